Source: an optimization exercise on an open RTL-to-GDS flow (aim: small area, a short achievable clock period and few clock cycles). Production flows keep margins and buffers that such runs may drop.
In this exercise RTL edits were held to simulation tests only and were not proved equivalent to the original.
The runs stand in the order in which they began. Some may have run side by side, so a run need not build on the results above it, and the first need not be the original design.
Not every run is shown, and edits may drop behaviour that the tests do not exercise.

===== run.sh =====
#!/bin/bash
# synth_recipe.tcl (not shown) runs the flow's synth.tcl, then flattens the netlist and writes it again
# the make line also repeats each setting of config.mk as NAME=value (left out here)
make -C /OpenROAD-flow-scripts/flow DESIGN_CONFIG=/design/flow/config.mk WORK_HOME=/design/flow/orfs CLKGATE_MAP_FILE= SYNTH_SCRIPT=/design/flow/synth_recipe.tcl finish

===== constraint.sdc =====
create_clock -name core_clock -period 10.0 [get_ports {i_clk}]
set_input_delay 2.0000 -clock core_clock [delete_from_list [all_inputs] [get_ports {i_clk}]]
set_output_delay 2.0000 -clock core_clock [all_outputs]
set_load 0.01 [all_outputs]

===== design.v =====
package ecc_pkg;
    localparam int MUL_STEPS = 32;
endpackage
`timescale 1ns/1ps
module ecc_mul_step #(
    parameter int WIDTH = 32
) (
    input  logic [WIDTH-1:0] i_p,
    input  logic [WIDTH-1:0] i_z,
    input  logic [WIDTH-1:0] i_a,
    input  logic             i_b,
    output logic [WIDTH-1:0] o_z
);
    localparam int W = WIDTH + 3;
    logic [W-1:0] s, t, n1, n2;
    logic [W-1:0] c1s, c1c, c2s, c2c;
    logic [W-1:0] y0, y1, y2;
    assign s  = {2'b0, i_z, 1'b0};
    assign t  = {3'b0, i_a} & {W{i_b}};
    assign n1 = ~{3'b0, i_p};
    assign n2 = ~{2'b0, i_p, 1'b0};
    assign c1s = s ^ t ^ n1;
    assign c1c = {((s & t) | (s & n1) | (t & n1)), 1'b0};
    assign c2s = s ^ t ^ n2;
    assign c2c = {((s & t) | (s & n2) | (t & n2)), 1'b0};
    assign y0 = s + t;
    assign y1 = c1s + c1c + {{(W-1){1'b0}}, 1'b1};
    assign y2 = c2s + c2c + {{(W-1){1'b0}}, 1'b1};
    always_comb begin
        if (!y2[W-1])      o_z = y2[WIDTH-1:0];
        else if (!y1[W-1]) o_z = y1[WIDTH-1:0];
        else               o_z = y0[WIDTH-1:0];
    end
endmodule
module ecc_mod_sub #(
    parameter int WIDTH = 32
) (
    input  logic [WIDTH-1:0] i_p,
    input  logic [WIDTH-1:0] i_u,
    input  logic [WIDTH-1:0] i_v,
    output logic [WIDTH-1:0] o_d
);
    localparam int W = WIDTH + 2;
    logic [W-1:0] u, nv, pp;
    logic [W-1:0] cs, cc;
    logic [W-1:0] d0, d1;
    assign u  = {2'b0, i_u};
    assign nv = ~{2'b0, i_v};
    assign pp = {2'b0, i_p};
    assign cs = u ^ nv ^ pp;
    assign cc = {((u & nv) | (u & pp) | (nv & pp)), 1'b0};
    assign d0 = u + nv + {{(W-1){1'b0}}, 1'b1};
    assign d1 = cs + cc + {{(W-1){1'b0}}, 1'b1};
    assign o_d = d0[W-1] ? d1[WIDTH-1:0] : d0[WIDTH-1:0];
endmodule
`timescale 1ns/1ps
module ecc_point_add #(
    parameter int WIDTH = 32
) (
    input  logic             i_clk,
    input  logic             i_rst_n,
    input  logic             i_start,
    input  logic [WIDTH-1:0] i_p,
    input  logic [WIDTH-1:0] i_x1,
    input  logic [WIDTH-1:0] i_y1,
    input  logic [WIDTH-1:0] i_x2,
    input  logic [WIDTH-1:0] i_y2,
    output logic [WIDTH-1:0] o_x3,
    output logic [WIDTH-1:0] o_y3,
    output logic [WIDTH-1:0] o_z3,
    output logic             o_done
);
    localparam int TB = 7;
    localparam int T_END = 101;
    logic          start_d;
    logic          busy;
    logic          done_q;
    logic [TB-1:0] t;
    logic          accept;
    logic [WIDTH-1:0] p_q, x1_q, y1_q, h_q, r_q, x3_q, y3_q, z1_q, z2_q;
    assign accept = i_start & ~start_d & ~busy;
    always_ff @(posedge i_clk or negedge i_rst_n) begin
        if (!i_rst_n) begin
            start_d <= 1'b0;
            busy    <= 1'b0;
            done_q  <= 1'b0;
            t       <= '0;
        end else begin
            start_d <= i_start;
            if (accept) begin
                busy   <= 1'b1;
                done_q <= 1'b0;
                t      <= '0;
            end else if (busy) begin
                t <= t + 1'b1;
                if (t == 7'd101) begin
                    busy   <= 1'b0;
                    done_q <= 1'b1;
                end
            end
        end
    end
    logic m1_l1, m1_l2, m1_l3, m2_l1, m2_l2, m2_u, m2_l3;
    logic m1_last1, m1_last2, m2_last1, m2_last2;
    logic s_h, s_r, s_x3, s_t, s_y3;
    assign m1_l1 = busy && t >= 7'd1  && t <= 7'd32;
    assign m2_l1 = busy && t >= 7'd2  && t <= 7'd33;
    assign m1_l2 = busy && t >= 7'd34 && t <= 7'd65;
    assign m2_l2 = m1_l2;
    assign m2_u  = busy && t == 7'd66;
    assign m1_l3 = busy && t >= 7'd66 && t <= 7'd97;
    assign m2_l3 = busy && t >= 7'd69 && t <= 7'd100;
    assign m1_last1 = busy && t == 7'd32;
    assign m2_last1 = busy && t == 7'd33;
    assign m1_last2 = busy && t == 7'd65;
    assign m2_last2 = m1_last2;
    assign s_h  = busy && t == 7'd0;
    assign s_r  = busy && t == 7'd1;
    assign s_x3 = busy && t == 7'd67;
    assign s_t  = busy && t == 7'd68;
    assign s_y3 = busy && t == 7'd101;
    logic [WIDTH-1:0] m1_a, m1_z;
    logic             m1_b;
    always_comb begin
        if (m1_l1) begin
            m1_a = h_q;
            m1_b = x3_q[WIDTH-1];
        end else if (m1_l2) begin
            m1_a = x3_q;
            m1_b = h_q[WIDTH-1];
        end else begin
            m1_a = x3_q;
            m1_b = y1_q[WIDTH-1];
        end
    end
    ecc_mul_step #(.WIDTH(WIDTH)) mul1_i (
        .i_p (p_q),
        .i_z (z1_q),
        .i_a (m1_a),
        .i_b (m1_b),
        .o_z (m1_z)
    );
    logic [WIDTH-1:0] m2_a, m2_z;
    logic             m2_b;
    always_comb begin
        if (m2_l1) begin
            m2_a = r_q;
            m2_b = y3_q[WIDTH-1];
        end else if (m2_l3) begin
            m2_a = x1_q;
            m2_b = r_q[WIDTH-1];
        end else begin
            m2_a = x3_q;
            m2_b = m2_u | x1_q[WIDTH-1];
        end
    end
    ecc_mul_step #(.WIDTH(WIDTH)) mul2_i (
        .i_p (p_q),
        .i_z (z2_q),
        .i_a (m2_a),
        .i_b (m2_b),
        .o_z (m2_z)
    );
    logic [WIDTH-1:0] sub_u, sub_v, sub_d;
    always_comb begin
        if (s_h) begin
            sub_u = z1_q;
            sub_v = x1_q;
        end else if (s_r) begin
            sub_u = z2_q;
            sub_v = y1_q;
        end else if (s_x3) begin
            sub_u = y3_q;
            sub_v = z2_q;
        end else if (s_t) begin
            sub_u = x1_q;
            sub_v = y3_q;
        end else begin
            sub_u = z2_q;
            sub_v = z1_q;
        end
    end
    ecc_mod_sub #(.WIDTH(WIDTH)) sub_i (
        .i_p (p_q),
        .i_u (sub_u),
        .i_v (sub_v),
        .o_d (sub_d)
    );
    always_ff @(posedge i_clk) begin
        if (!busy) begin
            p_q  <= i_p;
            x1_q <= i_x1;
            y1_q <= i_y1;
            z1_q <= i_x2;
            z2_q <= i_y2;
        end else begin
            if (s_h || m1_last1 || m1_last2)   z1_q <= '0;
            else if (m1_l1 || m1_l2 || m1_l3)  z1_q <= m1_z;
            if (s_r || m2_last1 || s_x3)             z2_q <= '0;
            else if (m2_l1 || m2_l2 || m2_u || m2_l3) z2_q <= m2_z;
            if (m2_last2)   x1_q <= m2_z;
            else if (m2_l2) x1_q <= x1_q << 1;
            else if (s_t)   x1_q <= sub_d;
            if (m1_l3) y1_q <= y1_q << 1;
        end
        if (busy) begin
            if (s_h)        h_q <= sub_d;
            else if (m1_l2) h_q <= {h_q[WIDTH-2:0], h_q[WIDTH-1]};
            if (s_r)        r_q <= sub_d;
            else if (m2_l3) r_q <= r_q << 1;
            if (s_h)                       x3_q <= sub_d;
            else if (m1_last1 || m1_last2) x3_q <= m1_z;
            else if (m1_l1)                x3_q <= x3_q << 1;
            else if (s_y3)                 x3_q <= y3_q;
            if (s_r || s_x3 || s_y3) y3_q <= sub_d;
            else if (m2_last1)       y3_q <= m2_z;
            else if (m2_l1)          y3_q <= y3_q << 1;
        end
    end
    assign o_x3   = x3_q;
    assign o_y3   = y3_q;
    assign o_z3   = h_q;
    assign o_done = done_q;
endmodule

===== config.mk =====
export PLATFORM = sky130hd
export DESIGN_NAME = ecc_point_add
export DESIGN_NICKNAME = ecc_point_add
export VERILOG_FILES = /design/flow/design.v
export SDC_FILE = /design/flow/constraint.sdc
export NUM_CORES = 4
export LEC_CHECK = 0
export CAP_MARGIN = 20
export CORE_MARGIN = 2
export CORE_UTILIZATION = 40
export PLACE_DENSITY = 0.6
export SLEW_MARGIN = 20

==> flow_metrics.py, run 1 <==
metrics = {
    "global_route": {
        "grt_start_max_net_pins": 73,
        "number_of_antenna_violations_at_the_first_check_in_global_routing": 6,
        "grt_remaining_overflow": 0,
        "wire_length_of_the_first_global_routing_pass_mm": 213.6,
        "first_global_vias": 31732,
        "grt_use_total_pct": 32.49,
    },
    "synth": {
        "synth.distinct_cells": 95,
        "synth_flop_cell": "edfxtp_1",
        "synth.mux.area_fraction_pct": 3.415,
        "complex_gate_fraction_of_the_synthesized_area_pct": 26.66,
        "synth_warnings": 2,
        "synth_adder_area_share_pct": 18.81,
        "fraction_of_registers_with_async_set_or_reset_after_synthesis_pct": 3.356,
        "synthXorXnorAreaFrac_pct": 4.492,
        "synth_comb_area_leader": "compound AO/OA/AOI/OAI gates",
        "syn_inst": 4071,
        "synth-edff-count": 288,
        "mapped_cell_area_sq_um": 34510,
        "ys_ff_latch": 298,
        "synth_simple_gate_area_share_pct": 16.10,
        "synth_sequential_area_ratio_pct": 25.78,
        "post_synth.cell_area_avg_sq_um": 8.477,
    },
    "worst_setup_path": {
        "worstSetupStartpoint": "t[1]$_DFFE_PN0P_",
        "crit_path_max_fanout": 30,
        "path_class": "reg2reg",
        "worst_path_required_time_ns": 10.42,
        "timing.critical_path.from_type": "flop",
        "worst_setup_path_end_kind": "flop",
        "reg2reg_from": "t[1]$_DFFE_PN0P_",
        "worst_ep_arrival_time_ns": 8.91,
    },
    "clock_network": {
        "cts_root_buffer": "clkbuf_16",
        "post_cts.repair.setup_buffers": 0,
        "ctsHoldBuffers": 0,
        "clock_tree_from_tritoncts": "built",
        "h-tree-depth": 2,
        "cts.reportedPaths.clkPinSlew_ns": 0.06,
        "post_cts.resized_instances": 0,
        "worst_skew_pair.late_latency_ns": 0.59,
        "clock-sinks": 298,
        "max-clock-path-buffers": 3,
        "tritoncts.num_buffers": 41,
    },
    "timing": {
        "fin_hold_ws_ns": 0.5501,
        "setup_viol": 0,
        "timing.final.crit_period_ns": 8.487,
        "final_min_period_over_clock_period_pct": 84.87,
        "hold_violations": 0,
        "grt_setup_unrepaired": "no",
        "max_freq_mhz": 117.8,
        "fin_tns_setup_ns": 0,
        "tightestPinTransition_ns": 1.195,
        "slew_headroom_pct": 18.03,
        "maxSlewViolCount": 0,
        "final.setup_skew_ns": 0.02193,
    },
    "floorplanning": {
        "die_area_sq_um": 88650,
        "fp.dieW_um": 297.7,
        "core_sq_um": 85280,
        "start_util_pct": 40.47,
        "die_height_um": 297.7,
        "design.portCount": 260,
        "placement_rows": 107,
    },
    "detailed_routing": {
        "vias_per_instance": 6.293,
        "post_drt_wl_per_cell_um": 27.48,
        "vias": 34118,
        "initialDrtViolationCount": 3917,
        "remaining_drc_errors": 0,
        "drt_pass1_iterations": 7,
        "final_antenna_net_count": 0,
        "drt_wl_total_mm": 149.0,
    },
    "final_layout": {
        "syn_to_final_growth_pct": 15.02,
        "layout_common_cells": "nand2_1 (562), a21oi_1 (335), nor2_1 (313)",
        "drive_above_1_share_pct": 5.381,
        "num-nets-final": 4826,
        "layoutNonFillerInstCount": 5422,
        "layout.cells.most_common": "nand2_1",
    },
    "place": {
        "buffer_ports.inserted": 259,
        "routabilityCongestion": 1.007,
        "dp.cells": 5343,
        "detailed_placer_s_ending_hpwl_mm": 118.7,
    },
    "hold_path": {
        "hold_path_startpoint": "r_q[24]$_DFFE_PP_",
        "worstHoldPathType": "reg2reg",
    },
    "run": {
        "max_cap_violations": 0,
    },
    "outcome": {
        "run_status": "timing/DRC/antenna clean",
    },
}
==> flip-flops by register name, summed over array words and instances (netlist names) <==
signal   cells
y1_q        32
t            7
p_q         32
start_d      1
busy         1
done_q       1
x1_q        32
r_q         32
z2_q        32
x3_q        32
h_q         32
z1_q        32
y3_q        32
==> kinds of logic (layout without fill, tap and decap cells) <==
| group | Yosys count | count (layout) |
|---|---|---|
| adder cells (fa/ha/maj) | 421 | 421 |
| multiplexers | 113 | 113 |
| XOR/XNOR | 177 | 177 |
| AO/OA/AOI/OAI | 1382 | 1382 |
| flip-flops | 298 | 298 |
| AND/OR/NAND/NOR | 1253 | 1253 |
| other | 0 | 4 |
| buffers and inverters | 427 | 630 |
==> worst paths after layout <==
path	depth (start not counted)	endpoint	slack [ns]
max	26	x3_q[0]$_DFFE_PP_	1.51
min	2	r_q[25]$_DFFE_PP_	0.55
max reg2reg	26	x3_q[0]$_DFFE_PP_	1.51
min reg2reg	2	r_q[25]$_DFFE_PP_	0.55
max in group asynchronous	1	busy$_DFF_PN0_	7.72
min in group asynchronous	1	t[0]$_DFFE_PN0P_	1.82
==> cells in the mapped netlist, drive strengths merged (33+ instances only) <==
master / number / area, sq um
nand2b: 35 / 226.5
o22ai: 47 / 294.0
a211oi: 84 / 630.6
mux2: 35 / 397.9
and3: 43 / 269.0
mux2i: 78 / 780.8
o21a: 40 / 300.3
clkbuf: 152 / 570.6
nand2: 564 / 2117
xor2: 60 / 525.5
o21ai: 256 / 1285
a21oi: 338 / 1695
a31oi: 76 / 496.7
nor2: 318 / 1194
ha: 258 / 3228
edfxtp: 288 / 8648
buf: 41 / 186.4
a21o: 165 / 1239
inv: 234 / 878.3
o211ai: 40 / 300.3
xnor2: 117 / 1025
fa: 163 / 3263
nor3: 63 / 331.6
o221ai: 33 / 295.3
nand3: 75 / 375.4
o2bb2ai: 34 / 297.8
==> per-layer routing <==
layer  global-route usage (%)  vias to the layer above  wire length [um]
met4                    23.71                        4             12880
li1                         -                    15378                 -
met1                    41.92                    16308             58600
met2                    49.73                     1945             64750
met3                    4.631                      483             12750
met5                        0                        -                29
==> area by class of cell <==
type	instances	area (sq um)
clock inverters	23	197.7
flip-flops and latches	298	8900
fillers	8441	45590
diodes	4	10.01
repair buffers	321	3058
inverters	234	880.8
well taps	1144	1431
multi-input cells	3346	24120
clock buffers	52	1097
==> critical path, stage by stage (launching register included) <==
cell,delay (ns)
dfrtp_1,0.52
inv_1,0.14
ha_1,0.33
or3_4,0.38
nor3_2,0.17
or3_2,0.55
nand3_1,0.18
inv_1,0.14
a21oi_2,0.04
buf_4,0.29
nor2_1,0.30
inv_1,0.14
fa_1,0.49
inv_1,0.05
ha_1,0.36
a211oi_1,0.14
o21ai_1,0.25
a31oi_1,0.25
a211o_1,0.43
a211o_1,0.34
a21oi_2,0.43
or2_1,0.66
buf_4,0.38
a21oi_1,0.25
a21oi_1,0.73
a21oi_1,0.17
mux2i_1,0.16
==> metrics by stage <==
stage               setup WS [ns]  util (%)  cell area [sq um]
global route                1.169     46.53              39680
finish                      1.513     46.55              39690
detailed placement          1.862     45.01              38380
CTS                         1.823     46.53              39680
floorplan                   3.641         -              34510
global placement            2.007     45.00              38380
Testbench counts, summed over its fixed seeds: cycles 19,776.
Power of run 1 is left out: the tool's default activity adds up to more than one toggle a clock period on the data nets, which glitch-free logic cannot reach.
==> inputs of run 2 (changes only) <==
==> design.v (replaced) <==
package ecc_pkg;
    localparam int MUL_CYCLES = 16;
endpackage
`timescale 1ns/1ps
module ecc_sign7 (
    input  logic [6:0] i_x,
    input  logic [6:0] i_y,
    output logic       o_s
);
    logic [5:0] g0, p0;
    logic [5:0] g1, p1;
    logic [5:0] g2, p2;
    logic       c6;
    assign g0 = i_x[5:0] & i_y[5:0];
    assign p0 = i_x[5:0] | i_y[5:0];
    assign g1[0] = g0[0];
    assign p1[0] = p0[0];
    assign g1[5:1] = g0[5:1] | (p0[5:1] & g0[4:0]);
    assign p1[5:1] = p0[5:1] & p0[4:0];
    assign g2[1:0] = g1[1:0];
    assign p2[1:0] = p1[1:0];
    assign g2[5:2] = g1[5:2] | (p1[5:2] & g1[3:0]);
    assign p2[5:2] = p1[5:2] & p1[3:0];
    assign c6 = g2[5] | (p2[5] & g2[1]);
    assign o_s = i_x[6] ^ i_y[6] ^ c6;
endmodule
module ecc_qsel (
    input  logic [6:0] i_x,
    input  logic [6:0] i_y,
    input  logic [6:0] i_npt,
    output logic [1:0] o_q
);
    logic [6:0] as, ac, bs, bc;
    logic       n0, n1, n2;
    assign as = i_x ^ i_y ^ 7'd5;
    assign ac = {(i_x[5:0] & i_y[5:0]) | ((i_x[5:0] | i_y[5:0]) & 6'b000101), 1'b0};
    assign bs = i_x ^ i_y ^ i_npt;
    assign bc = {(i_x[5:0] & i_y[5:0]) | (i_x[5:0] & i_npt[5:0]) | (i_y[5:0] & i_npt[5:0]), 1'b0};
    ecc_sign7 s0_i (.i_x(as),  .i_y(ac),  .o_s(n0));
    ecc_sign7 s1_i (.i_x(i_x), .i_y(i_y), .o_s(n1));
    ecc_sign7 s2_i (.i_x(bs),  .i_y(bc),  .o_s(n2));
    always_comb begin
        if (!n2)      o_q = 2'd3;
        else if (!n1) o_q = 2'd2;
        else if (!n0) o_q = 2'd1;
        else          o_q = 2'd0;
    end
endmodule
module ecc_mul_r4 (
    input  logic [31:0] i_p,
    input  logic [33:0] i_zs,
    input  logic [33:0] i_zc,
    input  logic [31:0] i_pp1,
    input  logic [31:0] i_pp0,
    input  logic [4:0]  i_t1,
    input  logic [3:0]  i_t0,
    output logic [33:0] o_zs,
    output logic [33:0] o_zc
);
    logic [6:0]  npt;
    logic [6:0]  e1x, e1y, e1z, e1s, e1c;
    logic [6:0]  f1, f2, f3, f4, g1s, g1c, g2s, g2c;
    logic [6:0]  v1m_h, v1p_h, v1t_h;
    logic [6:0]  hms, hmc, hps, hpc, hts, htc;
    logic [1:0]  q1, q2;                
    logic [1:0]  q2m, q2z, q2p, q2t;
    logic [33:0] v1, v2;
    logic        cin1, cin2;
    logic [33:0] t1s, t1c, t2s, t2c, t3s, t3c, t4s, t4c;
    assign npt = ~{3'b000, i_p[31:28]};
    assign e1x = i_zs[33:27];
    assign e1y = i_zc[33:27];
    assign e1z = {3'b000, i_t1[4:1]};
    assign e1s = e1x ^ e1y ^ e1z;
    assign e1c = {(e1x[5:0] & e1y[5:0]) | (e1x[5:0] & e1z[5:0]) | (e1y[5:0] & e1z[5:0]), 1'b0};
    ecc_qsel q1_i (.i_x(e1s), .i_y(e1c), .i_npt(npt), .o_q(q1));
    assign f1 = i_zs[32:26];
    assign f2 = i_zc[32:26];
    assign f3 = {2'b00, i_t1};
    assign f4 = {3'b000, i_t0};
    assign g1s = f1 ^ f2 ^ f3;
    assign g1c = {(f1[5:0] & f2[5:0]) | (f1[5:0] & f3[5:0]) | (f2[5:0] & f3[5:0]), 1'b0};
    assign g2s = g1s ^ g1c ^ f4;
    assign g2c = {(g1s[5:0] & g1c[5:0]) | (g1s[5:0] & f4[5:0]) | (g1c[5:0] & f4[5:0]), 1'b0};
    assign v1m_h = {2'b00, i_p[31:27]};
    assign v1p_h = {2'b11, ~i_p[31:27]};
    assign v1t_h = {1'b1, ~i_p[31:26]};
    assign hms = g2s ^ g2c ^ v1m_h;
    assign hmc = {(g2s[5:0] & g2c[5:0]) | (g2s[5:0] & v1m_h[5:0]) | (g2c[5:0] & v1m_h[5:0]), 1'b0};
    assign hps = g2s ^ g2c ^ v1p_h;
    assign hpc = {(g2s[5:0] & g2c[5:0]) | (g2s[5:0] & v1p_h[5:0]) | (g2c[5:0] & v1p_h[5:0]), 1'b0};
    assign hts = g2s ^ g2c ^ v1t_h;
    assign htc = {(g2s[5:0] & g2c[5:0]) | (g2s[5:0] & v1t_h[5:0]) | (g2c[5:0] & v1t_h[5:0]), 1'b0};
    ecc_qsel q2m_i (.i_x(hms), .i_y(hmc), .i_npt(npt), .o_q(q2m));
    ecc_qsel q2z_i (.i_x(g2s), .i_y(g2c), .i_npt(npt), .o_q(q2z));
    ecc_qsel q2p_i (.i_x(hps), .i_y(hpc), .i_npt(npt), .o_q(q2p));
    ecc_qsel q2t_i (.i_x(hts), .i_y(htc), .i_npt(npt), .o_q(q2t));
    always_comb begin
        case (q1)
            2'd0:    q2 = q2m;
            2'd1:    q2 = q2z;
            2'd2:    q2 = q2p;
            default: q2 = q2t;
        endcase
    end
    always_comb begin
        case (q1)
            2'd0:    v1 = {1'b0, i_p, 1'b0};
            2'd1:    v1 = '0;
            2'd2:    v1 = ~{1'b0, i_p, 1'b0};
            default: v1 = ~{i_p, 2'b00};
        endcase
        case (q2)
            2'd0:    v2 = {2'b00, i_p};
            2'd1:    v2 = '0;
            2'd2:    v2 = ~{2'b00, i_p};
            default: v2 = ~{1'b0, i_p, 1'b0};
        endcase
    end
    assign cin1 = q1[1];
    assign cin2 = q2[1];
    logic [33:0] x1, x2, x3, x4;
    assign x1 = {i_zs[31:0], 2'b00};
    assign x2 = {i_zc[31:0], 2'b00};
    assign x3 = {1'b0, i_pp1, 1'b0};
    assign x4 = {2'b00, i_pp0};
    assign t1s = x1 ^ x2 ^ x3;
    assign t1c = {(x1[32:0] & x2[32:0]) | (x1[32:0] & x3[32:0]) | (x2[32:0] & x3[32:0]), 1'b0};
    assign t2s = t1s ^ t1c ^ x4;
    assign t2c = {(t1s[32:0] & t1c[32:0]) | (t1s[32:0] & x4[32:0]) | (t1c[32:0] & x4[32:0]), 1'b0};
    assign t3s = t2s ^ t2c ^ v1;
    assign t3c = {(t2s[32:0] & t2c[32:0]) | (t2s[32:0] & v1[32:0]) | (t2c[32:0] & v1[32:0]), cin1};
    assign t4s = t3s ^ t3c ^ v2;
    assign t4c = {(t3s[32:0] & t3c[32:0]) | (t3s[32:0] & v2[32:0]) | (t3c[32:0] & v2[32:0]), cin2};
    assign o_zs = t4s;
    assign o_zc = t4c;
endmodule
module ecc_mod_conv (
    input  logic [31:0] i_p,
    input  logic [33:0] i_u,
    input  logic [33:0] i_w,
    input  logic        i_cin,
    output logic [31:0] o_r
);
    logic [33:0] cs, cc, d0, d1, pp;
    assign pp = {2'b00, i_p};
    assign cs = i_u ^ i_w ^ pp;
    assign cc = {(i_u[32:0] & i_w[32:0]) | (i_u[32:0] & pp[32:0]) | (i_w[32:0] & pp[32:0]), 1'b0};
    assign d0 = i_u + i_w + {33'd0, i_cin};
    assign d1 = cs + cc + {33'd0, i_cin};
    assign o_r = d0[33] ? d1[31:0] : d0[31:0];
endmodule
`timescale 1ns/1ps
module ecc_point_add #(
    parameter int WIDTH = 32
) (
    input  logic             i_clk,
    input  logic             i_rst_n,
    input  logic             i_start,
    input  logic [WIDTH-1:0] i_p,
    input  logic [WIDTH-1:0] i_x1,
    input  logic [WIDTH-1:0] i_y1,
    input  logic [WIDTH-1:0] i_x2,
    input  logic [WIDTH-1:0] i_y2,
    output logic [WIDTH-1:0] o_x3,
    output logic [WIDTH-1:0] o_y3,
    output logic [WIDTH-1:0] o_z3,
    output logic             o_done
);
    localparam int NF = 24;
    localparam int F_SUBH   = 0;    
    localparam int F_SUBR   = 1;    
    localparam int F_M1L1   = 2;    
    localparam int F_M2L1   = 3;    
    localparam int F_CV1HH  = 4;    
    localparam int F_CV2RR  = 5;    
    localparam int F_M1L2   = 6;    
    localparam int F_M2L2   = 7;    
    localparam int F_CV1HHH = 8;    
    localparam int F_CV2V   = 9;    
    localparam int F_M1L3   = 10;   
    localparam int F_S36    = 11;   
    localparam int F_S37    = 12;   
    localparam int F_S39    = 13;   
    localparam int F_M2L3   = 14;   
    localparam int F_CV1W   = 15;   
    localparam int F_CV2RT  = 16;   
    localparam int F_FIN    = 17;   
    localparam int F_DSH    = 18;   
    localparam int F_DX     = 19;   
    localparam int F_DY     = 20;   
    localparam int F_DH     = 21;   
    localparam int F_M1     = 22;   
    localparam int F_M2     = 23;   
    function automatic logic [NF-1:0] decode(input logic [5:0] tt);
        logic [NF-1:0] f;
        f = '0;
        f[F_SUBH]   = (tt == 6'd0);
        f[F_SUBR]   = (tt == 6'd1);
        f[F_M1L1]   = (tt >= 6'd1)  && (tt <= 6'd16);
        f[F_M2L1]   = (tt >= 6'd2)  && (tt <= 6'd17);
        f[F_CV1HH]  = (tt == 6'd17);
        f[F_CV2RR]  = (tt == 6'd18);
        f[F_M1L2]   = (tt >= 6'd18) && (tt <= 6'd33);
        f[F_M2L2]   = (tt >= 6'd19) && (tt <= 6'd34);
        f[F_CV1HHH] = (tt == 6'd34);
        f[F_CV2V]   = (tt == 6'd35);
        f[F_M1L3]   = (tt >= 6'd35) && (tt <= 6'd50);
        f[F_S36]    = (tt == 6'd36);
        f[F_S37]    = (tt == 6'd37) || (tt == 6'd38);
        f[F_S39]    = (tt == 6'd39);
        f[F_M2L3]   = (tt >= 6'd40) && (tt <= 6'd55);
        f[F_CV1W]   = (tt == 6'd51);
        f[F_CV2RT]  = (tt == 6'd56);
        f[F_FIN]    = (tt == 6'd57);
        f[F_M1]     = f[F_M1L1] | f[F_M1L2] | f[F_M1L3];
        f[F_M2]     = f[F_M2L1] | f[F_M2L2] | f[F_M2L3];
        decode = f;
    endfunction
    logic          start_d, busy, done_q, dn;
    logic [5:0]    t;
    logic [1:0]    dph;
    logic [NF-1:0] f;
    logic          accept, stall, finish;
    logic          busy_n, dn_n;
    logic [5:0]    t_n;
    logic [1:0]    dph_n;
    logic [NF-1:0] f_n;
    logic [31:0] p_q, x1_q, y1_q, h_q, r_q, x3_q, y3_q;
    logic [33:0] zs1_q, zc1_q, zs2_q, zc2_q;
    assign accept = i_start & ~start_d & ~busy;
    assign stall  = f[F_SUBR] & ~p_q[31];
    assign finish = (f[F_FIN] | f[F_DH]) & p_q[0];
    always_comb begin
        busy_n = busy;
        dn_n   = dn;
        t_n    = t;
        dph_n  = dph;
        if (accept) begin
            busy_n = 1'b1;
            dn_n   = 1'b0;
            t_n    = '0;
        end else if (busy) begin
            if (finish) begin
                busy_n = 1'b0;
                dn_n   = 1'b0;
            end else if (f[F_FIN] | dn) begin
                dn_n  = 1'b1;
                dph_n = (f[F_FIN] | f[F_DH]) ? 2'd0 : dph + 2'd1;
            end else if (!stall) begin
                t_n = t + 6'd1;
            end
        end
        f_n = '0;
        if (busy_n && !dn_n) f_n = decode(t_n);
        if (busy_n && dn_n) begin
            f_n[F_DSH] = (dph_n == 2'd0);
            f_n[F_DX]  = (dph_n == 2'd1);
            f_n[F_DY]  = (dph_n == 2'd2);
            f_n[F_DH]  = (dph_n == 2'd3);
        end
    end
    always_ff @(posedge i_clk or negedge i_rst_n) begin
        if (!i_rst_n) begin
            start_d <= 1'b0;
            busy    <= 1'b0;
            dn      <= 1'b0;
            done_q  <= 1'b0;
            t       <= '0;
            dph     <= '0;
            f       <= '0;
        end else begin
            start_d <= i_start;
            busy    <= busy_n;
            dn      <= dn_n;
            t       <= t_n;
            dph     <= dph_n;
            f       <= f_n;
            if (accept)      done_q <= 1'b0;
            else if (finish) done_q <= 1'b1;
        end
    end
    logic        go;
    logic [31:0] cv_r;
    logic [31:0] x3_d, h_d, y1_d, y3_d, x1_d, r_d;
    assign go = ~stall;
    always_comb begin
        x3_d = x3_q;
        if (f[F_SUBH] | f[F_CV1HH] | f[F_CV1HHH] | f[F_DX]) x3_d = cv_r;
        else if (f[F_M1L1] & go)                           x3_d = {x3_q[29:0], 2'b00};
        else if (f[F_FIN])                                 x3_d = y3_q;
        h_d = h_q;
        if (f[F_SUBH] | f[F_DH]) h_d = cv_r;
        else if (f[F_M1L2])      h_d = {h_q[29:0], h_q[31:30]};
        y3_d = y3_q;
        if ((f[F_SUBR] & go) | f[F_CV2RR] | f[F_S36] | f[F_S37] | f[F_FIN] | f[F_DY]) y3_d = cv_r;
        else if (f[F_M2L1])                                                          y3_d = {y3_q[29:0], 2'b00};
        r_d = r_q;
        if (f[F_SUBR] & go)  r_d = cv_r;
        else if (f[F_M2L3])  r_d = {r_q[29:0], 2'b00};
        if (!busy) begin
            x1_d = i_x1;
            y1_d = i_y1;
        end else begin
            x1_d = x1_q;
            if (f[F_CV2V] | f[F_S39] | f[F_CV2RT]) x1_d = cv_r;
            else if (f[F_M2L2])                    x1_d = {x1_q[29:0], 2'b00};
            y1_d = y1_q;
            if (f[F_CV1W])      y1_d = cv_r;
            else if (f[F_M1L3]) y1_d = {y1_q[29:0], 2'b00};
        end
    end
    logic        g1h_hi, g1x_hi, g1h_lo, g1x_lo, b1_hi, b1_lo;
    logic        g2r_hi, g2x_hi, g2a_hi, g2r_lo, g2x_lo, g2a_lo, b2_hi, b2_lo;
    logic [4:0]  at1, at2;
    logic [31:0] m1_pp1, m1_pp0, m2_pp1, m2_pp0;
    logic [33:0] m1_zs, m1_zc, m2_zs, m2_zc;
    always_ff @(posedge i_clk or negedge i_rst_n) begin
        if (!i_rst_n) begin
            g1h_hi <= 1'b0; g1x_hi <= 1'b0; g1h_lo <= 1'b0; g1x_lo <= 1'b0;
            b1_hi  <= 1'b0; b1_lo  <= 1'b0;
            g2r_hi <= 1'b0; g2x_hi <= 1'b0; g2a_hi <= 1'b0;
            g2r_lo <= 1'b0; g2x_lo <= 1'b0; g2a_lo <= 1'b0;
            b2_hi  <= 1'b0; b2_lo  <= 1'b0;
        end else begin
            g1h_hi <= f_n[F_M1L1] & x3_d[31];
            g1h_lo <= f_n[F_M1L1] & x3_d[30];
            g1x_hi <= (f_n[F_M1L2] & h_d[31]) | (f_n[F_M1L3] & y1_d[31]);
            g1x_lo <= (f_n[F_M1L2] & h_d[30]) | (f_n[F_M1L3] & y1_d[30]);
            b1_hi  <= (f_n[F_M1L1] & x3_d[31]) | (f_n[F_M1L2] & h_d[31]) | (f_n[F_M1L3] & y1_d[31]);
            b1_lo  <= (f_n[F_M1L1] & x3_d[30]) | (f_n[F_M1L2] & h_d[30]) | (f_n[F_M1L3] & y1_d[30]);
            g2r_hi <= f_n[F_M2L1] & y3_d[31];
            g2r_lo <= f_n[F_M2L1] & y3_d[30];
            g2x_hi <= f_n[F_M2L2] & x1_d[31];
            g2x_lo <= f_n[F_M2L2] & x1_d[30];
            g2a_hi <= f_n[F_M2L3] & r_d[31];
            g2a_lo <= f_n[F_M2L3] & r_d[30];
            b2_hi  <= (f_n[F_M2L1] & y3_d[31]) | (f_n[F_M2L2] & x1_d[31]) | (f_n[F_M2L3] & r_d[31]);
            b2_lo  <= (f_n[F_M2L1] & y3_d[30]) | (f_n[F_M2L2] & x1_d[30]) | (f_n[F_M2L3] & r_d[30]);
        end
    end
    always_ff @(posedge i_clk) begin
        at1 <= f_n[F_M1L1] ? h_d[31:27] : x3_d[31:27];
        if (f_n[F_M2L1])      at2 <= r_d[31:27];
        else if (f_n[F_M2L2]) at2 <= x3_d[31:27];
        else                  at2 <= x1_d[31:27];
    end
    assign m1_pp1 = ({32{g1h_hi}} & h_q) | ({32{g1x_hi}} & x3_q);
    assign m1_pp0 = ({32{g1h_lo}} & h_q) | ({32{g1x_lo}} & x3_q);
    assign m2_pp1 = ({32{g2r_hi}} & r_q) | ({32{g2x_hi}} & x3_q) | ({32{g2a_hi}} & x1_q);
    assign m2_pp0 = ({32{g2r_lo}} & r_q) | ({32{g2x_lo}} & x3_q) | ({32{g2a_lo}} & x1_q);
    ecc_mul_r4 mul1_i (
        .i_p   (p_q),
        .i_zs  (zs1_q),
        .i_zc  (zc1_q),
        .i_pp1 (m1_pp1),
        .i_pp0 (m1_pp0),
        .i_t1  (at1 & {5{b1_hi}}),
        .i_t0  (at1[4:1] & {4{b1_lo}}),
        .o_zs  (m1_zs),
        .o_zc  (m1_zc)
    );
    ecc_mul_r4 mul2_i (
        .i_p   (p_q),
        .i_zs  (zs2_q),
        .i_zc  (zc2_q),
        .i_pp1 (m2_pp1),
        .i_pp0 (m2_pp0),
        .i_t1  (at2 & {5{b2_hi}}),
        .i_t0  (at2[4:1] & {4{b2_lo}}),
        .o_zs  (m2_zs),
        .o_zc  (m2_zc)
    );
    logic [33:0] cv_u, cv_w;
    logic        cv_cin;
    always_comb begin
        cv_u   = {2'b00, x1_q};
        cv_w   = ~{2'b00, y1_q};
        cv_cin = 1'b1;
        if (f[F_SUBH]) begin
            cv_u = zs1_q;
            cv_w = ~{2'b00, x1_q};
        end else if (f[F_SUBR]) begin
            cv_u = zs2_q;
            cv_w = ~{2'b00, y1_q};
        end else if (f[F_CV1HH] | f[F_CV1HHH] | f[F_CV1W]) begin
            cv_u   = zs1_q;
            cv_w   = zc1_q;
            cv_cin = 1'b0;
        end else if (f[F_CV2RR] | f[F_CV2V] | f[F_CV2RT]) begin
            cv_u   = zs2_q;
            cv_w   = zc2_q;
            cv_cin = 1'b0;
        end else if (f[F_S36]) begin
            cv_u = {2'b00, y3_q};
            cv_w = ~{2'b00, x3_q};
        end else if (f[F_S37]) begin
            cv_u = {2'b00, y3_q};
            cv_w = ~{2'b00, x1_q};
        end else if (f[F_S39]) begin
            cv_u = {2'b00, x1_q};
            cv_w = ~{2'b00, y3_q};
        end else if (f[F_DX]) begin
            cv_u = {2'b00, x3_q};
            cv_w = ~{2'b00, p_q};
        end else if (f[F_DY]) begin
            cv_u = {2'b00, y3_q};
            cv_w = ~{2'b00, p_q};
        end else if (f[F_DH]) begin
            cv_u = {2'b00, h_q};
            cv_w = ~{2'b00, p_q};
        end
    end
    ecc_mod_conv conv_i (
        .i_p   (p_q),
        .i_u   (cv_u),
        .i_w   (cv_w),
        .i_cin (cv_cin),
        .o_r   (cv_r)
    );
    always_ff @(posedge i_clk) begin
        x1_q <= x1_d;
        y1_q <= y1_d;
        if (!busy) begin
            p_q   <= i_p;
            zs1_q <= {2'b00, i_x2};
            zc1_q <= '0;
            zs2_q <= {2'b00, i_y2};
            zc2_q <= '0;
        end else begin
            if (stall)           p_q <= {p_q[30:0], 1'b0};
            else if (f[F_DSH])   p_q <= {1'b0, p_q[31:1]};
            if (f[F_SUBH] | f[F_CV1HH] | f[F_CV1HHH] | f[F_CV1W]) begin
                zs1_q <= '0;
                zc1_q <= '0;
            end else if (f[F_M1] & go) begin
                zs1_q <= m1_zs;
                zc1_q <= m1_zc;
            end
            if ((f[F_SUBR] & go) | f[F_CV2RR] | f[F_CV2V] | f[F_CV2RT]) begin
                zs2_q <= '0;
                zc2_q <= '0;
            end else if (f[F_M2]) begin
                zs2_q <= m2_zs;
                zc2_q <= m2_zc;
            end
        end
        if (busy) begin
            h_q  <= h_d;
            r_q  <= r_d;
            x3_q <= x3_d;
            y3_q <= y3_d;
        end
    end
    assign o_x3   = x3_q;
    assign o_y3   = y3_q;
    assign o_z3   = h_q;
    assign o_done = done_q;
endmodule
==> flow_metrics.py, run 2 <==
metrics = {
    "place": {
        "detailed_placer_s_ending_hpwl_mm": 154.0,
        "placement.cell_area_sq_um": 47160,
        "routabilityCongestion": 1.040,
        "buffer_ports.inserted": 259,
    },
    "timing": {
        "timing.final.crit_period_ns": 7.808,
        "max_freq_mhz": 128.1,
        "maxSlewViolCount": 0,
        "grt_setup_unrepaired": "no",
        "final_min_period_over_clock_period_pct": 78.08,
        "slew_headroom_pct": 13.33,
        "setup_viol": 0,
        "hold_violations": 0,
        "fin_hold_ws_ns": 0.5007,
        "fin_tns_setup_ns": 0,
        "final.setup_skew_ns": 0.03995,
        "tightestPinTransition_ns": 1.264,
    },
    "synth": {
        "mapped_cell_area_sq_um": 43170,
        "complex_gate_fraction_of_the_synthesized_area_pct": 24.37,
        "synth_warnings": 3,
        "synth.most_common_cell": "inv_1",
        "synth_comb_area_leader": "compound AO/OA/AOI/OAI gates",
        "synth_adder_area_share_pct": 23.00,
        "synth_top_cells_by_area": "edfxtp_1 (20%), fa_1 (17%), ha_1 (5.6%), a21oi_1 (5.2%), inv_1 (4.2%)",
        "synthTopCellsByCount": "inv_1 (484), a21oi_1 (452), nor2_1 (428)",
        "synth.mux.area_fraction_pct": 3.745,
        "synth-edff-count": 281,
        "synth.distinct_cells": 85,
        "synth_flop_cell": "edfxtp_1",
        "synthXorXnorAreaFrac_pct": 2.739,
        "syn_inst": 4883,
        "synth_sequential_area_ratio_pct": 26.57,
        "synth_simple_gate_area_share_pct": 11.81,
        "top_cell_type_by_total_area_after_synthesis": "edfxtp_1",
        "synth_top_cell_area_share_pct": 19.55,
        "ys_ff_latch": 420,
        "fraction_of_registers_with_async_set_or_reset_after_synthesis_pct": 11.90,
        "post_synth.cell_area_avg_sq_um": 8.840,
    },
    "final_layout": {
        "postLayoutCellArea_sq_um": 48940,
        "num-nets-final": 5657,
        "antenna-diode-count": 0,
        "final-seq-area_sq_um": 11490,
        "multi_input_comb_area_sq_um": 28490,
        "layout.cells.most_common": "inv_1",
        "total_of_fill_cells_in_the_finished_design": 10341,
        "syn_to_final_growth_pct": 13.39,
        "layout_common_cells": "inv_1 (482), a21oi_1 (450), nor2_1 (420)",
        "drive_above_1_share_pct": 6.398,
        "finish.utilization_pct": 45.72,
    },
    "detailed_routing": {
        "drt_wl_total_mm": 200.2,
        "vias": 40983,
        "remaining_drc_errors": 0,
        "post_drt_wl_per_cell_um": 31.33,
        "final_antenna_net_count": 0,
        "vias_per_instance": 6.415,
        "initialDrtViolationCount": 6491,
        "drt_pass1_iterations": 11,
    },
    "worst_setup_path": {
        "worst_setup_path_end_kind": "flop",
        "crit_path_max_fanout": 36,
        "worst_ep_arrival_time_ns": 8.21,
        "cp_top_family": "adder cells",
        "timing.critical_path.to": "zs1_q[3]$_DFFE_PP_",
        "timing.critical_path.from_type": "flop",
        "path_class": "reg2reg",
        "r2r_slack_ns": 2.19,
        "worstSetupStartpoint": "b1_hi$_DFF_PN0_",
        "reg2reg_from": "b1_hi$_DFF_PN0_",
        "timing.critical_path.slowest_stage_cell": "or2_2",
        "worst_path_required_time_ns": 10.40,
        "worst-path-stages": 19,
        "worst_r2r_path_depth": 19,
        "worst_path_largest_cell_delay_ns": 0.96,
        "worst_path_most_repeated_cell": "fa_1",
        "cp.buffers_inverters": 3,
        "crit-reg2reg-capture": "zs1_q[3]$_DFFE_PP_",
        "timing.critical_path.cells": "and2_1 -> fa_1 -> fa_1 -> inv_1 -> fa_1 -> inv_1 -> fa_1 -> a32oi_1 -> a211oi_1 -> nor4_1 -> a2111oi_0 -> nand3_1 -> o211ai_1 -> o31a_2 -> buf_4 -> or2_2 -> o22ai_1 -> fa_1 -> a22o_1",
    },
    "clock_network": {
        "cts.reportedPaths.clkPinSlew_ns": 0.06,
        "worst_skew_pair.late_latency_ns": 0.66,
        "clock_tree_from_tritoncts": "built",
        "tritoncts.num_buffers": 53,
        "h-tree-depth": 2,
        "max-clock-path-buffers": 3,
        "cts_root_buffer": "clkbuf_16",
        "ctsHoldBuffers": 0,
        "post_cts.repair.setup_buffers": 0,
        "clock-sinks": 420,
        "post_cts.resized_instances": 0,
    },
    "floorplanning": {
        "core_sq_um": 107100,
        "start_util_pct": 40.32,
        "placement_rows": 120,
        "fp.dieW_um": 332.5,
        "die_area_sq_um": 110600,
        "design.portCount": 260,
        "die_height_um": 332.5,
    },
    "global_route": {
        "number_of_antenna_violations_at_the_first_check_in_global_routing": 6,
        "wire_length_of_the_first_global_routing_pass_mm": 284.6,
        "grt_use_total_pct": 35.28,
        "grt_start_max_net_pins": 99,
        "first_global_vias": 38756,
        "grt_remaining_overflow": 0,
    },
    "hold_path": {
        "worstHoldPathType": "reg2reg",
    },
    "outcome": {
        "run_status": "timing/DRC/antenna clean",
    },
    "run": {
        "max_cap_violations": 0,
    },
}
run 2: changes by cell type after synthesis, sizes merged, moves of 70 or more:
cell	delta
clkbuf	+181
dfxtp	+89
fa	+195
nand2	-199
inv	+251
mux2i	+70
nor2	+111
a22oi	+98
a21o	-115
a21oi	+116
run 2: final cells by class:
cell class              instances  share of cell area, %
clock buffers                  64                  2.835
clock inverters                35                 0.8001
multi-input cells            3590                  58.21
flip-flops and latches        420                  23.47
inverters                     486                  3.737
repair buffers                391                  7.362
well taps                    1403                  3.587
run 2: per-stage QoR:
| step | instances | setup slack (ns) |
|---|---|---|
| floorplan | 4883 | 3.705 |
| global placement | 6290 | 2.378 |
| detailed placement | 6290 | 2.264 |
| CTS | 6389 | 2.252 |
| global route | 6389 | 1.782 |
| finish | 6389 | 2.192 |
run 2: worst min-delay path by stage:
stage | from | end | slack (ns) | depth (start not counted)
after detailed placement | dph[1]$_DFF_PN0_ | f[19]$_DFF_PN0_ | 0.49 | 1
final | dph[1]$_DFF_PN0_ | f[19]$_DFF_PN0_ | 0.50 | 1
after floorplan | dph[1]$_DFF_PN0_ | f[19]$_DFF_PN0_ | 0.44 | 1
after global routing | dph[1]$_DFF_PN0_ | f[19]$_DFF_PN0_ | 0.52 | 1
after CTS | dph[1]$_DFF_PN0_ | f[19]$_DFF_PN0_ | 0.50 | 1
after global placement | dph[1]$_DFF_PN0_ | f[19]$_DFF_PN0_ | 0.48 | 1
run 2: cells by family after synthesis:
family / count (synthesis)
AO/OA/AOI/OAI: 1556
multiplexers: 160
flip-flops: 420
buffers and inverters: 873
XOR/XNOR: 135
adder cells (fa/ha/maj): 585
AND/OR/NAND/NOR: 1154
run 2: per-layer routing:
layer | global-route usage (%) | share of wire [%] | vias up | routed length, um
met1 | 51.67 | 42 | 20261 | 84730
met5 | 0 | 0.012 | - | 25
met4 | 8.627 | 2.7 | 4 | 5392
met3 | 12.82 | 15 | 346 | 30390
li1 | - | - | 17471 | -
met2 | 48.73 | 40 | 2901 | 79630
run 2: worst reg2reg max path, cell delays in order (launching register included):
cell and delay (ns):
dfrtp_1 0.46, and2_1 0.19, fa_1 0.52, fa_1 0.65
inv_1 0.17, fa_1 0.59, inv_1 0.09, fa_1 0.51
a32oi_1 0.06, a211oi_1 0.35, nor4_1 0.09, a2111oi_0 0.81
nand3_1 0.15, o211ai_1 0.22, o31a_2 0.22, buf_4 0.53
or2_2 0.98, o22ai_1 0.26, fa_1 0.51, a22o_1 0.22
Testbench counts for the RTL of run 2, summed over its fixed seeds: cycles 11,328.
Power of run 2 is left out for the same reason.
==> inputs of run 3 (changes only) <==
--- a/config.mk
+++ b/config.mk
@@ -10,3 +10,4 @@
 export CORE_UTILIZATION = 40
 export PLACE_DENSITY = 0.6
+export SETUP_SLACK_MARGIN = 4
 export SLEW_MARGIN = 20
==> flow_metrics.py, run 3 <==
metrics = {
    "global_route": {
        "grt_remaining_overflow": 0,
        "number_of_antenna_violations_at_the_first_check_in_global_routing": 8,
        "grt_start_max_net_pins": 71,
        "wire_length_of_the_first_global_routing_pass_mm": 287.2,
        "grt_use_total_pct": 35.58,
        "first_global_vias": 39826,
    },
    "detailed_routing": {
        "drt_wl_total_mm": 204.5,
        "vias": 42189,
        "drt_pass1_iterations": 12,
        "final_antenna_net_count": 0,
        "initialDrtViolationCount": 6099,
        "remaining_drc_errors": 0,
        "vias_per_instance": 6.445,
        "post_drt_wl_per_cell_um": 31.24,
    },
    "synth": {
        "synth_adder_area_share_pct": 23.00,
        "synth_flop_cell": "edfxtp_1",
        "synth_simple_gate_area_share_pct": 11.81,
        "synth.most_common_cell": "inv_1",
        "synthTopCellsByCount": "inv_1 (484), a21oi_1 (452), nor2_1 (428)",
        "synth_comb_area_leader": "compound AO/OA/AOI/OAI gates",
        "synthXorXnorAreaFrac_pct": 2.739,
        "synth.distinct_cells": 85,
        "synth_top_cell_area_share_pct": 19.55,
        "synth_sequential_area_ratio_pct": 26.57,
        "post_synth.cell_area_avg_sq_um": 8.840,
        "fraction_of_registers_with_async_set_or_reset_after_synthesis_pct": 11.90,
        "synth.mux.area_fraction_pct": 3.745,
        "synth-edff-count": 281,
        "ys_ff_latch": 420,
        "mapped_cell_area_sq_um": 43170,
        "top_cell_type_by_total_area_after_synthesis": "edfxtp_1",
        "synth_warnings": 3,
        "syn_inst": 4883,
        "synth_top_cells_by_area": "edfxtp_1 (20%), fa_1 (17%), ha_1 (5.6%), a21oi_1 (5.2%), inv_1 (4.2%)",
        "complex_gate_fraction_of_the_synthesized_area_pct": 24.37,
    },
    "timing": {
        "maxSlewViolCount": 0,
        "hold_violations": 0,
        "grt_setup_unrepaired": "yes",
        "fin_tns_setup_ns": 0,
        "tightestPinTransition_ns": 1.216,
        "setup_viol": 0,
        "final_min_period_over_clock_period_pct": 62.99,
        "timing.final.crit_period_ns": 6.299,
        "slew_headroom_pct": 18.65,
        "max_freq_mhz": 158.8,
        "final.setup_skew_ns": 0.04965,
        "fin_hold_ws_ns": 0.4961,
    },
    "hold_path": {
        "hold_path_startpoint": "zc1_q[22]$_SDFFE_PP0P_",
        "holdPathEnd": "zc1_q[22]$_SDFFE_PP0P_",
        "worstHoldPathType": "reg2reg",
        "timing.hold.worst_path_depth": 2,
    },
    "floorplanning": {
        "die_area_sq_um": 110600,
        "core_sq_um": 107100,
        "design.portCount": 260,
        "die_height_um": 332.5,
        "placement_rows": 120,
        "fp.dieW_um": 332.5,
        "start_util_pct": 40.32,
    },
    "place": {
        "detailed_placer_s_ending_hpwl_mm": 151.3,
        "buffer_ports.inserted": 259,
        "routabilityCongestion": 1.049,
        "placement.cell_area_sq_um": 47090,
    },
    "final_layout": {
        "num-nets-final": 5815,
        "postLayoutCellArea_sq_um": 52850,
        "syn_to_final_growth_pct": 22.44,
        "finish.utilization_pct": 49.37,
        "layout_common_cells": "inv_1 (467), a21oi_1 (425), nor2_1 (413)",
        "layout.cells.most_common": "inv_1",
        "drive_above_1_share_pct": 16.39,
    },
    "clock_network": {
        "tritoncts.num_buffers": 50,
        "h-tree-depth": 2,
        "worst_skew_pair.late_latency_ns": 0.65,
        "clock-sinks": 420,
        "cts_root_buffer": "clkbuf_16",
        "cts.reportedPaths.clkPinSlew_ns": 0.06,
        "max-clock-path-buffers": 3,
        "clock_tree_from_tritoncts": "built",
    },
    "run": {
        "max_cap_violations": 0,
    },
    "worst_setup_path": {
        "worst_r2r_path_depth": 20,
        "worst_path_required_time_ns": 10.38,
        "timing.critical_path.from_type": "flop",
        "worst_setup_path_end_kind": "flop",
        "crit-reg2reg-capture": "zs1_q[17]$_DFFE_PP_",
        "worst_ep_arrival_time_ns": 6.67,
        "worst_path_largest_cell_delay_ns": 0.63,
        "path_class": "reg2reg",
        "worst_path_most_repeated_cell": "fa_2",
        "timing.critical_path.slowest_stage_cell": "fa_2",
        "r2r_slack_ns": 3.70,
        "crit_path_max_fanout": 15,
        "timing.critical_path.cells": "inv_2 -> fa_1 -> fa_2 -> fa_2 -> buf_6 -> fa_1 -> nor3_1 -> maj3_2 -> maj3_2 -> maj3_1 -> o21ai_2 -> xnor2_1 -> nor3_1 -> o31a_2 -> buf_12 -> or2_4 -> buf_16 -> a2bb2oi_2 -> fa_2 -> o2bb2ai_1",
        "reg2reg_from": "zs1_q[27]$_DFFE_PP_",
    },
    "outcome": {
        "run_status": "timing/DRC/antenna clean",
    },
}
==> run 3: changes by cell type in the layout (fill, tap and decap cells not counted), moves of 39 or more <==
cell | before | now
buf_4 | 130 | 216
fa_2 | 0 | 68
a211oi_1 | 135 | 92
a211oi_2 | 1 | 40
fa_1 | 358 | 290
o21ai_0 | 281 | 230
==> run 3: metal layers <==
metal  up-vias  wire length (um)  global-route usage [%]  part of all wire (%)
met5         -               142                  0.6947                 0.069
met4         8              7423                   10.76                   3.6
met3       443             31620                   12.95                    15
met2      3094             82130                   49.21                    40
met1     20823             83180                   51.20                    41
li1      17821                 -                       -                     -
==> run 3: metrics by stage <==
stage               instances  worst slack (ns)
finish                   6546             3.701
CTS                      6457             3.659
detailed placement       6275             2.496
floorplan                4883             3.984
global placement         6275             2.549
global route             6545             3.544
==> run 3: worst max path at each step <==
stage,from,end,slack [ns],cells after the start
2_1_floorplan,b1_hi$_DFF_PN0_,zs1_q[3]$_DFFE_PP_,3.98,21
3_3_place_gp,f[4]$_DFF_PN0_,y1_q[16]$_DFFE_PP_,2.55,16
3_5_place_dp,f[4]$_DFF_PN0_,y1_q[16]$_DFFE_PP_,2.50,16
4_1_cts,b1_hi$_DFF_PN0_,zs1_q[30]$_DFFE_PP_,3.66,20
5_1_grt,zs1_q[27]$_DFFE_PP_,zs1_q[30]$_DFFE_PP_,3.54,20
6_report,zs1_q[27]$_DFFE_PP_,zs1_q[17]$_DFFE_PP_,3.70,20
==> run 3: critical path: cells and delay by family (launching register included) <==
kind	cells	cell delay (ns)
flip-flops	1	0.49
XOR/XNOR	1	0.16
AO/OA/AOI/OAI	4	0.75
adder cells (fa/ha/maj)	8	3.63
buffers and inverters	4	0.58
AND/OR/NAND/NOR	3	0.44
==> run 3: cell type report <==
cell class	count	area, sq um
Antenna cell	1	2.502
Clock buffer	61	1366
Clock inverter	33	426.7
Fill cell	10003	54200
Inverter	486	1843
Multi-Input combinational cell	3592	30500
Sequential cell	420	11510
Tap cell	1403	1755
Timing Repair Buffer	550	5444
==> run 3: kinds of logic (layout without fill, tap and decap cells) <==
group | after synthesis | after routing
xor gates and xnor gates | 135 | 135
and+or+nand+nor | 1154 | 1155
muxes | 160 | 160
other | 0 | 1
adders and majority gates | 585 | 585
AOI/OAI and AO/OA | 1556 | 1557
DFF | 420 | 420
buffers and inverters | 873 | 1130
==> run 3: what timing repair did <==
action	4_1_cts	5_1_grt
gates resized for setup	255	314
setup buffers	76	84
pin swaps	103	139
hold buffers	0	0
gates cloned	12	4
endpoints found under the setup margin	348	345
endpoints found under the hold margin	0	0
Power of run 3 is left out for the same reason.
==> inputs of run 4 (changes only) <==
--- a/design.v
+++ b/design.v
@@ -25,19 +25,27 @@
     assign o_s = i_x[6] ^ i_y[6] ^ c6;
 endmodule
-module ecc_qsel (
+module ecc_csa7 (
     input  logic [6:0] i_x,
     input  logic [6:0] i_y,
-    input  logic [6:0] i_npt,
+    input  logic [6:0] i_z,
+    output logic [6:0] o_s,
+    output logic [6:0] o_c
+);
+    assign o_s = i_x ^ i_y ^ i_z;
+    assign o_c = {(i_x[5:0] & i_y[5:0]) | (i_x[5:0] & i_z[5:0]) | (i_y[5:0] & i_z[5:0]), 1'b0};
+endmodule
+module ecc_qsel (
+    input  logic [6:0] i_s0,
+    input  logic [6:0] i_c0,
+    input  logic [6:0] i_s1,
+    input  logic [6:0] i_c1,
+    input  logic [6:0] i_s2,
+    input  logic [6:0] i_c2,
     output logic [1:0] o_q
 );
-    logic [6:0] as, ac, bs, bc;
-    logic       n0, n1, n2;
-    assign as = i_x ^ i_y ^ 7'd5;
-    assign ac = {(i_x[5:0] & i_y[5:0]) | ((i_x[5:0] | i_y[5:0]) & 6'b000101), 1'b0};
-    assign bs = i_x ^ i_y ^ i_npt;
-    assign bc = {(i_x[5:0] & i_y[5:0]) | (i_x[5:0] & i_npt[5:0]) | (i_y[5:0] & i_npt[5:0]), 1'b0};
-    ecc_sign7 s0_i (.i_x(as),  .i_y(ac),  .o_s(n0));
-    ecc_sign7 s1_i (.i_x(i_x), .i_y(i_y), .o_s(n1));
-    ecc_sign7 s2_i (.i_x(bs),  .i_y(bc),  .o_s(n2));
+    logic n0, n1, n2;
+    ecc_sign7 s0_i (.i_x(i_s0), .i_y(i_c0), .o_s(n0));
+    ecc_sign7 s1_i (.i_x(i_s1), .i_y(i_c1), .o_s(n1));
+    ecc_sign7 s2_i (.i_x(i_s2), .i_y(i_c2), .o_s(n2));
     always_comb begin
         if (!n2)      o_q = 2'd3;
@@ -53,51 +61,77 @@
     input  logic [31:0] i_pp1,
     input  logic [31:0] i_pp0,
-    input  logic [4:0]  i_t1,
-    input  logic [3:0]  i_t0,
+    input  logic        i_first,
+    input  logic [6:0]  i_e10,
+    input  logic [6:0]  i_e11,
+    input  logic [6:0]  i_e12,
+    input  logic [6:0]  i_e2,
+    input  logic [4:0]  i_f1,
+    input  logic [3:0]  i_f0,
+    input  logic [6:0]  i_km0,
+    input  logic [6:0]  i_km2,
+    input  logic [6:0]  i_kp0,
+    input  logic [6:0]  i_kp2,
+    input  logic [6:0]  i_kt0,
+    input  logic [6:0]  i_kt2,
     output logic [33:0] o_zs,
     output logic [33:0] o_zc
 );
     logic [6:0]  npt;
-    logic [6:0]  e1x, e1y, e1z, e1s, e1c;
-    logic [6:0]  f1, f2, f3, f4, g1s, g1c, g2s, g2c;
+    logic [6:0]  s10, c10, s11, c11, s12, c12;
+    logic [6:0]  gs, gc;
     logic [6:0]  v1m_h, v1p_h, v1t_h;
-    logic [6:0]  hms, hmc, hps, hpc, hts, htc;
-    logic [1:0]  q1, q2;                
-    logic [1:0]  q2m, q2z, q2p, q2t;
+    logic [6:0]  km0, km1, km2, kp0, kp1, kp2, kt0, kt1, kt2, kz2;
+    logic [6:0]  ms0, mc0, ms1, mc1, ms2, mc2;
+    logic [6:0]  zs0, zc0, zs2, zc2;
+    logic [6:0]  ps0, pc0, ps1, pc1, ps2, pc2;
+    logic [6:0]  ts0, tc0, ts1, tc1, ts2, tc2;
+    logic [6:0]  ef, efn;
+    logic [1:0]  q1e, q1, q2;           
+    logic [1:0]  q2m, q2z, q2p, q2t, q2f;
     logic [33:0] v1, v2;
     logic        cin1, cin2;
     logic [33:0] t1s, t1c, t2s, t2c, t3s, t3c, t4s, t4c;
     assign npt = ~{3'b000, i_p[31:28]};
-    assign e1x = i_zs[33:27];
-    assign e1y = i_zc[33:27];
-    assign e1z = {3'b000, i_t1[4:1]};
-    assign e1s = e1x ^ e1y ^ e1z;
-    assign e1c = {(e1x[5:0] & e1y[5:0]) | (e1x[5:0] & e1z[5:0]) | (e1y[5:0] & e1z[5:0]), 1'b0};
-    ecc_qsel q1_i (.i_x(e1s), .i_y(e1c), .i_npt(npt), .o_q(q1));
-    assign f1 = i_zs[32:26];
-    assign f2 = i_zc[32:26];
-    assign f3 = {2'b00, i_t1};
-    assign f4 = {3'b000, i_t0};
-    assign g1s = f1 ^ f2 ^ f3;
-    assign g1c = {(f1[5:0] & f2[5:0]) | (f1[5:0] & f3[5:0]) | (f2[5:0] & f3[5:0]), 1'b0};
-    assign g2s = g1s ^ g1c ^ f4;
-    assign g2c = {(g1s[5:0] & g1c[5:0]) | (g1s[5:0] & f4[5:0]) | (g1c[5:0] & f4[5:0]), 1'b0};
+    ecc_csa7 e10_i (.i_x(i_zs[33:27]), .i_y(i_zc[33:27]), .i_z(i_e10), .o_s(s10), .o_c(c10));
+    ecc_csa7 e11_i (.i_x(i_zs[33:27]), .i_y(i_zc[33:27]), .i_z(i_e11), .o_s(s11), .o_c(c11));
+    ecc_csa7 e12_i (.i_x(i_zs[33:27]), .i_y(i_zc[33:27]), .i_z(i_e12), .o_s(s12), .o_c(c12));
+    ecc_qsel q1_i (.i_s0(s10), .i_c0(c10), .i_s1(s11), .i_c1(c11), .i_s2(s12), .i_c2(c12), .o_q(q1e));
+    assign q1 = i_first ? 2'd1 : q1e;
+    ecc_csa7 e2_i (.i_x(i_zs[32:26]), .i_y(i_zc[32:26]), .i_z(i_e2), .o_s(gs), .o_c(gc));
     assign v1m_h = {2'b00, i_p[31:27]};
     assign v1p_h = {2'b11, ~i_p[31:27]};
     assign v1t_h = {1'b1, ~i_p[31:26]};
-    assign hms = g2s ^ g2c ^ v1m_h;
-    assign hmc = {(g2s[5:0] & g2c[5:0]) | (g2s[5:0] & v1m_h[5:0]) | (g2c[5:0] & v1m_h[5:0]), 1'b0};
-    assign hps = g2s ^ g2c ^ v1p_h;
-    assign hpc = {(g2s[5:0] & g2c[5:0]) | (g2s[5:0] & v1p_h[5:0]) | (g2c[5:0] & v1p_h[5:0]), 1'b0};
-    assign hts = g2s ^ g2c ^ v1t_h;
-    assign htc = {(g2s[5:0] & g2c[5:0]) | (g2s[5:0] & v1t_h[5:0]) | (g2c[5:0] & v1t_h[5:0]), 1'b0};
-    ecc_qsel q2m_i (.i_x(hms), .i_y(hmc), .i_npt(npt), .o_q(q2m));
-    ecc_qsel q2z_i (.i_x(g2s), .i_y(g2c), .i_npt(npt), .o_q(q2z));
-    ecc_qsel q2p_i (.i_x(hps), .i_y(hpc), .i_npt(npt), .o_q(q2p));
-    ecc_qsel q2t_i (.i_x(hts), .i_y(htc), .i_npt(npt), .o_q(q2t));
+    assign km0 = i_km0;
+    assign km1 = v1m_h;
+    assign km2 = i_km2;
+    assign kp0 = i_kp0;
+    assign kp1 = v1p_h;
+    assign kp2 = i_kp2;
+    assign kt0 = i_kt0;
+    assign kt1 = v1t_h;
+    assign kt2 = i_kt2;
+    assign kz2 = npt;
+    ecc_csa7 m0_i (.i_x(gs), .i_y(gc), .i_z(km0), .o_s(ms0), .o_c(mc0));
+    ecc_csa7 m1_i (.i_x(gs), .i_y(gc), .i_z(km1), .o_s(ms1), .o_c(mc1));
+    ecc_csa7 m2_i (.i_x(gs), .i_y(gc), .i_z(km2), .o_s(ms2), .o_c(mc2));
+    ecc_csa7 z0_i (.i_x(gs), .i_y(gc), .i_z(7'd5), .o_s(zs0), .o_c(zc0));
+    ecc_csa7 z2_i (.i_x(gs), .i_y(gc), .i_z(kz2), .o_s(zs2), .o_c(zc2));
+    ecc_csa7 p0_i (.i_x(gs), .i_y(gc), .i_z(kp0), .o_s(ps0), .o_c(pc0));
+    ecc_csa7 p1_i (.i_x(gs), .i_y(gc), .i_z(kp1), .o_s(ps1), .o_c(pc1));
+    ecc_csa7 p2_i (.i_x(gs), .i_y(gc), .i_z(kp2), .o_s(ps2), .o_c(pc2));
+    ecc_csa7 t0_i (.i_x(gs), .i_y(gc), .i_z(kt0), .o_s(ts0), .o_c(tc0));
+    ecc_csa7 t1_i (.i_x(gs), .i_y(gc), .i_z(kt1), .o_s(ts1), .o_c(tc1));
+    ecc_csa7 t2_i (.i_x(gs), .i_y(gc), .i_z(kt2), .o_s(ts2), .o_c(tc2));
+    ecc_qsel q2m_i (.i_s0(ms0), .i_c0(mc0), .i_s1(ms1), .i_c1(mc1), .i_s2(ms2), .i_c2(mc2), .o_q(q2m));
+    ecc_qsel q2z_i (.i_s0(zs0), .i_c0(zc0), .i_s1(gs),  .i_c1(gc),  .i_s2(zs2), .i_c2(zc2), .o_q(q2z));
+    ecc_qsel q2p_i (.i_s0(ps0), .i_c0(pc0), .i_s1(ps1), .i_c1(pc1), .i_s2(ps2), .i_c2(pc2), .o_q(q2p));
+    ecc_qsel q2t_i (.i_s0(ts0), .i_c0(tc0), .i_s1(ts1), .i_c1(tc1), .i_s2(ts2), .i_c2(tc2), .o_q(q2t));
+    assign ef  = {2'b00, i_f1} + {3'b000, i_f0};
+    assign efn = ef + npt;
+    assign q2f = efn[6] ? 2'd2 : 2'd3;
     always_comb begin
         case (q1)
             2'd0:    q2 = q2m;
-            2'd1:    q2 = q2z;
+            2'd1:    q2 = i_first ? q2f : q2z;
             2'd2:    q2 = q2p;
             default: q2 = q2t;
@@ -168,5 +202,5 @@
     output logic             o_done
 );
-    localparam int NF = 24;
+    localparam int NF = 26;
     localparam int F_SUBH   = 0;    
     localparam int F_SUBR   = 1;    
@@ -193,4 +227,6 @@
     localparam int F_M1     = 22;   
     localparam int F_M2     = 23;   
+    localparam int F_M1F    = 24;   
+    localparam int F_M2F    = 25;   
     function automatic logic [NF-1:0] decode(input logic [5:0] tt);
         logic [NF-1:0] f;
@@ -214,4 +250,6 @@
         f[F_CV2RT]  = (tt == 6'd56);
         f[F_FIN]    = (tt == 6'd57);
+        f[F_M1F]    = (tt == 6'd1) || (tt == 6'd18) || (tt == 6'd35);
+        f[F_M2F]    = (tt == 6'd2) || (tt == 6'd19) || (tt == 6'd40);
         f[F_M1]     = f[F_M1L1] | f[F_M1L2] | f[F_M1L3];
         f[F_M2]     = f[F_M2L1] | f[F_M2L2] | f[F_M2L3];
@@ -230,5 +268,6 @@
     logic [33:0] zs1_q, zc1_q, zs2_q, zc2_q;
     assign accept = i_start & ~start_d & ~busy;
-    assign stall  = f[F_SUBR] & ~p_q[31];
+    logic pn_q;
+    assign stall  = f[F_SUBR] & ~pn_q;
     assign finish = (f[F_FIN] | f[F_DH]) & p_q[0];
     always_comb begin
@@ -311,7 +350,6 @@
         end
     end
-    logic        g1h_hi, g1x_hi, g1h_lo, g1x_lo, b1_hi, b1_lo;
-    logic        g2r_hi, g2x_hi, g2a_hi, g2r_lo, g2x_lo, g2a_lo, b2_hi, b2_lo;
-    logic [4:0]  at1, at2;
+    logic        g1h_hi, g1x_hi, g1h_lo, g1x_lo;
+    logic        g2r_hi, g2x_hi, g2a_hi, g2r_lo, g2x_lo, g2a_lo;
     logic [31:0] m1_pp1, m1_pp0, m2_pp1, m2_pp0;
     logic [33:0] m1_zs, m1_zc, m2_zs, m2_zc;
@@ -319,8 +357,6 @@
         if (!i_rst_n) begin
             g1h_hi <= 1'b0; g1x_hi <= 1'b0; g1h_lo <= 1'b0; g1x_lo <= 1'b0;
-            b1_hi  <= 1'b0; b1_lo  <= 1'b0;
             g2r_hi <= 1'b0; g2x_hi <= 1'b0; g2a_hi <= 1'b0;
             g2r_lo <= 1'b0; g2x_lo <= 1'b0; g2a_lo <= 1'b0;
-            b2_hi  <= 1'b0; b2_lo  <= 1'b0;
         end else begin
             g1h_hi <= f_n[F_M1L1] & x3_d[31];
@@ -328,6 +364,4 @@
             g1x_hi <= (f_n[F_M1L2] & h_d[31]) | (f_n[F_M1L3] & y1_d[31]);
             g1x_lo <= (f_n[F_M1L2] & h_d[30]) | (f_n[F_M1L3] & y1_d[30]);
-            b1_hi  <= (f_n[F_M1L1] & x3_d[31]) | (f_n[F_M1L2] & h_d[31]) | (f_n[F_M1L3] & y1_d[31]);
-            b1_lo  <= (f_n[F_M1L1] & x3_d[30]) | (f_n[F_M1L2] & h_d[30]) | (f_n[F_M1L3] & y1_d[30]);
             g2r_hi <= f_n[F_M2L1] & y3_d[31];
             g2r_lo <= f_n[F_M2L1] & y3_d[30];
@@ -336,13 +370,55 @@
             g2a_hi <= f_n[F_M2L3] & r_d[31];
             g2a_lo <= f_n[F_M2L3] & r_d[30];
-            b2_hi  <= (f_n[F_M2L1] & y3_d[31]) | (f_n[F_M2L2] & x1_d[31]) | (f_n[F_M2L3] & r_d[31]);
-            b2_lo  <= (f_n[F_M2L1] & y3_d[30]) | (f_n[F_M2L2] & x1_d[30]) | (f_n[F_M2L3] & r_d[30]);
         end
     end
+    logic [4:0] a1t, a2t;
+    logic [3:0] b1s, b2s;
+    logic [6:0] npt;
+    logic [6:0] e1_10, e1_11, e1_12, e1_2, e2_10, e2_11, e2_12, e2_2;
+    logic [6:0] e1_10d, e1_11d, e1_12d, e1_2d, e2_10d, e2_11d, e2_12d, e2_2d;
+    assign npt = ~{3'b000, p_q[31:28]};
+    logic [6:0] k_m0, k_m2, k_p0, k_p2, k_t0, k_t2;
+    always_ff @(posedge i_clk) begin
+        pn_q <= p_q[31];
+        k_m0 <= {2'b00, p_q[31:27]} + 7'd5;
+        k_m2 <= {2'b00, p_q[31:27]} + npt;
+        k_p0 <= {2'b11, ~p_q[31:27]} + 7'd5;
+        k_p2 <= {2'b11, ~p_q[31:27]} + npt;
+        k_t0 <= {1'b1, ~p_q[31:26]} + 7'd5;
+        k_t2 <= {1'b1, ~p_q[31:26]} + npt;
+    end
+    always_comb begin
+        a1t = f[F_M1L1] ? h_q[31:27] : x3_q[31:27];
+        if (f[F_M1L1])      b1s = x3_q[31:28];
+        else if (f[F_M1L2]) b1s = h_q[31:28];
+        else                b1s = y1_q[31:28];
+        if (f[F_M2L1]) begin
+            a2t = r_q[31:27];
+            b2s = y3_q[31:28];
+        end else if (f[F_M2L2]) begin
+            a2t = x3_q[31:27];
+            b2s = x1_q[31:28];
+        end else begin
+            a2t = x1_q[31:27];
+            b2s = r_q[31:28];
+        end
+        e1_11d = {3'b000, a1t[4:1] & {4{b1s[1]}}};
+        e1_10d = e1_11d + 7'd5;
+        e1_12d = e1_11d + npt;
+        e1_2d  = {2'b00, a1t & {5{b1s[1]}}} + {3'b000, a1t[4:1] & {4{b1s[0]}}};
+        e2_11d = {3'b000, a2t[4:1] & {4{b2s[1]}}};
+        e2_10d = e2_11d + 7'd5;
+        e2_12d = e2_11d + npt;
+        e2_2d  = {2'b00, a2t & {5{b2s[1]}}} + {3'b000, a2t[4:1] & {4{b2s[0]}}};
+    end
     always_ff @(posedge i_clk) begin
-        at1 <= f_n[F_M1L1] ? h_d[31:27] : x3_d[31:27];
-        if (f_n[F_M2L1])      at2 <= r_d[31:27];
-        else if (f_n[F_M2L2]) at2 <= x3_d[31:27];
-        else                  at2 <= x1_d[31:27];
+        e1_10 <= e1_10d;
+        e1_11 <= e1_11d;
+        e1_12 <= e1_12d;
+        e1_2  <= e1_2d;
+        e2_10 <= e2_10d;
+        e2_11 <= e2_11d;
+        e2_12 <= e2_12d;
+        e2_2  <= e2_2d;
     end
     assign m1_pp1 = ({32{g1h_hi}} & h_q) | ({32{g1x_hi}} & x3_q);
@@ -351,65 +427,105 @@
     assign m2_pp0 = ({32{g2r_lo}} & r_q) | ({32{g2x_lo}} & x3_q) | ({32{g2a_lo}} & x1_q);
     ecc_mul_r4 mul1_i (
-        .i_p   (p_q),
-        .i_zs  (zs1_q),
-        .i_zc  (zc1_q),
-        .i_pp1 (m1_pp1),
-        .i_pp0 (m1_pp0),
-        .i_t1  (at1 & {5{b1_hi}}),
-        .i_t0  (at1[4:1] & {4{b1_lo}}),
-        .o_zs  (m1_zs),
-        .o_zc  (m1_zc)
+        .i_p     (p_q),
+        .i_zs    (zs1_q),
+        .i_zc    (zc1_q),
+        .i_pp1   (m1_pp1),
+        .i_pp0   (m1_pp0),
+        .i_first (f[F_M1F]),
+        .i_e10   (e1_10),
+        .i_e11   (e1_11),
+        .i_e12   (e1_12),
+        .i_e2    (e1_2),
+        .i_f1    (a1t & {5{b1s[3]}}),
+        .i_f0    (a1t[4:1] & {4{b1s[2]}}),
+        .i_km0   (k_m0),
+        .i_km2   (k_m2),
+        .i_kp0   (k_p0),
+        .i_kp2   (k_p2),
+        .i_kt0   (k_t0),
+        .i_kt2   (k_t2),
+        .o_zs    (m1_zs),
+        .o_zc    (m1_zc)
     );
     ecc_mul_r4 mul2_i (
-        .i_p   (p_q),
-        .i_zs  (zs2_q),
-        .i_zc  (zc2_q),
-        .i_pp1 (m2_pp1),
-        .i_pp0 (m2_pp0),
-        .i_t1  (at2 & {5{b2_hi}}),
-        .i_t0  (at2[4:1] & {4{b2_lo}}),
-        .o_zs  (m2_zs),
-        .o_zc  (m2_zc)
+        .i_p     (p_q),
+        .i_zs    (zs2_q),
+        .i_zc    (zc2_q),
+        .i_pp1   (m2_pp1),
+        .i_pp0   (m2_pp0),
+        .i_first (f[F_M2F]),
+        .i_e10   (e2_10),
+        .i_e11   (e2_11),
+        .i_e12   (e2_12),
+        .i_e2    (e2_2),
+        .i_f1    (a2t & {5{b2s[3]}}),
+        .i_f0    (a2t[4:1] & {4{b2s[2]}}),
+        .i_km0   (k_m0),
+        .i_km2   (k_m2),
+        .i_kp0   (k_p0),
+        .i_kp2   (k_p2),
+        .i_kt0   (k_t0),
+        .i_kt2   (k_t2),
+        .o_zs    (m2_zs),
+        .o_zc    (m2_zc)
     );
     logic [33:0] cv_u, cv_w;
     logic        cv_cin;
+    logic [5:0] cs_u, cs_u_n;
+    logic [6:0] cs_w, cs_w_n;
+    logic       cs_c, cs_c_n;
     always_comb begin
-        cv_u   = {2'b00, x1_q};
-        cv_w   = ~{2'b00, y1_q};
-        cv_cin = 1'b1;
-        if (f[F_SUBH]) begin
-            cv_u = zs1_q;
-            cv_w = ~{2'b00, x1_q};
-        end else if (f[F_SUBR]) begin
-            cv_u = zs2_q;
-            cv_w = ~{2'b00, y1_q};
-        end else if (f[F_CV1HH] | f[F_CV1HHH] | f[F_CV1W]) begin
-            cv_u   = zs1_q;
-            cv_w   = zc1_q;
-            cv_cin = 1'b0;
-        end else if (f[F_CV2RR] | f[F_CV2V] | f[F_CV2RT]) begin
-            cv_u   = zs2_q;
-            cv_w   = zc2_q;
-            cv_cin = 1'b0;
-        end else if (f[F_S36]) begin
-            cv_u = {2'b00, y3_q};
-            cv_w = ~{2'b00, x3_q};
-        end else if (f[F_S37]) begin
-            cv_u = {2'b00, y3_q};
-            cv_w = ~{2'b00, x1_q};
-        end else if (f[F_S39]) begin
-            cv_u = {2'b00, x1_q};
-            cv_w = ~{2'b00, y3_q};
-        end else if (f[F_DX]) begin
-            cv_u = {2'b00, x3_q};
-            cv_w = ~{2'b00, p_q};
-        end else if (f[F_DY]) begin
-            cv_u = {2'b00, y3_q};
-            cv_w = ~{2'b00, p_q};
-        end else if (f[F_DH]) begin
-            cv_u = {2'b00, h_q};
-            cv_w = ~{2'b00, p_q};
+        cs_u_n = '0;
+        cs_w_n = '0;
+        cs_c_n = 1'b1;
+        if (f_n[F_SUBH]) begin
+            cs_u_n[0] = 1'b1; cs_w_n[0] = 1'b1;
+        end else if (f_n[F_SUBR]) begin
+            cs_u_n[1] = 1'b1; cs_w_n[1] = 1'b1;
+        end else if (f_n[F_CV1HH] | f_n[F_CV1HHH] | f_n[F_CV1W]) begin
+            cs_u_n[0] = 1'b1; cs_w_n[2] = 1'b1; cs_c_n = 1'b0;
+        end else if (f_n[F_CV2RR] | f_n[F_CV2V] | f_n[F_CV2RT]) begin
+            cs_u_n[1] = 1'b1; cs_w_n[3] = 1'b1; cs_c_n = 1'b0;
+        end else if (f_n[F_S36]) begin
+            cs_u_n[2] = 1'b1; cs_w_n[4] = 1'b1;
+        end else if (f_n[F_S37]) begin
+            cs_u_n[2] = 1'b1; cs_w_n[0] = 1'b1;
+        end else if (f_n[F_S39]) begin
+            cs_u_n[3] = 1'b1; cs_w_n[5] = 1'b1;
+        end else if (f_n[F_DX]) begin
+            cs_u_n[4] = 1'b1; cs_w_n[6] = 1'b1;
+        end else if (f_n[F_DY]) begin
+            cs_u_n[2] = 1'b1; cs_w_n[6] = 1'b1;
+        end else if (f_n[F_DH]) begin
+            cs_u_n[5] = 1'b1; cs_w_n[6] = 1'b1;
+        end else begin
+            cs_u_n[3] = 1'b1; cs_w_n[1] = 1'b1;
+        end
+    end
+    always_ff @(posedge i_clk or negedge i_rst_n) begin
+        if (!i_rst_n) begin
+            cs_u <= '0;
+            cs_w <= '0;
+            cs_c <= 1'b0;
+        end else begin
+            cs_u <= cs_u_n;
+            cs_w <= cs_w_n;
+            cs_c <= cs_c_n;
         end
     end
+    assign cv_u = ({34{cs_u[0]}} & zs1_q)
+                | ({34{cs_u[1]}} & zs2_q)
+                | ({34{cs_u[2]}} & {2'b00, y3_q})
+                | ({34{cs_u[3]}} & {2'b00, x1_q})
+                | ({34{cs_u[4]}} & {2'b00, x3_q})
+                | ({34{cs_u[5]}} & {2'b00, h_q});
+    assign cv_w = ({34{cs_w[0]}} & ~{2'b00, x1_q})
+                | ({34{cs_w[1]}} & ~{2'b00, y1_q})
+                | ({34{cs_w[2]}} & zc1_q)
+                | ({34{cs_w[3]}} & zc2_q)
+                | ({34{cs_w[4]}} & ~{2'b00, x3_q})
+                | ({34{cs_w[5]}} & ~{2'b00, y3_q})
+                | ({34{cs_w[6]}} & ~{2'b00, p_q});
+    assign cv_cin = cs_c;
     ecc_mod_conv conv_i (
         .i_p   (p_q),
@@ -429,5 +545,5 @@
             zc2_q <= '0;
         end else begin
-            if (stall)           p_q <= {p_q[30:0], 1'b0};
+            if (stall & ~p_q[31]) p_q <= {p_q[30:0], 1'b0};
             else if (f[F_DSH])   p_q <= {1'b0, p_q[31:1]};
             if (f[F_SUBH] | f[F_CV1HH] | f[F_CV1HHH] | f[F_CV1W]) begin
==> flow_metrics.py, run 4 <==
metrics = {
    "outcome": {
        "run_status": "timing/DRC/antenna clean",
    },
    "final_layout": {
        "layout.cells.most_common": "fa_1",
        "layout_common_cells": "fa_1 (418), inv_1 (404), a21oi_1 (358)",
        "finish.utilization_pct": 46.33,
        "num-nets-final": 5517,
        "drive_above_1_share_pct": 7.159,
        "total_of_fill_cells_in_the_finished_design": 10568,
        "syn_to_final_growth_pct": 14.72,
    },
    "floorplanning": {
        "start_util_pct": 40.38,
        "core_sq_um": 110800,
        "placement_rows": 122,
        "fp.dieW_um": 338.5,
        "die_area_sq_um": 114600,
        "die_height_um": 338.5,
        "design.portCount": 260,
    },
    "clock_network": {
        "h-tree-depth": 3,
        "clock-sinks": 503,
        "cts.reportedPaths.clkPinSlew_ns": 0.06,
        "cts_root_buffer": "clkbuf_16",
        "tritoncts.num_buffers": 67,
        "ctsHoldBuffers": 0,
        "clock_tree_from_tritoncts": "built",
        "max-clock-path-buffers": 3,
        "worst_skew_pair.late_latency_ns": 0.65,
    },
    "place": {
        "placement.setup.worst_slack_ns": 3.281,
        "routabilityCongestion": 1.015,
        "buffer_ports.inserted": 259,
        "detailed_placer_s_ending_hpwl_mm": 148.5,
    },
    "worst_setup_path": {
        "worst_path_largest_cell_delay_ns": 0.78,
        "worst_ep_arrival_time_ns": 6.36,
        "timing.critical_path.cells": "inv_1 -> buf_4 -> o22ai_1 -> or4b_2 -> ha_1 -> a21oi_1 -> o21ai_0 -> a311oi_2 -> o211ai_1 -> a31oi_1 -> xnor2_2 -> buf_4 -> mux2i_1 -> a211oi_1 -> a21o_1",
        "timing.critical_path.slowest_stage_cell": "mux2i_1",
        "worst_setup_path_end_kind": "flop",
        "path_class": "reg2reg",
        "timing.critical_path.from_type": "flop",
        "worst_path_most_repeated_cell": "buf_4",
        "crit_path_max_fanout": 31,
        "worst_path_required_time_ns": 10.39,
        "r2r_slack_ns": 4.03,
    },
    "synth": {
        "syn_inst": 4623,
        "fraction_of_registers_with_async_set_or_reset_after_synthesis_pct": 12.33,
        "top_cell_type_by_total_area_after_synthesis": "edfxtp_1",
        "synth.distinct_cells": 89,
        "synth_warnings": 3,
        "synth_flop_cell": "edfxtp_1",
        "mapped_cell_area_sq_um": 44750,
        "synth_sequential_area_ratio_pct": 29.55,
        "synth_top_cells_by_area": "edfxtp_1 (19%), fa_1 (19%), dfxtp_1 (7.0%), xnor2_1 (4.7%), ha_1 (4.4%)",
        "synth.most_common_cell": "fa_1",
        "post_synth.cell_area_avg_sq_um": 9.681,
        "synth_top_cell_area_share_pct": 19.06,
        "synthTopCellsByCount": "fa_1 (425), inv_1 (409), a21oi_1 (358)",
        "synth-edff-count": 284,
        "ys_ff_latch": 503,
    },
    "timing": {
        "tightestPinTransition_ns": 1.048,
        "slew_headroom_pct": 30.13,
        "timing.final.crit_period_ns": 5.969,
        "max_freq_mhz": 167.5,
        "setup_viol": 0,
        "grt_setup_unrepaired": "yes",
        "hold_violations": 0,
        "maxSlewViolCount": 0,
        "final_critical_path_setup_slack_ns": 4.031,
        "fin_tns_setup_ns": 0,
        "final.setup_skew_ns": 0.03693,
        "final_min_period_over_clock_period_pct": 59.69,
    },
    "detailed_routing": {
        "vias": 40297,
        "drt_pass1_iterations": 15,
        "final_antenna_net_count": 0,
        "post_drt_wl_per_cell_um": 31.25,
        "vias_per_instance": 6.388,
        "drt_wl_total_mm": 197.1,
        "initialDrtViolationCount": 6460,
        "remaining_drc_errors": 0,
    },
    "run": {
        "max_cap_violations": 0,
    },
    "global_route": {
        "first_global_vias": 38356,
        "grt_remaining_overflow": 0,
        "grt_use_total_pct": 33.35,
        "grt_start_max_net_pins": 71,
        "wire_length_of_the_first_global_routing_pass_mm": 279.0,
        "number_of_antenna_violations_at_the_first_check_in_global_routing": 6,
    },
    "hold_path": {
        "worstHoldPathType": "reg2reg",
    },
}
run 4: cells by family (layout without fill, tap and decap cells):
family / Yosys count / in the layout / share of synthesized area [%]
AND/OR/NAND/NOR: 983 / 983 / 10.48
XOR/XNOR: 281 / 281 / 5.594
other: 0 / 1 / 0
AO/OA/AOI/OAI: 1424 / 1424 / 21.87
flip-flops: 503 / 503 / 29.55
buffers and inverters: 726 / 922 / 6.307
adder cells (fa/ha/maj): 627 / 627 / 24.43
multiplexers: 79 / 79 / 1.775
run 4: per-stage QoR:
stage,instance area [sq um],instances,hold slack (ns)
after floorplan,44750,4623,0.4198
after CTS,51110,6289,0.5205
after global routing,51340,6307,0.5543
final,51340,6308,0.5247
after detailed placement,48840,6166,0.5129
after global placement,48840,6166,0.5005
run 4: path summary, 6_finish.rpt:
check | start | endpoint | depth (start not counted)
setup / recovery | cs_w[1]$_DFF_PN0_ | y1_q[18]$_DFFE_PP_ | 15
hold / removal | zc1_q[2]$_SDFFE_PP0P_ | zc1_q[2]$_SDFFE_PP0P_ | 2
setup reg to reg | cs_w[1]$_DFF_PN0_ | y1_q[18]$_DFFE_PP_ | 15
hold reg to reg | zc1_q[2]$_SDFFE_PP0P_ | zc1_q[2]$_SDFFE_PP0P_ | 2
max in group asynchronous | i_rst_n | busy$_DFF_PN0_ | 2
min in group asynchronous | i_rst_n | cs_u[5]$_DFF_PN0_ | 2
run 4: layer usage:
layer	share of wire, %	GRT usage (%)	vias up	routed length (um)
met5	0.21	2.292	-	405
li1	-	-	16922	-
met3	17	15.62	363	32690
met4	3.3	10.44	14	6494
met2	39	44.23	2903	76950
met1	41	47.21	20095	80570
run 4: critical path, delay by kind of cell, from the launching register on:
kind | cells | cell delay (ns)
AOI/OAI and AO/OA | 8 | 2.24
xor gates and xnor gates | 1 | 0.15
adders and majority gates | 1 | 0.26
buffers and inverters | 3 | 1.05
DFF | 1 | 0.46
muxes | 1 | 0.78
and+or+nand+nor | 1 | 0.74
run 4: area by class of cell:
type | count | area [sq um] | area share [%]
diodes | 1 | 2.502 | 0.004874
clock buffers | 97 | 1954 | 3.806
clock inverters | 19 | 190.2 | 0.3704
inverters | 417 | 1602 | 3.119
multi-input cells | 3394 | 28890 | 56.27
flip-flops and latches | 503 | 13230 | 25.77
well taps | 1488 | 1862 | 3.626
repair buffers | 388 | 3603 | 7.018
repair inverters | 1 | 7.507 | 0.01462
run 4: timing repair:
action,in CTS,in global routing
pin swaps,2,5
cloned,0,1
resized for setup,23,22
hold endpoints to repair,0,0
setup buffers,7,16
setup endpoints to repair,281,139
Testbench counts for the RTL of run 4, summed over its fixed seeds: cycles 11,328.
Power of run 4 is left out for the same reason.
==> inputs of run 5 (changes only) <==
--- a/design.v
+++ b/design.v
@@ -78,53 +78,25 @@
 );
     logic [6:0]  npt;
-    logic [6:0]  s10, c10, s11, c11, s12, c12;
-    logic [6:0]  gs, gc;
+    logic [6:0]  z1t, gs, gc, g;
     logic [6:0]  v1m_h, v1p_h, v1t_h;
-    logic [6:0]  km0, km1, km2, kp0, kp1, kp2, kt0, kt1, kt2, kz2;
-    logic [6:0]  ms0, mc0, ms1, mc1, ms2, mc2;
-    logic [6:0]  zs0, zc0, zs2, zc2;
-    logic [6:0]  ps0, pc0, ps1, pc1, ps2, pc2;
-    logic [6:0]  ts0, tc0, ts1, tc1, ts2, tc2;
-    logic [6:0]  ef, efn;
     logic [1:0]  q1e, q1, q2;           
     logic [1:0]  q2m, q2z, q2p, q2t, q2f;
+    logic [6:0]  ef, efn;
     logic [33:0] v1, v2;
     logic        cin1, cin2;
     logic [33:0] t1s, t1c, t2s, t2c, t3s, t3c, t4s, t4c;
     assign npt = ~{3'b000, i_p[31:28]};
-    ecc_csa7 e10_i (.i_x(i_zs[33:27]), .i_y(i_zc[33:27]), .i_z(i_e10), .o_s(s10), .o_c(c10));
-    ecc_csa7 e11_i (.i_x(i_zs[33:27]), .i_y(i_zc[33:27]), .i_z(i_e11), .o_s(s11), .o_c(c11));
-    ecc_csa7 e12_i (.i_x(i_zs[33:27]), .i_y(i_zc[33:27]), .i_z(i_e12), .o_s(s12), .o_c(c12));
-    ecc_qsel q1_i (.i_s0(s10), .i_c0(c10), .i_s1(s11), .i_c1(c11), .i_s2(s12), .i_c2(c12), .o_q(q1e));
+    assign z1t = i_zs[33:27] + i_zc[33:27];
+    ecc_qsel q1_i (.i_s0(z1t), .i_c0(i_e10), .i_s1(z1t), .i_c1(i_e11), .i_s2(z1t), .i_c2(i_e12), .o_q(q1e));
     assign q1 = i_first ? 2'd1 : q1e;
     ecc_csa7 e2_i (.i_x(i_zs[32:26]), .i_y(i_zc[32:26]), .i_z(i_e2), .o_s(gs), .o_c(gc));
+    assign g = gs + gc;
     assign v1m_h = {2'b00, i_p[31:27]};
     assign v1p_h = {2'b11, ~i_p[31:27]};
     assign v1t_h = {1'b1, ~i_p[31:26]};
-    assign km0 = i_km0;
-    assign km1 = v1m_h;
-    assign km2 = i_km2;
-    assign kp0 = i_kp0;
-    assign kp1 = v1p_h;
-    assign kp2 = i_kp2;
-    assign kt0 = i_kt0;
-    assign kt1 = v1t_h;
-    assign kt2 = i_kt2;
-    assign kz2 = npt;
-    ecc_csa7 m0_i (.i_x(gs), .i_y(gc), .i_z(km0), .o_s(ms0), .o_c(mc0));
-    ecc_csa7 m1_i (.i_x(gs), .i_y(gc), .i_z(km1), .o_s(ms1), .o_c(mc1));
-    ecc_csa7 m2_i (.i_x(gs), .i_y(gc), .i_z(km2), .o_s(ms2), .o_c(mc2));
-    ecc_csa7 z0_i (.i_x(gs), .i_y(gc), .i_z(7'd5), .o_s(zs0), .o_c(zc0));
-    ecc_csa7 z2_i (.i_x(gs), .i_y(gc), .i_z(kz2), .o_s(zs2), .o_c(zc2));
-    ecc_csa7 p0_i (.i_x(gs), .i_y(gc), .i_z(kp0), .o_s(ps0), .o_c(pc0));
-    ecc_csa7 p1_i (.i_x(gs), .i_y(gc), .i_z(kp1), .o_s(ps1), .o_c(pc1));
-    ecc_csa7 p2_i (.i_x(gs), .i_y(gc), .i_z(kp2), .o_s(ps2), .o_c(pc2));
-    ecc_csa7 t0_i (.i_x(gs), .i_y(gc), .i_z(kt0), .o_s(ts0), .o_c(tc0));
-    ecc_csa7 t1_i (.i_x(gs), .i_y(gc), .i_z(kt1), .o_s(ts1), .o_c(tc1));
-    ecc_csa7 t2_i (.i_x(gs), .i_y(gc), .i_z(kt2), .o_s(ts2), .o_c(tc2));
-    ecc_qsel q2m_i (.i_s0(ms0), .i_c0(mc0), .i_s1(ms1), .i_c1(mc1), .i_s2(ms2), .i_c2(mc2), .o_q(q2m));
-    ecc_qsel q2z_i (.i_s0(zs0), .i_c0(zc0), .i_s1(gs),  .i_c1(gc),  .i_s2(zs2), .i_c2(zc2), .o_q(q2z));
-    ecc_qsel q2p_i (.i_s0(ps0), .i_c0(pc0), .i_s1(ps1), .i_c1(pc1), .i_s2(ps2), .i_c2(pc2), .o_q(q2p));
-    ecc_qsel q2t_i (.i_s0(ts0), .i_c0(tc0), .i_s1(ts1), .i_c1(tc1), .i_s2(ts2), .i_c2(tc2), .o_q(q2t));
+    ecc_qsel q2m_i (.i_s0(g), .i_c0(i_km0), .i_s1(g), .i_c1(v1m_h), .i_s2(g), .i_c2(i_km2), .o_q(q2m));
+    ecc_qsel q2z_i (.i_s0(g), .i_c0(7'd5),  .i_s1(g), .i_c1(7'd0),  .i_s2(g), .i_c2(npt),   .o_q(q2z));
+    ecc_qsel q2p_i (.i_s0(g), .i_c0(i_kp0), .i_s1(g), .i_c1(v1p_h), .i_s2(g), .i_c2(i_kp2), .o_q(q2p));
+    ecc_qsel q2t_i (.i_s0(g), .i_c0(i_kt0), .i_s1(g), .i_c1(v1t_h), .i_s2(g), .i_c2(i_kt2), .o_q(q2t));
     assign ef  = {2'b00, i_f1} + {3'b000, i_f0};
     assign efn = ef + npt;
==> flow/run.sh (new file) <==
#!/bin/bash
# Standard layout (standard.sh: synthesis, floorplan, place, CTS,
# route, finish), with gate resizing not held to each cell's footprint.
set -euo pipefail
bash standard.sh MATCH_CELL_FOOTPRINT=0 finish > standard_make.log 2>&1
==> standard.sh (new file) <==
#!/bin/bash
# synth_recipe.tcl (not shown) runs the flow's synth.tcl, then flattens the netlist and writes it again
# the make line also repeats each setting of config.mk as NAME=value (left out here)
make -C /OpenROAD-flow-scripts/flow DESIGN_CONFIG=/design/flow/config.mk WORK_HOME=/design/flow/orfs CLKGATE_MAP_FILE= SYNTH_SCRIPT=/design/flow/synth_recipe.tcl "${@:-finish}"
--- a/config.mk
+++ b/config.mk
@@ -10,4 +10,4 @@
 export CORE_UTILIZATION = 40
 export PLACE_DENSITY = 0.6
-export SETUP_SLACK_MARGIN = 4
+export SETUP_SLACK_MARGIN = 5
 export SLEW_MARGIN = 20
removed: run.sh
==> flow_metrics.py, run 5 <==
metrics = {
    "timing": {
        "slew_headroom_pct": 17.22,
        "fin_tns_setup_ns": 0,
        "hold_violations": 0,
        "tightestPinTransition_ns": 1.242,
        "timing.final.crit_period_ns": 5.397,
        "grt_setup_unrepaired": "yes",
        "final_critical_path_setup_slack_ns": 4.603,
        "final.setup_skew_ns": 0.02597,
        "final_min_period_over_clock_period_pct": 53.97,
        "max_freq_mhz": 185.3,
        "setup_viol": 0,
        "maxSlewViolCount": 0,
    },
    "synth": {
        "top_cell_type_by_total_area_after_synthesis": "edfxtp_1",
        "syn_inst": 4346,
        "synth.distinct_cells": 96,
        "post_synth.cell_area_avg_sq_um": 9.581,
        "synth-edff-count": 284,
        "mapped_cell_area_sq_um": 41640,
        "fraction_of_registers_with_async_set_or_reset_after_synthesis_pct": 12.33,
        "synth_top_cell_area_share_pct": 20.48,
        "synth_flop_cell": "edfxtp_1",
        "synthTopCellsByCount": "a21oi_1 (336), nor2_1 (334), inv_1 (328)",
        "synth.most_common_cell": "a21oi_1",
        "synth_sequential_area_ratio_pct": 31.75,
        "ys_ff_latch": 503,
        "synth_top_cells_by_area": "edfxtp_1 (20%), fa_1 (15%), dfxtp_1 (7.5%), ha_1 (4.6%), a21oi_1 (4.0%)",
        "synth_warnings": 3,
    },
    "floorplanning": {
        "fp.dieW_um": 326.7,
        "design.portCount": 260,
        "core_sq_um": 103300,
        "placement_rows": 118,
        "die_area_sq_um": 106700,
        "start_util_pct": 40.29,
        "die_height_um": 326.7,
    },
    "final_layout": {
        "layout_common_cells": "nor2_1 (325), a21oi_1 (322), inv_1 (321)",
        "postLayoutCellArea_sq_um": 51420,
        "multi_input_comb_area_sq_um": 27730,
        "drive_above_1_share_pct": 16.06,
        "syn_to_final_growth_pct": 23.48,
        "total_of_fill_cells_in_the_finished_design": 9579,
        "finish.utilization_pct": 49.75,
        "final-seq-area_sq_um": 13240,
        "num-nets-final": 5272,
        "layout.cells.most_common": "nor2_1",
    },
    "global_route": {
        "grt_use_total_pct": 35.57,
        "number_of_antenna_violations_at_the_first_check_in_global_routing": 3,
        "wire_length_of_the_first_global_routing_pass_mm": 275.4,
        "first_global_vias": 37805,
        "grt_start_max_net_pins": 71,
        "grt_remaining_overflow": 0,
    },
    "detailed_routing": {
        "vias": 40047,
        "vias_per_instance": 6.582,
        "drt_wl_total_mm": 197.3,
        "drt_pass1_iterations": 15,
        "remaining_drc_errors": 0,
        "post_drt_wl_per_cell_um": 32.43,
        "final_antenna_net_count": 0,
        "initialDrtViolationCount": 6403,
    },
    "clock_network": {
        "cts.reportedPaths.clkPinSlew_ns": 0.07,
        "tritoncts.num_buffers": 60,
        "clock_tree_from_tritoncts": "built",
        "max-clock-path-buffers": 3,
        "clock-sinks": 503,
        "worst_skew_pair.late_latency_ns": 0.70,
        "h-tree-depth": 2,
        "cts_root_buffer": "clkbuf_16",
    },
    "worst_setup_path": {
        "timing.critical_path.from_type": "flop",
        "crit_path_max_fanout": 16,
        "path_class": "reg2reg",
        "worst_path_required_time_ns": 10.42,
        "worst_setup_path_end_kind": "flop",
        "worst_ep_arrival_time_ns": 5.82,
    },
    "place": {
        "detailed_placer_s_ending_hpwl_mm": 141.6,
        "routabilityCongestion": 1.044,
        "placement.cell_area_sq_um": 45970,
        "placement.setup.worst_slack_ns": 3.297,
        "buffer_ports.inserted": 259,
    },
    "run": {
        "max_cap_violations": 0,
    },
    "hold_path": {
        "worstHoldPathType": "reg2reg",
    },
    "outcome": {
        "run_status": "timing/DRC/antenna clean",
    },
}
## run 5: cell count changes in the layout (fill, tap and decap cells not counted), moves of 42 or more
cell | before | now
a211oi_1 | 122 | 61
buf_4 | 124 | 217
fa_1 | 418 | 258
fa_2 | 7 | 49
inv_1 | 404 | 321
xnor2_1 | 237 | 135
## run 5: path summary, 6_finish.rpt
| path | cells after the start | slack [ns] | startpoint | to |
|---|---|---|---|---|
| setup / recovery | 18 | 4.60 | zs1_q[27]$_DFFE_PP_ | zs1_q[22]$_DFFE_PP_ |
| min in group asynchronous | 2 | 1.48 | i_rst_n | t[4]$_DFF_PN0_ |
| max in group asynchronous | 2 | 7.88 | i_rst_n | cs_w[0]$_DFF_PN0_ |
| hold reg to reg | 2 | 0.51 | zc1_q[1]$_SDFFE_PP0P_ | zc1_q[1]$_SDFFE_PP0P_ |
| hold / removal | 2 | 0.51 | zc1_q[1]$_SDFFE_PP0P_ | zc1_q[1]$_SDFFE_PP0P_ |
| setup reg to reg | 18 | 4.60 | zs1_q[27]$_DFFE_PP_ | zs1_q[22]$_DFFE_PP_ |
## run 5: per-layer routing
| layer | track usage [%] | share of wire (%) |
|---|---|---|
| met1 | 49.03 | 39 |
| met2 | 49.65 | 41 |
| met3 | 14.59 | 16 |
| met4 | 13.09 | 4.5 |
| met5 | 0 | 0.0071 |
## run 5: area by class of cell
class	count	area share, %
repair buffers	539	10.40
flip-flops and latches	503	25.76
clock inverters	39	0.8054
inverters	334	2.528
clock buffers	73	3.178
well taps	1380	3.358
multi-input cells	3210	53.92
diodes	4	0.01947
repair inverters	2	0.02920
## run 5: kinds of logic (layout without fill, tap and decap cells)
| group | after synthesis | count (layout) | share of synthesized area (%) |
|---|---|---|---|
| compound gates | 1440 | 1440 | 24.22 |
| simple gates | 949 | 955 | 10.84 |
| buf+inv | 639 | 987 | 5.874 |
| flops | 503 | 503 | 31.75 |
| fa+ha+maj | 498 | 498 | 20.27 |
| xor+xnor | 205 | 205 | 4.330 |
| mux | 112 | 112 | 2.710 |
| other cells | 0 | 4 | 0 |
## run 5: what timing repair did
item                       4_1_cts  5_1_grt
pin swaps                       93       76
cloned                          21        8
hold endpoints to repair         0        0
setup endpoints to repair      337      300
setup buffers                   78       58
gates resized for setup        269      152
hold buffers                     0        0
## run 5: worst max-delay path: stages, from the launching register on
cell,delay (ns)
edfxtp_1,0.45
fa_1,0.56
ha_2,0.18
inv_2,0.04
fa_2,0.65
inv_4,0.08
maj3_2,0.31
maj3_2,0.30
maj3_2,0.31
maj3_2,0.34
xnor2_2,0.14
a211o_1,0.34
o211ai_4,0.13
buf_12,0.18
nor2b_4,0.17
buf_12,0.18
a22oi_1,0.13
fa_1,0.57
o2bb2ai_1,0.07
## run 5: stage by stage
stage / instances / hold slack, ns
floorplan: 4346 / 0.4505
global placement: 5800 / 0.4878
detailed placement: 5801 / 0.4939
CTS: 6012 / 0.5092
global route: 6080 / 0.5293
finish: 6084 / 0.5142
Testbench counts for the RTL of run 5, summed over its fixed seeds: cycles 11,328.
Power of run 5 is left out for the same reason.
==> inputs of run 6 (changes only) <==
--- a/design.v
+++ b/design.v
@@ -25,4 +25,26 @@
     assign o_s = i_x[6] ^ i_y[6] ^ c6;
 endmodule
+module ecc_add7 (
+    input  logic [6:0] i_x,
+    input  logic [6:0] i_y,
+    output logic [6:0] o_s
+);
+    logic [6:0] g0, p0, h;
+    logic [6:0] g1, p1, g2, p2, g3;
+    assign g0 = i_x & i_y;
+    assign p0 = i_x | i_y;
+    assign h  = i_x ^ i_y;
+    assign g1[0]   = g0[0];
+    assign p1[0]   = p0[0];
+    assign g1[6:1] = g0[6:1] | (p0[6:1] & g0[5:0]);
+    assign p1[6:1] = p0[6:1] & p0[5:0];
+    assign g2[1:0] = g1[1:0];
+    assign p2[1:0] = p1[1:0];
+    assign g2[6:2] = g1[6:2] | (p1[6:2] & g1[4:0]);
+    assign p2[6:2] = p1[6:2] & p1[4:0];
+    assign g3[3:0] = g2[3:0];
+    assign g3[6:4] = g2[6:4] | (p2[6:4] & g2[2:0]);
+    assign o_s = h ^ {g3[5:0], 1'b0};
+endmodule
 module ecc_csa7 (
     input  logic [6:0] i_x,
@@ -68,10 +90,4 @@
     input  logic [4:0]  i_f1,
     input  logic [3:0]  i_f0,
-    input  logic [6:0]  i_km0,
-    input  logic [6:0]  i_km2,
-    input  logic [6:0]  i_kp0,
-    input  logic [6:0]  i_kp2,
-    input  logic [6:0]  i_kt0,
-    input  logic [6:0]  i_kt2,
     output logic [33:0] o_zs,
     output logic [33:0] o_zc
@@ -87,12 +103,19 @@
     logic [33:0] t1s, t1c, t2s, t2c, t3s, t3c, t4s, t4c;
     assign npt = ~{3'b000, i_p[31:28]};
-    assign z1t = i_zs[33:27] + i_zc[33:27];
+    ecc_add7 z1t_i (.i_x(i_zs[33:27]), .i_y(i_zc[33:27]), .o_s(z1t));
     ecc_qsel q1_i (.i_s0(z1t), .i_c0(i_e10), .i_s1(z1t), .i_c1(i_e11), .i_s2(z1t), .i_c2(i_e12), .o_q(q1e));
     assign q1 = i_first ? 2'd1 : q1e;
     ecc_csa7 e2_i (.i_x(i_zs[32:26]), .i_y(i_zc[32:26]), .i_z(i_e2), .o_s(gs), .o_c(gc));
-    assign g = gs + gc;
+    ecc_add7 g_i (.i_x(gs), .i_y(gc), .o_s(g));
     assign v1m_h = {2'b00, i_p[31:27]};
     assign v1p_h = {2'b11, ~i_p[31:27]};
     assign v1t_h = {1'b1, ~i_p[31:26]};
+    logic [6:0] i_km0, i_km2, i_kp0, i_kp2, i_kt0, i_kt2;
+    assign i_km0 = v1m_h + 7'd5;
+    assign i_km2 = v1m_h + npt;
+    assign i_kp0 = v1p_h + 7'd5;
+    assign i_kp2 = v1p_h + npt;
+    assign i_kt0 = v1t_h + 7'd5;
+    assign i_kt2 = v1t_h + npt;
     ecc_qsel q2m_i (.i_s0(g), .i_c0(i_km0), .i_s1(g), .i_c1(v1m_h), .i_s2(g), .i_c2(i_km2), .o_q(q2m));
     ecc_qsel q2z_i (.i_s0(g), .i_c0(7'd5),  .i_s1(g), .i_c1(7'd0),  .i_s2(g), .i_c2(npt),   .o_q(q2z));
@@ -240,6 +263,5 @@
     logic [33:0] zs1_q, zc1_q, zs2_q, zc2_q;
     assign accept = i_start & ~start_d & ~busy;
-    logic pn_q;
-    assign stall  = f[F_SUBR] & ~pn_q;
+    assign stall  = f[F_SUBR] & ~p_q[31];
     assign finish = (f[F_FIN] | f[F_DH]) & p_q[0];
     always_comb begin
@@ -350,14 +372,4 @@
     logic [6:0] e1_10d, e1_11d, e1_12d, e1_2d, e2_10d, e2_11d, e2_12d, e2_2d;
     assign npt = ~{3'b000, p_q[31:28]};
-    logic [6:0] k_m0, k_m2, k_p0, k_p2, k_t0, k_t2;
-    always_ff @(posedge i_clk) begin
-        pn_q <= p_q[31];
-        k_m0 <= {2'b00, p_q[31:27]} + 7'd5;
-        k_m2 <= {2'b00, p_q[31:27]} + npt;
-        k_p0 <= {2'b11, ~p_q[31:27]} + 7'd5;
-        k_p2 <= {2'b11, ~p_q[31:27]} + npt;
-        k_t0 <= {1'b1, ~p_q[31:26]} + 7'd5;
-        k_t2 <= {1'b1, ~p_q[31:26]} + npt;
-    end
     always_comb begin
         a1t = f[F_M1L1] ? h_q[31:27] : x3_q[31:27];
@@ -411,10 +423,4 @@
         .i_f1    (a1t & {5{b1s[3]}}),
         .i_f0    (a1t[4:1] & {4{b1s[2]}}),
-        .i_km0   (k_m0),
-        .i_km2   (k_m2),
-        .i_kp0   (k_p0),
-        .i_kp2   (k_p2),
-        .i_kt0   (k_t0),
-        .i_kt2   (k_t2),
         .o_zs    (m1_zs),
         .o_zc    (m1_zc)
@@ -433,10 +439,4 @@
         .i_f1    (a2t & {5{b2s[3]}}),
         .i_f0    (a2t[4:1] & {4{b2s[2]}}),
-        .i_km0   (k_m0),
-        .i_km2   (k_m2),
-        .i_kp0   (k_p0),
-        .i_kp2   (k_p2),
-        .i_kt0   (k_t0),
-        .i_kt2   (k_t2),
         .o_zs    (m2_zs),
         .o_zc    (m2_zc)
@@ -517,5 +517,5 @@
             zc2_q <= '0;
         end else begin
-            if (stall & ~p_q[31]) p_q <= {p_q[30:0], 1'b0};
+            if (stall)           p_q <= {p_q[30:0], 1'b0};
             else if (f[F_DSH])   p_q <= {1'b0, p_q[31:1]};
             if (f[F_SUBH] | f[F_CV1HH] | f[F_CV1HHH] | f[F_CV1W]) begin
==> flow_metrics.py, run 6 <==
metrics = {
    "final_layout": {
        "total_of_fill_cells_in_the_finished_design": 9402,
        "layout.cells.most_common": "inv_1",
        "syn_to_final_growth_pct": 25.75,
        "layout_common_cells": "inv_1 (346), a21oi_1 (340), edfxtp_1 (284)",
        "drive_above_1_share_pct": 18.65,
        "num-nets-final": 5277,
        "finish.utilization_pct": 50.70,
    },
    "global_route": {
        "grt_remaining_overflow": 0,
        "grt_use_total_pct": 37.24,
        "wire_length_of_the_first_global_routing_pass_mm": 278.5,
        "grt_start_max_net_pins": 70,
        "number_of_antenna_violations_at_the_first_check_in_global_routing": 8,
        "first_global_vias": 37881,
    },
    "hold_path": {
        "worstHoldPathType": "reg2reg",
    },
    "timing": {
        "maxSlewViolCount": 0,
        "fin_hold_ws_ns": 0.5166,
        "grt_setup_unrepaired": "yes",
        "max_freq_mhz": 181.5,
        "fin_tns_setup_ns": 0,
        "final.setup_skew_ns": 0.03968,
        "timing.final.crit_period_ns": 5.508,
        "setup_viol": 0,
        "slew_headroom_pct": 20.92,
        "tightestPinTransition_ns": 1.186,
        "hold_violations": 0,
        "final_min_period_over_clock_period_pct": 55.08,
    },
    "clock_network": {
        "h-tree-depth": 2,
        "ctsHoldBuffers": 0,
        "clock_tree_from_tritoncts": "built",
        "tritoncts.num_buffers": 57,
        "clock-sinks": 464,
        "worst_skew_pair.late_latency_ns": 0.69,
        "cts.reportedPaths.clkPinSlew_ns": 0.06,
        "max-clock-path-buffers": 3,
        "cts_root_buffer": "clkbuf_16",
    },
    "synth": {
        "top_cell_type_by_total_area_after_synthesis": "edfxtp_1",
        "synth_sequential_area_ratio_pct": 30.33,
        "fraction_of_registers_with_async_set_or_reset_after_synthesis_pct": 13.36,
        "syn_inst": 4326,
        "ys_ff_latch": 464,
        "synth_flop_cell": "edfxtp_1",
        "post_synth.cell_area_avg_sq_um": 9.482,
        "synth_top_cell_area_share_pct": 20.79,
        "synth_warnings": 3,
        "synth.most_common_cell": "inv_1",
        "mapped_cell_area_sq_um": 41020,
        "synthTopCellsByCount": "inv_1 (365), a21oi_1 (362), fa_1 (307)",
        "synth-edff-count": 284,
        "synth.distinct_cells": 90,
        "synth_top_cells_by_area": "edfxtp_1 (21%), fa_1 (15%), dfxtp_1 (5.8%), ha_1 (5.1%), a21oi_1 (4.4%)",
    },
    "floorplanning": {
        "fp.dieW_um": 324.2,
        "start_util_pct": 40.32,
        "design.portCount": 260,
        "die_height_um": 324.2,
        "placement_rows": 117,
        "core_sq_um": 101700,
        "die_area_sq_um": 105100,
    },
    "worst_setup_path": {
        "worst_setup_path_end_kind": "flop",
        "worst_path_required_time_ns": 10.39,
        "worst_ep_arrival_time_ns": 5.89,
        "path_class": "reg2reg",
        "timing.critical_path.from_type": "flop",
        "crit_path_max_fanout": 49,
    },
    "place": {
        "detailed_placer_s_ending_hpwl_mm": 143.4,
        "routabilityCongestion": 1.034,
        "buffer_ports.inserted": 259,
    },
    "detailed_routing": {
        "drt_pass1_iterations": 9,
        "initialDrtViolationCount": 6284,
        "final_antenna_net_count": 0,
        "remaining_drc_errors": 0,
        "vias_per_instance": 6.606,
        "post_drt_wl_per_cell_um": 33.30,
        "drt_wl_total_mm": 201.8,
        "vias": 40034,
    },
    "outcome": {
        "run_status": "timing/DRC/antenna clean",
    },
    "run": {
        "max_cap_violations": 0,
    },
}
## run 6: cell count changes after synthesis, moves of 29 or more
cell     previous run  this run
a31oi_1            26        56
o21ai_0           183       154
inv_1             328       365
dfxtp_1           157       118
nor2_1            334       290
o22a_1             58        87
xnor2_1           145       191
## run 6: path summary, 6_finish.rpt
kind                                          from            endpoint  slack, ns  cells after the start
worst max register to register      f[3]$_DFF_PN0_  zs2_q[0]$_DFFE_PP_       4.49                     21
max in group asynchronous                  i_rst_n      busy$_DFF_PN0_       7.86                      2
min in group asynchronous                  i_rst_n     f[25]$_DFF_PN0_       1.49                      2
worst min-delay path            done_q$_DFFE_PN0P_  done_q$_DFFE_PN0P_       0.52                      2
worst min register to register  done_q$_DFFE_PN0P_  done_q$_DFFE_PN0P_       0.52                      2
worst max-delay path                f[3]$_DFF_PN0_  zs2_q[0]$_DFFE_PP_       4.49                     21
## run 6: logic make-up after synthesis
kind of cell               synth area share [%]
muxes                                     2.245
adders and majority gates                 21.49
AOI/OAI and AO/OA                         24.32
DFF                                       30.33
buffers and inverters                     6.375
and+or+nand+nor                           10.22
xor gates and xnor gates                  5.018
## run 6: layout make-up
type | instances | area, sq um | area share [%]
repair buffers | 554 | 5638 | 10.93
multi-input cells | 3186 | 28340 | 54.95
well taps | 1368 | 1712 | 3.318
clock inverters | 30 | 245.2 | 0.4755
inverters | 373 | 1470 | 2.850
diodes | 6 | 15.01 | 0.02911
flip-flops and latches | 464 | 12480 | 24.19
repair inverters | 3 | 36.28 | 0.07035
clock buffers | 76 | 1642 | 3.183
## run 6: routing by layer
layer  wire length [um]  global-route usage (%)  vias up
met5                 27                       0        -
met1              79990                   52.18    20079
met2              81100                   51.62     2989
met4               8534                   11.87        6
met3              32120                   15.51      468
li1                   -                       -    16492
## run 6: timing repair
item | in CTS | in global routing
gates resized for setup | 388 | 229
setup endpoints to repair | 338 | 329
cloned | 25 | 6
pin swaps | 205 | 108
setup buffers | 86 | 64
## run 6: worst max-delay path, cell delays in order (launching register included)
cell and delay [ns]:
dfrtp_2 0.34, buf_4 0.54, nor2_1 0.13, a21oi_1 0.35, nor2_1 0.09, ha_1 0.25, fa_1 0.56, ha_1 0.23
a31oi_1 0.22, nor2b_1 0.07, o21ai_0 0.20, o31ai_1 0.11, o41ai_1 0.26, buf_4 0.21, nand4_1 0.16, buf_4 0.21
o32a_4 0.29, buf_12 0.19, nor2b_4 0.13, xnor2_2 0.09, fa_2 0.53, o2bb2ai_1 0.06
## run 6: metrics by stage
| step | cells | setup slack [ns] | instance area (sq um) |
|---|---|---|---|
| final | 6060 | 4.492 | 51580 |
| after global routing | 6054 | 4.336 | 51560 |
| after CTS | 5981 | 4.479 | 49800 |
| after detailed placement | 5764 | 3.210 | 45190 |
| after global placement | 5764 | 3.296 | 45190 |
| after floorplan | 4326 | 4.854 | 41140 |
Testbench counts for the RTL of run 6, summed over its fixed seeds: cycles 11,328.
Power of run 6 is left out for the same reason.
==> inputs of run 7 (changes only) <==
--- a/config.mk
+++ b/config.mk
@@ -12,2 +12,4 @@
 export SETUP_SLACK_MARGIN = 5
 export SLEW_MARGIN = 20
+export SYNTH_HIERARCHICAL = 1
+export SYNTH_MINIMUM_KEEP_SIZE = 0
==> flow_metrics.py, run 7 <==
metrics = {
    "synth": {
        "synth_top_cells_by_area": "edfxtp_1 (19%), fa_1 (14%), dfxtp_1 (5.3%), ha_1 (5.1%), inv_1 (4.7%)",
        "synth.mux.area_fraction_pct": 3.596,
        "ys_ff_latch": 464,
        "syn_inst": 5087,
        "synth.most_common_cell": "inv_1",
        "synth_top_cell_area_share_pct": 18.97,
        "fraction_of_registers_with_async_set_or_reset_after_synthesis_pct": 13.36,
        "synth_flop_cell": "edfxtp_1",
        "synthTopCellsByCount": "inv_1 (561), nand2_1 (522), nor2_1 (475)",
        "top_cell_type_by_total_area_after_synthesis": "edfxtp_1",
        "synthXorXnorAreaFrac_pct": 4.450,
        "mapped_cell_area_sq_um": 44960,
        "synth_comb_area_leader": "compound AO/OA/AOI/OAI gates",
        "synth_simple_gate_area_share_pct": 15.35,
        "synth_sequential_area_ratio_pct": 27.68,
        "synth_warnings": 9,
        "post_synth.cell_area_avg_sq_um": 8.838,
        "synth_adder_area_share_pct": 19.10,
        "complex_gate_fraction_of_the_synthesized_area_pct": 21.87,
        "synth-edff-count": 284,
        "synth.distinct_cells": 104,
    },
    "final_layout": {
        "num-nets-final": 6297,
        "finish.utilization_pct": 52.76,
        "syn_to_final_growth_pct": 30.41,
        "layout_common_cells": "inv_1 (543), nand2_1 (486), nor2_1 (440)",
        "layout.cells.most_common": "inv_1",
        "drive_above_1_share_pct": 21.06,
        "layoutNonFillerInstCount": 7174,
        "total_of_fill_cells_in_the_finished_design": 10033,
    },
    "hold_path": {
        "timing.hold.worst_path_depth": 2,
        "hold_path_startpoint": "zs1_q[33]$_SDFFE_PP0P_",
        "holdPathEnd": "zs1_q[33]$_SDFFE_PP0P_",
        "worstHoldPathType": "reg2reg",
    },
    "clock_network": {
        "h-tree-depth": 2,
        "max-clock-path-buffers": 3,
        "ctsHoldBuffers": 0,
        "clock_tree_from_tritoncts": "built",
        "clock-sinks": 464,
        "worst_skew_pair.late_latency_ns": 0.69,
        "cts_root_buffer": "clkbuf_16",
        "cts.reportedPaths.clkPinSlew_ns": 0.07,
        "tritoncts.num_buffers": 58,
    },
    "floorplanning": {
        "die_height_um": 339.3,
        "start_util_pct": 40.46,
        "design.portCount": 260,
        "placement_rows": 122,
        "die_area_sq_um": 115100,
        "core_sq_um": 111100,
        "fp.dieW_um": 339.3,
    },
    "detailed_routing": {
        "initialDrtViolationCount": 7756,
        "remaining_drc_errors": 0,
        "post_drt_wl_per_cell_um": 30.82,
        "vias_per_instance": 6.385,
        "vias": 45809,
        "final_antenna_net_count": 0,
        "drt_pass1_iterations": 10,
        "drt_wl_total_mm": 221.1,
    },
    "timing": {
        "slew_headroom_pct": 19.61,
        "final.setup_skew_ns": 0.02062,
        "fin_tns_setup_ns": 0,
        "maxSlewViolCount": 0,
        "max_freq_mhz": 180.7,
        "setup_viol": 0,
        "hold_violations": 0,
        "grt_setup_unrepaired": "yes",
        "final_min_period_over_clock_period_pct": 55.35,
        "timing.final.crit_period_ns": 5.535,
        "tightestPinTransition_ns": 1.206,
    },
    "worst_setup_path": {
        "reg2reg_from": "zs2_q[27]$_DFFE_PP_",
        "timing.critical_path.from_type": "flop",
        "path_class": "reg2reg",
        "worst_r2r_path_depth": 23,
        "worst_setup_path_end_kind": "flop",
        "worst_path_required_time_ns": 10.45,
        "worst_ep_arrival_time_ns": 5.99,
        "r2r_slack_ns": 4.47,
        "crit-reg2reg-capture": "zs2_q[24]$_DFFE_PP_",
        "crit_path_max_fanout": 9,
    },
    "run": {
        "max_cap_violations": 0,
    },
    "outcome": {
        "run_status": "timing/DRC/antenna clean",
    },
    "global_route": {
        "grt_use_total_pct": 36.20,
        "wire_length_of_the_first_global_routing_pass_mm": 304.7,
        "grt_remaining_overflow": 0,
        "number_of_antenna_violations_at_the_first_check_in_global_routing": 5,
        "first_global_vias": 43037,
        "grt_start_max_net_pins": 79,
    },
    "place": {
        "routabilityCongestion": 0.9937,
        "buffer_ports.inserted": 259,
        "dp.cells": 6729,
        "detailed_placer_s_ending_hpwl_mm": 142.5,
    },
}
[run 7: cell types whose count changed in the layout (fill, tap and decap cells not counted), moves of 49 or more]
cell	previous run	this run
nand2_1	200	486
inv_1	346	543
nor2_1	279	440
a21oi_1	340	210
conb_1	0	108
a22o_1	50	133
o22a_1	87	5
mux2i_1	45	115
a31oi_1	51	118
o2bb2ai_1	64	5
xnor2_1	174	118
a221o_1	7	62
buf_12	27	79
a211oi_1	63	14
[run 7: modules after synthesis (local to each module, per instance)]
| module | copies in the design | area [sq um] | cells inside |
|---|---|---|---|
| ecc_point_add | 1 | 24090 | 2570 |
| ecc_mul_r4 | 2 | 5829 | 637 |
| ecc_mod_conv | 1 | 4324 | 533 |
| ecc_add7 | 4 | 407.9 | 53 |
| ecc_csa7 | 2 | 155.1 | 9 |
| ecc_sign7 | 30 | 92.59 | 15 |
| ecc_qsel | 10 | 16.27 | 3 |
[run 7: cell families after synthesis]
logic type	count (synthesis)
and+or+nand+nor	1498
AOI/OAI and AO/OA	1368
buffers and inverters	878
adders and majority gates	498
DFF	464
xor gates and xnor gates	221
muxes	153
other	7
[run 7: area by class of cell]
cell class              instances  area [sq um]  area share [%]
inverters                     565          2172           3.705
flip-flops and latches        464         12480           21.29
well taps                    1488          1862           3.176
multi-input cells            3867         32650           55.68
repair buffers                680          7435           12.68
clock inverters                36         429.2          0.7320
diodes                          1         2.502        0.004268
clock buffers                  73          1600           2.730
[run 7: through the flow]
stage / worst slack (ns) / hold WS [ns] / instance area, sq um
2_1_floorplan: 4.884 / 0.4325 / 45540
3_3_place_gp: 3.164 / 0.4684 / 49460
3_5_place_dp: 3.086 / 0.4664 / 49460
4_1_cts: 4.626 / 0.4916 / 55650
5_1_grt: 4.312 / 0.5186 / 58630
6_report: 4.465 / 0.4920 / 58630
[run 7: worst max-delay path: stages, from the launching register on]
cell and delay [ns]:
edfxtp_1 0.46, buf_6 0.16, fa_2 0.60, fa_2 0.24
nor2b_4 0.22, nor2_4 0.06, o21bai_4 0.20, xor2_4 0.25
buf_6 0.14, clkbuf_16 0.14, a31oi_4 0.09, nor2_2 0.15
a21oi_2 0.05, xnor2_1 0.23, nand2_1 0.13, mux4_2 0.54
buf_6 0.16, nor2_8 0.16, buf_12 0.14, o21a_4 0.15
buf_12 0.17, a221o_1 0.19, fa_2 0.45, a22o_1 0.21
[run 7: repair_timing]
item | in CTS | in global routing
setup buffers | 187 | 96
gates resized for setup | 361 | 374
pin swaps | 124 | 124
cloned | 38 | 13
setup endpoints to repair | 338 | 324
[run 7: worst max path at each step]
stage / from / end / slack [ns] / cells past startpoint
floorplan: p_q[29]$_DFFE_PP_ / zs1_q[26]$_DFFE_PP_ / 4.88 / 20
global placement: zs2_q[27]$_DFFE_PP_ / zs2_q[27]$_DFFE_PP_ / 3.16 / 18
detailed placement: zs2_q[27]$_DFFE_PP_ / zs2_q[27]$_DFFE_PP_ / 3.09 / 18
CTS: zs1_q[27]$_DFFE_PP_ / zs1_q[30]$_DFFE_PP_ / 4.63 / 20
global route: zs1_q[27]$_DFFE_PP_ / zs1_q[30]$_DFFE_PP_ / 4.31 / 20
finish: zs2_q[27]$_DFFE_PP_ / zs2_q[24]$_DFFE_PP_ / 4.47 / 23
[run 7: layer usage]
layer,up-vias,wire length (um),GRT usage [%]
met1,22167,83460,48.46
met3,811,35550,14.59
met2,3771,87940,50.25
li1,19050,-,-
met4,10,13990,17.72
met5,-,131,0.8170
Power of run 7 is left out for the same reason.
==> inputs of run 8 (changes only) <==
==> design.v: back to that of run 5 <==
--- a/config.mk
+++ b/config.mk
@@ -8,8 +8,6 @@
 export CAP_MARGIN = 20
 export CORE_MARGIN = 2
-export CORE_UTILIZATION = 40
-export PLACE_DENSITY = 0.6
+export CORE_UTILIZATION = 55
+export PLACE_DENSITY = 0.7
 export SETUP_SLACK_MARGIN = 5
 export SLEW_MARGIN = 20
-export SYNTH_HIERARCHICAL = 1
-export SYNTH_MINIMUM_KEEP_SIZE = 0
==> flow_metrics.py, run 8 <==
metrics = {
    "synth": {
        "synth-edff-count": 284,
        "synth.distinct_cells": 96,
        "synth_sequential_area_ratio_pct": 31.75,
        "post_synth.cell_area_avg_sq_um": 9.581,
        "synth_warnings": 3,
        "fraction_of_registers_with_async_set_or_reset_after_synthesis_pct": 12.33,
        "top_cell_type_by_total_area_after_synthesis": "edfxtp_1",
        "synth.most_common_cell": "a21oi_1",
        "ys_ff_latch": 503,
        "syn_inst": 4346,
        "mapped_cell_area_sq_um": 41640,
        "synth_top_cells_by_area": "edfxtp_1 (20%), fa_1 (15%), dfxtp_1 (7.5%), ha_1 (4.6%), a21oi_1 (4.0%)",
        "synth_flop_cell": "edfxtp_1",
        "synth_top_cell_area_share_pct": 20.48,
        "synthTopCellsByCount": "a21oi_1 (336), nor2_1 (334), inv_1 (328)",
    },
    "worst_setup_path": {
        "timing.critical_path.from_type": "flop",
        "timing.critical_path.cells": "fa_1 -> ha_2 -> inv_2 -> fa_2 -> inv_4 -> maj3_2 -> maj3_2 -> or3_1 -> ha_1 -> a41o_1 -> nand3_1 -> nand4_1 -> o211ai_4 -> buf_12 -> nor2b_4 -> clkbuf_16 -> a22oi_1 -> fa_2 -> o2bb2ai_1",
        "r2r_slack_ns": 4.53,
        "timing.critical_path.slowest_stage_cell": "fa_2",
        "crit-reg2reg-capture": "zs1_q[26]$_DFFE_PP_",
        "worst_r2r_path_depth": 19,
        "path_class": "reg2reg",
        "crit_path_max_fanout": 9,
        "worst_path_largest_cell_delay_ns": 0.63,
        "worst_ep_arrival_time_ns": 5.84,
        "reg2reg_from": "zs1_q[27]$_DFFE_PP_",
        "worst_path_required_time_ns": 10.38,
        "worst_setup_path_end_kind": "flop",
    },
    "final_layout": {
        "total_of_fill_cells_in_the_finished_design": 5901,
        "multi_input_comb_area_sq_um": 27590,
        "postLayoutCellArea_sq_um": 50550,
        "syn_to_final_growth_pct": 21.39,
        "layout.cells.most_common": "nor2_1",
        "layoutNonFillerInstCount": 5645,
        "layout_common_cells": "nor2_1 (323), inv_1 (322), a21oi_1 (318)",
        "final-seq-area_sq_um": 13240,
        "drive_above_1_share_pct": 15.19,
        "num-nets-final": 5248,
    },
    "place": {
        "routabilityCongestion": 1.060,
        "buffer_ports.inserted": 259,
        "detailed_placer_s_ending_hpwl_mm": 135.2,
        "placement.setup.worst_slack_ns": 3.334,
        "dp.cells": 5385,
        "placement.cell_area_sq_um": 45360,
    },
    "global_route": {
        "grt_use_total_pct": 47.26,
        "first_global_vias": 38029,
        "wire_length_of_the_first_global_routing_pass_mm": 267.1,
        "grt_start_max_net_pins": 71,
        "grt_remaining_overflow": 0,
        "number_of_antenna_violations_at_the_first_check_in_global_routing": 6,
    },
    "detailed_routing": {
        "drt_wl_total_mm": 190.8,
        "remaining_drc_errors": 0,
        "initialDrtViolationCount": 7477,
        "vias_per_instance": 7.215,
        "drt_pass1_iterations": 17,
        "final_antenna_net_count": 0,
        "vias": 40727,
        "post_drt_wl_per_cell_um": 33.79,
    },
    "timing": {
        "slew_headroom_pct": 13.95,
        "hold_violations": 0,
        "setup_viol": 0,
        "timing.final.crit_period_ns": 5.466,
        "fin_tns_setup_ns": 0,
        "final_critical_path_setup_slack_ns": 4.534,
        "maxSlewViolCount": 0,
        "tightestPinTransition_ns": 1.286,
        "grt_setup_unrepaired": "yes",
        "final_min_period_over_clock_period_pct": 54.66,
        "final.setup_skew_ns": 0.02660,
        "max_freq_mhz": 182.9,
    },
    "floorplanning": {
        "placement_rows": 100,
        "fp.dieW_um": 279.2,
        "start_util_pct": 55.75,
        "die_height_um": 279.2,
        "die_area_sq_um": 77930,
        "core_sq_um": 74700,
        "design.portCount": 260,
    },
    "clock_network": {
        "cts_root_buffer": "clkbuf_16",
        "tritoncts.num_buffers": 57,
        "clock-sinks": 503,
        "clock_tree_from_tritoncts": "built",
        "cts.reportedPaths.clkPinSlew_ns": 0.07,
        "h-tree-depth": 2,
        "worst_skew_pair.late_latency_ns": 0.67,
        "max-clock-path-buffers": 3,
        "ctsHoldBuffers": 0,
    },
    "hold_path": {
        "worstHoldPathType": "reg2reg",
        "timing.hold.worst_path_depth": 2,
        "hold_path_startpoint": "zs1_q[33]$_SDFFE_PP0P_",
        "holdPathEnd": "zs1_q[33]$_SDFFE_PP0P_",
    },
    "run": {
        "max_cap_violations": 0,
    },
    "outcome": {
        "run_status": "timing/DRC/antenna clean",
    },
}
==> run 8: changes by cell type after synthesis, moves of 68 or more <==
cell	change
a21oi_1	+76
a22o_1	-83
a31oi_1	-98
inv_1	-233
nand2_1	-308
nor2_1	-141
o2bb2ai_1	+68
==> run 8: how the worst max path moves through the flow <==
stage                                   start                   to  slack [ns]  cells past startpoint
after CTS                 zs2_q[27]$_DFFE_PP_   zs2_q[3]$_DFFE_PP_        4.58                     19
after global placement    zs1_q[27]$_DFFE_PP_  zs1_q[22]$_DFFE_PP_        3.42                     17
final                     zs1_q[27]$_DFFE_PP_  zs1_q[26]$_DFFE_PP_        4.53                     19
after global routing      zs1_q[27]$_DFFE_PP_  zs1_q[29]$_DFFE_PP_        4.39                     19
after floorplan           zs2_q[27]$_DFFE_PP_   zs2_q[3]$_DFFE_PP_        4.93                     19
after detailed placement  zs1_q[27]$_DFFE_PP_  zs1_q[24]$_DFFE_PP_        3.33                     17
==> run 8: stage by stage <==
stage | hold slack (ns) | util [%]
floorplan | 0.4505 | -
global placement | 0.4846 | 60.73
detailed placement | 0.4862 | 60.73
CTS | 0.5011 | 66.30
global route | 0.5377 | 67.66
finish | 0.5076 | 67.67
==> run 8: metal layers <==
layer / track usage, % / share of wire [%]
met1: 66.00 / 38
met2: 63.81 / 39
met3: 21.60 / 18
met4: 16.97 / 5.2
met5: 0.7505 / 0.11
==> run 8: cell families (layout without fill, tap and decap cells) <==
family | after synthesis | in the layout | share of synthesized area [%]
adders and majority gates | 498 | 498 | 20.27
xor gates and xnor gates | 205 | 205 | 4.330
DFF | 503 | 503 | 31.75
buffers and inverters | 639 | 962 | 5.874
muxes | 112 | 112 | 2.710
other | 0 | 2 | 0
and+or+nand+nor | 949 | 953 | 10.84
AOI/OAI and AO/OA | 1440 | 1441 | 24.22
==> run 8: final cells by class <==
cell class | count | share of cell area, %
Timing Repair Buffer | 520 | 10.40
Antenna cell | 2 | 0.009901
Clock inverter | 37 | 0.8812
Tap cell | 969 | 2.399
Inverter | 334 | 2.555
Timing Repair inverter | 1 | 0.01733
Multi-Input combinational cell | 3209 | 54.59
Clock buffer | 70 | 2.958
Sequential cell | 503 | 26.19
==> run 8: repair_timing <==
item                       in CTS  in global routing
gates cloned                   18                  5
resized for setup             258                137
setup buffers                  85                 42
setup endpoints to repair     337                246
hold endpoints to repair        0                  0
pin swaps                      83                 60
==> run 8: critical path, delay by kind of cell (launching register included) <==
kind	cells	cell delay (ns)
AOI/OAI and AO/OA	4	0.53
adders and majority gates	7	2.82
and+or+nand+nor	4	0.84
buffers and inverters	4	0.53
DFF	1	0.44
Testbench counts for the RTL of run 8, summed over its fixed seeds: cycles 11,328.
Power of run 8 is left out for the same reason.
==> inputs of run 9 (changes only) <==
--- a/config.mk
+++ b/config.mk
@@ -6,8 +6,9 @@
 export NUM_CORES = 4
 export LEC_CHECK = 0
+export ABC_AREA = 1
 export CAP_MARGIN = 20
 export CORE_MARGIN = 2
-export CORE_UTILIZATION = 55
-export PLACE_DENSITY = 0.7
+export CORE_UTILIZATION = 40
+export PLACE_DENSITY = 0.6
 export SETUP_SLACK_MARGIN = 5
 export SLEW_MARGIN = 20
==> flow_metrics.py, run 9 <==
metrics = {
    "final_layout": {
        "antenna-diode-count": 0,
        "layout_common_cells": "nand2_1 (1263), inv_1 (636), o21ai_0 (356)",
        "syn_to_final_growth_pct": 20.65,
        "total_of_fill_cells_in_the_finished_design": 10223,
        "drive_above_1_share_pct": 11.64,
        "num-nets-final": 6315,
        "postLayoutCellArea_sq_um": 51520,
        "layout.cells.most_common": "nand2_1",
    },
    "detailed_routing": {
        "vias": 43664,
        "final_antenna_net_count": 0,
        "vias_per_instance": 6.119,
        "drt_wl_total_mm": 200.7,
        "remaining_drc_errors": 0,
        "post_drt_wl_per_cell_um": 28.12,
        "drt_pass1_iterations": 14,
        "initialDrtViolationCount": 6324,
    },
    "global_route": {
        "number_of_antenna_violations_at_the_first_check_in_global_routing": 2,
        "grt_use_total_pct": 35.24,
        "grt_remaining_overflow": 0,
        "wire_length_of_the_first_global_routing_pass_mm": 281.3,
        "grt_start_max_net_pins": 67,
        "first_global_vias": 40532,
    },
    "floorplanning": {
        "core_sq_um": 105600,
        "die_height_um": 330.7,
        "placement_rows": 119,
        "die_area_sq_um": 109400,
        "fp.dieW_um": 330.7,
        "design.portCount": 260,
        "start_util_pct": 40.45,
    },
    "run": {
        "max_cap_violations": 0,
    },
    "synth": {
        "post_synth.cell_area_avg_sq_um": 7.912,
        "mapped_cell_area_sq_um": 42700,
        "synth_warnings": 3,
        "ys_ff_latch": 503,
        "synth_sequential_area_ratio_pct": 30.97,
        "top_cell_type_by_total_area_after_synthesis": "edfxtp_1",
        "synth.most_common_cell": "nand2_1",
        "synthTopCellsByCount": "nand2_1 (1318), inv_1 (665), o21ai_0 (431)",
        "fraction_of_registers_with_async_set_or_reset_after_synthesis_pct": 12.33,
        "synth_top_cell_area_share_pct": 19.97,
        "synth-edff-count": 284,
        "syn_inst": 5397,
        "synth_top_cells_by_area": "edfxtp_1 (20%), fa_1 (14%), nand2_1 (12%), dfxtp_1 (7.4%), inv_1 (5.8%)",
        "synth.distinct_cells": 71,
        "synth_flop_cell": "edfxtp_1",
    },
    "place": {
        "placement.cell_area_sq_um": 46740,
        "buffer_ports.inserted": 259,
        "routabilityCongestion": 1.021,
        "detailed_placer_s_ending_hpwl_mm": 150.5,
    },
    "worst_setup_path": {
        "worst_path_most_repeated_cell": "buf_6",
        "crit_path_max_fanout": 8,
        "cp.buffers_inverters": 7,
        "timing.critical_path.slowest_stage_cell": "fa_2",
        "worst_path_required_time_ns": 10.43,
        "path_class": "reg2reg",
        "cp_top_family": "adder cells",
        "worst_setup_path_end_kind": "flop",
        "worst_path_largest_cell_delay_ns": 0.55,
        "timing.critical_path.from_type": "flop",
        "timing.critical_path.cells": "fa_1 -> ha_2 -> inv_2 -> fa_2 -> buf_6 -> buf_6 -> o221ai_4 -> o21ai_2 -> maj3_2 -> nand3_2 -> ha_4 -> nor3_2 -> nor2_1 -> nand3_2 -> buf_6 -> nand4_1 -> buf_6 -> clkbuf_16 -> nand2_2 -> nand3_2 -> nand2_2 -> inv_2 -> fa_1 -> o21ai_0",
        "worst_ep_arrival_time_ns": 5.46,
    },
    "clock_network": {
        "max-clock-path-buffers": 3,
        "ctsHoldBuffers": 0,
        "tritoncts.num_buffers": 60,
        "h-tree-depth": 2,
        "cts.reportedPaths.clkPinSlew_ns": 0.06,
        "cts_root_buffer": "clkbuf_16",
        "clock_tree_from_tritoncts": "built",
        "clock-sinks": 503,
        "worst_skew_pair.late_latency_ns": 0.71,
    },
    "timing": {
        "setup_viol": 0,
        "final.setup_skew_ns": 0.04622,
        "timing.final.crit_period_ns": 5.029,
        "final_min_period_over_clock_period_pct": 50.29,
        "tightestPinTransition_ns": 1.121,
        "max_freq_mhz": 198.9,
        "hold_violations": 0,
        "fin_tns_setup_ns": 0,
        "grt_setup_unrepaired": "yes",
        "fin_hold_ws_ns": 0.4917,
        "maxSlewViolCount": 0,
        "slew_headroom_pct": 24.50,
    },
    "hold_path": {
        "worstHoldPathType": "reg2reg",
    },
    "outcome": {
        "run_status": "timing/DRC/antenna clean",
    },
}
[run 9: changes by cell type in the layout (fill, tap and decap cells not counted), sizes merged, moves of 102 or more]
cell,delta
a22oi,-164
nand2,+1116
mux2i,-102
xnor2,-110
nand3,+239
o21ai,+261
inv,+340
[run 9: per-layer routing]
layer | GRT usage (%) | routed length [um] | share of wire (%)
met5 | 0 | 28 | 0.014
met4 | 11.64 | 8811 | 4.4
met3 | 11.03 | 29530 | 15
met2 | 50.47 | 82890 | 41
met1 | 50.17 | 79410 | 40
[run 9: worst register-to-register path: cells and delay by family (launching register included)]
family / cells / cell delay, ns
fa+ha+maj: 6 / 2.33
flops: 1 / 0.44
simple gates: 8 / 0.85
buf+inv: 7 / 0.85
compound gates: 3 / 0.28
[run 9: cell families after synthesis]
family | count (synthesis) | synth area share [%]
xor gates and xnor gates | 117 | 2.461
and+or+nand+nor | 2100 | 20.66
muxes | 4 | 0.09377
DFF | 503 | 30.97
AOI/OAI and AO/OA | 1234 | 18.03
buffers and inverters | 979 | 8.917
adders and majority gates | 460 | 18.87
[run 9: cell type report]
type                            count  area (sq um)  share of cell area [%]
Multi-Input combinational cell   3927         26740                   51.92
Clock inverter                     30         251.5                  0.4882
Sequential cell                   503         13240                   25.69
Timing Repair Buffer              497          4910                   9.531
Inverter                          701          2721                   5.283
Clock buffer                       84          1883                   3.655
Tap cell                         1391          1740                   3.378
Timing Repair inverter              3         30.03                 0.05829
[run 9: path summary, 6_finish.rpt]
| check | start | slack, ns | cells past startpoint | to |
|---|---|---|---|---|
| worst max-delay path | zs1_q[27]$_DFFE_PP_ | 4.97 | 24 | zs1_q[25]$_DFFE_PP_ |
| worst min-delay path | zs1_q[33]$_SDFFE_PP0P_ | 0.49 | 2 | zs1_q[33]$_SDFFE_PP0P_ |
| worst max register to register | zs1_q[27]$_DFFE_PP_ | 4.97 | 24 | zs1_q[25]$_DFFE_PP_ |
| worst min register to register | zs1_q[33]$_SDFFE_PP0P_ | 0.49 | 2 | zs1_q[33]$_SDFFE_PP0P_ |
| max in group asynchronous | i_rst_n | 7.92 | 2 | f[6]$_DFF_PN0_ |
| min in group asynchronous | i_rst_n | 1.50 | 2 | t[2]$_DFF_PN0_ |
[run 9: per-stage QoR]
step	util, %	setup slack, ns	instances
detailed placement	44.28	3.953	6873
finish	48.80	4.971	7136
global route	48.80	4.803	7136
global placement	44.23	4.046	6871
CTS	47.22	4.869	7050
floorplan	-	5.337	5397
[run 9: timing repair]
action	CTS	global route
setup buffers	52	73
pin swaps	30	111
cloned	11	12
gates resized for setup	116	285
endpoints found under the hold margin	0	0
setup endpoints to repair	305	303
Power of run 9 is left out for the same reason.
==> inputs of run 10 (changes only) <==
--- a/design.v
+++ b/design.v
@@ -519,11 +519,6 @@
             if (stall & ~p_q[31]) p_q <= {p_q[30:0], 1'b0};
             else if (f[F_DSH])   p_q <= {1'b0, p_q[31:1]};
-            if (f[F_SUBH] | f[F_CV1HH] | f[F_CV1HHH] | f[F_CV1W]) begin
-                zs1_q <= '0;
-                zc1_q <= '0;
-            end else if (f[F_M1] & go) begin
-                zs1_q <= m1_zs;
-                zc1_q <= m1_zc;
-            end
+            zs1_q <= m1_zs & {34{f[F_M1] & go}};
+            zc1_q <= m1_zc & {34{f[F_M1] & go}};
             if ((f[F_SUBR] & go) | f[F_CV2RR] | f[F_CV2V] | f[F_CV2RT]) begin
                 zs2_q <= '0;
==> flow_metrics.py, run 10 <==
metrics = {
    "floorplanning": {
        "placement_rows": 118,
        "design.portCount": 260,
        "start_util_pct": 40.45,
        "core_sq_um": 103800,
        "fp.dieW_um": 328.0,
        "die_height_um": 328.0,
        "die_area_sq_um": 107600,
    },
    "worst_setup_path": {
        "timing.critical_path.cells": "fa_1 -> ha_2 -> inv_1 -> fa_2 -> buf_8 -> nand2_1 -> a31oi_2 -> o211ai_1 -> ha_1 -> nor2_2 -> a21oi_2 -> nand3_1 -> nand3_2 -> nor2_4 -> buf_12 -> buf_12 -> nand3_1 -> nand2_1 -> nor2_1 -> fa_1 -> o21ai_0",
        "crit_path_max_fanout": 8,
        "cp.buffers_inverters": 4,
        "worst_ep_arrival_time_ns": 5.36,
        "worst_path_largest_cell_delay_ns": 0.69,
        "cp_top_family": "adder cells",
        "worst_path_required_time_ns": 10.37,
        "timing.critical_path.from_type": "flop",
        "worst_setup_path_end_kind": "flop",
        "path_class": "reg2reg",
        "timing.critical_path.slowest_stage_cell": "fa_2",
    },
    "clock_network": {
        "clock_tree_from_tritoncts": "built",
        "cts_root_buffer": "clkbuf_16",
        "clock-sinks": 503,
        "h-tree-depth": 3,
        "worst_skew_pair.late_latency_ns": 0.67,
        "ctsHoldBuffers": 0,
        "cts.reportedPaths.clkPinSlew_ns": 0.06,
        "tritoncts.num_buffers": 67,
        "max-clock-path-buffers": 3,
    },
    "detailed_routing": {
        "vias": 43066,
        "drt_wl_total_mm": 215.9,
        "post_drt_wl_per_cell_um": 30.71,
        "initialDrtViolationCount": 6834,
        "remaining_drc_errors": 0,
        "vias_per_instance": 6.125,
        "final_antenna_net_count": 0,
        "drt_pass1_iterations": 12,
    },
    "place": {
        "buffer_ports.inserted": 259,
        "routabilityCongestion": 1.040,
        "placement.cell_area_sq_um": 46080,
        "detailed_placer_s_ending_hpwl_mm": 159.8,
        "placement.setup.worst_slack_ns": 3.920,
    },
    "synth": {
        "synthTopCellsByCount": "nand2_1 (1099), inv_1 (774), o21ai_0 (453)",
        "complex_gate_fraction_of_the_synthesized_area_pct": 17.40,
        "synth_warnings": 3,
        "post_synth.cell_area_avg_sq_um": 7.878,
        "top_cell_type_by_total_area_after_synthesis": "edfxtp_1",
        "synth_simple_gate_area_share_pct": 19.68,
        "fraction_of_registers_with_async_set_or_reset_after_synthesis_pct": 12.33,
        "ys_ff_latch": 503,
        "synth-edff-count": 252,
        "synth.mux.area_fraction_pct": 0.1431,
        "synthXorXnorAreaFrac_pct": 3.165,
        "synth_flop_cell": "edfxtp_1",
        "synth_top_cell_area_share_pct": 18.03,
        "mapped_cell_area_sq_um": 41980,
        "synth.most_common_cell": "nand2_1",
        "synth_comb_area_leader": "simple AND/OR/NAND/NOR gates",
        "synth_adder_area_share_pct": 19.18,
        "synth_top_cells_by_area": "edfxtp_1 (18%), fa_1 (15%), nand2_1 (9.8%), dfxtp_1 (9.0%), inv_1 (6.9%)",
        "synth.distinct_cells": 66,
        "syn_inst": 5329,
        "synth_sequential_area_ratio_pct": 30.73,
    },
    "timing": {
        "fin_hold_ws_ns": 0.5372,
        "grt_setup_unrepaired": "yes",
        "slew_headroom_pct": 11.25,
        "timing.final.crit_period_ns": 4.990,
        "fin_tns_setup_ns": 0,
        "tightestPinTransition_ns": 1.330,
        "maxSlewViolCount": 0,
        "final_critical_path_setup_slack_ns": 5.010,
        "final_min_period_over_clock_period_pct": 49.90,
        "setup_viol": 0,
        "final.setup_skew_ns": 0.05283,
        "hold_violations": 0,
        "max_freq_mhz": 200.4,
    },
    "final_layout": {
        "syn_to_final_growth_pct": 19.16,
        "layout.cells.most_common": "nand2_1",
        "layout_common_cells": "nand2_1 (1088), inv_1 (755), o21ai_0 (397)",
        "drive_above_1_share_pct": 8.780,
        "postLayoutCellArea_sq_um": 50030,
        "num-nets-final": 6217,
    },
    "global_route": {
        "wire_length_of_the_first_global_routing_pass_mm": 296.1,
        "first_global_vias": 39874,
        "grt_start_max_net_pins": 67,
        "number_of_antenna_violations_at_the_first_check_in_global_routing": 10,
        "grt_use_total_pct": 38.59,
        "grt_remaining_overflow": 0,
    },
    "hold_path": {
        "worstHoldPathType": "reg2reg",
    },
    "outcome": {
        "run_status": "timing/DRC/antenna clean",
    },
    "run": {
        "max_cap_violations": 0,
    },
}
==> run 10: cell count changes after synthesis, moves of 23 or more <==
cell | before | now
nand3_1 | 345 | 374
or2_2 | 35 | 8
xor2_1 | 81 | 105
inv_1 | 665 | 774
nand2_1 | 1318 | 1099
o221ai_1 | 21 | 53
a221oi_1 | 118 | 77
o211ai_1 | 43 | 66
a21oi_1 | 249 | 200
dfxtp_1 | 157 | 189
nor2_1 | 285 | 380
edfxtp_1 | 284 | 252
==> run 10: repair_timing <==
| action | in CTS | in global routing |
|---|---|---|
| gates cloned | 6 | 12 |
| pin swaps | 7 | 28 |
| setup endpoints to repair | 310 | 328 |
| gates resized for setup | 123 | 139 |
| setup buffers | 33 | 48 |
==> run 10: cell families (layout without fill, tap and decap cells) <==
logic type | after synthesis | after routing
AOI/OAI and AO/OA | 1176 | 1176
buffers and inverters | 1060 | 1377
xor gates and xnor gates | 150 | 150
adders and majority gates | 460 | 460
other | 0 | 2
muxes | 6 | 6
and+or+nand+nor | 1974 | 1977
DFF | 503 | 503
==> run 10: path summary, 6_finish.rpt <==
check                                        from                endpoint  slack, ns  cells past startpoint
setup / recovery              zs2_q[27]$_DFFE_PP_     zs2_q[31]$_DFFE_PP_       5.01                     21
hold / removal             zs2_q[32]$_SDFFE_PP0P_  zs2_q[32]$_SDFFE_PP0P_       0.54                      2
setup reg to reg              zs2_q[27]$_DFFE_PP_     zs2_q[31]$_DFFE_PP_       5.01                     21
hold reg to reg            zs2_q[32]$_SDFFE_PP0P_  zs2_q[32]$_SDFFE_PP0P_       0.54                      2
max in group asynchronous                 i_rst_n          f[7]$_DFF_PN0_       7.82                      2
min in group asynchronous                 i_rst_n          t[4]$_DFF_PN0_       1.54                      2
==> run 10: per-layer routing <==
layer  GRT usage (%)  part of all wire, %  up-vias
met5               0                0.039        -
met4           13.48                  4.4       14
met3           15.63                   16      549
met2           53.47                   40     3287
met1           53.85                   40    20871
li1                -                    -    18345
==> run 10: worst register-to-register path: cells and delay by family (launching register included) <==
family | cells | cell delay, ns
flip-flops | 1 | 0.50
AND/OR/NAND/NOR | 8 | 0.87
AO/OA/AOI/OAI | 4 | 0.53
adder cells (fa/ha/maj) | 5 | 2.28
buffers and inverters | 4 | 0.55
==> run 10: area by class of cell <==
| cell class | instances | area [sq um] |
|---|---|---|
| flip-flops and latches | 503 | 12930 |
| well taps | 1380 | 1727 |
| repair inverters | 4 | 27.53 |
| diodes | 2 | 5.005 |
| inverters | 794 | 3064 |
| repair buffers | 456 | 4503 |
| clock buffers | 94 | 1892 |
| fillers | 10178 | 53770 |
| multi-input cells | 3769 | 25570 |
| clock inverters | 29 | 305.3 |
==> run 10: stage by stage <==
step	instances	util, %
4_1_cts	6968	47.20
6_report	7031	48.20
5_1_grt	7029	48.19
3_3_place_gp	6806	44.40
3_5_place_dp	6806	44.40
2_1_floorplan	5329	-
Testbench counts for the RTL of run 10, summed over its fixed seeds: cycles 11,328.
Power of run 10 is left out for the same reason.
==> inputs of run 11 (changes only) <==
==> flow/run.sh (replaced) <==
#!/bin/bash
# Standard layout (standard.sh: synthesis, floorplan, place, CTS,
# route, finish) with two changes to how timing repair works: gate resizing
# is not held to each cell's footprint, and repair aims for 6.5 ns of setup
# slack at the design's clock (the constraints themselves are unchanged).
set -euo pipefail
bash standard.sh MATCH_CELL_FOOTPRINT=0 SETUP_SLACK_MARGIN=6.5 finish > standard_make.log 2>&1
--- a/config.mk
+++ b/config.mk
@@ -11,4 +11,3 @@
 export CORE_UTILIZATION = 40
 export PLACE_DENSITY = 0.6
-export SETUP_SLACK_MARGIN = 5
 export SLEW_MARGIN = 20
==> flow_metrics.py, run 11 <==
metrics = {
    "outcome": {
        "run_status": "timing/DRC/antenna clean",
    },
    "global_route": {
        "grt_use_met2_pct": 55.25,
        "wire_length_of_the_first_global_routing_pass_mm": 310.9,
        "grt_use_total_pct": 40.36,
        "met3_track_usage_gr_pct": 16.87,
        "grt_remaining_overflow": 0,
        "number_of_antenna_violations_at_the_first_check_in_global_routing": 9,
        "grt_start_max_net_pins": 73,
        "global_route.usage.met1_pct": 54.76,
        "grt.busiest_layer": "met2",
        "first_global_vias": 42753,
    },
    "synth": {
        "synth_warnings": 3,
        "ys_ff_latch": 503,
        "synthTopCellsByCount": "nand2_1 (1099), inv_1 (774), o21ai_0 (453)",
        "synth-edff-count": 252,
        "top_cell_type_by_total_area_after_synthesis": "edfxtp_1",
        "fraction_of_registers_with_async_set_or_reset_after_synthesis_pct": 12.33,
        "post_synth.cell_area_avg_sq_um": 7.878,
        "syn_inst": 5329,
        "synth_top_cells_by_area": "edfxtp_1 (18%), fa_1 (15%), nand2_1 (9.8%), dfxtp_1 (9.0%), inv_1 (6.9%)",
        "synth_sequential_area_ratio_pct": 30.73,
        "synth_flop_cell": "edfxtp_1",
        "synth.most_common_cell": "nand2_1",
        "synth.distinct_cells": 66,
        "mapped_cell_area_sq_um": 41980,
        "synth_top_cell_area_share_pct": 18.03,
    },
    "floorplanning": {
        "die_area_sq_um": 107600,
        "start_util_pct": 40.45,
        "placement_rows": 118,
        "core_sq_um": 103800,
        "design.portCount": 260,
        "die_height_um": 328.0,
        "fp.dieW_um": 328.0,
    },
    "timing": {
        "hold_violations": 0,
        "setup_viol": 0,
        "max_freq_mhz": 209.4,
        "fin_tns_setup_ns": 0,
        "tightestPinTransition_ns": 1.207,
        "grt_setup_unrepaired": "yes",
        "slew_headroom_pct": 19.47,
        "final_min_period_over_clock_period_pct": 47.75,
        "final.setup_skew_ns": 0.03592,
        "timing.final.crit_period_ns": 4.775,
        "maxSlewViolCount": 0,
    },
    "detailed_routing": {
        "remaining_drc_errors": 0,
        "drt_wl_total_mm": 229.0,
        "vias_per_instance": 6.223,
        "vias": 46346,
        "final_antenna_net_count": 0,
        "post_drt_wl_per_cell_um": 30.75,
        "drt_pass1_iterations": 10,
        "initialDrtViolationCount": 6759,
    },
    "final_layout": {
        "num-nets-final": 6631,
        "syn_to_final_growth_pct": 41.46,
        "layout_common_cells": "nand2_1 (985), inv_1 (709), buf_4 (441)",
        "layout.cells.most_common": "nand2_1",
        "drive_above_1_share_pct": 28.48,
    },
    "clock_network": {
        "max-clock-path-buffers": 3,
        "tritoncts.num_buffers": 66,
        "h-tree-depth": 3,
        "clock-sinks": 503,
        "clock_tree_from_tritoncts": "built",
        "worst_skew_pair.late_latency_ns": 0.66,
        "ctsHoldBuffers": 0,
        "cts.reportedPaths.clkPinSlew_ns": 0.06,
        "cts_root_buffer": "clkbuf_16",
    },
    "worst_setup_path": {
        "crit_path_max_fanout": 7,
        "timing.critical_path.from_type": "flop",
        "worst_path_required_time_ns": 10.37,
        "path_class": "reg2reg",
        "worst_setup_path_end_kind": "flop",
        "r2r_slack_ns": 5.22,
        "worst_ep_arrival_time_ns": 5.15,
    },
    "hold_path": {
        "worstHoldPathType": "reg2reg",
    },
    "run": {
        "max_cap_violations": 0,
    },
    "place": {
        "detailed_placer_s_ending_hpwl_mm": 157.4,
        "routabilityCongestion": 1.039,
        "buffer_ports.inserted": 259,
    },
}
run 11: timing repair:
item                       CTS  global route
setup buffers              319           169
resized for setup          723           658
hold endpoints to repair     0             0
setup endpoints to repair  510           382
gates cloned                32             9
pin swaps                  228           258
run 11: through the flow:
stage | hold WS, ns | area, sq um | setup WS [ns] | utilization (%) | std cells
global placement | 0.4962 | 46810 | 4.043 | 45.10 | 6792
CTS | 0.5057 | 55150 | 5.371 | 53.13 | 7262
finish | 0.4989 | 59390 | 5.225 | 57.22 | 7447
detailed placement | 0.4975 | 46810 | 3.997 | 45.10 | 6792
floorplan | 0.4048 | 43070 | 5.732 | - | 5329
global route | 0.5326 | 59370 | 5.140 | 57.20 | 7440
run 11: final timing paths:
path	endpoint	startpoint	depth (start not counted)
worst max-delay path	zs2_q[31]$_DFFE_PP_	zs2_q[27]$_DFFE_PP_	21
worst min-delay path	zs2_q[32]$_SDFFE_PP0P_	zs2_q[32]$_SDFFE_PP0P_	2
worst max register to register	zs2_q[31]$_DFFE_PP_	zs2_q[27]$_DFFE_PP_	21
worst min register to register	zs2_q[32]$_SDFFE_PP0P_	zs2_q[32]$_SDFFE_PP0P_	2
max in group asynchronous	cs_u[1]$_DFF_PN0_	i_rst_n	2
min in group asynchronous	cs_w[5]$_DFF_PN0_	i_rst_n	2
run 11: critical path: stages, from the launching register on:
cell      delay (ns)
edfxtp_1        0.46
fa_1            0.61
ha_4            0.14
inv_2           0.03
fa_2            0.64
buf_6           0.18
nand2_4         0.06
a31oi_4         0.18
o211ai_1        0.16
ha_1            0.32
nor2_2          0.12
a21oi_2         0.08
nand3_2         0.10
nand3_4         0.10
nor2_4          0.14
buf_12          0.17
buf_8           0.15
nand3_1         0.08
nand2_1         0.12
nor2_2          0.05
fa_2            0.53
o21ai_1         0.08
run 11: cell type report:
| type | instances | area [sq um] |
|---|---|---|
| fill | 9194 | 44410 |
| clock inverter | 33 | 419.2 |
| sequential | 503 | 12950 |
| inverter | 794 | 3162 |
| timing repair buffer | 867 | 8810 |
| tap | 1380 | 1727 |
| clock buffer | 86 | 1927 |
| antenna | 7 | 17.52 |
| timing repair inverter | 3 | 20.02 |
| multi-input combinational | 3774 | 30360 |
run 11: routing by layer:
layer  wire length (um)  up-vias
met4              14930       16
li1                   -    19248
met5                160        -
met3              36860      850
met2              89640     3856
met1              87390    22376
run 11: logic make-up (layout without fill, tap and decap cells):
| family | Yosys count | in the layout | share of synthesized area [%] |
|---|---|---|---|
| XOR/XNOR | 150 | 150 | 3.165 |
| AND/OR/NAND/NOR | 1974 | 1982 | 19.68 |
| other | 0 | 7 | 0 |
| AO/OA/AOI/OAI | 1176 | 1176 | 17.40 |
| multiplexers | 6 | 6 | 0.1431 |
| adder cells (fa/ha/maj) | 460 | 460 | 19.18 |
| flip-flops | 503 | 503 | 30.73 |
| buffers and inverters | 1060 | 1783 | 9.707 |
Power of run 11 is left out for the same reason.
==> inputs of run 12 (changes only) <==
==> flow/run.sh (replaced) <==
#!/bin/bash
# Standard layout (standard.sh: synthesis, floorplan, place, CTS,
# route, finish), with gate resizing not held to each cell's footprint.
set -euo pipefail
bash standard.sh MATCH_CELL_FOOTPRINT=0 finish > standard_make.log 2>&1
--- a/config.mk
+++ b/config.mk
@@ -7,7 +7,8 @@
 export LEC_CHECK = 0
 export ABC_AREA = 1
-export CAP_MARGIN = 20
+export CAP_MARGIN = 10
 export CORE_MARGIN = 2
 export CORE_UTILIZATION = 40
 export PLACE_DENSITY = 0.6
-export SLEW_MARGIN = 20
+export SETUP_SLACK_MARGIN = 5
+export SLEW_MARGIN = 10
==> flow_metrics.py, run 12 <==
metrics = {
    "final_layout": {
        "syn_to_final_growth_pct": 20.14,
        "layout_common_cells": "nand2_1 (1085), inv_1 (754), o21ai_0 (389)",
        "total_of_fill_cells_in_the_finished_design": 10135,
        "layout.cells.most_common": "nand2_1",
        "num-nets-final": 6245,
        "drive_above_1_share_pct": 9.583,
    },
    "worst_setup_path": {
        "timing.critical_path.from_type": "flop",
        "worst_ep_arrival_time_ns": 5.30,
        "crit_path_max_fanout": 7,
        "worst_setup_path_end_kind": "flop",
        "path_class": "reg2reg",
        "worst_path_required_time_ns": 10.37,
    },
    "timing": {
        "tightestPinTransition_ns": 1.356,
        "slew_headroom_pct": 9.527,
        "final.setup_skew_ns": 0.05640,
        "maxSlewViolCount": 0,
        "hold_violations": 0,
        "max_freq_mhz": 202.6,
        "final_min_period_over_clock_period_pct": 49.36,
        "timing.final.crit_period_ns": 4.936,
        "grt_setup_unrepaired": "yes",
        "fin_tns_setup_ns": 0,
        "setup_viol": 0,
    },
    "clock_network": {
        "clock-sinks": 503,
        "cts_root_buffer": "clkbuf_16",
        "clock_tree_from_tritoncts": "built",
        "cts.reportedPaths.clkPinSlew_ns": 0.06,
        "worst_skew_pair.late_latency_ns": 0.67,
        "h-tree-depth": 3,
        "max-clock-path-buffers": 3,
        "tritoncts.num_buffers": 67,
    },
    "detailed_routing": {
        "remaining_drc_errors": 0,
        "post_drt_wl_per_cell_um": 30.82,
        "vias": 43245,
        "drt_pass1_iterations": 7,
        "vias_per_instance": 6.125,
        "initialDrtViolationCount": 6583,
        "drt_wl_total_mm": 217.6,
        "final_antenna_net_count": 0,
    },
    "synth": {
        "synth_sequential_area_ratio_pct": 30.73,
        "synthTopCellsByCount": "nand2_1 (1099), inv_1 (774), o21ai_0 (453)",
        "synth.distinct_cells": 66,
        "top_cell_type_by_total_area_after_synthesis": "edfxtp_1",
        "synth.most_common_cell": "nand2_1",
        "ys_ff_latch": 503,
        "synth_top_cell_area_share_pct": 18.03,
        "synth_warnings": 3,
        "fraction_of_registers_with_async_set_or_reset_after_synthesis_pct": 12.33,
        "synth_flop_cell": "edfxtp_1",
        "mapped_cell_area_sq_um": 41980,
        "synth-edff-count": 252,
        "syn_inst": 5329,
        "synth_top_cells_by_area": "edfxtp_1 (18%), fa_1 (15%), nand2_1 (9.8%), dfxtp_1 (9.0%), inv_1 (6.9%)",
        "post_synth.cell_area_avg_sq_um": 7.878,
    },
    "floorplanning": {
        "start_util_pct": 40.45,
        "design.portCount": 260,
        "die_height_um": 328.0,
        "fp.dieW_um": 328.0,
        "die_area_sq_um": 107600,
        "core_sq_um": 103800,
        "placement_rows": 118,
    },
    "place": {
        "detailed_placer_s_ending_hpwl_mm": 159.8,
        "routabilityCongestion": 1.040,
        "buffer_ports.inserted": 259,
    },
    "global_route": {
        "grt_start_max_net_pins": 67,
        "grt_remaining_overflow": 0,
        "first_global_vias": 39886,
        "number_of_antenna_violations_at_the_first_check_in_global_routing": 9,
        "grt_use_total_pct": 38.58,
        "wire_length_of_the_first_global_routing_pass_mm": 296.0,
    },
    "hold_path": {
        "worstHoldPathType": "reg2reg",
    },
    "outcome": {
        "run_status": "timing/DRC/antenna clean",
    },
    "run": {
        "max_cap_violations": 0,
    },
}
run 12: layer usage:
| metal | global-route usage [%] | share of wire [%] | wire length [um] | vias up |
|---|---|---|---|---|
| li1 | - | - | - | 18421 |
| met1 | 53.75 | 40 | 86460 | 20900 |
| met2 | 53.62 | 40 | 86830 | 3354 |
| met3 | 15.66 | 16 | 34170 | 556 |
| met4 | 13.36 | 4.6 | 10050 | 14 |
| met5 | 0 | 0.033 | 72 | - |
run 12: critical path, cell delays in order (launching register included):
cell and delay (ns):
edfxtp_1 0.49, fa_1 0.55, ha_2 0.17, inv_1 0.05, fa_2 0.69, buf_8 0.17
nand2_2 0.07, a31oi_4 0.20, o211ai_1 0.13, ha_1 0.32, nor2_2 0.10, a21oi_2 0.08
nand3_2 0.09, nand3_2 0.08, nor2_4 0.23, buf_12 0.21, nand2_4 0.18, nor2_1 0.13
nor2_1 0.07, fa_1 0.53, o21ai_0 0.08
run 12: final cells by class:
cell class                      count  area [sq um]  area share [%]
Multi-Input combinational cell   3773         25740           51.02
Sequential cell                   503         12930           25.64
Timing Repair Buffer              480          4741           9.399
Inverter                          794          3068           6.083
Clock buffer                       94          1892           3.751
Tap cell                         1380          1727           3.423
Clock inverter                     29         305.3          0.6053
Timing Repair inverter              4         27.53         0.05457
Antenna cell                        3         7.507         0.01488
run 12: final timing paths:
check / startpoint / to / slack [ns] / cells after the start
worst max-delay path: zs2_q[27]$_DFFE_PP_ / zs2_q[5]$_DFFE_PP_ / 5.06 / 20
worst min-delay path: zs2_q[32]$_SDFFE_PP0P_ / zs2_q[32]$_SDFFE_PP0P_ / 0.53 / 2
worst max register to register: zs2_q[27]$_DFFE_PP_ / zs2_q[5]$_DFFE_PP_ / 5.06 / 20
worst min register to register: zs2_q[32]$_SDFFE_PP0P_ / zs2_q[32]$_SDFFE_PP0P_ / 0.53 / 2
max in group asynchronous: i_rst_n / f[3]$_DFF_PN0_ / 7.80 / 2
min in group asynchronous: i_rst_n / t[4]$_DFF_PN0_ / 1.55 / 2
run 12: repair_timing:
item,4_1_cts,5_1_grt
setup buffers,31,71
pin swaps,8,47
cloned,6,20
endpoints found under the hold margin,0,0
setup endpoints to repair,310,332
hold buffers,0,0
resized for setup,129,173
run 12: kinds of logic (layout without fill, tap and decap cells):
| group | after synthesis | after routing | synth area share [%] |
|---|---|---|---|
| multiplexers | 6 | 6 | 0.1431 |
| buffers and inverters | 1060 | 1401 | 9.707 |
| XOR/XNOR | 150 | 150 | 3.165 |
| AO/OA/AOI/OAI | 1176 | 1176 | 17.40 |
| adder cells (fa/ha/maj) | 460 | 460 | 19.18 |
| other | 0 | 3 | 0 |
| flip-flops | 503 | 503 | 30.73 |
| AND/OR/NAND/NOR | 1974 | 1981 | 19.68 |
run 12: stage by stage:
| stage | cell area (sq um) | hold WS [ns] | std cells | utilization (%) | setup WS [ns] |
|---|---|---|---|---|---|
| 4_1_cts | 48970 | 0.5330 | 6966 | 47.19 | 4.978 |
| 3_5_place_dp | 46080 | 0.5204 | 6806 | 44.40 | 3.920 |
| 5_1_grt | 50430 | 0.5572 | 7057 | 48.59 | 4.951 |
| 3_3_place_gp | 46080 | 0.5154 | 6806 | 44.40 | 3.869 |
| 2_1_floorplan | 41980 | 0.4048 | 5329 | - | 5.494 |
| 6_report | 50440 | 0.5319 | 7060 | 48.60 | 5.064 |
Power of run 12 is left out for the same reason.
==> inputs of run 13 (changes only) <==
--- a/config.mk
+++ b/config.mk
@@ -7,8 +7,10 @@
 export LEC_CHECK = 0
 export ABC_AREA = 1
-export CAP_MARGIN = 10
+export CAP_MARGIN = 20
 export CORE_MARGIN = 2
 export CORE_UTILIZATION = 40
+export CTS_CLUSTER_DIAMETER = 110
+export CTS_CLUSTER_SIZE = 16
 export PLACE_DENSITY = 0.6
 export SETUP_SLACK_MARGIN = 5
-export SLEW_MARGIN = 10
+export SLEW_MARGIN = 20
==> flow_metrics.py, run 13 <==
metrics = {
    "place": {
        "routabilityCongestion": 1.040,
        "buffer_ports.inserted": 259,
        "detailed_placer_s_ending_hpwl_mm": 159.8,
    },
    "timing": {
        "max_freq_mhz": 202.1,
        "final.setup_skew_ns": 0.05528,
        "setup_viol": 0,
        "tightestPinTransition_ns": 1.216,
        "grt_setup_unrepaired": "yes",
        "fin_tns_setup_ns": 0,
        "maxSlewViolCount": 0,
        "slew_headroom_pct": 18.83,
        "final_min_period_over_clock_period_pct": 49.49,
        "hold_violations": 0,
        "timing.final.crit_period_ns": 4.949,
    },
    "synth": {
        "mapped_cell_area_sq_um": 41980,
        "post_synth.cell_area_avg_sq_um": 7.878,
        "fraction_of_registers_with_async_set_or_reset_after_synthesis_pct": 12.33,
        "synth_warnings": 3,
        "top_cell_type_by_total_area_after_synthesis": "edfxtp_1",
        "synth_top_cell_area_share_pct": 18.03,
        "synth.most_common_cell": "nand2_1",
        "synthTopCellsByCount": "nand2_1 (1099), inv_1 (774), o21ai_0 (453)",
        "ys_ff_latch": 503,
        "syn_inst": 5329,
        "synth_top_cells_by_area": "edfxtp_1 (18%), fa_1 (15%), nand2_1 (9.8%), dfxtp_1 (9.0%), inv_1 (6.9%)",
        "synth-edff-count": 252,
        "synth_sequential_area_ratio_pct": 30.73,
        "synth.distinct_cells": 66,
        "synth_flop_cell": "edfxtp_1",
    },
    "worst_setup_path": {
        "timing.critical_path.cells": "fa_1 -> ha_2 -> inv_1 -> fa_2 -> buf_8 -> nand2_4 -> a31oi_4 -> o211ai_1 -> ha_1 -> nor2_2 -> a21oi_2 -> nand3_2 -> nand3_2 -> nor2_4 -> clkbuf_16 -> nand2_8 -> nor2_2 -> nor2_1 -> fa_1 -> o21ai_0",
        "worst_r2r_path_depth": 20,
        "worst_setup_path_end_kind": "flop",
        "cp.buffers_inverters": 3,
        "crit_path_max_fanout": 7,
        "timing.critical_path.from_type": "flop",
        "worst_path_largest_cell_delay_ns": 0.69,
        "worst_path_required_time_ns": 10.38,
        "r2r_slack_ns": 5.05,
        "timing.critical_path.slowest_stage_cell": "fa_2",
        "cp_top_family": "adder cells",
        "crit-reg2reg-capture": "zs2_q[21]$_DFFE_PP_",
        "reg2reg_from": "zs2_q[27]$_DFFE_PP_",
        "path_class": "reg2reg",
        "worst_ep_arrival_time_ns": 5.33,
    },
    "detailed_routing": {
        "vias_per_instance": 6.142,
        "met2_wirelength_mm": 86.65,
        "remaining_drc_errors": 0,
        "drt_pass1_iterations": 8,
        "highest_layer": "met5",
        "vias": 43032,
        "final_antenna_net_count": 0,
        "drt_wl_total_mm": 216.8,
        "drt-met1-wl_mm": 86.78,
        "initialDrtViolationCount": 6677,
        "post_drt_wl_per_cell_um": 30.94,
        "wl_met3_mm": 33.10,
    },
    "hold_path": {
        "hold_path_startpoint": "done_q$_DFFE_PN0P_",
        "timing.hold.worst_path_depth": 2,
        "worstHoldPathType": "reg2reg",
        "holdPathEnd": "done_q$_DFFE_PN0P_",
    },
    "global_route": {
        "grt_start_max_net_pins": 67,
        "grt_remaining_overflow": 0,
        "wire_length_of_the_first_global_routing_pass_mm": 295.1,
        "grt_use_total_pct": 38.44,
        "number_of_antenna_violations_at_the_first_check_in_global_routing": 9,
        "first_global_vias": 39463,
    },
    "final_layout": {
        "num-nets-final": 6220,
        "syn_to_final_growth_pct": 18.20,
        "drive_above_1_share_pct": 9.299,
        "layout_common_cells": "nand2_1 (1086), inv_1 (752), o21ai_0 (400)",
        "layout.cells.most_common": "nand2_1",
    },
    "floorplanning": {
        "die_height_um": 328.0,
        "core_sq_um": 103800,
        "fp.dieW_um": 328.0,
        "start_util_pct": 40.45,
        "die_area_sq_um": 107600,
        "design.portCount": 260,
        "placement_rows": 118,
    },
    "outcome": {
        "run_status": "timing/DRC/antenna clean",
    },
    "clock_network": {
        "clock_tree_from_tritoncts": "built",
        "max-clock-path-buffers": 3,
        "tritoncts.num_buffers": 40,
        "cts.reportedPaths.clkPinSlew_ns": 0.09,
        "h-tree-depth": 2,
        "clock-sinks": 503,
        "cts_root_buffer": "clkbuf_16",
        "worst_skew_pair.late_latency_ns": 0.67,
    },
    "run": {
        "max_cap_violations": 0,
    },
}
==> run 13: cell types whose count changed in the layout (fill, tap and decap cells not counted), sizes merged <==
cell,delta
buf,+5
clkbuf,-37
clkinv,-19
bufinv,-2
diode,-1
nand2,-2
clkinvlp,+2
==> run 13: what timing repair did <==
item | in CTS | in global routing
cloned | 6 | 18
gates resized for setup | 121 | 194
pin swaps | 8 | 62
setup buffers | 36 | 69
hold buffers | 0 | 0
setup endpoints to repair | 312 | 331
==> run 13: cells by family (layout without fill, tap and decap cells) <==
family	Yosys count	after routing	synth area share, %
AOI/OAI and AO/OA	1176	1176	17.40
xor gates and xnor gates	150	150	3.165
buffers and inverters	1060	1350	9.707
DFF	503	503	30.73
adders and majority gates	460	460	19.18
and+or+nand+nor	1974	1979	19.68
muxes	6	6	0.1431
other	0	2	0
==> run 13: area by class of cell <==
| cell class | count | area (sq um) |
|---|---|---|
| diodes | 2 | 5.005 |
| clock buffers | 58 | 1090 |
| clock inverters | 10 | 150.1 |
| fillers | 10211 | 54170 |
| inverters | 794 | 3070 |
| multi-input cells | 3771 | 25850 |
| flip-flops and latches | 503 | 12940 |
| well taps | 1380 | 1727 |
| repair buffers | 484 | 4768 |
| repair inverters | 4 | 25.02 |
==> run 13: how the worst max path moves through the flow <==
| stage | start | to | slack, ns | cells after the start |
|---|---|---|---|---|
| 3_3_place_gp | zs2_q[27]$_DFFE_PP_ | zs2_q[8]$_DFFE_PP_ | 3.87 | 21 |
| 6_report | zs2_q[27]$_DFFE_PP_ | zs2_q[21]$_DFFE_PP_ | 5.05 | 20 |
| 2_1_floorplan | zs2_q[27]$_DFFE_PP_ | zs2_q[31]$_DFFE_PP_ | 5.49 | 21 |
| 4_1_cts | p_q[28]$_DFFE_PP_ | y3_q[23]$_DFFE_PP_ | 4.91 | 16 |
| 5_1_grt | zs2_q[27]$_DFFE_PP_ | zs2_q[25]$_DFFE_PP_ | 4.95 | 22 |
| 3_5_place_dp | zs2_q[27]$_DFFE_PP_ | zs2_q[8]$_DFFE_PP_ | 3.92 | 21 |
==> run 13: metal layers <==
layer	GRT usage (%)	vias up
met5	0	-
met4	13.99	10
met3	14.46	570
met2	53.24	3332
met1	54.16	20773
li1	-	18347
==> run 13: metrics by stage <==
| step | utilization (%) | setup WS, ns | instances | instance area [sq um] | hold slack (ns) |
|---|---|---|---|---|---|
| 3_5_place_dp | 44.40 | 3.920 | 6806 | 46080 | 0.5204 |
| 3_3_place_gp | 44.40 | 3.869 | 6806 | 46080 | 0.5154 |
| 6_report | 47.81 | 5.051 | 7006 | 49620 | 0.5368 |
| 4_1_cts | 46.29 | 4.908 | 6916 | 48040 | 0.5348 |
| 5_1_grt | 47.81 | 4.951 | 7004 | 49620 | 0.5595 |
| 2_1_floorplan | - | 5.494 | 5329 | 41980 | 0.4048 |
==> run 13: worst reg2reg max path, delay by kind of cell, from the launching register on <==
family,cells,cell delay (ns)
adders and majority gates,5,2.28
DFF,1,0.46
AOI/OAI and AO/OA,4,0.50
buffers and inverters,3,0.48
and+or+nand+nor,8,0.94
Power of run 13 is left out for the same reason.
==> inputs of run 14 (changes only) <==
--- a/config.mk
+++ b/config.mk
@@ -11,5 +11,5 @@
 export CORE_UTILIZATION = 40
 export CTS_CLUSTER_DIAMETER = 110
-export CTS_CLUSTER_SIZE = 16
+export CTS_CLUSTER_SIZE = 18
 export PLACE_DENSITY = 0.6
 export SETUP_SLACK_MARGIN = 5
==> flow_metrics.py, run 14 <==
metrics = {
    "outcome": {
        "run_status": "timing/DRC/antenna clean",
    },
    "final_layout": {
        "num-nets-final": 6198,
        "total_of_fill_cells_in_the_finished_design": 10314,
        "syn_to_final_growth_pct": 17.00,
        "finish.utilization_pct": 47.33,
        "layout.cells.most_common": "nand2_1",
        "layout_common_cells": "nand2_1 (1089), inv_1 (754), o21ai_0 (406)",
        "drive_above_1_share_pct": 8.284,
    },
    "floorplanning": {
        "core_sq_um": 103800,
        "start_util_pct": 40.45,
        "design.portCount": 260,
        "die_height_um": 328.0,
        "die_area_sq_um": 107600,
        "fp.dieW_um": 328.0,
        "placement_rows": 118,
    },
    "place": {
        "routabilityCongestion": 1.040,
        "detailed_placer_s_ending_hpwl_mm": 159.8,
        "buffer_ports.inserted": 259,
        "placement.setup.worst_slack_ns": 3.920,
    },
    "run": {
        "max_cap_violations": 0,
    },
    "worst_setup_path": {
        "worst_path_required_time_ns": 10.36,
        "crit_path_max_fanout": 32,
        "worst_setup_path_end_kind": "flop",
        "timing.critical_path.from_type": "flop",
        "worst_ep_arrival_time_ns": 5.32,
        "crit-reg2reg-capture": "zs2_q[27]$_DFFE_PP_",
        "cp_top_family": "adder cells",
        "worst_r2r_path_depth": 19,
        "r2r_slack_ns": 5.04,
        "timing.critical_path.cells": "fa_1 -> ha_2 -> inv_1 -> fa_2 -> buf_8 -> nand2_1 -> a31oi_2 -> o211ai_1 -> ha_1 -> nor2_2 -> a21oi_2 -> nand3_1 -> nand4_1 -> buf_6 -> nand3_1 -> nand2_1 -> nor2_1 -> fa_1 -> o21ai_0",
        "cp.buffers_inverters": 3,
        "path_class": "reg2reg",
        "reg2reg_from": "zs2_q[27]$_DFFE_PP_",
        "worst_path_largest_cell_delay_ns": 0.69,
        "timing.critical_path.slowest_stage_cell": "fa_2",
    },
    "synth": {
        "synth_top_cell_area_share_pct": 18.03,
        "synth_adder_area_share_pct": 19.18,
        "synthXorXnorAreaFrac_pct": 3.165,
        "synthTopCellsByCount": "nand2_1 (1099), inv_1 (774), o21ai_0 (453)",
        "synth-edff-count": 252,
        "synth_top_cells_by_area": "edfxtp_1 (18%), fa_1 (15%), nand2_1 (9.8%), dfxtp_1 (9.0%), inv_1 (6.9%)",
        "synth.mux.area_fraction_pct": 0.1431,
        "mapped_cell_area_sq_um": 41980,
        "post_synth.cell_area_avg_sq_um": 7.878,
        "synth.most_common_cell": "nand2_1",
        "syn_inst": 5329,
        "synth_sequential_area_ratio_pct": 30.73,
        "synth_comb_area_leader": "simple AND/OR/NAND/NOR gates",
        "fraction_of_registers_with_async_set_or_reset_after_synthesis_pct": 12.33,
        "top_cell_type_by_total_area_after_synthesis": "edfxtp_1",
        "complex_gate_fraction_of_the_synthesized_area_pct": 17.40,
        "synth_warnings": 3,
        "synth_simple_gate_area_share_pct": 19.68,
        "synth.distinct_cells": 66,
        "ys_ff_latch": 503,
        "synth_flop_cell": "edfxtp_1",
    },
    "clock_network": {
        "ctsHoldBuffers": 0,
        "tritoncts.num_buffers": 36,
        "clock-sinks": 503,
        "h-tree-depth": 2,
        "max-clock-path-buffers": 3,
        "clock_tree_from_tritoncts": "built",
        "cts_root_buffer": "clkbuf_16",
        "worst_skew_pair.late_latency_ns": 0.67,
        "cts.reportedPaths.clkPinSlew_ns": 0.09,
    },
    "global_route": {
        "met3_track_usage_gr_pct": 15.53,
        "global_route.usage.met1_pct": 53.26,
        "grt_remaining_overflow": 0,
        "grt_use_met2_pct": 53.34,
        "number_of_antenna_violations_at_the_first_check_in_global_routing": 7,
        "grt_use_total_pct": 38.39,
        "grt_start_max_net_pins": 67,
        "first_global_vias": 39563,
        "wire_length_of_the_first_global_routing_pass_mm": 294.6,
        "grt.busiest_layer": "met2",
    },
    "detailed_routing": {
        "drt_pass1_iterations": 9,
        "final_antenna_net_count": 0,
        "initialDrtViolationCount": 6757,
        "remaining_drc_errors": 0,
        "drt_wl_total_mm": 216.6,
        "post_drt_wl_per_cell_um": 30.99,
        "vias_per_instance": 6.125,
        "vias": 42802,
    },
    "hold_path": {
        "worstHoldPathType": "reg2reg",
        "timing.hold.worst_path_depth": 2,
        "hold_path_startpoint": "zs2_q[32]$_SDFFE_PP0P_",
        "holdPathEnd": "zs2_q[32]$_SDFFE_PP0P_",
    },
    "timing": {
        "final_critical_path_setup_slack_ns": 5.038,
        "final.setup_skew_ns": 0.04548,
        "fin_hold_ws_ns": 0.5286,
        "grt_setup_unrepaired": "yes",
        "slew_headroom_pct": 19.60,
        "hold_violations": 0,
        "timing.final.crit_period_ns": 4.962,
        "maxSlewViolCount": 0,
        "final_min_period_over_clock_period_pct": 49.62,
        "max_freq_mhz": 201.5,
        "fin_tns_setup_ns": 0,
        "tightestPinTransition_ns": 1.205,
        "setup_viol": 0,
    },
}
## run 14: cell count changes in the layout (fill, tap and decap cells not counted), sizes merged
cell      previous run  this run
buf                214       200
clkbuf              70        63
diode                2         7
inv                773       776
clkinvlp            22        19
bufinv               3         1
nand2             1114      1113
clkinv              10        11
## run 14: kinds of logic (layout without fill, tap and decap cells)
logic type | count (synthesis) | after routing
xor gates and xnor gates | 150 | 150
muxes | 6 | 6
AOI/OAI and AO/OA | 1176 | 1176
and+or+nand+nor | 1974 | 1978
adders and majority gates | 460 | 460
buffers and inverters | 1060 | 1328
DFF | 503 | 503
other | 0 | 7
## run 14: cell type report
class	instances	area, sq um	area share (%)
multi-input combinational	3770	25630	52.19
sequential	503	12930	26.33
timing repair buffer	467	4606	9.376
inverter	794	3070	6.251
tap	1380	1727	3.515
clock buffer	54	999.7	2.035
clock inverter	9	105.1	0.2140
timing repair inverter	4	27.53	0.05604
antenna	7	17.52	0.03566
## run 14: timing repair
item	in CTS	in global routing
resized for setup	120	143
setup endpoints to repair	312	329
gates cloned	6	17
pin swaps	7	43
setup buffers	31	58
## run 14: worst max-delay path by stage
stage | startpoint | slack, ns | depth (start not counted) | end
final | zs2_q[27]$_DFFE_PP_ | 5.04 | 19 | zs2_q[27]$_DFFE_PP_
after global routing | zs2_q[27]$_DFFE_PP_ | 4.92 | 21 | zs2_q[23]$_DFFE_PP_
after CTS | p_q[28]$_DFFE_PP_ | 4.94 | 17 | y3_q[29]$_DFFE_PP_
after detailed placement | zs2_q[27]$_DFFE_PP_ | 3.92 | 21 | zs2_q[8]$_DFFE_PP_
after global placement | zs2_q[27]$_DFFE_PP_ | 3.87 | 21 | zs2_q[8]$_DFFE_PP_
after floorplan | zs2_q[27]$_DFFE_PP_ | 5.49 | 21 | zs2_q[31]$_DFFE_PP_
## run 14: per-stage QoR
| stage | area, sq um | std cells |
|---|---|---|
| finish | 49120 | 6988 |
| detailed placement | 46080 | 6806 |
| global placement | 46080 | 6806 |
| global route | 49100 | 6981 |
| CTS | 47870 | 6906 |
| floorplan | 41980 | 5329 |
## run 14: per-layer routing
layer  wire (um)  vias up
met5         121        -
met3       33020      558
met1       87060    20714
met2       86490     3231
met4        9892       10
li1            -    18289
## run 14: worst reg2reg max path, stage by stage, from the launching register on
cell and delay, ns:
edfxtp_1 0.50, fa_1 0.55, ha_2 0.18, inv_1 0.06
fa_2 0.69, buf_8 0.17, nand2_1 0.07, a31oi_2 0.23
o211ai_1 0.13, ha_1 0.32, nor2_2 0.04, a21oi_2 0.18
nand3_1 0.14, nand4_1 0.15, buf_6 0.37, nand3_1 0.15
nand2_1 0.08, nor2_1 0.06, fa_1 0.52, o21ai_0 0.11
Power of run 14 is left out for the same reason.

==> port drivers added, routing unchanged <==
In the flow no input, the clock included, has a driving cell. The finished layouts below were timed again as built, in two steps. Step 1 (the two cells are an assumption about what drives the block):
set clk [get_ports {i_clk}]
set_driving_cell -lib_cell sky130_fd_sc_hd__clkbuf_16 $clk
set_driving_cell -lib_cell sky130_fd_sc_hd__buf_2 [delete_from_list [all_inputs] $clk]
Step 2 moves the port delays by t, midway between the first and last clock arrival at a register: inputs arrive t later, outputs are due t later. That takes back most of the time a late clock gives input paths. a / b / c = ideal ports / drivers / drivers and shift; a / b = the first two.
run | t, ns | setup WS [ns] | hold slack, ns | pins driven straight from the clock port
run 1 | 0.645 | 1.513 / 1.513 / 1.513 | 0.550 / 0.550 / 0.550 | 1
run 2 | 0.717 | 2.192 / 2.192 / 2.192 | 0.501 / 0.501 / 0.501 | 1
run 3 | 0.697 | 3.701 / 3.701 / 3.701 | 0.496 / 0.496 / 0.496 | 1
run 4 | 0.702 | 4.031 / 4.031 / 4.031 | 0.525 / 0.525 / 0.525 | 1
run 5 | 0.750 | 4.603 / 4.603 / 4.603 | 0.514 / 0.514 / 0.514 | 1
run 6 | 0.744 | 4.492 / 4.492 / 4.492 | 0.517 / 0.517 / 0.517 | 1
run 7 | 0.754 | 4.465 / 4.465 / 4.465 | 0.492 / 0.492 / 0.492 | 1
run 8 | 0.720 | 4.534 / 4.534 / 4.534 | 0.508 / 0.508 / 0.508 | 1
run 9 | 0.750 | 4.971 / 4.971 / 4.971 | 0.492 / 0.492 / 0.492 | 1
run 10 | 0.713 | 5.010 / 5.010 / 4.854 | 0.537 / 0.537 / 0.537 | 1
run 11 | 0.712 | 5.225 / 5.225 / 5.225 | 0.499 / 0.499 / 0.499 | 1
run 12 | 0.713 | 5.064 / 5.064 / 4.774 | 0.532 / 0.532 / 0.532 | 1
run 13 | 0.710 | 5.051 / 5.051 / 4.867 | 0.537 / 0.537 / 0.537 | 1
run 14 | 0.712 | 5.038 / 5.038 / 4.582 | 0.529 / 0.529 / 0.529 | 1
After both steps every run listed still meets setup and hold. For run 14, which loses most, drivers alone change the setup slack by 0.000 ns; drivers and shift together by -0.456 ns.
